Source: an optimization exercise on an open RTL-to-GDS flow (aim: small area). Production flows keep margins and buffers that such runs may drop. Only simulation tests tie the RTL to the original design; equivalence was not proved. The runs stand in the order in which they began. Some may have run side by side, so a run need not build on the results above it, and the first need not be the original design. Not every run is shown, and edits may drop behaviour that the tests do not exercise. The clock input has no modelled driver; a real chip could not lean on it and would need a root buffer or a full tree. No activity file was given, so power comes from the tool's default toggle rates.

==> config.mk <==
export PLATFORM = sky130hd
export DESIGN_NAME = uart_dbg_top
export DESIGN_NICKNAME = uart_dbg_top
export VERILOG_FILES = /design/flow/design.v
export SDC_FILE = /design/flow/constraint.sdc
export NUM_CORES = 4
export LEC_CHECK = 0
export CAP_MARGIN = 20
export CORE_MARGIN = 2
export CORE_UTILIZATION = 40
export SLEW_MARGIN = 20
==> constraint.sdc <==
create_clock -name core_clock -period 10.0 [get_ports {clk}]
set_input_delay 2.0000 -clock core_clock [delete_from_list [all_inputs] [get_ports {clk}]]
set_output_delay 2.0000 -clock core_clock [all_outputs]
set_load 0.01 [all_outputs]
==> design.v <==
`default_nettype none
package uart_dbg_pkg;
  typedef logic [7:0] byte_t;
  localparam byte_t CMD_READ  = 8'h11;
  localparam byte_t CMD_WRITE = 8'h12;
  localparam byte_t CMD_EXEC  = 8'h13;
  localparam byte_t CODE_ACK = 8'h06;
  localparam byte_t CODE_EOT = 8'h04;
  localparam byte_t CODE_EOC = 8'h14;
  localparam int unsigned FIELD_BYTES = 8;
  localparam int unsigned EXIT_BYTES  = 4;
  localparam int unsigned ENTRY_WIDTH = 64;
  localparam int unsigned LEN_WIDTH   = 16;
endpackage
`default_nettype wire
`timescale 1ns/1ps
`default_nettype none
module baud_timer #(
  parameter int unsigned CLKS_PER_BIT = 16
) (
  input  logic clk,
  input  logic rst_i,
  input  logic run_i,
  input  logic half_i,
  output logic tick_o
);
  localparam int unsigned CW = $clog2(CLKS_PER_BIT);
  localparam logic [CW-1:0] FULL_LOAD = CW'(CLKS_PER_BIT - 1);
  localparam logic [CW-1:0] HALF_LOAD = CW'(CLKS_PER_BIT / 2 - 1);
  logic [CW-1:0] cnt_q;
  always_ff @(posedge clk) begin
    if (rst_i) begin
      cnt_q <= FULL_LOAD;
    end else if (!run_i) begin
      cnt_q <= half_i ? HALF_LOAD : FULL_LOAD;
    end else if (cnt_q == '0) begin
      cnt_q <= FULL_LOAD;
    end else begin
      cnt_q <= cnt_q - 1'b1;
    end
  end
  assign tick_o = run_i && (cnt_q == '0);
endmodule
`default_nettype wire
`timescale 1ns/1ps
`default_nettype none
module uart_rx #(
  parameter int unsigned CLKS_PER_BIT = 16
) (
  input  logic                clk,
  input  logic                rst_i,
  input  logic                rx_i,
  output logic                rx_valid_o,
  output uart_dbg_pkg::byte_t rx_byte_o
);
  typedef enum logic [1:0] {RX_IDLE, RX_START, RX_DATA, RX_STOP} rx_state_e;
  rx_state_e           state_q;
  logic [2:0]          sync_q;
  logic [2:0]          bit_cnt_q;
  uart_dbg_pkg::byte_t shift_q;
  logic                rx_s;
  logic                fall;
  logic                tick;
  assign rx_s = sync_q[1];
  assign fall = sync_q[2] && !sync_q[1];
  baud_timer #(
    .CLKS_PER_BIT ( CLKS_PER_BIT )
  ) i_baud_timer (
    .clk    ( clk                  ),
    .rst_i  ( rst_i                ),
    .run_i  ( state_q != RX_IDLE   ),
    .half_i ( 1'b1                 ),
    .tick_o ( tick                 )
  );
  always_ff @(posedge clk) begin
    if (rst_i) begin
      sync_q    <= 3'b111;
      state_q   <= RX_IDLE;
      bit_cnt_q <= '0;
    end else begin
      sync_q <= {sync_q[1:0], rx_i};
      case (state_q)
        RX_IDLE: begin
          if (fall) state_q <= RX_START;
        end
        RX_START: begin
          if (tick) begin
            state_q   <= rx_s ? RX_IDLE : RX_DATA;
            bit_cnt_q <= '0;
          end
        end
        RX_DATA: begin
          if (tick) begin
            bit_cnt_q <= bit_cnt_q + 1'b1;
            if (bit_cnt_q == 3'd7) state_q <= RX_STOP;
          end
        end
        default: begin
          if (tick) state_q <= RX_IDLE;
        end
      endcase
    end
  end
  always_ff @(posedge clk) begin
    if (state_q == RX_DATA && tick) begin
      shift_q <= {rx_s, shift_q[7:1]};
    end
  end
  assign rx_valid_o = (state_q == RX_STOP) && tick && rx_s;
  assign rx_byte_o  = shift_q;
endmodule
`default_nettype wire
`timescale 1ns/1ps
`default_nettype none
module uart_tx #(
  parameter int unsigned CLKS_PER_BIT = 16
) (
  input  logic                clk,
  input  logic                rst_i,
  input  logic                tx_valid_i,
  input  uart_dbg_pkg::byte_t tx_byte_i,
  output logic                tx_ready_o,
  output logic                tx_o
);
  logic       busy_q;
  logic [3:0] bit_cnt_q;
  logic [8:0] shift_q;
  logic       tx_q;
  logic       tick;
  baud_timer #(
    .CLKS_PER_BIT ( CLKS_PER_BIT )
  ) i_baud_timer (
    .clk    ( clk    ),
    .rst_i  ( rst_i  ),
    .run_i  ( busy_q ),
    .half_i ( 1'b0   ),
    .tick_o ( tick   )
  );
  always_ff @(posedge clk) begin
    if (rst_i) begin
      busy_q    <= 1'b0;
      bit_cnt_q <= '0;
      tx_q      <= 1'b1;
    end else if (!busy_q) begin
      if (tx_valid_i) begin
        busy_q    <= 1'b1;
        bit_cnt_q <= '0;
        tx_q      <= 1'b0;   
      end
    end else if (tick) begin
      tx_q      <= shift_q[0];
      bit_cnt_q <= bit_cnt_q + 1'b1;
      if (bit_cnt_q == 4'd9) busy_q <= 1'b0;
    end
  end
  always_ff @(posedge clk) begin
    if (!busy_q && tx_valid_i) begin
      shift_q <= {1'b1, tx_byte_i};
    end else if (busy_q && tick) begin
      shift_q <= {1'b1, shift_q[8:1]};
    end
  end
  assign tx_ready_o = !busy_q;
  assign tx_o       = tx_q;
endmodule
`default_nettype wire
`timescale 1ns/1ps
`default_nettype none
module dbg_mem #(
  parameter int unsigned MEM_AW = 8
) (
  input  logic                clk,
  input  logic                mem_en_i,
  input  logic                mem_we_i,
  input  logic [MEM_AW-1:0]   mem_addr_i,
  input  uart_dbg_pkg::byte_t mem_wdata_i,
  output uart_dbg_pkg::byte_t mem_rdata_o
);
  localparam int unsigned DEPTH = 2 ** MEM_AW;
  uart_dbg_pkg::byte_t mem_q [DEPTH];
  always_ff @(posedge clk) begin
    if (mem_en_i) begin
      if (mem_we_i) begin
        mem_q[mem_addr_i] <= mem_wdata_i;
      end else begin
        mem_rdata_o <= mem_q[mem_addr_i];
      end
    end
  end
endmodule
`default_nettype wire
`timescale 1ns/1ps
`default_nettype none
module dbg_cmd_fsm #(
  parameter int unsigned MEM_AW = 8
) (
  input  logic                                      clk,
  input  logic                                      rst_i,
  input  logic                                      rx_valid_i,
  input  uart_dbg_pkg::byte_t                       rx_byte_i,
  output logic                                      tx_valid_o,
  output uart_dbg_pkg::byte_t                       tx_byte_o,
  input  logic                                      tx_ready_i,
  output logic                                      mem_en_o,
  output logic                                      mem_we_o,
  output logic [MEM_AW-1:0]                         mem_addr_o,
  output uart_dbg_pkg::byte_t                       mem_wdata_o,
  input  uart_dbg_pkg::byte_t                       mem_rdata_i,
  output logic                                      exec_valid_o,
  output logic [uart_dbg_pkg::ENTRY_WIDTH-1:0]      exec_addr_o,
  input  logic                                      done_i,
  input  logic [8*uart_dbg_pkg::EXIT_BYTES-1:0]     exit_code_i
);
  localparam int unsigned LEN_BYTES = uart_dbg_pkg::LEN_WIDTH / 8;
  localparam int unsigned XCW       = $clog2(uart_dbg_pkg::EXIT_BYTES + 1);
  localparam logic [3:0] EXEC_LAST = 4'(uart_dbg_pkg::FIELD_BYTES - 1);
  localparam logic [3:0] RW_LAST   = 4'(2 * uart_dbg_pkg::FIELD_BYTES - 1);
  localparam logic [3:0] LEN_FIRST = 4'(uart_dbg_pkg::FIELD_BYTES);
  localparam logic [3:0] LEN_END   = 4'(uart_dbg_pkg::FIELD_BYTES + LEN_BYTES);
  typedef enum logic [2:0] {
    S_IDLE, S_HDR, S_ACK, S_WRITE, S_RD_FETCH, S_RD_SEND, S_LAST, S_EOC
  } state_e;
  state_e                                  state_q;
  uart_dbg_pkg::byte_t                     cmd_q;
  logic [3:0]                              byte_cnt_q;
  logic [uart_dbg_pkg::ENTRY_WIDTH-1:0]    entry_q;
  logic [uart_dbg_pkg::LEN_WIDTH-1:0]      len_q;
  logic [MEM_AW-1:0]                       addr_q;
  logic [8*uart_dbg_pkg::EXIT_BYTES-1:0]   exit_q;
  logic [XCW-1:0]                          exit_cnt_q;
  logic                                    done_pend_q;
  logic                                    tx_valid_q;
  uart_dbg_pkg::byte_t                     tx_byte_q;
  logic                                    tx_accept;
  logic                                    hdr_last;
  logic                                    len_last;
  assign tx_accept = tx_valid_o && tx_ready_i;
  assign hdr_last  = (cmd_q == uart_dbg_pkg::CMD_EXEC) ? (byte_cnt_q == EXEC_LAST)
                                                        : (byte_cnt_q == RW_LAST);
  assign len_last  = (len_q == uart_dbg_pkg::LEN_WIDTH'(1));
  always_ff @(posedge clk) begin
    if (rst_i) begin
      state_q     <= S_IDLE;
      byte_cnt_q  <= '0;
      exit_cnt_q  <= '0;
      done_pend_q <= 1'b0;
      tx_valid_q  <= 1'b0;
    end else begin
      if (done_i && state_q != S_EOC) begin
        exit_q      <= exit_code_i;
        done_pend_q <= 1'b1;
      end
      case (state_q)
        S_IDLE: begin
          if (rx_valid_i) begin
            if (rx_byte_i == uart_dbg_pkg::CODE_ACK) begin
              tx_valid_q <= 1'b1;
              tx_byte_q  <= uart_dbg_pkg::CODE_ACK;
              state_q    <= S_LAST;
            end else if (rx_byte_i == uart_dbg_pkg::CMD_READ ||
                         rx_byte_i == uart_dbg_pkg::CMD_WRITE ||
                         rx_byte_i == uart_dbg_pkg::CMD_EXEC) begin
              cmd_q      <= rx_byte_i;
              byte_cnt_q <= '0;
              state_q    <= S_HDR;
            end
          end else if (done_pend_q) begin
            done_pend_q <= 1'b0;
            exit_cnt_q  <= '0;
            tx_valid_q  <= 1'b1;
            tx_byte_q   <= uart_dbg_pkg::CODE_EOC;
            state_q     <= S_EOC;
          end
        end
        S_HDR: begin
          if (rx_valid_i) begin
            byte_cnt_q <= byte_cnt_q + 1'b1;
            if (byte_cnt_q < LEN_FIRST) begin
              entry_q <= {rx_byte_i, entry_q[uart_dbg_pkg::ENTRY_WIDTH-1:8]};
            end else if (byte_cnt_q < LEN_END) begin
              len_q <= {rx_byte_i, len_q[uart_dbg_pkg::LEN_WIDTH-1:8]};
            end
            if (hdr_last) begin
              tx_valid_q <= 1'b1;
              tx_byte_q  <= uart_dbg_pkg::CODE_ACK;
              state_q    <= S_ACK;
            end
          end
        end
        S_ACK: begin
          if (tx_accept) begin
            tx_valid_q <= 1'b0;
            addr_q     <= entry_q[MEM_AW-1:0];
            if (cmd_q == uart_dbg_pkg::CMD_EXEC) begin
              state_q <= S_IDLE;
            end else if (len_q == '0) begin
              tx_valid_q <= 1'b1;
              tx_byte_q  <= uart_dbg_pkg::CODE_EOT;
              state_q    <= S_LAST;
            end else begin
              state_q <= (cmd_q == uart_dbg_pkg::CMD_WRITE) ? S_WRITE : S_RD_FETCH;
            end
          end
        end
        S_WRITE: begin
          if (rx_valid_i) begin
            addr_q <= addr_q + 1'b1;
            len_q  <= len_q - 1'b1;
            if (len_last) begin
              tx_valid_q <= 1'b1;
              tx_byte_q  <= uart_dbg_pkg::CODE_EOT;
              state_q    <= S_LAST;
            end
          end
        end
        S_RD_FETCH: begin
          addr_q  <= addr_q + 1'b1;
          state_q <= S_RD_SEND;
        end
        S_RD_SEND: begin
          if (tx_accept) begin
            len_q <= len_q - 1'b1;
            if (len_last) begin
              tx_valid_q <= 1'b1;
              tx_byte_q  <= uart_dbg_pkg::CODE_EOT;
              state_q    <= S_LAST;
            end else begin
              state_q <= S_RD_FETCH;
            end
          end
        end
        S_LAST: begin
          if (tx_accept) begin
            tx_valid_q <= 1'b0;
            state_q    <= S_IDLE;
          end
        end
        default: begin
          if (tx_accept) begin
            if (exit_cnt_q == XCW'(uart_dbg_pkg::EXIT_BYTES)) begin
              tx_valid_q <= 1'b0;
              state_q    <= S_IDLE;
            end else begin
              tx_byte_q  <= exit_q[7:0];
              exit_q     <= exit_q >> 8;
              exit_cnt_q <= exit_cnt_q + 1'b1;
            end
          end
        end
      endcase
    end
  end
  assign tx_valid_o = tx_valid_q || (state_q == S_RD_SEND);
  assign tx_byte_o  = (state_q == S_RD_SEND) ? mem_rdata_i : tx_byte_q;
  assign mem_en_o    = (state_q == S_WRITE && rx_valid_i) || (state_q == S_RD_FETCH);
  assign mem_we_o    = (state_q == S_WRITE);
  assign mem_addr_o  = addr_q;
  assign mem_wdata_o = rx_byte_i;
  assign exec_valid_o = (state_q == S_ACK) && tx_ready_i && (cmd_q == uart_dbg_pkg::CMD_EXEC);
  assign exec_addr_o  = entry_q;
endmodule
`default_nettype wire
`timescale 1ns/1ps
`default_nettype none
module uart_dbg_top #(
  parameter int unsigned CLKS_PER_BIT = 16,
  parameter int unsigned MEM_AW       = 5
) (
  input  logic                                  clk,
  input  logic                                  rst_i,
  input  logic                                  uart_rx_i,
  output logic                                  uart_tx_o,
  output logic                                  exec_valid_o,
  output logic [uart_dbg_pkg::ENTRY_WIDTH-1:0]  exec_addr_o,
  input  logic                                  done_i,
  input  logic [8*uart_dbg_pkg::EXIT_BYTES-1:0] exit_code_i
);
  logic                rx_valid;
  uart_dbg_pkg::byte_t rx_byte;
  logic                tx_valid;
  uart_dbg_pkg::byte_t tx_byte;
  logic                tx_ready;
  logic                mem_en;
  logic                mem_we;
  logic [MEM_AW-1:0]   mem_addr;
  uart_dbg_pkg::byte_t mem_wdata;
  uart_dbg_pkg::byte_t mem_rdata;
  uart_rx #(
    .CLKS_PER_BIT ( CLKS_PER_BIT )
  ) i_uart_rx (
    .clk        ( clk       ),
    .rst_i      ( rst_i     ),
    .rx_i       ( uart_rx_i ),
    .rx_valid_o ( rx_valid  ),
    .rx_byte_o  ( rx_byte   )
  );
  uart_tx #(
    .CLKS_PER_BIT ( CLKS_PER_BIT )
  ) i_uart_tx (
    .clk        ( clk       ),
    .rst_i      ( rst_i     ),
    .tx_valid_i ( tx_valid  ),
    .tx_byte_i  ( tx_byte   ),
    .tx_ready_o ( tx_ready  ),
    .tx_o       ( uart_tx_o )
  );
  dbg_cmd_fsm #(
    .MEM_AW ( MEM_AW )
  ) i_dbg_cmd_fsm (
    .clk          ( clk          ),
    .rst_i        ( rst_i        ),
    .rx_valid_i   ( rx_valid     ),
    .rx_byte_i    ( rx_byte      ),
    .tx_valid_o   ( tx_valid     ),
    .tx_byte_o    ( tx_byte      ),
    .tx_ready_i   ( tx_ready     ),
    .mem_en_o     ( mem_en       ),
    .mem_we_o     ( mem_we       ),
    .mem_addr_o   ( mem_addr     ),
    .mem_wdata_o  ( mem_wdata    ),
    .mem_rdata_i  ( mem_rdata    ),
    .exec_valid_o ( exec_valid_o ),
    .exec_addr_o  ( exec_addr_o  ),
    .done_i       ( done_i       ),
    .exit_code_i  ( exit_code_i  )
  );
  dbg_mem #(
    .MEM_AW ( MEM_AW )
  ) i_dbg_mem (
    .clk         ( clk       ),
    .mem_en_i    ( mem_en    ),
    .mem_we_i    ( mem_we    ),
    .mem_addr_i  ( mem_addr  ),
    .mem_wdata_i ( mem_wdata ),
    .mem_rdata_o ( mem_rdata )
  );
endmodule
`default_nettype wire
==> run.sh <==
#!/bin/bash
# synth_recipe.tcl (not shown) runs the flow's synth.tcl, then flattens the netlist and writes it again
# the make line also repeats each setting of config.mk as NAME=value (left out here)
make -C /OpenROAD-flow-scripts/flow DESIGN_CONFIG=/design/flow/config.mk WORK_HOME=/design/flow/orfs CLKGATE_MAP_FILE= SYNTH_SCRIPT=/design/flow/synth_recipe.tcl finish
==> flow_metrics.env, run 1 <==
export IMPL_status="no timing/DRC/antenna violations"
export IMPL_gr_total_overflow=0
export IMPL_cts_root_buf="clkbuf_16"
export IMPL_syn_nets=1179
export IMPL_synth_ff_type="edfxtp_1"
export IMPL_cp_required_ns=8.00
export IMPL_p_seq_share_pct=49.8
export IMPL_worst_path_max_fanout=21
export IMPL_finClkSkew_ns=0.0198
export IMPL_cts_tree="done"
export IMPL_cp_arrival_ns=2.85
export IMPL_r2r_start="i_uart_rx.state_q[0]$_SDFFE_PP0P_"
export IMPL_grtUsageTotal_pct=16.7
export IMPL_first_pass_iters=5
export IMPL_antenna_found_initial=0
export IMPL_hold_viol_final=0
export IMPL_coreArea_um2=44400
export IMPL_ant_nets=0
export IMPL_n_antenna_cell=0
export IMPL_hold_slack_ns=0.396
export IMPL_p_comb_share_pct=11.3
export IMPL_insertion_delay_ns=0.58
export IMPL_rows=77
export IMPL_p_switching_w=0.00110
export IMPL_drt_iter0_markers=912
export IMPL_async_flop_share_pct=0
export IMPL_post_route_period_util_pct=48.5
export IMPL_endpoint_kind="output port"
export IMPL_grt_pass1_wl_um=60100
export IMPL_powerDensity_nw_per_um2=206
export IMPL_clkTransAtPathRegs_ns=0.07
export IMPL_dieHeight_um=216
export IMPL_gp_congestion=0.854
export IMPL_hold_path_startpoint="i_uart_rx.i_baud_timer.cnt_q[0]$_SDFF_PP1_"
export IMPL_hold_buffers=0
export IMPL_synth_seq_cells=447
export IMPL_sw_frac_of_total_pct=25.0
export IMPL_io_buffers=101
export IMPL_maxSlewHeadroom_pct=29.3
export IMPL_fin_nets=1291
export IMPL_min_path_cells=1
export IMPL_report_final_slew_viol_count=0
export IMPL_grt_max_degree=65
export IMPL_syn_cell_area_um2=18000
export IMPL_setup_tns_ns=0
export IMPL_cts_buffers=45
export IMPL_yosys_warnings=5
export IMPL_yosysUniqueCellTypes=56
export IMPL_ys_seq_area_share_pct=72.5
export IMPL_ctsResizeCount=0
export IMPL_clkSinkCount=447
export IMPL_area_delta_synth_final_pct=17.9
export IMPL_cellLeakagePower_nw=6.98
export IMPL_io_pins=102
export IMPL_h_tree_depth=2
export IMPL_wl_per_cell_um=21.0
export IMPL_post_cts_buffers=0
export IMPL_vias_per_cell=5.38
export IMPL_start_kind="flip-flop"
export IMPL_first_global_vias=9924
export IMPL_via_count=10012
export IMPL_drc=0
export IMPL_die_area_um2=46800
export IMPL_ir_worst_vdd_mv=0.148
export IMPL_power_internal_w=0.00328
export IMPL_rr_worst_depth=7
export IMPL_worstSetupPathType="flip-flop to output port"
export IMPL_netlist_instances=1121
export IMPL_setup_violations=0
export IMPL_worst_pin_slew_ns=1.05
export IMPL_fin_crit_ns=4.85
export IMPL_p_clk_share_pct=38.8
export IMPL_synth_edff_count=413
export IMPL_rsz0062_at_grt="false"
export IMPL_hp_class="flip-flop to flip-flop"
export IMPL_clockBufferDepth=3
export IMPL_die_w_um=216
export IMPL_clock_fmax_mhz=206
export IMPL_initial_core_util_pct=40.6
export IMPL_maxCapViolations=0
export IMPL_routed_wl_um=39100
export IMPL_syn_area_per_cell_um2=16.1
export IMPL_hpwl_um=24700
export IMPL_critPathLaunch="i_dbg_cmd_fsm.state_q[1]$_SDFFE_PP0P_"
export IMPL_drive_gt1_share_pct=13.1
power groups by stage:
stage / logic, W / clock network [W] / registers [W]
2_1_floorplan: 0.000400 / 0 / 0.00217
3_3_place_gp: 0.000493 / 0 / 0.00222
3_5_place_dp: 0.000499 / 0 / 0.00222
4_1_cts: 0.000503 / 0.00174 / 0.00218
5_1_grt: 0.000549 / 0.00181 / 0.00219
6_report: 0.000497 / 0.00170 / 0.00218
synthesized netlist by cell type, types with 22 or more instances:
master    number  area (um2)
a21oi_1       33         165
a22oi_1       32         240
clkbuf_1      34         128
dfxtp_1       34         681
edfxtp_1     413       12400
ha_1          22         275
inv_1         22        82.6
mux2i_1       33         330
mux4_2        64        1440
nand2_1      113         424
nor2_1        81         304
o21ai_0       57         285
critical path, cell delays in order, from the launching register on:
cell and delay [ns]:
dfxtp_1 0.73, nor2b_1 0.46, nand2_1 0.14, nor3b_1 0.33
clkdlybuf4s50_1 0.62
layer usage:
| layer | global-route usage (%) | up-vias | wire length, um |
|---|---|---|---|
| li1 | - | 4583 | - |
| met5 | 0 | - | 0 |
| met2 | 27.1 | 249 | 18900 |
| met4 | 4.41 | 0 | 818 |
| met1 | 23.7 | 5123 | 17500 |
| met3 | 2.47 | 57 | 1920 |
through the flow:
stage	setup WS (ns)	util, %	instances	instance area, um2	total power (W)
after CTS	5.14	47.8	1861	21200	0.00442
after global routing	5.00	47.9	1862	21300	0.00455
after detailed placement	5.76	44.4	1777	19700	0.00272
after global placement	5.82	44.4	1777	19700	0.00271
final	5.15	47.9	1862	21300	0.00438
after floorplan	0.901	-	1121	18000	0.00257
path summary, 6_finish.rpt:
check                                                                  end  slack (ns)
worst max register to register            i_dbg_mem.mem_q[26][5]$_DFFE_PP_        6.45
worst min-delay path            i_uart_rx.i_baud_timer.cnt_q[0]$_SDFF_PP1_        0.40
worst min register to register  i_uart_rx.i_baud_timer.cnt_q[0]$_SDFF_PP1_        0.40
worst max-delay path                                          exec_valid_o        5.15
kinds of logic after synthesis:
| group | share of synthesized area [%] |
|---|---|
| AOI/OAI and AO/OA | 5.15 |
| DFF | 72.5 |
| buffers and inverters | 1.73 |
| xor gates and xnor gates | 1.17 |
| and+or+nand+nor | 7.91 |
| adders and majority gates | 1.53 |
| muxes | 10.0 |
layout make-up:
class                      instances  area, um2
inverter                          23       86.3
clock buffer                      57       1240
multi-input combinational        598       4680
clock inverter                    27        274
timing repair buffer             118       1150
sequential                       447      13100
fill                            3729      23200
tap                              592        741
cell usage in the layout (no fill, tap or decap), types with 8 or more instances in the layout:
| cell | n |
|---|---|
| nor3_1 | 11 |
| inv_1 | 22 |
| and3_1 | 8 |
| a21oi_1 | 33 |
| a22oi_1 | 32 |
| buf_4 | 16 |
| xnor2_1 | 16 |
| o21ai_0 | 57 |
| edfxtp_1 | 413 |
| clkinv_1 | 10 |
| nand2_1 | 113 |
| nor2_1 | 80 |
| nand3_1 | 14 |
| nand4_1 | 12 |
| clkbuf_1 | 8 |
| dfxtp_1 | 34 |
| xor2_1 | 8 |
| mux2i_1 | 33 |
| mux4_2 | 64 |
| ha_1 | 22 |
| clkbuf_16 | 48 |
| clkdlybuf4s50_1 | 101 |
sequential cells by signal, indices dropped and copies added (netlist names), 2 cells and up:
signal and count:
i_dbg_cmd_fsm.addr_q 5, i_dbg_cmd_fsm.byte_cnt_q 4, i_dbg_cmd_fsm.cmd_q 8, i_dbg_cmd_fsm.entry_q 64, i_dbg_cmd_fsm.exit_cnt_q 3, i_dbg_cmd_fsm.exit_q 32, i_dbg_cmd_fsm.len_q 16, i_dbg_cmd_fsm.state_q 3
i_dbg_cmd_fsm.tx_byte_q 8, i_dbg_mem.mem_q 256, i_dbg_mem.mem_rdata_o 8, i_uart_rx.bit_cnt_q 3, i_uart_rx.i_baud_timer.cnt_q 4, i_uart_rx.shift_q 8, i_uart_rx.state_q 2, i_uart_rx.sync_q 3
i_uart_tx.bit_cnt_q 4, i_uart_tx.i_baud_timer.cnt_q 4, i_uart_tx.shift_q 8
==> run 2, diff against run 1 <==
==> design.v (replaced) <==
`timescale 1ns/1ps
`default_nettype none
module uart_dbg_top #(
  parameter int unsigned CLKS_PER_BIT = 16,
  parameter int unsigned MEM_AW       = 5
) (
  input  logic        clk,
  input  logic        rst_i,
  input  logic        uart_rx_i,
  output logic        uart_tx_o,
  output logic        exec_valid_o,
  output logic [63:0] exec_addr_o,
  input  logic        done_i,
  input  logic [31:0] exit_code_i
);
  logic [2:0] sync_q;
  logic [7:0] rc_q;
  logic [7:0] rxs_q;
  logic       rx_s, fall, rx_idle, rx_tick, rx_valid;
  logic [3:0] rx_k;
  assign rx_s     = sync_q[1];
  assign fall     = sync_q[2] & ~sync_q[1];
  assign rx_idle  = (rc_q == 8'd0);
  assign rx_tick  = (rc_q[3:0] == 4'd8);
  assign rx_k     = rc_q[7:4];
  assign rx_valid = rx_tick && (rx_k == 4'd9) && rx_s;
  always_ff @(posedge clk) begin
    if (rst_i) begin
      sync_q <= 3'b111;
      rc_q   <= 8'd0;
    end else begin
      sync_q <= {sync_q[1:0], uart_rx_i};
      if (rx_idle) begin
        rc_q <= {7'd0, fall};
      end else if (rx_tick && ((rx_k == 4'd0 && rx_s) || rx_k == 4'd9)) begin
        rc_q <= 8'd0;
      end else begin
        rc_q <= rc_q + 8'd1;
      end
    end
  end
  always_ff @(posedge clk) begin
    if (rx_tick && rx_k != 4'd0 && rx_k != 4'd9) begin
      rxs_q <= {rx_s, rxs_q[7:1]};
    end
  end
  logic [7:0] tc_q;
  logic       tx_idle, tx_valid, tx_accept;
  logic [3:0] tx_k;
  logic [55:0] e_q;
  assign tx_idle   = tc_q[7] & tc_q[5];
  assign tx_k      = tc_q[7:4];
  assign tx_accept = tx_valid & tx_idle;
  always_ff @(posedge clk) begin
    if (rst_i) begin
      tc_q <= 8'd160;
    end else if (tx_accept) begin
      tc_q <= 8'd0;
    end else if (!tx_idle) begin
      tc_q <= tc_q + 8'd1;
    end
  end
  always_comb begin
    case (tx_k)
      4'd0:    uart_tx_o = 1'b0;
      4'd1:    uart_tx_o = e_q[0];
      4'd2:    uart_tx_o = e_q[1];
      4'd3:    uart_tx_o = e_q[2];
      4'd4:    uart_tx_o = e_q[3];
      4'd5:    uart_tx_o = e_q[4];
      4'd6:    uart_tx_o = e_q[5];
      4'd7:    uart_tx_o = e_q[6];
      4'd8:    uart_tx_o = e_q[7];
      default: uart_tx_o = 1'b1;
    endcase
  end
  logic [15:0] ring_q [16];
  logic [3:0]  ph_q;
  logic        match, mem_wr;
  logic [4:0]  addr;
  logic [7:0]  ring_byte;
  assign addr      = e_q[36:32];
  assign match     = (ph_q == addr[4:1]);
  assign ring_byte = addr[0] ? ring_q[15][15:8] : ring_q[15][7:0];
  always_ff @(posedge clk) begin
    ph_q <= ph_q + 4'd1;
    for (int i = 1; i < 16; i++) ring_q[i] <= ring_q[i-1];
    if (mem_wr) begin
      ring_q[0] <= addr[0] ? {rxs_q, ring_q[15][7:0]} : {ring_q[15][15:8], rxs_q};
    end else begin
      ring_q[0] <= ring_q[15];
    end
  end
  typedef enum logic [2:0] {
    S_IDLE, S_HDR, S_ACK, S_WRITE, S_RD, S_LACK, S_LEOT, S_EOC
  } state_e;
  state_e      state_q;
  logic        is_x_q, is_w_q;
  logic [3:0]  cnt_q;
  logic [31:0] exit_q;
  logic        pend_q;
  logic        wpend_q;
  logic [15:0] len;
  logic        len_zero, len_one;
  logic        hdr_shift, hdr_last, rd_cap;
  logic [7:0]  tx_byte;
  assign len      = e_q[55:40];
  assign len_zero = (len == 16'd0);
  assign len_one  = (len == 16'd1);
  assign hdr_shift = (state_q == S_HDR) && rx_valid &&
                     (is_x_q ? (cnt_q < 4'd7) : (cnt_q == 4'd0 || cnt_q == 4'd8 || cnt_q == 4'd9));
  assign hdr_last  = is_x_q ? (cnt_q == 4'd7) : (cnt_q == 4'd15);
  assign mem_wr    = wpend_q && match;
  assign rd_cap    = (state_q == S_RD) && (tx_k == 4'd9) && match;
  assign tx_valid = (state_q == S_ACK) || (state_q == S_RD) || (state_q == S_LACK) ||
                    (state_q == S_LEOT) || (state_q == S_EOC);
  always_comb begin
    tx_byte = 8'h06;
    if (state_q == S_LEOT) tx_byte = 8'h04;
    if (state_q == S_EOC) begin
      case (cnt_q[2:0])
        3'd0:    tx_byte = 8'h14;
        3'd1:    tx_byte = exit_q[7:0];
        3'd2:    tx_byte = exit_q[15:8];
        3'd3:    tx_byte = exit_q[23:16];
        default: tx_byte = exit_q[31:24];
      endcase
    end
  end
  always_ff @(posedge clk) begin
    if (rst_i) begin
      state_q <= S_IDLE;
      pend_q  <= 1'b0;
    end else begin
      if (done_i && state_q != S_EOC) begin
        exit_q <= exit_code_i;
        pend_q <= 1'b1;
      end
      case (state_q)
        S_IDLE: begin
          if (rx_valid) begin
            if (rxs_q == 8'h06) begin
              state_q <= S_LACK;
            end else if (rxs_q == 8'h11 || rxs_q == 8'h12 || rxs_q == 8'h13) begin
              is_x_q  <= rxs_q[0] & rxs_q[1];
              is_w_q  <= rxs_q[1] & ~rxs_q[0];
              cnt_q   <= 4'd0;
              state_q <= S_HDR;
            end
          end else if (pend_q) begin
            pend_q  <= 1'b0;
            cnt_q   <= 4'd0;
            state_q <= S_EOC;
          end
        end
        S_HDR: begin
          if (rx_valid) begin
            cnt_q <= cnt_q + 4'd1;
            if (hdr_last) state_q <= S_ACK;
          end
        end
        S_ACK: begin
          if (is_x_q)        state_q <= S_IDLE;
          else if (len_zero) state_q <= S_LEOT;
          else if (is_w_q)   state_q <= S_WRITE;
          else               state_q <= S_RD;
        end
        S_WRITE: begin
          if (rx_valid && len_one) state_q <= S_LEOT;
        end
        S_RD: begin
          if (tx_accept && len_one) state_q <= S_LEOT;
        end
        S_LACK, S_LEOT: begin
          if (tx_accept) state_q <= S_IDLE;
        end
        default: begin
          if (tx_accept) begin
            if (cnt_q == 4'd4) state_q <= S_IDLE;
            else               cnt_q   <= cnt_q + 4'd1;
          end
        end
      endcase
    end
  end
  always_ff @(posedge clk) begin
    if (mem_wr) begin
      wpend_q <= 1'b0;
    end else if (state_q == S_WRITE && rx_valid) begin
      wpend_q <= 1'b1;
    end
  end
  always_ff @(posedge clk) begin
    if (hdr_shift) begin
      e_q <= {rxs_q, e_q[55:8]};
    end else begin
      if (!rst_i && ((state_q == S_WRITE && rx_valid) || (state_q == S_RD && tx_accept))) begin
        e_q[55:40] <= len - 16'd1;
      end
      if (mem_wr || (state_q == S_RD && tx_accept)) begin
        e_q[36:32] <= addr + 5'd1;
      end
      if (rd_cap) begin
        e_q[7:0] <= ring_byte;
      end else if (tx_accept && state_q != S_RD) begin
        e_q[7:0] <= tx_byte;
      end
    end
  end
  assign exec_valid_o = (state_q == S_ACK) && is_x_q;
  assign exec_addr_o  = {rxs_q, e_q};
endmodule
`default_nettype wire
==> run 2 against run 1 <==
Net effect:
- sequential share of layout area grew 1.1 points
- largest power group unchanged
- sequential cell count fell by 61
- critical path depth increased by 2
- clock power fell by 12%
- highest routed layer unchanged
==> flow_metrics.env, run 2 <==
export IMPL_clkSinkCount=386
export IMPL_synth_xor_area_share_pct=2.63
export IMPL_largest_reg_flops=256
export IMPL_fin_crit_ns=4.31
export IMPL_synth_top_cell_area_share_pct=50.2
export IMPL_met1Wirelength_um=9360
export IMPL_first_pass_iters=5
export IMPL_status="no timing/DRC/antenna violations"
export IMPL_rsz0062_at_grt="false"
export IMPL_worst_pin_slew_ns=1.03
export IMPL_worst_path_max_fanout=7
export IMPL_initial_core_util_pct=40.7
export IMPL_critPathLaunch="tc_q[4]$_SDFFE_PP0N_"
export IMPL_grt_max_degree=56
export IMPL_drc=0
export IMPL_synthSimpleGateAreaFrac_pct=8.07
export IMPL_syn_area_per_cell_um2=14.8
export IMPL_finClkSkew_ns=0.0131
export IMPL_hold_slack_ns=0.321
export IMPL_final_cell_mix="284 x dfxtp_1, 102 x edfxtp_1, 101 x clkdlybuf4s50_1"
export IMPL_powerDensity_nw_per_um2=263
export IMPL_maxSlewHeadroom_pct=31.5
export IMPL_maxCapViolations=0
export IMPL_area_delta_synth_final_pct=23.3
export IMPL_coreArea_um2=27900
export IMPL_r2r_end="e_q[4]$_DFFE_PP_"
export IMPL_reg2reg_slack_ns=6.76
export IMPL_fin_nets=931
export IMPL_regMostFlops="ring_q"
export IMPL_synth_compound_area_share_pct=5.48
export IMPL_rows=61
export IMPL_clock_fmax_mhz=232
export IMPL_setup_violations=0
export IMPL_drt_iter0_markers=388
export IMPL_insertion_delay_ns=0.53
export IMPL_r2r_start="cnt_q[0]$_SDFFCE_PP0P_"
export IMPL_report_final_slew_viol_count=0
export IMPL_syn_nets=813
export IMPL_post_route_period_util_pct=43.1
export IMPL_dieHeight_um=172
export IMPL_drive_gt1_share_pct=11.8
export IMPL_syn_cell_area_um2=11300
export IMPL_ant_nets=0
export IMPL_yosysUniqueCellTypes=69
export IMPL_cts_buffers=38
export IMPL_post_cts_buffers=0
export IMPL_synth_area_top_cells="dfxtp_1 50%, edfxtp_1 27%, nor2_1 2.0%, mux2_2 1.9%, xnor2_1 1.6%"
export IMPL_top_layer_used="met4"
export IMPL_synth_comb_area_leader="simple AND/OR/NAND/NOR gates"
export IMPL_hold_viol_final=0
export IMPL_synth_ff_type="dfxtp_1"
export IMPL_dr_wl_met3_um=1340
export IMPL_async_flop_share_pct=0
export IMPL_grtUsageTotal_pct=14.3
export IMPL_die_w_um=172
export IMPL_vias_per_cell=4.68
export IMPL_synthMuxAreaShare_pct=2.79
export IMPL_p_total_w=0.00367
export IMPL_via_count=6038
export IMPL_h_tree_depth=2
export IMPL_cp_endpoint="uart_tx_o"
export IMPL_clockBufferDepth=3
export IMPL_ir_worst_vdd_mv=0.132
export IMPL_wl_per_cell_um=16.3
export IMPL_routed_wl_um=21000
export IMPL_clkTransAtPathRegs_ns=0.07
export IMPL_setup_tns_ns=0
export IMPL_cp_required_ns=8.00
export IMPL_yosys_area_top_type="dfxtp_1"
export IMPL_io_pins=102
export IMPL_gp_congestion=0.815
export IMPL_first_global_vias=5809
export IMPL_rr_worst_depth=6
export IMPL_synth_adder_area_share_pct=1.33
export IMPL_hpwl_um=14100
export IMPL_synth_seq_cells=386
export IMPL_ctsResizeCount=0
export IMPL_cts_root_buf="clkbuf_16"
export IMPL_n_antenna_cell=0
export IMPL_antenna_found_initial=0
export IMPL_cp_arrival_ns=2.31
export IMPL_gr_total_overflow=0
export IMPL_worstSetupPathType="flip-flop to output port"
export IMPL_ys_seq_area_share_pct=77.2
export IMPL_netlist_instances=765
export IMPL_grt_pass1_wl_um=32300
export IMPL_yosys_warnings=2
export IMPL_layout_commonest_cell="dfxtp_1"
export IMPL_largestRegisters="ring_q (256), e_q (56), exit_q (32)"
export IMPL_hold_buffers=0
export IMPL_cellLeakagePower_nw=5.17
export IMPL_endpoint_kind="output port"
export IMPL_start_kind="flip-flop"
export IMPL_hp_class="flip-flop to flip-flop"
export IMPL_yosys_top_cells_count="284 x dfxtp_1, 102 x edfxtp_1, 61 x nor2_1, 33 x a21oi_1, 26 x nand2_1"
export IMPL_synth_edff_count=102
export IMPL_cts_tree="done"
export IMPL_die_area_um2=29700
export IMPL_io_buffers=101
export IMPL_yosysMostFrequentCell="dfxtp_1"
export IMPL_wl_met2_um=9760
run 2: cell count changes in the layout (fill, tap and decap cells not counted), sizes merged, moves of 7 or more:
cell	before	now
ha	22	12
buf	17	3
mux2	3	19
a22oi	32	1
mux2i	33	8
clkinv	21	9
edfxtp	413	102
nand4	12	5
nand2	113	27
nor2	81	62
o21ai	59	11
dfxtp	34	284
mux4	64	1
run 2: through the flow:
stage | cell area, um2 | cells | util [%] | worst slack [ns]
floorplan | 11300 | 765 | - | 6.28
global placement | 12600 | 1221 | 45.3 | 6.22
detailed placement | 12600 | 1221 | 45.3 | 6.16
CTS | 14000 | 1291 | 50.2 | 5.68
global route | 14000 | 1291 | 50.2 | 5.55
finish | 14000 | 1291 | 50.2 | 5.69
run 2: cells by family after synthesis:
kind of cell    Yosys count
simple gates            171
compound gates           90
buf+inv                  44
mux                      28
fa+ha+maj                12
xor+xnor                 34
flops                   386
run 2: critical path: stages, from the launching register on:
cell and delay, ns:
dfxtp_1 0.47, mux4_2 0.53, nor2_1 0.10, a31oi_1 0.05, nor2_1 0.10, a31oi_1 0.05
clkdlybuf4s50_1 0.49
run 2: metal layers:
metal / global-route usage (%) / vias to the layer above
met3: 3.57 / 41
met4: 5.19 / 0
li1: - / 2934
met1: 19.0 / 2907
met5: 0 / -
met2: 22.9 / 156
run 2: how the worst min path moves through the flow:
stage / from / end / cells after the start
2_1_floorplan: ring_q[9][0]$_DFF_P_ / ring_q[10][0]$_DFF_P_ / 0
3_3_place_gp: ring_q[14][1]$_DFF_P_ / ring_q[15][1]$_DFF_P_ / 0
3_5_place_dp: ring_q[2][10]$_DFF_P_ / ring_q[3][10]$_DFF_P_ / 0
4_1_cts: ring_q[9][2]$_DFF_P_ / ring_q[10][2]$_DFF_P_ / 0
5_1_grt: ring_q[9][2]$_DFF_P_ / ring_q[10][2]$_DFF_P_ / 0
6_report: ring_q[9][2]$_DFF_P_ / ring_q[10][2]$_DFF_P_ / 0
run 2: power breakdown:
part	switching [W]	internal (W)	leakage (nW)	total, W
registers	0.0000918	0.00174	3.23	0.00184
clock network	0.000583	0.000903	0.664	0.00149
logic	0.000186	0.000165	1.28	0.000352
total	0.000861	0.00281	5.17	0.00367
run 2: cell type report:
type / count / area, um2
clock buffers: 52 / 1130
clock inverters: 18 / 214
fillers: 2355 / 13900
inverters: 18 / 67.6
multi-input cells: 335 / 2310
flip-flops and latches: 386 / 8750
well taps: 378 / 473
repair buffers: 104 / 1030
==> run 3, diff against run 2 <==
==> flow/run.sh (new file) <==
#!/bin/bash
set -euo pipefail
bash standard.sh synth > synth.log 2>&1
export BUFFER_PORTS_ARGS="-buffer_cell sky130_fd_sc_hd__buf_1"
export CTS_ARGS="-sink_clustering_enable -repair_clock_nets -dont_use_dummy_load"
bash standard.sh finish > finish.log 2>&1
==> standard.sh (new file) <==
#!/bin/bash
# synth_recipe.tcl (not shown) runs the flow's synth.tcl, then flattens the netlist and writes it again
# the make line also repeats each setting of config.mk as NAME=value (left out here)
make -C /OpenROAD-flow-scripts/flow DESIGN_CONFIG=/design/flow/config.mk WORK_HOME=/design/flow/orfs CLKGATE_MAP_FILE= SYNTH_SCRIPT=/design/flow/synth_recipe.tcl "${@:-finish}"
removed: run.sh
==> run 3 against run 2 <==
Net effect:
- critical path depth stayed put
- die area unchanged
- count of clock-buffer cells in the layout is 14 lower
- fmax rose by 9.2%
- synthesized cell count is the same
- sequential cell count is the same
- non-clock buffer count grew 1
- via count is 2.3% lower
==> flow_metrics.env, run 3 <==
export IMPL_syn_cell_area_um2=11300
export IMPL_cellLeakagePower_nw=4.70
export IMPL_powerDensity_nw_per_um2=257
export IMPL_setup_violations=0
export IMPL_cts_buffers=38
export IMPL_synth_top_cell_area_share_pct=50.2
export IMPL_crit_cells=6
export IMPL_p_seq_share_pct=55.1
export IMPL_setup_tns_ns=0
export IMPL_rows=61
export IMPL_n_antenna_cell=0
export IMPL_clkTransAtPathRegs_ns=0.06
export IMPL_yosys_top_cells_count="284 x dfxtp_1, 102 x edfxtp_1, 61 x nor2_1, 33 x a21oi_1, 26 x nand2_1"
export IMPL_path_cells="mux4_2, nor2_1, a31oi_1, nor2_1, a31oi_1, buf_1"
export IMPL_yosys_warnings=2
export IMPL_ys_seq_area_share_pct=77.2
export IMPL_path_delay_family="multiplexers"
export IMPL_largestRegisters="ring_q (256), e_q (56), exit_q (32)"
export IMPL_via_count=5897
export IMPL_wl_per_cell_um=16.2
export IMPL_async_flop_share_pct=0
export IMPL_clkSinkCount=386
export IMPL_vias_per_cell=4.68
export IMPL_report_final_slew_viol_count=0
export IMPL_r2r_start="cnt_q[0]$_SDFFCE_PP0P_"
export IMPL_rsz0062_at_grt="false"
export IMPL_gr_total_overflow=0
export IMPL_antenna_found_initial=0
export IMPL_syn_nets=813
export IMPL_hp_class="flip-flop to flip-flop"
export IMPL_post_route_period_util_pct=39.5
export IMPL_clockBufferDepth=3
export IMPL_regMostFlops="ring_q"
export IMPL_routed_wl_um=20400
export IMPL_ant_nets=0
export IMPL_initial_core_util_pct=40.7
export IMPL_p_total_w=0.00333
export IMPL_largest_reg_flops=256
export IMPL_io_pins=102
export IMPL_synth_edff_count=102
export IMPL_synth_ff_type="dfxtp_1"
export IMPL_min_path_cells=0
export IMPL_first_pass_iters=4
export IMPL_ir_worst_vdd_mv=0.126
export IMPL_sw_frac_of_total_pct=23.6
export IMPL_gp_congestion=0.826
export IMPL_p_clk_share_pct=35.1
export IMPL_drive_gt1_share_pct=9.64
export IMPL_rr_worst_depth=6
export IMPL_hold_viol_final=0
export IMPL_critPathLaunch="tc_q[4]$_SDFFE_PP0N_"
export IMPL_fin_crit_ns=3.95
export IMPL_synth_seq_cells=386
export IMPL_coreArea_um2=27900
export IMPL_fin_nets=932
export IMPL_io_buffers=101
export IMPL_yosysUniqueCellTypes=69
export IMPL_drc=0
export IMPL_crit_slowest_cell="mux4_2"
export IMPL_yosysMostFrequentCell="dfxtp_1"
export IMPL_syn_area_per_cell_um2=14.8
export IMPL_cp_required_ns=8.00
export IMPL_grt_pass1_wl_um=31800
export IMPL_dieHeight_um=172
export IMPL_cts_root_buf="clkbuf_16"
export IMPL_grtUsageTotal_pct=14.1
export IMPL_clock_fmax_mhz=253
export IMPL_h_tree_depth=2
export IMPL_hpwl_um=13900
export IMPL_cp_arrival_ns=1.95
export IMPL_status="no timing/DRC/antenna violations"
export IMPL_worst_pin_slew_ns=0.971
export IMPL_grt_max_degree=56
export IMPL_final_cell_mix="284 x dfxtp_1, 102 x edfxtp_1, 101 x buf_1"
export IMPL_maxCapViolations=0
export IMPL_synth_area_top_cells="dfxtp_1 50%, edfxtp_1 27%, nor2_1 2.0%, mux2_2 1.9%, xnor2_1 1.6%"
export IMPL_ctsResizeCount=0
export IMPL_netlist_instances=765
export IMPL_reg2reg_slack_ns=6.82
export IMPL_r2r_end="e_q[0]$_DFFE_PP_"
export IMPL_maxSlewHeadroom_pct=35.3
export IMPL_p_switching_w=0.000786
export IMPL_finClkSkew_ns=0.0550
export IMPL_cp_endpoint="uart_tx_o"
export IMPL_path_buf_inv=1
export IMPL_fin_util_pct=46.5
export IMPL_worst_path_max_fanout=7
export IMPL_hold_buffers=0
export IMPL_yosys_area_top_type="dfxtp_1"
export IMPL_worstSetupPathType="flip-flop to output port"
export IMPL_post_cts_buffers=0
export IMPL_die_area_um2=29700
export IMPL_layout_commonest_cell="dfxtp_1"
export IMPL_crit_path_max_incr_delay_ns=0.54
export IMPL_p_comb_share_pct=9.7
export IMPL_drt_iter0_markers=418
export IMPL_cts_tree="done"
export IMPL_start_kind="flip-flop"
export IMPL_power_internal_w=0.00254
export IMPL_first_global_vias=5888
export IMPL_die_w_um=172
export IMPL_area_delta_synth_final_pct=14.4
export IMPL_insertion_delay_ns=0.52
export IMPL_endpoint_kind="output port"
run 3: through the flow:
step                worst slack, ns  hold WS, ns  std cells  cell area (um2)
finish                         6.05        0.301       1260            13000
detailed placement             6.54        0.312       1222            12000
floorplan                      6.28        0.310        765            11300
CTS                            6.06        0.302       1260            13000
global route                   5.93        0.304       1260            13000
global placement               6.56        0.310       1222            12000
run 3: final cells by class:
type                    instances  area (um2)
clock buffers                  38         951
inverters                      18        67.6
multi-input cells             335        2310
repair buffers                105         409
flip-flops and latches        386        8750
well taps                     378         473
fillers                      2478       14900
run 3: worst min path at each step:
stage                     slack [ns]              startpoint                endpoint
final                           0.30   ring_q[14][0]$_DFF_P_   ring_q[15][0]$_DFF_P_
after CTS                       0.30   ring_q[14][0]$_DFF_P_   ring_q[15][0]$_DFF_P_
after floorplan                 0.31    ring_q[9][0]$_DFF_P_   ring_q[10][0]$_DFF_P_
after global routing            0.30   ring_q[13][8]$_DFF_P_   ring_q[14][8]$_DFF_P_
after detailed placement        0.31  ring_q[10][14]$_DFF_P_  ring_q[11][14]$_DFF_P_
after global placement          0.31   ring_q[14][7]$_DFF_P_   ring_q[15][7]$_DFF_P_
run 3: per-layer routing:
layer  wire (um)  global-route usage [%]
met1        9280                    18.3
met2        9540                    22.6
met3        1060                    3.39
met4         561                    5.52
met5           0                       0
run 3: power groups by stage:
stage / sequential, W / combinational, W / clock, W
CTS: 0.00184 / 0.000324 / 0.00121
global placement: 0.00187 / 0.000319 / 0
floorplan: 0.00183 / 0.000268 / 0
global route: 0.00185 / 0.000361 / 0.00126
detailed placement: 0.00187 / 0.000323 / 0
finish: 0.00184 / 0.000324 / 0.00117
run 3: kinds of logic (layout without fill, tap and decap cells):
group | after synthesis | after routing | synth area share [%]
DFF | 386 | 386 | 77.2
and+or+nand+nor | 171 | 171 | 8.07
AOI/OAI and AO/OA | 90 | 90 | 5.48
buffers and inverters | 44 | 161 | 2.47
xor gates and xnor gates | 34 | 34 | 2.63
muxes | 28 | 28 | 2.79
adders and majority gates | 12 | 12 | 1.33
==> run 4, diff against run 3 <==
==> flow/run.sh (replaced) <==
#!/bin/bash
set -euo pipefail
bash standard.sh synth > synth.log 2>&1
export BUFFER_PORTS_ARGS="-buffer_cell sky130_fd_sc_hd__buf_1"
export CTS_ARGS="-sink_clustering_enable -repair_clock_nets -dont_use_dummy_load -buf_list sky130_fd_sc_hd__clkbuf_8 -root_buf sky130_fd_sc_hd__clkbuf_8 -sink_clustering_size 20 -sink_clustering_max_diameter 50"
bash standard.sh finish > finish.log 2>&1
==> run 4 against run 3 <==
Net effect:
- register-to-register slack got worse by 0.02 ns
- clock power decreased by 36%
- routed wire length decreased by 1.6%
- synthesized cell count unchanged
- global-route usage decreased by 0.21 points
- still clean on timing, DRC and antenna
- via count decreased by 0.22%
- sequential power about the same
- sequential cell count unchanged
- area after synthesis unchanged
- worst hold slack got worse by 0.039 ns
==> flow_metrics.env, run 4 <==
export IMPL_status="no timing/DRC/antenna violations"
export IMPL_vias_per_cell=4.68
export IMPL_n_antenna_cell=0
export IMPL_first_global_vias=5758
export IMPL_die_area_um2=29700
export IMPL_synth_edff_count=102
export IMPL_dieHeight_um=172
export IMPL_ant_nets=0
export IMPL_final_cell_mix="284 x dfxtp_1, 102 x edfxtp_1, 101 x buf_1"
export IMPL_hold_path_startpoint="ring_q[2][6]$_DFF_P_"
export IMPL_fin_util_pct=44.8
export IMPL_yosys_warnings=2
export IMPL_finClkSkew_ns=0.0631
export IMPL_die_w_um=172
export IMPL_ys_seq_area_share_pct=77.2
export IMPL_syn_nets=813
export IMPL_largest_reg_flops=256
export IMPL_worst_pin_slew_ns=0.961
export IMPL_syn_area_per_cell_um2=14.8
export IMPL_post_cts_buffers=0
export IMPL_maxCapViolations=0
export IMPL_cts_buffers=34
export IMPL_clockBufferDepth=3
export IMPL_clkTransAtPathRegs_ns=0.11
export IMPL_synth_seq_cells=386
export IMPL_yosysUniqueCellTypes=69
export IMPL_grtUsageTotal_pct=13.8
export IMPL_start_kind="flip-flop"
export IMPL_post_route_period_util_pct=39.8
export IMPL_netlist_instances=765
export IMPL_yosys_area_top_type="dfxtp_1"
export IMPL_first_pass_iters=5
export IMPL_regMostFlops="ring_q"
export IMPL_setup_tns_ns=0
export IMPL_drive_gt1_share_pct=9.23
export IMPL_grt_pass1_wl_um=31300
export IMPL_wl_per_cell_um=16.0
export IMPL_cp_required_ns=8.00
export IMPL_drt_iter0_markers=436
export IMPL_async_flop_share_pct=0
export IMPL_yosysMostFrequentCell="dfxtp_1"
export IMPL_hp_class="flip-flop to flip-flop"
export IMPL_cellLeakagePower_nw=4.48
export IMPL_io_buffers=101
export IMPL_synth_area_top_cells="dfxtp_1 50%, edfxtp_1 27%, nor2_1 2.0%, mux2_2 1.9%, xnor2_1 1.6%"
export IMPL_r2r_start="cnt_q[0]$_SDFFCE_PP0P_"
export IMPL_cp_arrival_ns=1.98
export IMPL_worstSetupPathType="flip-flop to output port"
export IMPL_hpwl_um=13900
export IMPL_nFillCells=2528
export IMPL_via_count=5884
export IMPL_fin_crit_ns=3.98
export IMPL_ir_worst_vdd_mv=0.0872
export IMPL_coreArea_um2=27900
export IMPL_io_pins=102
export IMPL_rows=61
export IMPL_hold_viol_final=0
export IMPL_worst_path_max_fanout=7
export IMPL_clkSinkCount=386
export IMPL_cts_tree="done"
export IMPL_antenna_found_initial=0
export IMPL_synth_ff_type="dfxtp_1"
export IMPL_hold_slack_ns=0.262
export IMPL_routed_wl_um=20100
export IMPL_gr_total_overflow=0
export IMPL_critPathLaunch="tc_q[4]$_SDFFE_PP0N_"
export IMPL_clock_fmax_mhz=251
export IMPL_synthSimpleGateAreaFrac_pct=8.07
export IMPL_syn_cell_area_um2=11300
export IMPL_synth_compound_area_share_pct=5.48
export IMPL_gp_congestion=0.826
export IMPL_insertion_delay_ns=0.55
export IMPL_fin_nets=928
export IMPL_maxSlewHeadroom_pct=35.9
export IMPL_grt_max_degree=56
export IMPL_synthMuxAreaShare_pct=2.79
export IMPL_drc=0
export IMPL_endpoint_kind="output port"
export IMPL_synth_adder_area_share_pct=1.33
export IMPL_powerDensity_nw_per_um2=234
export IMPL_initial_core_util_pct=40.7
export IMPL_synth_comb_area_leader="simple AND/OR/NAND/NOR gates"
export IMPL_synth_xor_area_share_pct=2.63
export IMPL_ctsResizeCount=0
export IMPL_synth_top_cell_area_share_pct=50.2
export IMPL_largestRegisters="ring_q (256), e_q (56), exit_q (32)"
export IMPL_setup_violations=0
export IMPL_area_delta_synth_final_pct=10.1
export IMPL_hold_buffers=0
export IMPL_report_final_slew_viol_count=0
export IMPL_yosys_top_cells_count="284 x dfxtp_1, 102 x edfxtp_1, 61 x nor2_1, 33 x a21oi_1, 26 x nand2_1"
export IMPL_h_tree_depth=2
export IMPL_rsz0062_at_grt="false"
export IMPL_cts_root_buf="clkbuf_8"
export IMPL_layout_commonest_cell="dfxtp_1"
## run 4: changes by cell type in the layout (fill, tap and decap cells not counted)
cell / before / now
clkbuf_16: 38 / 0
clkbuf_8: 0 / 34
## run 4: report_power, final
part	switching (W)	total (W)	internal (W)
logic	0.000190	0.000324	0.000133
registers	0.0000924	0.00183	0.00174
clock network	0.000450	0.000754	0.000305
total	0.000732	0.00291	0.00218
## run 4: worst max-delay path, cell delays in order, from the launching register on
cell and delay (ns):
dfxtp_1 0.49, mux4_2 0.54, nor2_1 0.10, a31oi_1 0.05
nor2_1 0.11, a31oi_1 0.05, buf_1 0.14
## run 4: final cells by class
class | count | area, um2 | share of cell area (%)
sequential | 386 | 8750 | 70.1
multi-input combinational | 335 | 2310 | 18.5
tap | 378 | 473 | 3.79
clock buffer | 34 | 468 | 3.75
timing repair buffer | 105 | 409 | 3.28
inverter | 18 | 67.6 | 0.542
## run 4: worst paths after layout
| path | endpoint | slack (ns) | cells past startpoint |
|---|---|---|---|
| min | ring_q[3][6]$_DFF_P_ | 0.26 | 0 |
| min reg2reg | ring_q[3][6]$_DFF_P_ | 0.26 | 0 |
| max reg2reg | e_q[0]$_DFFE_PP_ | 6.80 | 6 |
| max | uart_tx_o | 6.02 | 6 |
## run 4: cell families (layout without fill, tap and decap cells)
kind of cell | count (synthesis) | count (layout)
XOR/XNOR | 34 | 34
buffers and inverters | 44 | 157
adder cells (fa/ha/maj) | 12 | 12
flip-flops | 386 | 386
AND/OR/NAND/NOR | 171 | 171
AO/OA/AOI/OAI | 90 | 90
multiplexers | 28 | 28
## run 4: through the flow
step / cell area (um2) / cells / setup WS (ns) / power [W]
floorplan: 11300 / 765 / 6.28 / 0.00209
global placement: 12000 / 1222 / 6.56 / 0.00218
detailed placement: 12000 / 1222 / 6.54 / 0.00219
CTS: 12500 / 1256 / 6.01 / 0.00294
global route: 12500 / 1256 / 5.89 / 0.00306
finish: 12500 / 1256 / 6.02 / 0.00291
## run 4: per-layer routing
| metal | routed length, um | track usage (%) |
|---|---|---|
| met1 | 9120 | 18.0 |
| met2 | 9130 | 21.8 |
| met3 | 1190 | 3.91 |
| met4 | 681 | 5.74 |
| met5 | 0 | 0 |
==> run 5, diff against run 4 <==
==> flow/run.sh (replaced) <==
#!/bin/bash
set -euo pipefail
bash standard.sh synth > synth.log 2>&1
export BUFFER_PORTS_ARGS="-buffer_cell sky130_fd_sc_hd__buf_1"
export CTS_ARGS="-sink_clustering_enable -repair_clock_nets -dont_use_dummy_load -buf_list sky130_fd_sc_hd__clkbuf_16 -root_buf sky130_fd_sc_hd__clkbuf_16 -sink_clustering_size 40 -sink_clustering_max_diameter 60"
bash standard.sh finish > finish.log 2>&1
==> run 5 against run 4 <==
Net effect:
- first-iteration DRC count decreased by 7.8%
- clock power rose by 24%
- routed wire length shrank 0.37%
- still clean
- die area unchanged
- count of clock-buffer cells in the layout decreased by 7
- power rose by 6.3%
- highest routed layer unchanged
- sequential cell count unchanged
- largest power group unchanged
==> flow_metrics.env, run 5 <==
export IMPL_status="no timing/DRC/antenna violations"
export IMPL_syn_nets=813
export IMPL_finClkSkew_ns=0.0659
export IMPL_antenna_found_initial=0
export IMPL_maxSlewHeadroom_pct=35.2
export IMPL_post_route_period_util_pct=39.9
export IMPL_largestRegisters="ring_q (256), e_q (56), exit_q (32)"
export IMPL_syn_area_per_cell_um2=14.8
export IMPL_async_flop_share_pct=0
export IMPL_final_cell_mix="284 x dfxtp_1, 102 x edfxtp_1, 101 x buf_1"
export IMPL_synth_seq_cells=386
export IMPL_worst_slack_ns=6.01
export IMPL_cts_buffers=27
export IMPL_fin_nets=921
export IMPL_dieHeight_um=172
export IMPL_routed_wl_um=20000
export IMPL_grtUsageTotal_pct=13.7
export IMPL_yosys_warnings=2
export IMPL_nFillCells=2502
export IMPL_post_cts_buffers=0
export IMPL_clock_fmax_mhz=250
export IMPL_hpwl_um=13900
export IMPL_setup_violations=0
export IMPL_report_final_slew_viol_count=0
export IMPL_hold_viol_final=0
export IMPL_netlist_instances=765
export IMPL_fin_crit_ns=3.99
export IMPL_setup_tns_ns=0
export IMPL_h_tree_depth=1
export IMPL_largest_reg_flops=256
export IMPL_ys_seq_area_share_pct=77.2
export IMPL_via_count=5851
export IMPL_io_pins=102
export IMPL_synth_ff_type="dfxtp_1"
export IMPL_maxCapViolations=0
export IMPL_vias_per_cell=4.68
export IMPL_coreArea_um2=27900
export IMPL_drive_gt1_share_pct=8.50
export IMPL_rows=61
export IMPL_synth_top_cell_area_share_pct=50.2
export IMPL_ctsResizeCount=0
export IMPL_syn_cell_area_um2=11300
export IMPL_cellLeakagePower_nw=4.57
export IMPL_die_w_um=172
export IMPL_gp_congestion=0.826
export IMPL_ant_nets=0
export IMPL_clkTransAtPathRegs_ns=0.12
export IMPL_worst_pin_slew_ns=0.972
export IMPL_p_total_w=0.00310
export IMPL_yosys_top_cells_count="284 x dfxtp_1, 102 x edfxtp_1, 61 x nor2_1, 33 x a21oi_1, 26 x nand2_1"
export IMPL_cp_arrival_ns=1.99
export IMPL_cts_tree="done"
export IMPL_endpoint_kind="output port"
export IMPL_insertion_delay_ns=0.56
export IMPL_area_delta_synth_final_pct=11.9
export IMPL_drc=0
export IMPL_clockBufferDepth=3
export IMPL_synth_edff_count=102
export IMPL_io_buffers=101
export IMPL_start_kind="flip-flop"
export IMPL_first_pass_iters=5
export IMPL_grt_max_degree=56
export IMPL_wl_per_cell_um=16.0
export IMPL_powerDensity_nw_per_um2=244
export IMPL_regMostFlops="ring_q"
export IMPL_worstSetupPathType="flip-flop to output port"
export IMPL_n_antenna_cell=0
export IMPL_synth_area_top_cells="dfxtp_1 50%, edfxtp_1 27%, nor2_1 2.0%, mux2_2 1.9%, xnor2_1 1.6%"
export IMPL_die_area_um2=29700
export IMPL_first_global_vias=5692
export IMPL_yosysMostFrequentCell="dfxtp_1"
export IMPL_hold_buffers=0
export IMPL_drt_iter0_markers=402
export IMPL_yosysUniqueCellTypes=69
export IMPL_rsz0062_at_grt="false"
export IMPL_grt_pass1_wl_um=31300
export IMPL_layout_commonest_cell="dfxtp_1"
export IMPL_place_ws_ns=6.54
export IMPL_hp_class="flip-flop to flip-flop"
export IMPL_ir_worst_vdd_mv=0.125
export IMPL_gr_total_overflow=0
export IMPL_cts_root_buf="clkbuf_16"
export IMPL_worst_path_max_fanout=7
export IMPL_yosys_area_top_type="dfxtp_1"
export IMPL_initial_core_util_pct=40.7
export IMPL_clkSinkCount=386
export IMPL_cp_required_ns=8.00
## run 5: changes by cell type in the layout (fill, tap and decap cells not counted)
cell,before,now
clkbuf_16,0,27
clkbuf_8,34,0
## run 5: cells by family (layout without fill, tap and decap cells)
logic type                 Yosys count  in the layout  synth area share [%]
AOI/OAI and AO/OA                   90             90                  5.48
xor gates and xnor gates            34             34                  2.63
adders and majority gates           12             12                  1.33
buffers and inverters               44            150                  2.47
DFF                                386            386                  77.2
muxes                               28             28                  2.79
and+or+nand+nor                    171            171                  8.07
## run 5: path summary, 6_finish.rpt
kind	startpoint	end	slack, ns	cells after the start
worst max-delay path	tc_q[4]$_SDFFE_PP0N_	uart_tx_o	6.01	6
worst min-delay path	ring_q[2][0]$_DFF_P_	ring_q[3][0]$_DFF_P_	0.25	0
worst max register to register	cnt_q[0]$_SDFFCE_PP0P_	e_q[0]$_DFFE_PP_	6.81	6
worst min register to register	ring_q[2][0]$_DFF_P_	ring_q[3][0]$_DFF_P_	0.25	0
## run 5: stage by stage
step                std cells  util, %  hold WS (ns)  cell area, um2
floorplan                 765        -         0.310           11300
global placement         1222     43.1         0.310           12000
detailed placement       1222     43.1         0.312           12000
CTS                      1249     45.5         0.244           12700
global route             1249     45.5         0.236           12700
finish                   1249     45.5         0.246           12700
## run 5: where the power goes
part           internal, W  switching, W  leakage, nW
combinational     0.000133      0.000190         1.01
sequential         0.00174     0.0000926         3.23
clock             0.000474      0.000463        0.333
total              0.00235      0.000745         4.57
## run 5: routing by layer
layer	routed length (um)	GRT usage (%)
met5	0	0
met4	708	5.08
met3	984	2.93
met2	9230	22.0
met1	9120	18.3
## run 5: worst max-delay path, cell delays in order (launching register included)
cell     delay (ns)
dfxtp_1        0.49
mux4_2         0.54
nor2_1         0.10
a31oi_1        0.05
nor2_1         0.11
a31oi_1        0.05
buf_1          0.14
## run 5: cell type report
class / count / area (um2) / share of cell area [%]
flip-flops and latches: 386 / 8750 / 69.0
multi-input cells: 335 / 2310 / 18.2
clock buffers: 27 / 676 / 5.33
well taps: 378 / 473 / 3.73
repair buffers: 105 / 409 / 3.23
inverters: 18 / 67.6 / 0.533
==> run 6, diff against run 5 <==
==> flow/run.sh (replaced) <==
#!/bin/bash
set -euo pipefail
bash standard.sh synth > synth.log 2>&1
export BUFFER_PORTS_ARGS="-buffer_cell sky130_fd_sc_hd__buf_1"
export CTS_ARGS="-sink_clustering_enable -repair_clock_nets -dont_use_dummy_load -buf_list {sky130_fd_sc_hd__clkbuf_4 sky130_fd_sc_hd__clkbuf_8} -root_buf sky130_fd_sc_hd__clkbuf_16 -sink_clustering_size 20 -sink_clustering_max_diameter 40"
bash standard.sh finish > finish.log 2>&1
--- a/config.mk
+++ b/config.mk
@@ -7,5 +7,5 @@
 export LEC_CHECK = 0
 export CAP_MARGIN = 20
 export CORE_MARGIN = 2
-export CORE_UTILIZATION = 40
+export CORE_UTILIZATION = 65
 export SLEW_MARGIN = 20
==> run 6 against run 5 <==
Net effect:
- still clean
- first-iteration DRC count is 21% lower
- synthesized cell count did not move
- worst setup slack improved by 0.099 ns
- sequential cell count unchanged
- clock skew rose by 0.012 ns
- power fell by 4.3%
- non-clock buffer count decreased by 1
- global-route usage grew 8.0 points
- critical path depth stayed put
- fmax grew 2.5%
- combinational power shrank 3%
- worst hold slack improved by 0.056 ns
- largest cell class unchanged
==> flow_metrics.env, run 6 <==
export IMPL_die_w_um=136
export IMPL_yosys_warnings=2
export IMPL_cellLeakagePower_nw=4.52
export IMPL_maxSlewHeadroom_pct=35.2
export IMPL_ctsResizeCount=0
export IMPL_rows=48
export IMPL_fin_nets=929
export IMPL_async_flop_share_pct=0
export IMPL_ys_seq_area_share_pct=77.2
export IMPL_path_cells="mux4_2, nor2_1, a31oi_1, nor2_1, a31oi_1, buf_1"
export IMPL_hold_viol_final=0
export IMPL_clockBufferDepth=3
export IMPL_setup_tns_ns=0
export IMPL_wl_per_cell_um=17.9
export IMPL_syn_nets=813
export IMPL_grt_pass1_wl_um=30800
export IMPL_yosysUniqueCellTypes=69
export IMPL_crit_slowest_cell="mux4_2"
export IMPL_synth_ff_type="dfxtp_1"
export IMPL_largestRegisters="ring_q (256), e_q (56), exit_q (32)"
export IMPL_postLayoutCellArea_um2=12400
export IMPL_first_global_vias=5904
export IMPL_die_area_um2=18500
export IMPL_post_route_period_util_pct=38.9
export IMPL_worst_pin_slew_ns=0.964
export IMPL_reg2reg_slack_ns=6.86
export IMPL_ant_nets=0
export IMPL_initial_core_util_pct=66.0
export IMPL_cts_buffers=36
export IMPL_regMostFlops="ring_q"
export IMPL_endpoint_kind="output port"
export IMPL_insertion_delay_ns=0.50
export IMPL_path_delay_family="multiplexers"
export IMPL_report_final_slew_viol_count=0
export IMPL_cp_arrival_ns=1.89
export IMPL_setup_violations=0
export IMPL_vias_per_cell=5.42
export IMPL_powerDensity_nw_per_um2=240
export IMPL_yosys_area_top_type="dfxtp_1"
export IMPL_routed_wl_um=19700
export IMPL_n_antenna_cell=0
export IMPL_syn_area_per_cell_um2=14.8
export IMPL_synth_area_top_cells="dfxtp_1 50%, edfxtp_1 27%, nor2_1 2.0%, mux2_2 1.9%, xnor2_1 1.6%"
export IMPL_synth_seq_cells=386
export IMPL_via_count=5985
export IMPL_dieHeight_um=136
export IMPL_drc=0
export IMPL_start_kind="flip-flop"
export IMPL_coreArea_um2=17200
export IMPL_io_buffers=101
export IMPL_h_tree_depth=2
export IMPL_gr_total_overflow=0
export IMPL_hold_buffers=0
export IMPL_seqCellArea_um2=8750
export IMPL_synth_top_cell_area_share_pct=50.2
export IMPL_yosys_top_cells_count="284 x dfxtp_1, 102 x edfxtp_1, 61 x nor2_1, 33 x a21oi_1, 26 x nand2_1"
export IMPL_layout_commonest_cell="dfxtp_1"
export IMPL_status="no timing/DRC/antenna violations"
export IMPL_gp_congestion=0.893
export IMPL_hp_class="flip-flop to flip-flop"
export IMPL_multi_input_area_um2=2310
export IMPL_dpl_cell_area_um2=11800
export IMPL_cp_required_ns=8.00
export IMPL_grt_max_degree=56
export IMPL_rsz0062_at_grt="false"
export IMPL_area_delta_synth_final_pct=9.08
export IMPL_antenna_found_initial=0
export IMPL_maxCapViolations=0
export IMPL_nFillCells=1171
export IMPL_grtUsageTotal_pct=21.7
export IMPL_yosysMostFrequentCell="dfxtp_1"
export IMPL_ir_worst_vdd_mv=0.223
export IMPL_worstSetupPathType="flip-flop to output port"
export IMPL_path_buf_inv=1
export IMPL_final_cell_mix="284 x dfxtp_1, 102 x edfxtp_1, 101 x buf_1"
export IMPL_largest_reg_flops=256
export IMPL_crit_path_max_incr_delay_ns=0.54
export IMPL_drt_iter0_markers=319
export IMPL_syn_cell_area_um2=11300
export IMPL_first_pass_iters=5
export IMPL_worst_path_max_fanout=7
export IMPL_cts_root_buf="clkbuf_16"
export IMPL_clock_fmax_mhz=257
export IMPL_cts_tree="done"
export IMPL_netlist_instances=765
export IMPL_clkSinkCount=386
export IMPL_fin_crit_ns=3.89
export IMPL_clkTransAtPathRegs_ns=0.10
export IMPL_finClkSkew_ns=0.0782
export IMPL_io_pins=102
export IMPL_post_cts_buffers=0
export IMPL_synth_edff_count=102
export IMPL_drive_gt1_share_pct=9.33
export IMPL_hpwl_um=13600
[run 6: layer usage]
metal | share of wire, % | track usage, % | up-vias | wire length (um)
li1 | - | - | 2880 | -
met1 | 44 | 28.7 | 2876 | 8590
met2 | 48 | 35.3 | 180 | 9440
met3 | 5.3 | 4.33 | 49 | 1040
met4 | 3.4 | 9.03 | 0 | 663
met5 | 0 | 0 | - | 0
[run 6: worst paths after layout]
check                          from                    to  depth (start not counted)
max            tc_q[4]$_SDFFE_PP0N_             uart_tx_o                          6
min            ring_q[7][9]$_DFF_P_  ring_q[8][9]$_DFF_P_                          0
max reg2reg  cnt_q[0]$_SDFFCE_PP0P_      e_q[7]$_DFFE_PP_                          6
min reg2reg    ring_q[7][9]$_DFF_P_  ring_q[8][9]$_DFF_P_                          0
[run 6: kinds of logic (layout without fill, tap and decap cells)]
kind of cell / after synthesis / after routing / synth area share (%)
AND/OR/NAND/NOR: 171 / 171 / 8.07
buffers and inverters: 44 / 158 / 2.47
AO/OA/AOI/OAI: 90 / 90 / 5.48
adder cells (fa/ha/maj): 12 / 12 / 1.33
flip-flops: 386 / 386 / 77.2
XOR/XNOR: 34 / 34 / 2.63
multiplexers: 28 / 28 / 2.79
[run 6: layout make-up]
class	count	share of cell area, %
inverter	18	0.547
multi-input combinational	335	18.7
sequential	386	70.8
timing repair buffer	104	3.25
tap	225	2.28
clock buffer	36	4.47
[run 6: report_power, final]
group          switching (W)  leakage [nW]  total (W)  internal [W]
Clock               0.000443         0.285   0.000810      0.000367
Sequential         0.0000950          3.23    0.00184       0.00174
Combinational       0.000184          1.00   0.000314      0.000130
Total               0.000722          4.52    0.00296       0.00224
[run 6: worst register-to-register path, delay by kind of cell, from the launching register on]
kind | cells | cell delay (ns)
flip-flops | 1 | 0.46
AND/OR/NAND/NOR | 3 | 1.40
adder cells (fa/ha/maj) | 1 | 0.37
AO/OA/AOI/OAI | 2 | 0.52
[run 6: per-stage QoR]
stage / instances / utilization [%] / total power, W / worst slack, ns / hold WS, ns
5_1_grt: 1104 / 71.9 / 0.00309 / 6.03 / 0.307
3_3_place_gp: 1068 / 68.7 / 0.00217 / 6.61 / 0.310
4_1_cts: 1104 / 71.9 / 0.00299 / 6.10 / 0.305
3_5_place_dp: 1068 / 68.7 / 0.00218 / 6.51 / 0.312
2_1_floorplan: 765 / - / 0.00209 / 6.28 / 0.310
6_report: 1104 / 71.9 / 0.00296 / 6.11 / 0.303
==> run 7, diff against run 6 <==
==> flow/run.sh (replaced) <==
#!/bin/bash
set -euo pipefail
bash standard.sh synth > synth.log 2>&1
export BUFFER_PORTS_ARGS="-buffer_cell sky130_fd_sc_hd__buf_1"
export CTS_ARGS="-sink_clustering_enable -repair_clock_nets -dont_use_dummy_load -buf_list {sky130_fd_sc_hd__clkbuf_8} -root_buf sky130_fd_sc_hd__clkbuf_8 -sink_clustering_size 20 -sink_clustering_max_diameter 60"
bash standard.sh finish > finish.log 2>&1
==> run 7 against run 6 <==
Net effect:
- via count fell by 1.7%
- largest power group unchanged
- first-iteration DRC count rose by 3.1%
- worst setup slack got worse by 0.10 ns
- critical path depth did not move
- synthesized cell count did not move
- global-route usage fell by 0.48 points
- non-clock buffer count did not move
- power fell by 5.8%
- core utilization fell by 1.3 points
- area after synthesis did not move
- routed wire length fell by 0.82%
==> flow_metrics.env, run 7 <==
export IMPL_status="no timing/DRC/antenna violations"
export IMPL_rows=48
export IMPL_worst_path_max_fanout=7
export IMPL_initial_core_util_pct=66.0
export IMPL_cts_tree="done"
export IMPL_insertion_delay_ns=0.58
export IMPL_cts_buffers=24
export IMPL_cp_arrival_ns=2.00
export IMPL_ys_seq_area_share_pct=77.2
export IMPL_powerDensity_nw_per_um2=230
export IMPL_syn_area_per_cell_um2=14.8
export IMPL_largestRegisters="ring_q (256), e_q (56), exit_q (32)"
export IMPL_multi_input_area_um2=2310
export IMPL_seqCellArea_um2=8750
export IMPL_vias_per_cell=5.39
export IMPL_rsz0062_at_grt="false"
export IMPL_setup_tns_ns=0
export IMPL_cts_root_buf="clkbuf_8"
export IMPL_finClkSkew_ns=0.0675
export IMPL_die_area_um2=18500
export IMPL_top_usage_layer="met2"
export IMPL_worstSetupPathType="flip-flop to output port"
export IMPL_wl_per_cell_um=17.9
export IMPL_coreArea_um2=17200
export IMPL_p_total_w=0.00279
export IMPL_worst_pin_slew_ns=0.958
export IMPL_hp_class="flip-flop to flip-flop"
export IMPL_netlist_instances=765
export IMPL_synth_area_top_cells="dfxtp_1 50%, edfxtp_1 27%, nor2_1 2.0%, mux2_2 1.9%, xnor2_1 1.6%"
export IMPL_maxSlewHeadroom_pct=36.1
export IMPL_first_pass_iters=5
export IMPL_hold_buffers=0
export IMPL_use_met2_pct=34.7
export IMPL_io_buffers=101
export IMPL_clkSinkCount=386
export IMPL_grt_max_degree=56
export IMPL_cp_required_ns=8.00
export IMPL_drc=0
export IMPL_fin_crit_ns=4.00
export IMPL_drt_iter0_markers=329
export IMPL_grtUsageTotal_pct=21.2
export IMPL_syn_nets=813
export IMPL_largest_reg_flops=256
export IMPL_worst_slack_ns=6.00
export IMPL_fin_util_pct=70.7
export IMPL_yosysMostFrequentCell="dfxtp_1"
export IMPL_endpoint_kind="output port"
export IMPL_gr_usage_met1_pct=29.0
export IMPL_cellLeakagePower_nw=4.40
export IMPL_crit_slowest_cell="mux4_2"
export IMPL_first_global_vias=5768
export IMPL_yosysUniqueCellTypes=69
export IMPL_clkTransAtPathRegs_ns=0.11
export IMPL_gr_total_overflow=0
export IMPL_ctsResizeCount=0
export IMPL_nFillCells=1191
export IMPL_routed_wl_um=19600
export IMPL_post_cts_buffers=0
export IMPL_hold_viol_final=0
export IMPL_synth_ff_type="dfxtp_1"
export IMPL_place_ws_ns=6.51
export IMPL_crit_path_max_incr_delay_ns=0.54
export IMPL_h_tree_depth=1
export IMPL_dieHeight_um=136
export IMPL_fin_nets=917
export IMPL_dp_cells=1068
export IMPL_path_cells="mux4_2, nor2_1, a31oi_1, nor2_1, a31oi_1, buf_1"
export IMPL_hpwl_um=13600
export IMPL_async_flop_share_pct=0
export IMPL_drive_gt1_share_pct=8.07
export IMPL_die_w_um=136
export IMPL_via_count=5884
export IMPL_ir_worst_vdd_mv=0.214
export IMPL_layout_commonest_cell="dfxtp_1"
export IMPL_synth_top_cell_area_share_pct=50.2
export IMPL_use_met3_pct=3.84
export IMPL_final_cell_mix="284 x dfxtp_1, 102 x edfxtp_1, 101 x buf_1"
export IMPL_gp_congestion=0.893
export IMPL_ant_nets=0
export IMPL_io_pins=102
export IMPL_regMostFlops="ring_q"
export IMPL_clock_fmax_mhz=250
export IMPL_start_kind="flip-flop"
export IMPL_stdcell_count=1092
export IMPL_grt_pass1_wl_um=30400
export IMPL_setup_violations=0
export IMPL_report_final_slew_viol_count=0
export IMPL_synth_seq_cells=386
export IMPL_yosys_top_cells_count="284 x dfxtp_1, 102 x edfxtp_1, 61 x nor2_1, 33 x a21oi_1, 26 x nand2_1"
export IMPL_n_antenna_cell=0
export IMPL_clockBufferDepth=3
export IMPL_syn_cell_area_um2=11300
export IMPL_synth_edff_count=102
export IMPL_antenna_found_initial=0
export IMPL_area_delta_synth_final_pct=7.12
export IMPL_yosys_warnings=2
export IMPL_maxCapViolations=0
export IMPL_yosys_area_top_type="dfxtp_1"
export IMPL_post_route_period_util_pct=40.0
run 7: cell count changes in the layout (fill, tap and decap cells not counted), sizes merged:
cell and delta:
clkbuf -12
run 7: path summary, 6_finish.rpt:
check | from | endpoint | slack [ns] | depth (start not counted)
worst min register to register | ring_q[8][10]$_DFF_P_ | ring_q[9][10]$_DFF_P_ | 0.30 | 0
worst max-delay path | tc_q[4]$_SDFFE_PP0N_ | uart_tx_o | 6.00 | 6
worst max register to register | cnt_q[0]$_SDFFCE_PP0P_ | e_q[2]$_DFFE_PP_ | 6.83 | 6
worst min-delay path | ring_q[8][10]$_DFF_P_ | ring_q[9][10]$_DFF_P_ | 0.30 | 0
run 7: final cells by class:
cell class	count	share of cell area, %
Tap cell	225	2.32
Sequential cell	386	72.1
Clock buffer	24	2.72
Inverter	18	0.557
Timing Repair Buffer	104	3.31
Multi-Input combinational cell	335	19.0
run 7: kinds of logic (layout without fill, tap and decap cells):
group	after synthesis	in the layout	synth area share [%]
buf+inv	44	146	2.47
compound gates	90	90	5.48
flops	386	386	77.2
xor+xnor	34	34	2.63
simple gates	171	171	8.07
mux	28	28	2.79
fa+ha+maj	12	12	1.33
run 7: through the flow:
step / instance area [um2] / hold WS, ns
after floorplan: 11300 / 0.310
after global placement: 11800 / 0.310
after detailed placement: 11800 / 0.312
after CTS: 12100 / 0.286
after global routing: 12100 / 0.298
final: 12100 / 0.297
run 7: worst max-delay path: cells and delay by family (launching register included):
family,cells,cell delay (ns)
and+or+nand+nor,2,0.19
AOI/OAI and AO/OA,2,0.09
buffers and inverters,1,0.13
DFF,1,0.50
muxes,1,0.54
run 7: routing by layer:
layer / part of all wire (%) / up-vias / wire (um)
li1: - / 2857 / -
met2: 47 / 147 / 9280
met1: 44 / 2834 / 8680
met4: 3.1 / 0 / 612
met3: 5.1 / 46 / 1000
met5: 0 / - / 0
run 7: report_power, final:
| part | switching [W] | total (W) | internal [W] | leakage (nW) |
|---|---|---|---|---|
| clock network | 0.000423 | 0.000640 | 0.000217 | 0.173 |
| logic | 0.000183 | 0.000313 | 0.000130 | 1.00 |
| registers | 0.0000950 | 0.00184 | 0.00174 | 3.23 |
==> run 8, diff against run 7 <==
==> flow/run.sh (replaced) <==
#!/bin/bash
set -euo pipefail
bash standard.sh synth > synth.log 2>&1
export BUFFER_PORTS_ARGS="-buffer_cell sky130_fd_sc_hd__buf_1"
export CTS_ARGS="-sink_clustering_enable -repair_clock_nets -dont_use_dummy_load -buf_list {sky130_fd_sc_hd__clkbuf_8} -root_buf sky130_fd_sc_hd__clkbuf_8 -sink_clustering_size 22 -sink_clustering_max_diameter 45"
bash standard.sh finish > finish.log 2>&1
--- a/config.mk
+++ b/config.mk
@@ -7,5 +7,5 @@
 export LEC_CHECK = 0
 export CAP_MARGIN = 20
 export CORE_MARGIN = 2
-export CORE_UTILIZATION = 65
+export CORE_UTILIZATION = 70
 export SLEW_MARGIN = 20
==> run 8 against run 7 <==
Net effect:
- worst setup slack gained 0.055 ns
- synthesized cell count stayed put
- routed wire length up 2.5%
- via count is 1.8% higher
- clock power rose by 8.7%
- count of clock-buffer cells in the layout grew 6
- area after synthesis unchanged
- register-to-register slack about the same
- largest cell class unchanged
- largest power group unchanged
==> flow_metrics.env, run 8 <==
export IMPL_regMostFlops="ring_q"
export IMPL_hold_buffers=0
export IMPL_io_pins=102
export IMPL_setup_violations=0
export IMPL_vias_per_cell=5.50
export IMPL_yosys_warnings=2
export IMPL_report_final_slew_viol_count=0
export IMPL_netlist_instances=765
export IMPL_ir_worst_vdd_mv=0.191
export IMPL_grtUsageTotal_pct=23.3
export IMPL_first_global_vias=5937
export IMPL_syn_cell_area_um2=11300
export IMPL_fin_nets=924
export IMPL_place_ws_ns=6.51
export IMPL_synth_ff_type="dfxtp_1"
export IMPL_start_kind="flip-flop"
export IMPL_synth_edff_count=102
export IMPL_cp_required_ns=8.00
export IMPL_post_route_period_util_pct=39.4
export IMPL_gp_congestion=0.844
export IMPL_synth_area_top_cells="dfxtp_1 50%, edfxtp_1 27%, nor2_1 2.0%, mux2_2 1.9%, xnor2_1 1.6%"
export IMPL_hpwl_um=13800
export IMPL_cts_buffers=30
export IMPL_cts_root_buf="clkbuf_8"
export IMPL_ys_seq_area_share_pct=77.2
export IMPL_powerDensity_nw_per_um2=234
export IMPL_worstSetupPathType="flip-flop to output port"
export IMPL_p_switching_w=0.000713
export IMPL_ant_nets=0
export IMPL_antenna_found_initial=1
export IMPL_h_tree_depth=1
export IMPL_sw_frac_of_total_pct=25.0
export IMPL_final_cell_mix="284 x dfxtp_1, 102 x edfxtp_1, 101 x buf_1"
export IMPL_syn_nets=813
export IMPL_routed_wl_um=20100
export IMPL_cp_arrival_ns=1.94
export IMPL_drc=0
export IMPL_rows=46
export IMPL_p_seq_share_pct=64.4
export IMPL_post_cts_buffers=0
export IMPL_hp_class="flip-flop to flip-flop"
export IMPL_clkTransAtPathRegs_ns=0.11
export IMPL_yosys_area_top_type="dfxtp_1"
export IMPL_setup_tns_ns=0
export IMPL_syn_area_per_cell_um2=14.8
export IMPL_first_pass_iters=5
export IMPL_power_internal_w=0.00214
export IMPL_fin_crit_ns=3.94
export IMPL_min_path_cells=0
export IMPL_hold_viol_final=0
export IMPL_ctsResizeCount=0
export IMPL_largest_reg_flops=256
export IMPL_synth_seq_cells=386
export IMPL_die_area_um2=17200
export IMPL_postLayoutCellArea_um2=12200
export IMPL_rsz0062_at_grt="false"
export IMPL_status="no timing/DRC/antenna violations"
export IMPL_initial_core_util_pct=71.6
export IMPL_p_clk_share_pct=24.4
export IMPL_dpl_cell_area_um2=11800
export IMPL_clkSinkCount=386
export IMPL_worst_slack_ns=6.06
export IMPL_worst_pin_slew_ns=0.941
export IMPL_largestRegisters="ring_q (256), e_q (56), exit_q (32)"
export IMPL_via_count=5991
export IMPL_clock_fmax_mhz=254
export IMPL_yosys_top_cells_count="284 x dfxtp_1, 102 x edfxtp_1, 61 x nor2_1, 33 x a21oi_1, 26 x nand2_1"
export IMPL_rr_worst_depth=8
export IMPL_yosysMostFrequentCell="dfxtp_1"
export IMPL_io_buffers=101
export IMPL_wl_per_cell_um=18.4
export IMPL_drive_gt1_share_pct=8.81
export IMPL_cellLeakagePower_nw=4.45
export IMPL_yosysUniqueCellTypes=69
export IMPL_async_flop_share_pct=0
export IMPL_finClkSkew_ns=0.112
export IMPL_grt_max_degree=56
export IMPL_insertion_delay_ns=0.62
export IMPL_dieHeight_um=131
export IMPL_clockBufferDepth=3
export IMPL_p_comb_share_pct=11.2
export IMPL_area_delta_synth_final_pct=7.82
export IMPL_worst_path_max_fanout=7
export IMPL_synth_top_cell_area_share_pct=50.2
export IMPL_die_w_um=131
export IMPL_maxCapViolations=0
export IMPL_n_antenna_cell=0
export IMPL_gr_total_overflow=0
export IMPL_cts_tree="done"
export IMPL_grt_pass1_wl_um=31800
export IMPL_drt_iter0_markers=411
export IMPL_coreArea_um2=15800
export IMPL_endpoint_kind="output port"
export IMPL_layout_commonest_cell="dfxtp_1"
export IMPL_maxSlewHeadroom_pct=37.3
run 8: cell types whose count changed in the layout (fill, tap and decap cells not counted), sizes merged:
cell | previous run | this run
buf | 104 | 105
clkbuf | 24 | 30
run 8: metrics by stage:
step / total power, W / util, % / hold WS [ns] / instances
after floorplan: 0.00209 / - / 0.310 / 765
after global placement: 0.00217 / 74.6 / 0.311 / 1060
after detailed placement: 0.00219 / 74.6 / 0.312 / 1060
after CTS: 0.00287 / 77.2 / 0.262 / 1090
after global routing: 0.00296 / 77.2 / 0.264 / 1090
final: 0.00286 / 77.2 / 0.261 / 1090
run 8: worst paths after layout:
path                              start                    end  slack (ns)
setup reg to reg     rc_q[1]$_SDFF_PP0_      e_q[49]$_DFFE_PP_        6.84
setup / recovery   tc_q[4]$_SDFFE_PP0N_              uart_tx_o        6.06
hold reg to reg   ring_q[6][10]$_DFF_P_  ring_q[7][10]$_DFF_P_        0.26
hold / removal    ring_q[6][10]$_DFF_P_  ring_q[7][10]$_DFF_P_        0.26
run 8: final cells by class:
type	count	area, um2
clock buffer	30	413
fill	922	3610
inverter	18	67.6
multi-input combinational	335	2310
sequential	386	8750
tap	216	270
timing repair buffer	105	409
run 8: power by group through the flow:
stage | registers (W) | logic (W) | clock network (W)
after floorplan | 0.00183 | 0.000268 | 0
after global placement | 0.00186 | 0.000312 | 0
after detailed placement | 0.00187 | 0.000319 | 0
after CTS | 0.00184 | 0.000321 | 0.000707
after global routing | 0.00185 | 0.000354 | 0.000750
final | 0.00184 | 0.000321 | 0.000696
run 8: critical path, stage by stage (launching register included):
cell     delay, ns
dfxtp_1       0.48
mux4_2        0.54
nor2_1        0.09
a31oi_1       0.05
nor2_1        0.10
a31oi_1       0.04
buf_1         0.13
run 8: kinds of logic (layout without fill, tap and decap cells):
| group | count (synthesis) | in the layout | synth area share (%) |
|---|---|---|---|
| DFF | 386 | 386 | 77.2 |
| and+or+nand+nor | 171 | 171 | 8.07 |
| AOI/OAI and AO/OA | 90 | 90 | 5.48 |
| buffers and inverters | 44 | 153 | 2.47 |
| xor gates and xnor gates | 34 | 34 | 2.63 |
| muxes | 28 | 28 | 2.79 |
| adders and majority gates | 12 | 12 | 1.33 |
run 8: routing by layer:
layer / part of all wire, % / track usage, %
met4: 2.6 / 6.76
met2: 49 / 39.2
met1: 43 / 31.0
met5: 0 / 0
met3: 5.9 / 4.86
==> run 9, diff against run 8 <==
--- a/design.v
+++ b/design.v
@@ -16,7 +16,8 @@
   logic [2:0] sync_q;
   logic [7:0] rc_q;
   logic [7:0] rxs_q;
-  logic       rx_s, fall, rx_idle, rx_tick, rx_valid;
+  logic       rx_s, fall, rx_idle, rx_tick, rx_valid, rx_shift;
+  logic       hp_q, hs_q;
   logic [3:0] rx_k;
   assign rx_s     = sync_q[1];
   assign fall     = sync_q[2] & ~sync_q[1];
@@ -39,8 +40,9 @@
       end
     end
   end
-  always_ff @(posedge clk) begin
-    if (rx_tick && rx_k != 4'd0 && rx_k != 4'd9) begin
+  assign rx_shift = rx_tick && rx_k != 4'd0 && rx_k != 4'd9;
+  always_ff @(posedge clk) begin
+    if (rx_shift || hs_q) begin
       rxs_q <= {rx_s, rxs_q[7:1]};
     end
   end
@@ -102,6 +104,7 @@
   logic        wpend_q;
   logic [15:0] len;
   logic        len_zero, len_one;
+  logic        dp_q, act_q, bw_q, len_ev, ph_last;
   logic        hdr_shift, hdr_last, rd_cap;
   logic [7:0]  tx_byte;
   assign len      = e_q[55:40];
@@ -191,20 +194,38 @@
     end
   end
   always_ff @(posedge clk) begin
-    if (hdr_shift) begin
-      e_q <= {rxs_q, e_q[55:8]};
-    end else begin
-      if (!rst_i && ((state_q == S_WRITE && rx_valid) || (state_q == S_RD && tx_accept))) begin
-        e_q[55:40] <= len - 16'd1;
-      end
-      if (mem_wr || (state_q == S_RD && tx_accept)) begin
-        e_q[36:32] <= addr + 5'd1;
-      end
-      if (rd_cap) begin
-        e_q[7:0] <= ring_byte;
-      end else if (tx_accept && state_q != S_RD) begin
-        e_q[7:0] <= tx_byte;
-      end
+    if (ph_q[2:0] == 3'd7) hs_q <= hp_q;
+    if (hdr_shift)                hp_q <= 1'b1;
+    else if (ph_q[2:0] == 3'd7)   hp_q <= 1'b0;
+  end
+  assign ph_last = (ph_q == 4'd15);
+  assign len_ev  = (state_q == S_WRITE && rx_valid) || (state_q == S_RD && tx_accept);
+  always_ff @(posedge clk) begin
+    if (ph_last) act_q <= dp_q;
+    if (len_ev)       dp_q <= 1'b1;
+    else if (ph_last) dp_q <= 1'b0;
+    bw_q <= ph_last | (bw_q & ~e_q[40]);
+  end
+  always_ff @(posedge clk) begin
+    if (hs_q || act_q) begin
+      e_q[55]    <= act_q ? (e_q[40] ^ bw_q) : rxs_q[0];
+      e_q[54:40] <= e_q[55:41];
+    end
+    if (hs_q) begin
+      e_q[39:37] <= e_q[40:38];
+      e_q[31:8]  <= e_q[32:9];
+    end
+    if (hs_q) begin
+      e_q[36:32] <= e_q[37:33];
+    end else if (mem_wr || (state_q == S_RD && tx_accept)) begin
+      e_q[36:32] <= addr + 5'd1;
+    end
+    if (hs_q) begin
+      e_q[7:0] <= e_q[8:1];
+    end else if (rd_cap) begin
+      e_q[7:0] <= ring_byte;
+    end else if (tx_accept && state_q != S_RD) begin
+      e_q[7:0] <= tx_byte;
     end
   end
   assign exec_valid_o = (state_q == S_ACK) && is_x_q;
==> flow/run.sh (replaced) <==
#!/bin/bash
set -euo pipefail
bash standard.sh synth > synth.log 2>&1
export BUFFER_PORTS_ARGS="-buffer_cell sky130_fd_sc_hd__buf_1"
export CTS_ARGS="-sink_clustering_enable -repair_clock_nets -dont_use_dummy_load -buf_list {sky130_fd_sc_hd__clkbuf_8} -root_buf sky130_fd_sc_hd__clkbuf_8 -sink_clustering_size 20 -sink_clustering_max_diameter 60"
bash standard.sh finish > finish.log 2>&1
--- a/config.mk
+++ b/config.mk
@@ -7,5 +7,5 @@
 export LEC_CHECK = 0
 export CAP_MARGIN = 20
 export CORE_MARGIN = 2
-export CORE_UTILIZATION = 70
+export CORE_UTILIZATION = 65
 export SLEW_MARGIN = 20
==> run 9 against run 8 <==
Net effect:
- core utilization down 5.5 points
- critical path depth unchanged
- combinational power decreased by 37%
- largest cell class unchanged
- sequential share of layout area rose by 3.2 points
- clock power fell by about 10%
- clock skew decreased by 0.069 ns
- global-route usage is 3.2 points lower
- non-clock buffer count shrank 2
- synthesized cell count decreased by 8.4%
- sequential power is 7% lower
- cell count fell by 5.4%
- still clean
==> flow_metrics.env, run 9 <==
export IMPL_drt_iter0_markers=454
export IMPL_first_pass_iters=7
export IMPL_insertion_delay_ns=0.55
export IMPL_n_antenna_cell=0
export IMPL_synth_adder_area_share_pct=1.37
export IMPL_largestRegisters="ring_q (256), e_q (56), exit_q (32)"
export IMPL_synth_comb_area_leader="simple AND/OR/NAND/NOR gates"
export IMPL_clkSinkCount=391
export IMPL_nFillCells=1074
export IMPL_die_w_um=134
export IMPL_ys_seq_area_share_pct=81.2
export IMPL_yosysMostFrequentCell="dfxtp_1"
export IMPL_antenna_found_initial=0
export IMPL_cellLeakagePower_nw=4.44
export IMPL_synth_xor_area_share_pct=1.68
export IMPL_die_area_um2=17900
export IMPL_dp_cells=1008
export IMPL_yosys_warnings=2
export IMPL_grt_pass1_wl_um=28400
export IMPL_yosys_area_top_type="dfxtp_1"
export IMPL_crit_top_cell="nor2_1"
export IMPL_hold_viol_final=0
export IMPL_initial_core_util_pct=66.1
export IMPL_drc=0
export IMPL_status="no timing/DRC/antenna violations"
export IMPL_cts_tree="done"
export IMPL_finClkSkew_ns=0.0438
export IMPL_syn_area_per_cell_um2=15.6
export IMPL_hp_class="flip-flop to flip-flop"
export IMPL_regMostFlops="ring_q"
export IMPL_synth_edff_count=104
export IMPL_synthSimpleGateAreaFrac_pct=6.44
export IMPL_via_count=5525
export IMPL_grt_max_degree=47
export IMPL_cts_buffers=23
export IMPL_report_final_slew_viol_count=0
export IMPL_rows=47
export IMPL_io_pins=102
export IMPL_synth_compound_area_share_pct=5.10
export IMPL_dieHeight_um=134
export IMPL_maxSlewHeadroom_pct=46.8
export IMPL_fin_util_pct=71.7
export IMPL_fin_crit_ns=4.00
export IMPL_hpwl_um=12100
export IMPL_netlist_instances=701
export IMPL_crit_path_max_incr_delay_ns=0.55
export IMPL_yosysUniqueCellTypes=57
export IMPL_clock_fmax_mhz=250
export IMPL_path_cells="mux4_2, nor2_1, a31oi_1, nor2_1, a21oi_1, buf_1"
export IMPL_final_cell_mix="287 x dfxtp_1, 104 x edfxtp_1, 101 x buf_1"
export IMPL_synth_area_top_cells="dfxtp_1 53%, edfxtp_1 29%, mux2_2 2.0%, ha_1 1.4%, xor2_1 1.2%"
export IMPL_seqCellArea_um2=8870
export IMPL_synth_ff_type="dfxtp_1"
export IMPL_fin_nets=861
export IMPL_clockBufferDepth=3
export IMPL_coreArea_um2=16500
export IMPL_post_route_period_util_pct=40.0
export IMPL_worstSetupPathType="flip-flop to output port"
export IMPL_area_delta_synth_final_pct=8.44
export IMPL_vias_per_cell=5.36
export IMPL_powerDensity_nw_per_um2=214
export IMPL_cp_required_ns=8.00
export IMPL_hold_slack_ns=0.319
export IMPL_synth_top_cell_area_share_pct=52.6
export IMPL_ir_worst_vdd_mv=0.167
export IMPL_maxCapViolations=0
export IMPL_stdcell_count=1031
export IMPL_syn_nets=749
export IMPL_grtUsageTotal_pct=20.1
export IMPL_io_buffers=101
export IMPL_worst_pin_slew_ns=0.792
export IMPL_setup_violations=0
export IMPL_rsz0062_at_grt="false"
export IMPL_cp_arrival_ns=2.00
export IMPL_yosys_top_cells_count="287 x dfxtp_1, 104 x edfxtp_1, 29 x nor2_1, 26 x nand2_1, 21 x a21oi_1"
export IMPL_layout_commonest_cell="dfxtp_1"
export IMPL_drive_gt1_share_pct=7.27
export IMPL_gr_total_overflow=0
export IMPL_setup_tns_ns=0
export IMPL_h_tree_depth=1
export IMPL_ctsResizeCount=0
export IMPL_synthMuxAreaShare_pct=2.99
export IMPL_post_cts_buffers=0
export IMPL_crit_slowest_cell="mux4_2"
export IMPL_ant_nets=0
export IMPL_largest_reg_flops=256
export IMPL_hold_buffers=0
export IMPL_gp_congestion=0.861
export IMPL_first_global_vias=5376
export IMPL_routed_wl_um=17900
export IMPL_syn_cell_area_um2=10900
export IMPL_async_flop_share_pct=0
export IMPL_multi_input_area_um2=1920
export IMPL_worst_path_max_fanout=7
export IMPL_synth_seq_cells=391
export IMPL_endpoint_kind="output port"
export IMPL_clkTransAtPathRegs_ns=0.11
export IMPL_cts_root_buf="clkbuf_8"
export IMPL_start_kind="flip-flop"
export IMPL_wl_per_cell_um=17.3
==> run 9: cell types whose count changed in the layout (fill, tap and decap cells not counted), moves of 6 or more <==
| cell | before | now |
|---|---|---|
| o22ai_1 | 1 | 7 |
| nor2_1 | 61 | 28 |
| nor3_1 | 11 | 5 |
| clkbuf_8 | 30 | 23 |
| o21a_1 | 6 | 0 |
| o21ai_0 | 7 | 13 |
| a21oi_1 | 33 | 21 |
| xnor2_1 | 21 | 6 |
==> run 9: worst paths after layout <==
path,endpoint,slack [ns],depth (start not counted),startpoint
worst min-delay path,ring_q[12][7]$_DFF_P_,0.32,0,ring_q[11][7]$_DFF_P_
worst max register to register,cnt_q[0]$_SDFFCE_PP0P_,7.34,5,state_q[2]$_SDFFE_PP0P_
worst min register to register,ring_q[12][7]$_DFF_P_,0.32,0,ring_q[11][7]$_DFF_P_
worst max-delay path,uart_tx_o,6.00,6,tc_q[4]$_SDFFE_PP0N_
==> run 9: where the power goes <==
group | switching (W) | total [W] | internal [W]
clock | 0.000418 | 0.000626 | 0.000209
sequential | 0.0000454 | 0.00171 | 0.00166
combinational | 0.000122 | 0.000201 | 0.0000798
==> run 9: layer usage <==
layer	vias to the layer above	global-route usage [%]	part of all wire, %
li1	2668	-	-
met1	2653	28.5	45
met2	173	32.8	48
met3	31	3.27	5.3
met4	0	5.44	1.8
met5	-	0	0
==> run 9: critical path: cells and delay by family, from the launching register on <==
kind | cells | cell delay (ns)
DFF | 1 | 0.51
muxes | 1 | 0.55
and+or+nand+nor | 2 | 0.20
buffers and inverters | 1 | 0.13
AOI/OAI and AO/OA | 2 | 0.10
==> run 9: metrics by stage <==
stage / power [W] / instance area, um2 / setup slack, ns
after floorplan: 0.00188 / 10900 / 6.02
final: 0.00254 / 11800 / 6.00
after global routing: 0.00264 / 11800 / 5.84
after detailed placement: 0.00194 / 11500 / 6.53
after global placement: 0.00194 / 11500 / 6.60
after CTS: 0.00255 / 11800 / 5.97
==> run 9: logic make-up (layout without fill, tap and decap cells) <==
kind of cell    count (synthesis)  after routing
flops                         391            391
simple gates                  130            130
compound gates                 83             83
buf+inv                        35            145
mux                            29             29
xor+xnor                       21             21
fa+ha+maj                      12             12
==> run 9: layout make-up <==
type / count / share of cell area (%)
Tap cell: 220 / 2.32
Timing Repair Buffer: 103 / 3.33
Sequential cell: 391 / 74.8
Clock buffer: 23 / 2.67
Multi-Input combinational cell: 275 / 16.2
Inverter: 19 / 0.602
==> run 10, diff against run 9 <==
==> flow/run.sh (replaced) <==
#!/bin/bash
set -euo pipefail
bash standard.sh synth > synth.log 2>&1
export BUFFER_PORTS_ARGS="-buffer_cell sky130_fd_sc_hd__buf_1"
export CTS_ARGS="-sink_clustering_enable -repair_clock_nets -dont_use_dummy_load -buf_list {sky130_fd_sc_hd__clkbuf_8} -root_buf sky130_fd_sc_hd__clkbuf_8 -sink_clustering_size 20 -sink_clustering_max_diameter 60"
export RECOVER_POWER=100
bash standard.sh finish > finish.log 2>&1
==> run 10 against run 9 <==
Net effect:
- the layout now fails its checks (capacitance limit, slew limit)
- critical path depth unchanged
- global-route usage unchanged
- area after synthesis unchanged
- routed wire length down 0.35%
- count of clock-buffer cells in the layout unchanged
- synthesized cell count unchanged
- via count about the same
- sequential share of layout area about the same
==> flow_metrics.env, run 10 <==
export IMPL_status="finished with violations"
export IMPL_violations="capacitance limit, slew limit"
export IMPL_start_kind="flip-flop"
export IMPL_worst_path_max_fanout=7
export IMPL_ir_worst_vdd_mv=0.167
export IMPL_rsz0062_at_grt="false"
export IMPL_die_area_um2=17900
export IMPL_synthMuxAreaShare_pct=2.99
export IMPL_post_cts_buffers=0
export IMPL_drc=0
export IMPL_largestRegisters="ring_q (256), e_q (56), exit_q (32)"
export IMPL_fin_crit_ns=4.01
export IMPL_clock_fmax_mhz=249
export IMPL_clkTransAtPathRegs_ns=0.11
export IMPL_cts_buffers=23
export IMPL_vias_per_cell=5.36
export IMPL_synth_comb_area_leader="simple AND/OR/NAND/NOR gates"
export IMPL_synth_area_top_cells="dfxtp_1 53%, edfxtp_1 29%, mux2_2 2.0%, ha_1 1.4%, xor2_1 1.2%"
export IMPL_yosysMostFrequentCell="dfxtp_1"
export IMPL_cp_arrival_ns=2.01
export IMPL_hold_viol_final=0
export IMPL_rr_worst_depth=2
export IMPL_hold_buffers=0
export IMPL_crit_top_cell="nor2_1"
export IMPL_grtUsageTotal_pct=20.1
export IMPL_worst_pin_slew_ns=2.28
export IMPL_h_tree_depth=1
export IMPL_p_switching_w=0.000584
export IMPL_cts_tree="done"
export IMPL_cellLeakagePower_nw=4.44
export IMPL_syn_nets=749
export IMPL_rows=47
export IMPL_cts_root_buf="clkbuf_8"
export IMPL_wl_per_cell_um=17.3
export IMPL_antenna_found_initial=0
export IMPL_syn_cell_area_um2=10900
export IMPL_post_route_period_util_pct=40.1
export IMPL_io_pins=102
export IMPL_hpwl_um=12100
export IMPL_fin_nets=861
export IMPL_clockBufferDepth=3
export IMPL_maxCapViolations=2
export IMPL_synthSimpleGateAreaFrac_pct=6.44
export IMPL_routed_wl_um=17800
export IMPL_crit_slowest_cell="mux4_2"
export IMPL_synth_ff_type="dfxtp_1"
export IMPL_first_pass_iters=6
export IMPL_ys_seq_area_share_pct=81.2
export IMPL_fin_util_pct=71.7
export IMPL_cp_required_ns=8.00
export IMPL_path_cells="mux4_2, nor2_1, a31oi_1, nor2_1, a21oi_1, buf_1"
export IMPL_sw_frac_of_total_pct=23.0
export IMPL_yosysUniqueCellTypes=57
export IMPL_maxSlewHeadroom_pct=-51.8
export IMPL_synth_adder_area_share_pct=1.37
export IMPL_via_count=5530
export IMPL_gp_congestion=0.861
export IMPL_first_global_vias=5376
export IMPL_hp_class="flip-flop to flip-flop"
export IMPL_synth_edff_count=104
export IMPL_p_comb_share_pct=7.9
export IMPL_yosys_warnings=2
export IMPL_dieHeight_um=134
export IMPL_p_clk_share_pct=24.7
export IMPL_coreArea_um2=16500
export IMPL_yosys_area_top_type="dfxtp_1"
export IMPL_r2r_start="hs_q$_DFFE_PN_"
export IMPL_initial_core_util_pct=66.1
export IMPL_netlist_instances=701
export IMPL_die_w_um=134
export IMPL_synth_compound_area_share_pct=5.10
export IMPL_drive_gt1_share_pct=5.43
export IMPL_nFillCells=1074
export IMPL_drt_iter0_markers=460
export IMPL_powerDensity_nw_per_um2=214
export IMPL_endpoint_kind="output port"
export IMPL_crit_path_max_incr_delay_ns=0.56
export IMPL_yosys_top_cells_count="287 x dfxtp_1, 104 x edfxtp_1, 29 x nor2_1, 26 x nand2_1, 21 x a21oi_1"
export IMPL_ant_nets=0
export IMPL_grt_max_degree=47
export IMPL_setup_violations=0
export IMPL_clkSinkCount=391
export IMPL_io_buffers=101
export IMPL_synth_seq_cells=391
export IMPL_setup_tns_ns=0
export IMPL_synth_xor_area_share_pct=1.68
export IMPL_synth_top_cell_area_share_pct=52.6
export IMPL_cp_endpoint="uart_tx_o"
export IMPL_async_flop_share_pct=0
export IMPL_p_seq_share_pct=67.4
export IMPL_critPathLaunch="tc_q[4]$_SDFFE_PP0N_"
export IMPL_final_cell_mix="287 x dfxtp_1, 104 x edfxtp_1, 100 x buf_1"
export IMPL_ctsResizeCount=0
export IMPL_power_internal_w=0.00195
export IMPL_gr_total_overflow=0
export IMPL_report_final_slew_viol_count=80
export IMPL_largest_reg_flops=256
export IMPL_area_delta_synth_final_pct=8.37
export IMPL_syn_area_per_cell_um2=15.6
export IMPL_reg2reg_slack_ns=6.67
export IMPL_worstSetupPathType="flip-flop to output port"
export IMPL_regMostFlops="ring_q"
export IMPL_grt_pass1_wl_um=28400
export IMPL_insertion_delay_ns=0.55
export IMPL_n_antenna_cell=0
export IMPL_finClkSkew_ns=0.0460
export IMPL_r2r_end="e_q[43]$_DFFE_PP_"
export IMPL_layout_commonest_cell="dfxtp_1"
-- run 10: cell count changes in the layout (fill, tap and decap cells not counted), sizes merged --
cell    previous run  this run
buf              103       100
clkbuf            23        26
-- run 10: cell families (layout without fill, tap and decap cells) --
kind of cell / count (synthesis) / count (layout)
buffers and inverters: 35 / 145
XOR/XNOR: 21 / 21
multiplexers: 29 / 29
AND/OR/NAND/NOR: 130 / 130
adder cells (fa/ha/maj): 12 / 12
flip-flops: 391 / 391
AO/OA/AOI/OAI: 83 / 83
-- run 10: through the flow --
stage | hold WS (ns) | power, W | instances | setup WS (ns) | area (um2)
5_1_grt | 0.329 | 0.00264 | 1031 | 5.84 | 11800
2_1_floorplan | 0.310 | 0.00188 | 701 | 6.02 | 10900
6_report | 0.318 | 0.00254 | 1031 | 5.99 | 11800
3_5_place_dp | 0.312 | 0.00194 | 1008 | 6.53 | 11500
3_3_place_gp | 0.310 | 0.00194 | 1008 | 6.60 | 11500
4_1_cts | 0.318 | 0.00255 | 1031 | 5.97 | 11800
-- run 10: cell type report --
type	count	area [um2]	share of cell area (%)
clock buffers	23	317	2.67
inverters	19	71.3	0.602
multi-input cells	275	1920	16.2
flip-flops and latches	391	8870	74.9
well taps	220	275	2.32
repair buffers	103	387	3.26
-- run 10: metal layers --
layer	wire length (um)	GRT usage (%)
met5	0	0
met1	8030	28.5
met3	905	3.27
met4	376	5.44
met2	8480	32.8
-- run 10: critical path: cells and delay by family (launching register included) --
family / cells / cell delay, ns
buffers and inverters: 1 / 0.13
flip-flops: 1 / 0.51
AND/OR/NAND/NOR: 2 / 0.21
AO/OA/AOI/OAI: 2 / 0.10
multiplexers: 1 / 0.56
-- run 10: how the worst min path moves through the flow --
stage                                startpoint                    end  slack (ns)  depth (start not counted)
final                     ring_q[11][7]$_DFF_P_  ring_q[12][7]$_DFF_P_        0.32                          0
after global routing      ring_q[11][7]$_DFF_P_  ring_q[12][7]$_DFF_P_        0.33                          0
after CTS                 ring_q[11][7]$_DFF_P_  ring_q[12][7]$_DFF_P_        0.32                          0
after detailed placement   ring_q[2][8]$_DFF_P_   ring_q[3][8]$_DFF_P_        0.31                          0
after global placement    ring_q[14][1]$_DFF_P_  ring_q[15][1]$_DFF_P_        0.31                          0
after floorplan            ring_q[9][0]$_DFF_P_  ring_q[10][0]$_DFF_P_        0.31                          0
-- run 10: power groups by stage --
stage | registers, W | logic [W] | clock network (W)
detailed placement | 0.00174 | 0.000199 | 0
CTS | 0.00171 | 0.000200 | 0.000644
global placement | 0.00174 | 0.000196 | 0
global route | 0.00172 | 0.000226 | 0.000694
finish | 0.00171 | 0.000201 | 0.000627
floorplan | 0.00172 | 0.000167 | 0
==> run 11, diff against run 10 <==
==> flow/run.sh (replaced) <==
#!/bin/bash
set -euo pipefail
bash standard.sh synth > synth.log 2>&1
export BUFFER_PORTS_ARGS="-buffer_cell sky130_fd_sc_hd__buf_1"
export CTS_ARGS="-sink_clustering_enable -repair_clock_nets -dont_use_dummy_load -buf_list {sky130_fd_sc_hd__clkbuf_16} -root_buf sky130_fd_sc_hd__clkbuf_16 -sink_clustering_size 36 -sink_clustering_max_diameter 80"
bash standard.sh finish > finish.log 2>&1
==> run 11 against run 10 <==
Net effect:
- now clean on timing, DRC and antenna
- sequential cell count did not move
- largest power group unchanged
- power rose by 2.8%
- register-to-register slack improved by 0.67 ns
- fmax fell by 0.35%
- die area did not move
- critical path depth did not move
- sequential share of layout area fell by 0.42 points
- clock skew fell by 0.0085 ns
==> flow_metrics.env, run 11 <==
export IMPL_endpoint_kind="output port"
export IMPL_ant_nets=0
export IMPL_hold_buffers=0
export IMPL_path_cells="mux4_2, nor2_1, a31oi_1, nor2_1, a21oi_1, buf_1"
export IMPL_gr_total_overflow=0
export IMPL_p_comb_share_pct=7.8
export IMPL_grt_pass1_wl_um=29100
export IMPL_clock_fmax_mhz=249
export IMPL_gp_congestion=0.861
export IMPL_postLayoutCellArea_um2=11900
export IMPL_regMostFlops="ring_q"
export IMPL_setup_tns_ns=0
export IMPL_synth_seq_cells=391
export IMPL_ys_seq_area_share_pct=81.2
export IMPL_power_internal_w=0.00202
export IMPL_wl_per_cell_um=17.9
export IMPL_worst_path_max_fanout=7
export IMPL_fin_crit_ns=4.02
export IMPL_report_final_slew_viol_count=0
export IMPL_coreArea_um2=16500
export IMPL_min_path_cells=0
export IMPL_insertion_delay_ns=0.51
export IMPL_post_route_period_util_pct=40.2
export IMPL_maxSlewHeadroom_pct=47.2
export IMPL_drt_iter0_markers=482
export IMPL_path_delay_family="multiplexers"
export IMPL_cts_buffers=15
export IMPL_grtUsageTotal_pct=20.8
export IMPL_setup_violations=0
export IMPL_cts_root_buf="clkbuf_16"
export IMPL_first_pass_iters=7
export IMPL_cp_required_ns=8.00
export IMPL_vias_per_cell=5.36
export IMPL_rsz0062_at_grt="false"
export IMPL_syn_cell_area_um2=10900
export IMPL_ir_worst_vdd_mv=0.181
export IMPL_path_buf_inv=1
export IMPL_syn_nets=749
export IMPL_powerDensity_nw_per_um2=219
export IMPL_cts_tree="done"
export IMPL_yosysUniqueCellTypes=57
export IMPL_cellLeakagePower_nw=4.46
export IMPL_clkSinkCount=391
export IMPL_routed_wl_um=18400
export IMPL_stdcell_count=1023
export IMPL_layout_commonest_cell="dfxtp_1"
export IMPL_yosys_top_cells_count="287 x dfxtp_1, 104 x edfxtp_1, 29 x nor2_1, 26 x nand2_1, 21 x a21oi_1"
export IMPL_cp_endpoint="uart_tx_o"
export IMPL_drc=0
export IMPL_n_antenna_cell=0
export IMPL_die_area_um2=17900
export IMPL_cp_arrival_ns=2.02
export IMPL_crit_path_max_incr_delay_ns=0.56
export IMPL_grt_max_degree=47
export IMPL_p_switching_w=0.000591
export IMPL_drive_gt1_share_pct=6.35
export IMPL_rows=47
export IMPL_largestRegisters="ring_q (256), e_q (56), exit_q (32)"
export IMPL_status="no timing/DRC/antenna violations"
export IMPL_dieHeight_um=134
export IMPL_p_clk_share_pct=26.7
export IMPL_die_w_um=134
export IMPL_yosys_area_top_type="dfxtp_1"
export IMPL_rr_worst_depth=5
export IMPL_post_cts_buffers=0
export IMPL_syn_area_per_cell_um2=15.6
export IMPL_synth_top_cell_area_share_pct=52.6
export IMPL_hold_viol_final=0
export IMPL_reg2reg_slack_ns=7.34
export IMPL_dp_cells=1008
export IMPL_p_seq_share_pct=65.6
export IMPL_synth_edff_count=104
export IMPL_crit_cells=6
export IMPL_io_pins=102
export IMPL_ctsResizeCount=0
export IMPL_clockBufferDepth=3
export IMPL_worstSetupPathType="flip-flop to output port"
export IMPL_hp_class="flip-flop to flip-flop"
export IMPL_initial_core_util_pct=66.1
export IMPL_synth_area_top_cells="dfxtp_1 53%, edfxtp_1 29%, mux2_2 2.0%, ha_1 1.4%, xor2_1 1.2%"
export IMPL_fin_util_pct=72.1
export IMPL_crit_slowest_cell="mux4_2"
export IMPL_async_flop_share_pct=0
export IMPL_finClkSkew_ns=0.0376
export IMPL_critPathLaunch="tc_q[4]$_SDFFE_PP0N_"
export IMPL_yosys_warnings=2
export IMPL_maxCapViolations=0
export IMPL_start_kind="flip-flop"
export IMPL_netlist_instances=701
export IMPL_worst_pin_slew_ns=0.786
export IMPL_io_buffers=101
export IMPL_yosysMostFrequentCell="dfxtp_1"
export IMPL_largest_reg_flops=256
export IMPL_fin_nets=853
export IMPL_r2r_start="state_q[2]$_SDFFE_PP0P_"
export IMPL_crit_top_cell="nor2_1"
export IMPL_synth_ff_type="dfxtp_1"
export IMPL_area_delta_synth_final_pct=8.98
export IMPL_antenna_found_initial=0
export IMPL_r2r_end="cnt_q[1]$_SDFFCE_PP0P_"
export IMPL_clkTransAtPathRegs_ns=0.12
export IMPL_via_count=5482
export IMPL_dpl_cell_area_um2=11500
export IMPL_h_tree_depth=1
export IMPL_sw_frac_of_total_pct=22.6
export IMPL_final_cell_mix="287 x dfxtp_1, 104 x edfxtp_1, 101 x buf_1"
export IMPL_first_global_vias=5386
export IMPL_hpwl_um=12100
## run 11: per-layer routing
layer	up-vias	wire length (um)	share of wire [%]	track usage [%]
li1	2652	-	-	-
met1	2633	8310	45	29.5
met2	165	8730	48	34.0
met3	32	911	5.0	3.12
met4	0	404	2.2	5.85
met5	-	0	0	0
## run 11: area by class of cell
class / count / area, um2
tap: 220 / 275
multi-input combinational: 275 / 1920
timing repair buffer: 103 / 394
fill: 1054 / 4620
clock buffer: 15 / 375
sequential: 391 / 8870
inverter: 19 / 71.3
## run 11: how the worst min path moves through the flow
stage                                     start               endpoint  slack [ns]
after detailed placement   ring_q[2][8]$_DFF_P_   ring_q[3][8]$_DFF_P_        0.31
after global placement    ring_q[14][1]$_DFF_P_  ring_q[15][1]$_DFF_P_        0.31
after floorplan            ring_q[9][0]$_DFF_P_  ring_q[10][0]$_DFF_P_        0.31
final                     ring_q[7][15]$_DFF_P_  ring_q[8][15]$_DFF_P_        0.30
after global routing      ring_q[12][3]$_DFF_P_  ring_q[13][3]$_DFF_P_        0.30
after CTS                 ring_q[7][15]$_DFF_P_  ring_q[8][15]$_DFF_P_        0.30
## run 11: power groups by stage
stage	sequential [W]	combinational, W	clock (W)
global route	0.00172	0.000226	0.000759
CTS	0.00171	0.000200	0.000708
finish	0.00171	0.000202	0.000696
floorplan	0.00172	0.000167	0
detailed placement	0.00174	0.000199	0
global placement	0.00174	0.000196	0
## run 11: cell families (layout without fill, tap and decap cells)
kind of cell	count (synthesis)	after routing	share of synthesized area, %
compound gates	83	83	5.10
xor+xnor	21	21	1.68
fa+ha+maj	12	12	1.37
buf+inv	35	137	1.26
flops	391	391	81.2
mux	29	29	2.99
simple gates	130	130	6.44
## run 11: per-stage QoR
| step | setup WS, ns | hold slack (ns) | power, W |
|---|---|---|---|
| 4_1_cts | 5.96 | 0.303 | 0.00262 |
| 5_1_grt | 5.81 | 0.304 | 0.00270 |
| 6_report | 5.98 | 0.296 | 0.00261 |
| 3_5_place_dp | 6.53 | 0.312 | 0.00194 |
| 2_1_floorplan | 6.02 | 0.310 | 0.00188 |
| 3_3_place_gp | 6.60 | 0.310 | 0.00194 |
==> run 12, diff against run 11 <==
==> flow/run.sh (replaced) <==
#!/bin/bash
set -euo pipefail
bash standard.sh synth > synth.log 2>&1
export BUFFER_PORTS_ARGS="-buffer_cell sky130_fd_sc_hd__buf_1"
export CTS_ARGS="-sink_clustering_enable -repair_clock_nets -dont_use_dummy_load -buf_list {sky130_fd_sc_hd__clkbuf_8} -root_buf sky130_fd_sc_hd__clkbuf_8 -sink_clustering_size 24 -sink_clustering_max_diameter 35"
bash standard.sh finish > finish.log 2>&1
--- a/config.mk
+++ b/config.mk
@@ -7,5 +7,5 @@
 export LEC_CHECK = 0
 export CAP_MARGIN = 20
 export CORE_MARGIN = 2
-export CORE_UTILIZATION = 65
+export CORE_UTILIZATION = 80
 export SLEW_MARGIN = 20
==> run 12 against run 11 <==
Net effect:
- still clean
- power is 7.6% higher
- die area decreased by 18%
- fmax is 9.2% lower
- cell count decreased by 2.2%
- critical path depth is the same
- register-to-register slack worse by 0.81 ns
- sequential share of layout area decreased by 0.49 points
- worst setup slack got worse by 0.41 ns
- combinational power up 27%
- worst hold slack better by 0.013 ns
- first-iteration DRC count rose to 3.4 times the previous value
- highest routed layer unchanged
==> flow_metrics.env, run 12 <==
export IMPL_drive_gt1_share_pct=8.85
export IMPL_post_route_period_util_pct=44.3
export IMPL_die_w_um=121
export IMPL_worst_pin_slew_ns=1.19
export IMPL_power_internal_w=0.00208
export IMPL_antenna_found_initial=1
export IMPL_yosys_area_top_type="dfxtp_1"
export IMPL_rows=42
export IMPL_cp_endpoint="uart_tx_o"
export IMPL_netlist_instances=701
export IMPL_finClkSkew_ns=0.0520
export IMPL_syn_cell_area_um2=10900
export IMPL_layout_commonest_cell="dfxtp_1"
export IMPL_syn_nets=749
export IMPL_rsz0062_at_grt="false"
export IMPL_cts_root_buf="clkbuf_8"
export IMPL_vias_per_cell=6.97
export IMPL_synth_top_cell_area_share_pct=52.6
export IMPL_p_comb_share_pct=9.1
export IMPL_cts_buffers=37
export IMPL_cellLeakagePower_nw=4.54
export IMPL_p_total_w=0.00281
export IMPL_clockBufferDepth=3
export IMPL_h_tree_depth=2
export IMPL_hp_class="flip-flop to flip-flop"
export IMPL_async_flop_share_pct=0
export IMPL_worstSetupPathType="flip-flop to output port"
export IMPL_drc=0
export IMPL_p_switching_w=0.000728
export IMPL_grt_max_degree=50
export IMPL_hold_viol_final=0
export IMPL_gr_usage_met1_pct=51.9
export IMPL_rr_worst_depth=6
export IMPL_syn_area_per_cell_um2=15.6
export IMPL_routed_wl_um=30700
export IMPL_drt_iter0_markers=1642
export IMPL_worst_slack_ns=5.57
export IMPL_clock_fmax_mhz=226
export IMPL_critPathLaunch="tc_q[4]$_SDFFE_PP0N_"
export IMPL_endpoint_kind="output port"
export IMPL_hpwl_um=17800
export IMPL_hold_buffers=0
export IMPL_yosysUniqueCellTypes=57
export IMPL_gr_total_overflow=0
export IMPL_grtUsageTotal_pct=44.1
export IMPL_die_area_um2=14600
export IMPL_insertion_delay_ns=0.56
export IMPL_fin_util_pct=90.2
export IMPL_largest_reg_flops=256
export IMPL_area_delta_synth_final_pct=9.70
export IMPL_synth_edff_count=104
export IMPL_sw_frac_of_total_pct=25.9
export IMPL_reg2reg_slack_ns=6.53
export IMPL_powerDensity_nw_per_um2=234
export IMPL_io_pins=102
export IMPL_cp_required_ns=8.00
export IMPL_cp_arrival_ns=2.43
export IMPL_synth_seq_cells=391
export IMPL_top_usage_layer="met2"
export IMPL_wl_per_cell_um=30.7
export IMPL_use_met3_pct=16.8
export IMPL_p_seq_share_pct=61.5
export IMPL_ctsResizeCount=0
export IMPL_ir_worst_vdd_mv=0.227
export IMPL_yosys_warnings=2
export IMPL_ant_nets=0
export IMPL_initial_core_util_pct=82.2
export IMPL_n_antenna_cell=0
export IMPL_regMostFlops="ring_q"
export IMPL_status="no timing/DRC/antenna violations"
export IMPL_start_kind="flip-flop"
export IMPL_worst_path_max_fanout=7
export IMPL_setup_tns_ns=0
export IMPL_place_ws_ns=6.45
export IMPL_synth_area_top_cells="dfxtp_1 53%, edfxtp_1 29%, mux2_2 2.0%, ha_1 1.4%, xor2_1 1.2%"
export IMPL_maxCapViolations=0
export IMPL_largestRegisters="ring_q (256), e_q (56), exit_q (32)"
export IMPL_fin_crit_ns=4.43
export IMPL_r2r_end="e_q[4]$_DFFE_PP_"
export IMPL_cts_tree="done"
export IMPL_first_global_vias=6916
export IMPL_post_cts_buffers=0
export IMPL_maxSlewHeadroom_pct=20.6
export IMPL_setup_violations=0
export IMPL_clkSinkCount=391
export IMPL_coreArea_um2=13300
export IMPL_yosys_top_cells_count="287 x dfxtp_1, 104 x edfxtp_1, 29 x nor2_1, 26 x nand2_1, 21 x a21oi_1"
export IMPL_r2r_start="cnt_q[2]$_SDFFCE_PP0P_"
export IMPL_p_clk_share_pct=29.4
export IMPL_report_final_slew_viol_count=0
export IMPL_final_cell_mix="287 x dfxtp_1, 104 x edfxtp_1, 101 x buf_1"
export IMPL_ys_seq_area_share_pct=81.2
export IMPL_clkTransAtPathRegs_ns=0.10
export IMPL_hold_slack_ns=0.308
export IMPL_use_met2_pct=67.7
export IMPL_first_pass_iters=7
export IMPL_synth_ff_type="dfxtp_1"
export IMPL_grt_pass1_wl_um=45100
export IMPL_io_buffers=101
export IMPL_dieHeight_um=121
export IMPL_yosysMostFrequentCell="dfxtp_1"
export IMPL_fin_nets=875
export IMPL_via_count=6975
export IMPL_gp_congestion=0.824
-- run 12: stage by stage --
step / cell area [um2] / std cells
floorplan: 10900 / 701
global placement: 11500 / 964
detailed placement: 11500 / 964
CTS: 12000 / 1001
global route: 12000 / 1001
finish: 12000 / 1001
-- run 12: power by group through the flow --
stage / clock network, W / registers, W / logic (W)
2_1_floorplan: 0 / 0.00172 / 0.000167
3_3_place_gp: 0 / 0.00174 / 0.000194
3_5_place_dp: 0 / 0.00175 / 0.000215
4_1_cts: 0.000821 / 0.00172 / 0.000234
5_1_grt: 0.000870 / 0.00173 / 0.000265
6_report: 0.000824 / 0.00173 / 0.000256
-- run 12: logic make-up (layout without fill, tap and decap cells) --
logic type | count (synthesis) | count (layout) | synth area share, %
buf+inv | 35 | 159 | 1.26
fa+ha+maj | 12 | 12 | 1.37
xor+xnor | 21 | 21 | 1.68
simple gates | 130 | 130 | 6.44
compound gates | 83 | 83 | 5.10
mux | 29 | 29 | 2.99
flops | 391 | 391 | 81.2
-- run 12: final cells by class --
type	instances	area, um2
clock buffer	37	509
fill	378	1310
inverter	19	71.3
multi-input combinational	275	1920
sequential	391	8870
tap	176	220
timing repair buffer	103	394
-- run 12: metal layers --
| layer | wire length (um) | vias to the layer above |
|---|---|---|
| li1 | - | 2683 |
| met4 | 2690 | 0 |
| met3 | 4250 | 242 |
| met1 | 9600 | 3209 |
| met2 | 14200 | 841 |
| met5 | 0 | - |
-- run 12: critical path, cell delays in order (launching register included) --
cell,delay (ns)
dfxtp_1,0.56
mux4_2,0.67
nor2_1,0.15
a31oi_1,0.07
nor2_1,0.16
a21oi_1,0.12
buf_1,0.17
-- run 12: worst min-delay path by stage --
stage,from,endpoint,cells past startpoint
after floorplan,ring_q[9][0]$_DFF_P_,ring_q[10][0]$_DFF_P_,0
after CTS,ring_q[12][15]$_DFF_P_,ring_q[13][15]$_DFF_P_,0
after global routing,ring_q[12][15]$_DFF_P_,ring_q[13][15]$_DFF_P_,0
after global placement,ring_q[13][14]$_DFF_P_,ring_q[14][14]$_DFF_P_,0
after detailed placement,ring_q[5][3]$_DFF_P_,ring_q[6][3]$_DFF_P_,0
final,ring_q[5][8]$_DFF_P_,ring_q[6][8]$_DFF_P_,0
==> run 13, diff against run 12 <==
==> flow/run.sh (replaced) <==
#!/bin/bash
set -euo pipefail
bash standard.sh synth > synth.log 2>&1
export BUFFER_PORTS_ARGS="-buffer_cell sky130_fd_sc_hd__buf_1"
export CTS_ARGS="-sink_clustering_enable -repair_clock_nets -dont_use_dummy_load -buf_list {sky130_fd_sc_hd__clkbuf_8} -root_buf sky130_fd_sc_hd__clkbuf_8 -sink_clustering_size 22 -sink_clustering_max_diameter 40"
bash standard.sh finish > finish.log 2>&1
--- a/config.mk
+++ b/config.mk
@@ -7,5 +7,5 @@
 export LEC_CHECK = 0
 export CAP_MARGIN = 20
 export CORE_MARGIN = 2
-export CORE_UTILIZATION = 80
+export CORE_UTILIZATION = 75
 export SLEW_MARGIN = 20
==> run 13 against run 12 <==
Net effect:
- clock skew rose by 0.022 ns
- fmax up 10%
- combinational power fell by 18%
- sequential cell count unchanged
- register-to-register slack improved by 0.66 ns
- worst hold slack worse by 0.049 ns
- design area decreased by 0.61%
- critical path depth unchanged
- area after synthesis unchanged
- routed wire length is 31% lower
- die area up 6.4%
- global-route usage decreased by 16 points
- largest power group unchanged
==> flow_metrics.env, run 13 <==
export IMPL_clock_fmax_mhz=249
export IMPL_report_final_slew_viol_count=0
export IMPL_dieHeight_um=125
export IMPL_ctsResizeCount=0
export IMPL_drive_gt1_share_pct=8.18
export IMPL_rsz0062_at_grt="false"
export IMPL_largestRegisters="ring_q (256), e_q (56), exit_q (32)"
export IMPL_maxCapViolations=0
export IMPL_yosysUniqueCellTypes=57
export IMPL_ys_seq_area_share_pct=81.2
export IMPL_status="no timing/DRC/antenna violations"
export IMPL_worst_pin_slew_ns=0.860
export IMPL_synth_edff_count=104
export IMPL_hold_buffers=0
export IMPL_hp_class="flip-flop to flip-flop"
export IMPL_nFillCells=623
export IMPL_post_cts_buffers=0
export IMPL_antenna_found_initial=1
export IMPL_largest_reg_flops=256
export IMPL_n_antenna_cell=0
export IMPL_first_pass_iters=7
export IMPL_regMostFlops="ring_q"
export IMPL_postLayoutCellArea_um2=11900
export IMPL_fin_crit_ns=4.02
export IMPL_via_count=5862
export IMPL_coreArea_um2=14400
export IMPL_die_area_um2=15600
export IMPL_syn_area_per_cell_um2=15.6
export IMPL_cts_tree="done"
export IMPL_clkSinkCount=391
export IMPL_post_route_period_util_pct=40.2
export IMPL_ant_nets=0
export IMPL_h_tree_depth=1
export IMPL_worst_path_max_fanout=7
export IMPL_cp_required_ns=8.00
export IMPL_clkTransAtPathRegs_ns=0.11
export IMPL_insertion_delay_ns=0.60
export IMPL_layout_commonest_cell="dfxtp_1"
export IMPL_powerDensity_nw_per_um2=222
export IMPL_start_kind="flip-flop"
export IMPL_endpoint_kind="output port"
export IMPL_io_buffers=101
export IMPL_hold_slack_ns=0.259
export IMPL_cp_arrival_ns=2.02
export IMPL_grt_pass1_wl_um=33200
export IMPL_async_flop_share_pct=0
export IMPL_initial_core_util_pct=76.0
export IMPL_finClkSkew_ns=0.0735
export IMPL_syn_cell_area_um2=10900
export IMPL_hold_viol_final=0
export IMPL_grtUsageTotal_pct=27.7
export IMPL_p_total_w=0.00264
export IMPL_ir_worst_vdd_mv=0.236
export IMPL_critPathLaunch="tc_q[4]$_SDFFE_PP0N_"
export IMPL_yosys_warnings=2
export IMPL_drt_iter0_markers=567
export IMPL_synth_area_top_cells="dfxtp_1 53%, edfxtp_1 29%, mux2_2 2.0%, ha_1 1.4%, xor2_1 1.2%"
export IMPL_worstSetupPathType="flip-flop to output port"
export IMPL_hpwl_um=13200
export IMPL_rows=44
export IMPL_io_pins=102
export IMPL_syn_nets=749
export IMPL_clockBufferDepth=3
export IMPL_fin_nets=869
export IMPL_netlist_instances=701
export IMPL_cts_buffers=31
export IMPL_dpl_cell_area_um2=11500
export IMPL_grt_max_degree=50
export IMPL_cts_root_buf="clkbuf_8"
export IMPL_fin_util_pct=82.9
export IMPL_yosys_top_cells_count="287 x dfxtp_1, 104 x edfxtp_1, 29 x nor2_1, 26 x nand2_1, 21 x a21oi_1"
export IMPL_die_w_um=125
export IMPL_area_delta_synth_final_pct=9.03
export IMPL_r2r_start="state_q[2]$_SDFFE_PP0P_"
export IMPL_setup_violations=0
export IMPL_drc=0
export IMPL_routed_wl_um=21300
export IMPL_setup_tns_ns=0
export IMPL_cellLeakagePower_nw=4.49
export IMPL_synth_ff_type="dfxtp_1"
export IMPL_final_cell_mix="287 x dfxtp_1, 104 x edfxtp_1, 101 x buf_1"
export IMPL_hold_path_startpoint="ring_q[7][4]$_DFF_P_"
export IMPL_maxSlewHeadroom_pct=42.2
export IMPL_first_global_vias=5990
export IMPL_yosys_area_top_type="dfxtp_1"
export IMPL_vias_per_cell=5.84
export IMPL_yosysMostFrequentCell="dfxtp_1"
export IMPL_gp_congestion=0.823
export IMPL_gr_total_overflow=0
export IMPL_wl_per_cell_um=21.3
export IMPL_synth_top_cell_area_share_pct=52.6
export IMPL_synth_seq_cells=391
==> run 13: cell counts after synthesis <==
No cell type changed its count.
==> run 13: worst max-delay path, cell delays in order, from the launching register on <==
cell and delay [ns]:
dfxtp_1 0.49, mux4_2 0.53, nor2_1 0.10, a31oi_1 0.05, nor2_1 0.11, a21oi_1 0.05
buf_1 0.15
==> run 13: path summary, 6_finish.rpt <==
check / slack [ns] / end / cells after the start
min reg2reg: 0.26 / ring_q[8][4]$_DFF_P_ / 0
min: 0.26 / ring_q[8][4]$_DFF_P_ / 0
max: 5.98 / uart_tx_o / 6
max reg2reg: 7.19 / cnt_q[0]$_SDFFCE_PP0P_ / 5
==> run 13: cells by family after synthesis <==
group	Yosys count	share of synthesized area, %
flip-flops	391	81.2
AND/OR/NAND/NOR	130	6.44
AO/OA/AOI/OAI	83	5.10
buffers and inverters	35	1.26
multiplexers	29	2.99
XOR/XNOR	21	1.68
adder cells (fa/ha/maj)	12	1.37
==> run 13: through the flow <==
| stage | worst slack, ns | instances |
|---|---|---|
| floorplan | 6.02 | 701 |
| global placement | 6.60 | 972 |
| detailed placement | 6.54 | 972 |
| CTS | 5.98 | 1003 |
| global route | 5.87 | 1003 |
| finish | 5.98 | 1003 |
==> run 13: layout make-up <==
class	instances	area (um2)	area share (%)
sequential	391	8870	74.4
tap	184	230	1.93
clock buffer	31	427	3.58
inverter	19	71.3	0.599
multi-input combinational	275	1920	16.1
timing repair buffer	103	394	3.31
==> run 13: report_power, final <==
part	switching, W	internal, W	total, W
logic	0.000130	0.0000802	0.000210
registers	0.0000480	0.00167	0.00171
clock network	0.000442	0.000276	0.000718
total	0.000620	0.00202	0.00264
==> run 13: per-layer routing <==
metal | GRT usage [%] | share of wire, % | vias up
met5 | 0 | 0.061 | -
met4 | 9.58 | 3.6 | 2
met3 | 5.33 | 6.5 | 69
met2 | 46.8 | 50 | 253
met1 | 36.4 | 40 | 2860
li1 | - | - | 2678
==> run 14, diff against run 13 <==
--- a/design.v
+++ b/design.v
@@ -13,11 +13,13 @@
   input  logic        done_i,
   input  logic [31:0] exit_code_i
 );
+  logic [55:0] e_q;
+  logic [3:0]  ph_q;
+  logic        hp_q, hs_q;
   logic [2:0] sync_q;
   logic [7:0] rc_q;
   logic [7:0] rxs_q;
   logic       rx_s, fall, rx_idle, rx_tick, rx_valid, rx_shift;
-  logic       hp_q, hs_q;
   logic [3:0] rx_k;
   assign rx_s     = sync_q[1];
   assign fall     = sync_q[2] & ~sync_q[1];
@@ -25,6 +27,7 @@
   assign rx_tick  = (rc_q[3:0] == 4'd8);
   assign rx_k     = rc_q[7:4];
   assign rx_valid = rx_tick && (rx_k == 4'd9) && rx_s;
+  assign rx_shift = rx_tick && rx_k != 4'd0 && rx_k != 4'd9;
   always_ff @(posedge clk) begin
     if (rst_i) begin
       sync_q <= 3'b111;
@@ -40,7 +43,6 @@
       end
     end
   end
-  assign rx_shift = rx_tick && rx_k != 4'd0 && rx_k != 4'd9;
   always_ff @(posedge clk) begin
     if (rx_shift || hs_q) begin
       rxs_q <= {rx_s, rxs_q[7:1]};
@@ -49,7 +51,6 @@
   logic [7:0] tc_q;
   logic       tx_idle, tx_valid, tx_accept;
   logic [3:0] tx_k;
-  logic [55:0] e_q;
   assign tx_idle   = tc_q[7] & tc_q[5];
   assign tx_k      = tc_q[7:4];
   assign tx_accept = tx_valid & tx_idle;
@@ -77,7 +78,6 @@
     endcase
   end
   logic [15:0] ring_q [16];
-  logic [3:0]  ph_q;
   logic        match, mem_wr;
   logic [4:0]  addr;
   logic [7:0]  ring_byte;
@@ -94,10 +94,16 @@
     end
   end
   typedef enum logic [2:0] {
-    S_IDLE, S_HDR, S_ACK, S_WRITE, S_RD, S_LACK, S_LEOT, S_EOC
+    S_IDLE  = 3'b000,
+    S_HDR   = 3'b001,
+    S_WRITE = 3'b010,
+    S_ACK   = 3'b100,
+    S_RD    = 3'b101,
+    S_EOT   = 3'b110,
+    S_EOC   = 3'b111
   } state_e;
   state_e      state_q;
-  logic        is_x_q, is_w_q;
+  logic [1:0]  cmd_q;
   logic [3:0]  cnt_q;
   logic [31:0] exit_q;
   logic        pend_q;
@@ -105,29 +111,32 @@
   logic [15:0] len;
   logic        len_zero, len_one;
   logic        dp_q, act_q, bw_q, len_ev, ph_last;
-  logic        hdr_shift, hdr_last, rd_cap;
+  logic        is_cmd, hdr_shift, hdr_last, rd_cap;
   logic [7:0]  tx_byte;
   assign len      = e_q[55:40];
   assign len_zero = (len == 16'd0);
   assign len_one  = (len == 16'd1);
+  assign is_cmd    = (rxs_q[7:2] == 6'b000100) && (rxs_q[1:0] != 2'b00);
+  assign hdr_last  = (cnt_q == 4'd15);
   assign hdr_shift = (state_q == S_HDR) && rx_valid &&
-                     (is_x_q ? (cnt_q < 4'd7) : (cnt_q == 4'd0 || cnt_q == 4'd8 || cnt_q == 4'd9));
-  assign hdr_last  = is_x_q ? (cnt_q == 4'd7) : (cnt_q == 4'd15);
+                     ((cmd_q == 2'b11) ? !hdr_last : (cnt_q == 4'd0 || cnt_q == 4'd8 || cnt_q == 4'd9));
   assign mem_wr    = wpend_q && match;
   assign rd_cap    = (state_q == S_RD) && (tx_k == 4'd9) && match;
-  assign tx_valid = (state_q == S_ACK) || (state_q == S_RD) || (state_q == S_LACK) ||
-                    (state_q == S_LEOT) || (state_q == S_EOC);
+  assign tx_valid = state_q[2];
   always_comb begin
     tx_byte = 8'h06;
-    if (state_q == S_LEOT) tx_byte = 8'h04;
+    if (state_q == S_EOT) tx_byte = 8'h04;
     if (state_q == S_EOC) begin
-      case (cnt_q[2:0])
-        3'd0:    tx_byte = 8'h14;
-        3'd1:    tx_byte = exit_q[7:0];
-        3'd2:    tx_byte = exit_q[15:8];
-        3'd3:    tx_byte = exit_q[23:16];
-        default: tx_byte = exit_q[31:24];
-      endcase
+      if (!cnt_q[2]) begin
+        tx_byte = 8'h14;
+      end else begin
+        case (cnt_q[1:0])
+          2'd0:    tx_byte = exit_q[7:0];
+          2'd1:    tx_byte = exit_q[15:8];
+          2'd2:    tx_byte = exit_q[23:16];
+          default: tx_byte = exit_q[31:24];
+        endcase
+      end
     end
   end
   always_ff @(posedge clk) begin
@@ -143,16 +152,16 @@
         S_IDLE: begin
           if (rx_valid) begin
             if (rxs_q == 8'h06) begin
-              state_q <= S_LACK;
-            end else if (rxs_q == 8'h11 || rxs_q == 8'h12 || rxs_q == 8'h13) begin
-              is_x_q  <= rxs_q[0] & rxs_q[1];
-              is_w_q  <= rxs_q[1] & ~rxs_q[0];
-              cnt_q   <= 4'd0;
+              cmd_q   <= 2'b00;
+              state_q <= S_ACK;
+            end else if (is_cmd) begin
+              cmd_q   <= rxs_q[1:0];
+              cnt_q   <= {rxs_q[1] & rxs_q[0], 3'd0};
               state_q <= S_HDR;
             end
           end else if (pend_q) begin
             pend_q  <= 1'b0;
-            cnt_q   <= 4'd0;
+            cnt_q   <= 4'd11;
             state_q <= S_EOC;
           end
         end
@@ -163,24 +172,26 @@
           end
         end
         S_ACK: begin
-          if (is_x_q)        state_q <= S_IDLE;
-          else if (len_zero) state_q <= S_LEOT;
-          else if (is_w_q)   state_q <= S_WRITE;
-          else               state_q <= S_RD;
+          if (tx_accept) begin
+            if (cmd_q[1] == cmd_q[0]) state_q <= S_IDLE;
+            else if (len_zero)        state_q <= S_EOT;
+            else if (cmd_q[1])        state_q <= S_WRITE;
+            else                      state_q <= S_RD;
+          end
         end
         S_WRITE: begin
-          if (rx_valid && len_one) state_q <= S_LEOT;
+          if (rx_valid && len_one) state_q <= S_EOT;
         end
         S_RD: begin
-          if (tx_accept && len_one) state_q <= S_LEOT;
-        end
-        S_LACK, S_LEOT: begin
+          if (tx_accept && len_one) state_q <= S_EOT;
+        end
+        S_EOT: begin
           if (tx_accept) state_q <= S_IDLE;
         end
         default: begin
           if (tx_accept) begin
-            if (cnt_q == 4'd4) state_q <= S_IDLE;
-            else               cnt_q   <= cnt_q + 4'd1;
+            if (cnt_q == 4'd15) state_q <= S_IDLE;
+            else                cnt_q   <= cnt_q + 4'd1;
           end
         end
       endcase
@@ -228,7 +239,7 @@
       e_q[7:0] <= tx_byte;
     end
   end
-  assign exec_valid_o = (state_q == S_ACK) && is_x_q;
+  assign exec_valid_o = (state_q == S_ACK) && (cmd_q == 2'b11);
   assign exec_addr_o  = {rxs_q, e_q};
 endmodule
 `default_nettype wire
==> flow/run.sh (replaced) <==
#!/bin/bash
set -euo pipefail
bash standard.sh synth > synth.log 2>&1
export BUFFER_PORTS_ARGS="-buffer_cell sky130_fd_sc_hd__buf_1"
export CTS_ARGS="-sink_clustering_enable -repair_clock_nets -dont_use_dummy_load -buf_list {sky130_fd_sc_hd__clkbuf_8} -root_buf sky130_fd_sc_hd__clkbuf_8 -sink_clustering_size 20 -sink_clustering_max_diameter 60"
bash standard.sh finish > finish.log 2>&1
--- a/config.mk
+++ b/config.mk
@@ -7,5 +7,5 @@
 export LEC_CHECK = 0
 export CAP_MARGIN = 20
 export CORE_MARGIN = 2
-export CORE_UTILIZATION = 75
+export CORE_UTILIZATION = 65
 export SLEW_MARGIN = 20
==> run 14 against run 13 <==
Net effect:
- critical endpoint unchanged
- design area is 0.81% lower
- clock skew decreased by 0.023 ns
- non-clock buffer count unchanged
- highest routed layer is now met4
- via count shrank 6.1%
- still clean
- synthesized cell count is 0.57% lower
- first-iteration DRC count shrank 39%
- clock power down 13%
- routed wire length is 15% lower
==> flow_metrics.env, run 14 <==
export IMPL_status="no timing/DRC/antenna violations"
export IMPL_clockBufferDepth=3
export IMPL_dieHeight_um=134
export IMPL_first_global_vias=5541
export IMPL_io_pins=102
export IMPL_antenna_found_initial=0
export IMPL_min_path_cells=0
export IMPL_post_route_period_util_pct=39.9
export IMPL_drive_gt1_share_pct=7.95
export IMPL_routed_wl_um=18200
export IMPL_reg2reg_slack_ns=7.33
export IMPL_first_pass_iters=6
export IMPL_yosysUniqueCellTypes=55
export IMPL_report_final_slew_viol_count=0
export IMPL_cp_arrival_ns=1.99
export IMPL_grt_max_degree=38
export IMPL_clock_fmax_mhz=251
export IMPL_r2r_start="state_q[2]$_SDFFE_PP0P_"
export IMPL_synth_top_cell_area_share_pct=52.6
export IMPL_start_kind="flip-flop"
export IMPL_hold_buffers=0
export IMPL_synth_area_top_cells="dfxtp_1 53%, edfxtp_1 29%, mux2_2 2.5%, ha_1 1.4%, nor2_1 1.4%"
export IMPL_cp_required_ns=8.00
export IMPL_powerDensity_nw_per_um2=212
export IMPL_seqCellArea_um2=8870
export IMPL_grt_pass1_wl_um=28800
export IMPL_finClkSkew_ns=0.0503
export IMPL_setup_tns_ns=0
export IMPL_regMostFlops="ring_q"
export IMPL_yosysMostFrequentCell="dfxtp_1"
export IMPL_place_ws_ns=6.60
export IMPL_yosys_top_cells_count="287 x dfxtp_1, 104 x edfxtp_1, 40 x nor2_1, 24 x mux2_2, 23 x nand2_1"
export IMPL_ir_worst_vdd_mv=0.161
export IMPL_hold_slack_ns=0.308
export IMPL_synth_seq_cells=391
export IMPL_via_count=5503
export IMPL_cellLeakagePower_nw=4.37
export IMPL_vias_per_cell=5.37
export IMPL_insertion_delay_ns=0.57
export IMPL_clkSinkCount=391
export IMPL_synthMuxAreaShare_pct=3.60
export IMPL_cts_buffers=23
export IMPL_rows=47
export IMPL_cts_root_buf="clkbuf_8"
export IMPL_drc=0
export IMPL_yosys_area_top_type="dfxtp_1"
export IMPL_clkTransAtPathRegs_ns=0.13
export IMPL_cts_tree="done"
export IMPL_drt_iter0_markers=345
export IMPL_hold_viol_final=0
export IMPL_gp_congestion=0.834
export IMPL_maxCapViolations=0
export IMPL_setup_violations=0
export IMPL_gr_total_overflow=0
export IMPL_wl_per_cell_um=17.7
export IMPL_initial_core_util_pct=66.1
export IMPL_syn_cell_area_um2=10900
export IMPL_hpwl_um=12700
export IMPL_largestRegisters="ring_q (256), e_q (56), exit_q (32)"
export IMPL_netlist_instances=697
export IMPL_cp_endpoint="uart_tx_o"
export IMPL_die_area_um2=17900
export IMPL_worstSetupPathType="flip-flop to output port"
export IMPL_layout_commonest_cell="dfxtp_1"
export IMPL_nFillCells=1096
export IMPL_fin_nets=855
export IMPL_h_tree_depth=1
export IMPL_post_cts_buffers=0
export IMPL_synthSimpleGateAreaFrac_pct=6.08
export IMPL_coreArea_um2=16500
export IMPL_async_flop_share_pct=0
export IMPL_final_cell_mix="287 x dfxtp_1, 104 x edfxtp_1, 101 x buf_1"
export IMPL_rr_worst_depth=5
export IMPL_largest_reg_flops=256
export IMPL_syn_nets=745
export IMPL_grtUsageTotal_pct=20.8
export IMPL_syn_area_per_cell_um2=15.7
export IMPL_critPathLaunch="tc_q[4]$_SDFFE_PP0P_"
export IMPL_worst_path_max_fanout=7
export IMPL_ctsResizeCount=0
export IMPL_r2r_end="state_q[1]$_SDFFE_PP0P_"
export IMPL_fin_crit_ns=3.99
export IMPL_ant_nets=0
export IMPL_worst_pin_slew_ns=0.901
export IMPL_worst_slack_ns=6.01
export IMPL_io_buffers=101
export IMPL_endpoint_kind="output port"
export IMPL_synth_compound_area_share_pct=4.69
export IMPL_rsz0062_at_grt="false"
export IMPL_synth_ff_type="dfxtp_1"
export IMPL_n_antenna_cell=0
export IMPL_yosys_warnings=2
export IMPL_ys_seq_area_share_pct=81.2
export IMPL_multi_input_area_um2=1910
export IMPL_area_delta_synth_final_pct=8.15
export IMPL_hp_class="flip-flop to flip-flop"
export IMPL_synth_adder_area_share_pct=1.37
export IMPL_synth_edff_count=104
export IMPL_maxSlewHeadroom_pct=39.5
export IMPL_synth_xor_area_share_pct=1.68
export IMPL_synth_comb_area_leader="simple AND/OR/NAND/NOR gates"
export IMPL_p_total_w=0.00251
export IMPL_die_w_um=134
[run 14: changes by cell type after synthesis, sizes merged, moves of 4 or more]
| cell | delta |
|---|---|
| nor2 | +10 |
| clkbuf | +8 |
| nor2b | -7 |
| a21boi | -6 |
| buf | -6 |
| mux2 | +5 |
| inv | -4 |
[run 14: worst max-delay path, stage by stage, from the launching register on]
cell and delay (ns):
dfxtp_1 0.51, mux4_2 0.55, o21ai_0 0.15, o21ai_0 0.10
buf_1 0.13
[run 14: routing by layer]
metal / global-route usage, % / vias up / routed length [um]
met5: 0 / - / 0
met4: 6.26 / 0 / 436
met3: 4.45 / 36 / 975
met2: 34.5 / 172 / 8910
met1: 28.0 / 2662 / 7840
li1: - / 2633 / -
[run 14: area by class of cell]
class	instances	area share (%)
Timing Repair Buffer	103	3.34
Multi-Input combinational cell	273	16.1
Sequential cell	391	75.0
Inverter	15	0.476
Tap cell	220	2.33
Clock buffer	23	2.68
[run 14: power breakdown]
part | leakage (nW) | internal [W] | switching [W] | total [W]
combinational | 0.936 | 0.0000776 | 0.000108 | 0.000185
sequential | 3.27 | 0.00165 | 0.0000442 | 0.00170
clock | 0.165 | 0.000209 | 0.000416 | 0.000625
total | 4.37 | 0.00194 | 0.000568 | 0.00251
[run 14: logic make-up after synthesis]
group | after synthesis
buf+inv | 33
fa+ha+maj | 12
mux | 35
compound gates | 76
flops | 391
xor+xnor | 21
simple gates | 129
[run 14: how the worst min path moves through the flow]
stage | from | endpoint | slack, ns
2_1_floorplan | ring_q[9][0]$_DFF_P_ | ring_q[10][0]$_DFF_P_ | 0.31
3_3_place_gp | ring_q[10][13]$_DFF_P_ | ring_q[11][13]$_DFF_P_ | 0.31
3_5_place_dp | ring_q[2][2]$_DFF_P_ | ring_q[3][2]$_DFF_P_ | 0.31
4_1_cts | ring_q[14][1]$_DFF_P_ | ring_q[15][1]$_DFF_P_ | 0.32
5_1_grt | ring_q[14][1]$_DFF_P_ | ring_q[15][1]$_DFF_P_ | 0.32
6_report | ring_q[14][1]$_DFF_P_ | ring_q[15][1]$_DFF_P_ | 0.31
[run 14: through the flow]
step | cell area, um2 | util [%] | std cells
2_1_floorplan | 10900 | - | 697
3_3_place_gp | 11500 | 69.6 | 1002
3_5_place_dp | 11500 | 69.6 | 1002
4_1_cts | 11800 | 71.5 | 1025
5_1_grt | 11800 | 71.5 | 1025
6_report | 11800 | 71.5 | 1025
==> run 15, diff against run 14 <==
==> flow/run.sh (replaced) <==
#!/bin/bash
set -euo pipefail
bash standard.sh synth > synth.log 2>&1
export BUFFER_PORTS_ARGS="-buffer_cell sky130_fd_sc_hd__buf_1"
export CTS_ARGS="-sink_clustering_enable -repair_clock_nets -dont_use_dummy_load -buf_list {sky130_fd_sc_hd__clkbuf_8} -root_buf sky130_fd_sc_hd__clkbuf_8 -sink_clustering_size 20 -sink_clustering_max_diameter 60"
export POST_FLOORPLAN_TCL=$PWD/flow/rmp.tcl
mkdir -p orfs/objects/sky130hd/uart_dbg_top/base/rmp
bash standard.sh finish > finish.log 2>&1
==> flow/rmp.tcl (new file) <==
# Re-map the combinational logic for area after floorplan
set lib [lindex $::env(LIB_FILES) 0]
restructure -target area -liberty_file $lib \
  -tielo_port "sky130_fd_sc_hd__conb_1/LO" -tiehi_port "sky130_fd_sc_hd__conb_1/HI" \
  -work_dir $::env(OBJECTS_DIR)/rmp -abc_logfile $::env(LOG_DIR)/rmp_abc.log
report_design_area
==> run 15 against run 14 <==
Net effect:
- core utilization shrank 1.3 points
- area after synthesis unchanged
- still clean on timing, DRC and antenna
- fmax fell by 3.2%
- critical endpoint is now exec_valid_o
- register-to-register slack worse by 0.62 ns
- highest routed layer unchanged
- sequential power about the same
- routed wire length is 5.1% higher
- clock power is essentially flat
==> flow_metrics.env, run 15 <==
export IMPL_p_comb_share_pct=5.4
export IMPL_synth_top_cell_area_share_pct=52.6
export IMPL_critPathLaunch="state_q[2]$_SDFFE_PP0P_"
export IMPL_vias_per_cell=5.53
export IMPL_cts_buffers=23
export IMPL_regMostFlops="ring_q"
export IMPL_p_seq_share_pct=68.7
export IMPL_gr_total_overflow=0
export IMPL_fin_util_pct=70.2
export IMPL_hold_viol_final=0
export IMPL_synth_xor_area_share_pct=1.68
export IMPL_fin_nets=872
export IMPL_io_buffers=101
export IMPL_post_route_period_util_pct=41.2
export IMPL_cp_endpoint="exec_valid_o"
export IMPL_ant_nets=0
export IMPL_clkSinkCount=391
export IMPL_p_total_w=0.00243
export IMPL_power_internal_w=0.00190
export IMPL_die_w_um=134
export IMPL_setup_violations=0
export IMPL_worst_slack_ns=5.88
export IMPL_rows=47
export IMPL_cp_arrival_ns=2.12
export IMPL_yosys_area_top_type="dfxtp_1"
export IMPL_gp_congestion=0.840
export IMPL_syn_area_per_cell_um2=15.7
export IMPL_ir_worst_vdd_mv=0.173
export IMPL_final_cell_mix="287 x dfxtp_1, 104 x edfxtp_1, 101 x buf_1"
export IMPL_worstSetupPathType="flip-flop to output port"
export IMPL_dieHeight_um=134
export IMPL_coreArea_um2=16500
export IMPL_grt_max_degree=46
export IMPL_cp_required_ns=8.00
export IMPL_maxCapViolations=0
export IMPL_crit_top_cell="clkinv_1"
export IMPL_die_area_um2=17900
export IMPL_clock_fmax_mhz=243
export IMPL_insertion_delay_ns=0.57
export IMPL_synth_area_top_cells="dfxtp_1 53%, edfxtp_1 29%, mux2_2 2.5%, ha_1 1.4%, nor2_1 1.4%"
export IMPL_drt_iter0_markers=498
export IMPL_largest_reg_flops=256
export IMPL_first_pass_iters=5
export IMPL_cellLeakagePower_nw=4.06
export IMPL_start_kind="flip-flop"
export IMPL_nFillCells=1121
export IMPL_area_delta_synth_final_pct=6.17
export IMPL_path_cells="clkinv_1, nor2_1, clkinv_1, nor4_1, buf_1"
export IMPL_first_global_vias=5654
export IMPL_finClkSkew_ns=0.0762
export IMPL_drive_gt1_share_pct=3.48
export IMPL_cts_tree="done"
export IMPL_rsz0062_at_grt="false"
export IMPL_maxSlewHeadroom_pct=41.0
export IMPL_synthMuxAreaShare_pct=3.60
export IMPL_crit_slowest_cell="dfxtp_1"
export IMPL_rr_worst_depth=10
export IMPL_post_cts_buffers=0
export IMPL_initial_core_util_pct=66.1
export IMPL_min_path_cells=0
export IMPL_status="no timing/DRC/antenna violations"
export IMPL_h_tree_depth=1
export IMPL_yosysUniqueCellTypes=55
export IMPL_ctsResizeCount=0
export IMPL_syn_cell_area_um2=10900
export IMPL_cts_root_buf="clkbuf_8"
export IMPL_via_count=5829
export IMPL_async_flop_share_pct=0
export IMPL_p_switching_w=0.000529
export IMPL_syn_nets=745
export IMPL_setup_tns_ns=0
export IMPL_place_ws_ns=6.43
export IMPL_reg2reg_slack_ns=6.71
export IMPL_report_final_slew_viol_count=0
export IMPL_hold_buffers=0
export IMPL_synth_compound_area_share_pct=4.69
export IMPL_drc=0
export IMPL_synthSimpleGateAreaFrac_pct=6.08
export IMPL_powerDensity_nw_per_um2=209
export IMPL_crit_path_max_incr_delay_ns=0.40
export IMPL_synth_seq_cells=391
export IMPL_p_clk_share_pct=25.9
export IMPL_synth_edff_count=104
export IMPL_antenna_found_initial=0
export IMPL_layout_commonest_cell="dfxtp_1"
export IMPL_synth_comb_area_leader="simple AND/OR/NAND/NOR gates"
export IMPL_sw_frac_of_total_pct=21.8
export IMPL_netlist_instances=697
export IMPL_fin_crit_ns=4.12
export IMPL_wl_per_cell_um=18.1
export IMPL_r2r_start="cnt_q[0]$_DFFE_PP_"
export IMPL_hp_class="flip-flop to flip-flop"
export IMPL_r2r_end="state_q[2]$_SDFFE_PP0P_"
export IMPL_clockBufferDepth=3
export IMPL_io_pins=102
export IMPL_endpoint_kind="output port"
export IMPL_ys_seq_area_share_pct=81.2
export IMPL_routed_wl_um=19100
export IMPL_worst_pin_slew_ns=0.876
export IMPL_n_antenna_cell=0
export IMPL_grtUsageTotal_pct=21.2
export IMPL_synth_adder_area_share_pct=1.37
export IMPL_stdcell_count=1054
export IMPL_yosysMostFrequentCell="dfxtp_1"
export IMPL_largestRegisters="ring_q (256), e_q (56), exit_q (32)"
export IMPL_grt_pass1_wl_um=29600
export IMPL_yosys_warnings=2
export IMPL_dp_cells=1031
export IMPL_synth_ff_type="dfxtp_1"
export IMPL_hpwl_um=13300
export IMPL_yosys_top_cells_count="287 x dfxtp_1, 104 x edfxtp_1, 40 x nor2_1, 24 x mux2_2, 23 x nand2_1"
export IMPL_worst_path_max_fanout=11
export IMPL_clkTransAtPathRegs_ns=0.11
==> run 15: cell counts after synthesis <==
No cell type changed its count.
==> run 15: logic make-up after synthesis <==
logic type,Yosys count
buffers and inverters,33
XOR/XNOR,21
AND/OR/NAND/NOR,129
flip-flops,391
AO/OA/AOI/OAI,76
adder cells (fa/ha/maj),12
multiplexers,35
==> run 15: worst max-delay path, delay by kind of cell (launching register included) <==
family,cells,cell delay [ns]
buf+inv,3,0.65
simple gates,2,0.57
flops,1,0.40
==> run 15: layout make-up <==
class	count	area, um2	area share, %
Sequential cell	391	8870	76.4
Multi-Input combinational cell	245	1470	12.6
Timing Repair Buffer	106	417	3.59
Clock buffer	23	317	2.73
Tap cell	220	275	2.37
Inverter	69	259	2.23
==> run 15: worst min path at each step <==
stage                       endpoint  slack (ns)                   from
6_report       ring_q[15][4]$_DFF_P_        0.29  ring_q[14][4]$_DFF_P_
5_1_grt        ring_q[15][4]$_DFF_P_        0.31  ring_q[14][4]$_DFF_P_
4_1_cts        ring_q[15][4]$_DFF_P_        0.30  ring_q[14][4]$_DFF_P_
3_5_place_dp   ring_q[11][9]$_DFF_P_        0.31  ring_q[10][9]$_DFF_P_
3_3_place_gp    ring_q[8][9]$_DFF_P_        0.31   ring_q[7][9]$_DFF_P_
2_1_floorplan  ring_q[10][0]$_DFF_P_        0.31   ring_q[9][0]$_DFF_P_
==> run 15: power by group through the flow <==
stage	clock (W)	sequential, W	combinational, W
4_1_cts	0.000648	0.00167	0.000131
3_3_place_gp	0	0.00170	0.000131
6_report	0.000628	0.00167	0.000131
2_1_floorplan	0	0.00171	0.000163
3_5_place_dp	0	0.00170	0.000130
5_1_grt	0.000698	0.00167	0.000146
==> run 15: routing by layer <==
metal | routed length (um) | vias up | global-route usage [%]
met5 | 0 | - | 0
met4 | 684 | 0 | 7.74
met3 | 1100 | 45 | 3.61
met2 | 9050 | 225 | 34.9
met1 | 8250 | 2810 | 28.8
li1 | - | 2749 | -
==> run 15: metrics by stage <==
stage / area, um2 / hold WS (ns)
3_5_place_dp: 11300 / 0.312
6_report: 11600 / 0.295
2_1_floorplan: 10900 / 0.310
4_1_cts: 11600 / 0.302
3_3_place_gp: 11300 / 0.310
5_1_grt: 11600 / 0.309
==> run 16, diff against run 15 <==
--- a/flow/run.sh
+++ b/flow/run.sh
@@ -4,5 +4,6 @@
 export BUFFER_PORTS_ARGS="-buffer_cell sky130_fd_sc_hd__buf_1"
 export CTS_ARGS="-sink_clustering_enable -repair_clock_nets -dont_use_dummy_load -buf_list {sky130_fd_sc_hd__clkbuf_8} -root_buf sky130_fd_sc_hd__clkbuf_8 -sink_clustering_size 20 -sink_clustering_max_diameter 60"
 export POST_FLOORPLAN_TCL=$PWD/flow/rmp.tcl
+export POST_CTS_TCL=$PWD/flow/ctsfix.tcl
 mkdir -p orfs/objects/sky130hd/uart_dbg_top/base/rmp
 bash standard.sh finish > finish.log 2>&1
==> flow/ctsfix.tcl (new file) <==
# Upsize the clock buffers that drive other clock buffers: the leaf buffers
# then see sharp input edges and the flip-flop clock pins stay well inside
# the slew limit.
set up 0
foreach inst [get_cells *] {
  if {[get_property $inst ref_name] ne "sky130_fd_sc_hd__clkbuf_8"} { continue }
  set net [get_nets -of_objects [get_pins -of_objects $inst -filter "direction==output"]]
  set drives_buf 0
  foreach p [get_pins -of_objects $net -filter "direction==input"] {
    if {[string match "*clkbuf*" [get_property [get_cells -of_objects $p] ref_name]]} {
      set drives_buf 1
    }
  }
  if {$drives_buf} {
    replace_cell $inst sky130_fd_sc_hd__clkbuf_16
    incr up
  }
}
puts "ctsfix: upsized $up clock buffers"
if {$up > 0} {
  detailed_placement
  check_placement -verbose
}
==> run 16 against run 15 <==
Net effect:
- still clean
- register-to-register slack better by 0.03 ns
- worst setup slack gained 0.064 ns
- design area increased by 0.29%
- global-route usage is essentially flat
- critical path type unchanged
- critical endpoint unchanged
- largest power group unchanged
==> flow_metrics.env, run 16 <==
export IMPL_status="no timing/DRC/antenna violations"
export IMPL_hpwl_um=13300
export IMPL_grt_max_degree=46
export IMPL_yosys_warnings=2
export IMPL_regMostFlops="ring_q"
export IMPL_setup_violations=0
export IMPL_die_w_um=134
export IMPL_clkTransAtPathRegs_ns=0.11
export IMPL_hold_viol_final=0
export IMPL_post_route_period_util_pct=40.5
export IMPL_yosysMostFrequentCell="dfxtp_1"
export IMPL_synth_area_top_cells="dfxtp_1 53%, edfxtp_1 29%, mux2_2 2.5%, ha_1 1.4%, nor2_1 1.4%"
export IMPL_first_global_vias=5641
export IMPL_dieHeight_um=134
export IMPL_path_delay_family="buffers and inverters"
export IMPL_grtUsageTotal_pct=21.3
export IMPL_yosys_top_cells_count="287 x dfxtp_1, 104 x edfxtp_1, 40 x nor2_1, 24 x mux2_2, 23 x nand2_1"
export IMPL_die_area_um2=17900
export IMPL_path_buf_inv=3
export IMPL_cp_required_ns=8.00
export IMPL_synth_ff_type="dfxtp_1"
export IMPL_gr_usage_met1_pct=28.9
export IMPL_cts_tree="done"
export IMPL_nFillCells=1110
export IMPL_largest_reg_flops=256
export IMPL_n_antenna_cell=0
export IMPL_vias_per_cell=5.51
export IMPL_powerDensity_nw_per_um2=211
export IMPL_path_cells="clkinv_1, nor2_1, clkinv_1, nor4_1, buf_1"
export IMPL_cp_arrival_ns=2.05
export IMPL_gp_congestion=0.840
export IMPL_crit_slowest_cell="dfxtp_1"
export IMPL_start_kind="flip-flop"
export IMPL_wl_per_cell_um=18.1
export IMPL_fin_crit_ns=4.05
export IMPL_finClkSkew_ns=0.0627
export IMPL_syn_nets=745
export IMPL_endpoint_kind="output port"
export IMPL_ys_seq_area_share_pct=81.2
export IMPL_coreArea_um2=16500
export IMPL_netlist_instances=697
export IMPL_final_cell_mix="287 x dfxtp_1, 104 x edfxtp_1, 101 x buf_1"
export IMPL_clock_fmax_mhz=247
export IMPL_largestRegisters="ring_q (256), e_q (56), exit_q (32)"
export IMPL_clkSinkCount=391
export IMPL_insertion_delay_ns=0.51
export IMPL_worst_pin_slew_ns=0.873
export IMPL_drc=0
export IMPL_gr_total_overflow=0
export IMPL_crit_top_cell="clkinv_1"
export IMPL_crit_path_max_incr_delay_ns=0.40
export IMPL_use_met2_pct=34.9
export IMPL_synth_seq_cells=391
export IMPL_syn_cell_area_um2=10900
export IMPL_rows=47
export IMPL_hp_class="flip-flop to flip-flop"
export IMPL_ir_worst_vdd_mv=0.175
export IMPL_first_pass_iters=5
export IMPL_antenna_found_initial=0
export IMPL_layout_commonest_cell="dfxtp_1"
export IMPL_syn_area_per_cell_um2=15.7
export IMPL_fin_nets=872
export IMPL_initial_core_util_pct=66.1
export IMPL_area_delta_synth_final_pct=6.48
export IMPL_yosysUniqueCellTypes=55
export IMPL_synth_edff_count=104
export IMPL_fin_util_pct=70.4
export IMPL_cellLeakagePower_nw=4.07
export IMPL_via_count=5808
export IMPL_routed_wl_um=19100
export IMPL_maxCapViolations=0
export IMPL_top_usage_layer="met2"
export IMPL_use_met3_pct=3.54
export IMPL_grt_pass1_wl_um=29600
export IMPL_yosys_area_top_type="dfxtp_1"
export IMPL_drive_gt1_share_pct=3.48
export IMPL_synth_top_cell_area_share_pct=52.6
export IMPL_worst_path_max_fanout=11
export IMPL_rsz0062_at_grt="false"
export IMPL_maxSlewHeadroom_pct=41.2
export IMPL_report_final_slew_viol_count=0
export IMPL_setup_tns_ns=0
export IMPL_io_buffers=101
export IMPL_worstSetupPathType="flip-flop to output port"
export IMPL_drt_iter0_markers=461
export IMPL_async_flop_share_pct=0
export IMPL_io_pins=102
export IMPL_ant_nets=0
run 16: cell counts after synthesis:
No cell type changed its count.
run 16: final timing paths:
check	startpoint	endpoint	slack (ns)	cells after the start
worst min register to register	ring_q[14][4]$_DFF_P_	ring_q[15][4]$_DFF_P_	0.31	0
worst min-delay path	ring_q[14][4]$_DFF_P_	ring_q[15][4]$_DFF_P_	0.31	0
worst max-delay path	state_q[2]$_SDFFE_PP0P_	exec_valid_o	5.95	5
worst max register to register	e_q[49]$_DFFE_PP_	state_q[2]$_SDFFE_PP0P_	6.74	8
run 16: kinds of logic (layout without fill, tap and decap cells):
| kind of cell | after synthesis | count (layout) | synth area share [%] |
|---|---|---|---|
| compound gates | 76 | 137 | 4.70 |
| xor+xnor | 21 | 1 | 1.68 |
| fa+ha+maj | 12 | 0 | 1.37 |
| buf+inv | 33 | 198 | 1.41 |
| flops | 391 | 391 | 81.2 |
| mux | 35 | 0 | 3.60 |
| simple gates | 129 | 107 | 6.08 |
run 16: through the flow:
stage	hold WS, ns	total power [W]	area (um2)	setup slack, ns	cells
2_1_floorplan	0.310	0.00187	10900	6.02	697
3_3_place_gp	0.310	0.00183	11300	6.44	1031
3_5_place_dp	0.312	0.00183	11300	6.43	1031
5_1_grt	0.325	0.00254	11600	5.72	1054
6_report	0.311	0.00245	11600	5.95	1054
run 16: per-layer routing:
layer / part of all wire [%] / up-vias / wire length, um
met2: 48 / 228 / 9070
li1: - / 2748 / -
met3: 5.5 / 41 / 1040
met5: 0 / - / 0
met4: 3.5 / 0 / 666
met1: 43 / 2791 / 8290
run 16: power breakdown:
| group | total, W | internal [W] | switching (W) |
|---|---|---|---|
| clock | 0.000655 | 0.000237 | 0.000419 |
| combinational | 0.000131 | 0.0000431 | 0.0000879 |
| sequential | 0.00167 | 0.00165 | 0.0000210 |
| total | 0.00245 | 0.00193 | 0.000528 |
run 16: worst register-to-register path, cell delays in order (launching register included):
cell and delay (ns):
edfxtp_1 0.44, or4_1 0.53, or3_1 0.37, nor4_1 0.43, o21a_1 0.19, o21ai_0 0.08
nor4_1 0.58, clkinv_1 0.25, a221oi_1 0.30
run 16: final cells by class:
type | instances | area, um2 | area share [%]
clock buffers | 23 | 350 | 3.01
multi-input cells | 245 | 1470 | 12.6
flip-flops and latches | 391 | 8870 | 76.2
well taps | 220 | 275 | 2.37
inverters | 69 | 259 | 2.23
repair buffers | 106 | 417 | 3.58
==> run 17, diff against run 16 <==
--- a/design.v
+++ b/design.v
@@ -49,7 +49,7 @@
     end
   end
   logic [7:0] tc_q;
-  logic       tx_idle, tx_valid, tx_accept;
+  logic       tx_idle, tx_valid, tx_accept, tx_shift;
   logic [3:0] tx_k;
   assign tx_idle   = tc_q[7] & tc_q[5];
   assign tx_k      = tc_q[7:4];
@@ -63,20 +63,8 @@
       tc_q <= tc_q + 8'd1;
     end
   end
-  always_comb begin
-    case (tx_k)
-      4'd0:    uart_tx_o = 1'b0;
-      4'd1:    uart_tx_o = e_q[0];
-      4'd2:    uart_tx_o = e_q[1];
-      4'd3:    uart_tx_o = e_q[2];
-      4'd4:    uart_tx_o = e_q[3];
-      4'd5:    uart_tx_o = e_q[4];
-      4'd6:    uart_tx_o = e_q[5];
-      4'd7:    uart_tx_o = e_q[6];
-      4'd8:    uart_tx_o = e_q[7];
-      default: uart_tx_o = 1'b1;
-    endcase
-  end
+  assign tx_shift  = (tc_q[3:0] == 4'd15) && (tx_k != 4'd0) && (!tx_k[3] || tx_k == 4'd8);
+  assign uart_tx_o = (tx_k == 4'd0) ? 1'b0 : (tx_k[3] && tx_k != 4'd8) ? 1'b1 : e_q[0];
   logic [15:0] ring_q [16];
   logic        match, mem_wr;
   logic [4:0]  addr;
@@ -231,7 +219,7 @@
     end else if (mem_wr || (state_q == S_RD && tx_accept)) begin
       e_q[36:32] <= addr + 5'd1;
     end
-    if (hs_q) begin
+    if (hs_q || tx_shift) begin
       e_q[7:0] <= e_q[8:1];
     end else if (rd_cap) begin
       e_q[7:0] <= ring_byte;
==> flow/run.sh (replaced) <==
#!/bin/bash
set -euo pipefail
bash standard.sh synth > synth.log 2>&1
export BUFFER_PORTS_ARGS="-buffer_cell sky130_fd_sc_hd__buf_1"
export CTS_ARGS="-sink_clustering_enable -repair_clock_nets -dont_use_dummy_load -buf_list {sky130_fd_sc_hd__clkbuf_8} -root_buf sky130_fd_sc_hd__clkbuf_8 -sink_clustering_size 22 -sink_clustering_max_diameter 80"
export POST_FLOORPLAN_TCL=$PWD/flow/rmp.tcl
export POST_CTS_TCL=$PWD/flow/ctsfix.tcl
mkdir -p orfs/objects/sky130hd/uart_dbg_top/base/rmp
bash standard.sh finish > finish.log 2>&1
==> flow/ctsfix.tcl (replaced) <==
# Upsize leaf clock buffers whose flip-flop clock pins would see a slow
# edge, so every clock pin stays well inside the slew limit.
estimate_parasitics -placement
set_propagated_clock [all_clocks]
set up 0
foreach inst [get_cells *] {
  if {[get_property $inst ref_name] ne "sky130_fd_sc_hd__clkbuf_8"} { continue }
  set net [get_nets -of_objects [get_pins -of_objects $inst -filter "direction==output"]]
  set worst 0.0
  foreach p [get_pins -of_objects $net -filter "direction==input"] {
    set s [get_property $p slew_max]
    if {$s > $worst} { set worst $s }
  }
  if {$worst > 0.110} {
    puts "ctsfix: [get_full_name $inst] worst sink slew $worst, upsizing"
    replace_cell $inst sky130_fd_sc_hd__clkbuf_16
    incr up
  }
}
puts "ctsfix: upsized $up clock buffers"
if {$up > 0} {
  detailed_placement
  check_placement -verbose
  estimate_parasitics -placement
}
==> run 17 against run 16 <==
Net effect:
- core utilization increased by 0.62 points
- area after synthesis rose by 0.39%
- synthesized cell count shrank 0.43%
- clock power grew 24%
- combinational power increased by 34%
- largest cell class unchanged
- highest routed layer unchanged
==> flow_metrics.env, run 17 <==
export IMPL_clkTransAtPathRegs_ns=0.08
export IMPL_io_buffers=101
export IMPL_netlist_instances=694
export IMPL_ys_seq_area_share_pct=80.8
export IMPL_drt_iter0_markers=483
export IMPL_first_global_vias=5589
export IMPL_layout_commonest_cell="dfxtp_1"
export IMPL_report_final_slew_viol_count=0
export IMPL_setup_violations=0
export IMPL_antenna_found_initial=0
export IMPL_routed_wl_um=19300
export IMPL_insertion_delay_ns=0.53
export IMPL_yosys_top_cells_count="287 x dfxtp_1, 104 x edfxtp_1, 34 x nor2_1, 20 x nand2_1, 19 x mux2_2"
export IMPL_whs_endpoint="ring_q[1][5]$_DFF_P_"
export IMPL_grt_max_degree=35
export IMPL_maxSlewHeadroom_pct=34.5
export IMPL_ir_worst_vdd_mv=0.170
export IMPL_synth_seq_cells=391
export IMPL_clkSinkCount=391
export IMPL_synth_top_cell_area_share_pct=52.4
export IMPL_coreArea_um2=16500
export IMPL_first_pass_iters=5
export IMPL_hpwl_um=12900
export IMPL_grtUsageTotal_pct=21.8
export IMPL_ant_nets=0
export IMPL_fin_nets=859
export IMPL_area_delta_synth_final_pct=7.00
export IMPL_hold_path_startpoint="ring_q[0][5]$_DFF_P_"
export IMPL_yosys_warnings=2
export IMPL_io_pins=102
export IMPL_start_kind="flip-flop"
export IMPL_async_flop_share_pct=0
export IMPL_wl_per_cell_um=18.5
export IMPL_yosysMostFrequentCell="dfxtp_1"
export IMPL_cp_required_ns=8.00
export IMPL_r2r_start="rc_q[4]$_SDFF_PP0_"
export IMPL_vias_per_cell=5.45
export IMPL_use_met3_pct=3.74
export IMPL_initial_core_util_pct=66.4
export IMPL_yosys_area_top_type="dfxtp_1"
export IMPL_yosysUniqueCellTypes=63
export IMPL_r2r_end="cmd_q[0]$_SDFFCE_PN0P_"
export IMPL_n_antenna_cell=0
export IMPL_top_usage_layer="met2"
export IMPL_finClkSkew_ns=0.0335
export IMPL_hp_class="flip-flop to flip-flop"
export IMPL_maxCapViolations=0
export IMPL_powerDensity_nw_per_um2=227
export IMPL_hold_viol_final=0
export IMPL_syn_cell_area_um2=11000
export IMPL_cellLeakagePower_nw=4.14
export IMPL_place_ws_ns=6.58
export IMPL_drc=0
export IMPL_die_area_um2=17900
export IMPL_endpoint_kind="output port"
export IMPL_fin_crit_ns=3.67
export IMPL_gp_congestion=0.854
export IMPL_nFillCells=1085
export IMPL_hold_slack_ns=0.304
export IMPL_use_met2_pct=36.0
export IMPL_via_count=5672
export IMPL_rr_worst_depth=8
export IMPL_grt_pass1_wl_um=30100
export IMPL_post_route_period_util_pct=36.7
export IMPL_cts_tree="done"
export IMPL_rows=47
export IMPL_fin_util_pct=71.0
export IMPL_worst_path_max_fanout=10
export IMPL_setup_tns_ns=0
export IMPL_largest_reg_flops=256
export IMPL_final_cell_mix="287 x dfxtp_1, 104 x edfxtp_1, 101 x buf_1"
export IMPL_reg2reg_slack_ns=6.89
export IMPL_worst_slack_ns=6.33
export IMPL_synth_area_top_cells="dfxtp_1 52%, edfxtp_1 28%, mux2_2 2.0%, ha_1 1.4%, nor2_1 1.2%"
export IMPL_min_path_cells=0
export IMPL_clock_fmax_mhz=273
export IMPL_largestRegisters="ring_q (256), e_q (56), exit_q (32)"
export IMPL_drive_gt1_share_pct=3.17
export IMPL_worst_pin_slew_ns=0.972
export IMPL_gr_usage_met1_pct=30.2
export IMPL_dieHeight_um=134
export IMPL_die_w_um=134
export IMPL_synth_edff_count=104
export IMPL_syn_nets=742
export IMPL_rsz0062_at_grt="false"
export IMPL_synth_ff_type="dfxtp_1"
export IMPL_gr_total_overflow=0
export IMPL_cp_arrival_ns=1.67
export IMPL_regMostFlops="ring_q"
export IMPL_syn_area_per_cell_um2=15.8
export IMPL_status="no timing/DRC/antenna violations"
export IMPL_worstSetupPathType="flip-flop to output port"
run 17: cell count changes in the layout (fill, tap and decap cells not counted), moves of 3 or more:
cell / before / now
a22o_1: 3 / 0
o21a_1: 7 / 3
a21oi_1: 21 / 14
nor2_1: 32 / 39
clkinv_1: 69 / 66
a31oi_1: 4 / 1
clkbuf_8: 20 / 1
nor4_1: 11 / 7
clkbuf_16: 3 / 20
run 17: logic make-up after synthesis:
logic type	synth area share [%]
AO/OA/AOI/OAI	5.20
flip-flops	80.8
adder cells (fa/ha/maj)	1.37
XOR/XNOR	1.76
AND/OR/NAND/NOR	6.49
multiplexers	3.00
buffers and inverters	1.33
run 17: worst max-delay path, cell delays in order, from the launching register on:
cell and delay, ns:
dfxtp_1 0.53, clkinv_1 0.24, nand2_1 0.18, nor4_1 0.08, buf_1 0.14
run 17: routing by layer:
metal  wire (um)  share of wire, %
met1        8450                44
met2        9290                48
met3        1090               5.6
met4         450               2.3
met5           0                 0
run 17: area by class of cell:
| cell class | instances | area [um2] | area share, % |
|---|---|---|---|
| clock buffer | 21 | 514 | 4.38 |
| inverter | 66 | 248 | 2.11 |
| multi-input combinational | 239 | 1430 | 12.2 |
| sequential | 391 | 8870 | 75.6 |
| tap | 220 | 275 | 2.35 |
| timing repair buffer | 104 | 402 | 3.42 |
run 17: through the flow:
stage / cells / power [W] / area, um2
after global placement: 1020 / 0.00189 / 11200
after floorplan: 694 / 0.00188 / 11000
final: 1041 / 0.00267 / 11700
after detailed placement: 1020 / 0.00189 / 11200
after global routing: 1041 / 0.00276 / 11700
run 17: report_power, final:
part	switching (W)	internal (W)	total (W)
logic	0.000116	0.0000592	0.000175
clock network	0.000445	0.000367	0.000811
registers	0.0000308	0.00165	0.00168
total	0.000592	0.00208	0.00267
run 17: how the worst max path moves through the flow:
stage | startpoint | end | slack (ns)
6_report | state_q[1]$_SDFFE_PP0P_ | exec_valid_o | 6.33
5_1_grt | state_q[1]$_SDFFE_PP0P_ | exec_valid_o | 6.24
3_5_place_dp | rst_i | rc_q[0]$_SDFF_PP0_ | 6.58
3_3_place_gp | rst_i | rc_q[0]$_SDFF_PP0_ | 6.66
2_1_floorplan | rst_i | exit_q[0]$_DFFE_PP_ | 6.01
==> run 18, diff against run 17 <==
==> flow/run.sh (replaced) <==
#!/bin/bash
set -euo pipefail
bash standard.sh synth > synth.log 2>&1
export BUFFER_PORTS_ARGS="-buffer_cell sky130_fd_sc_hd__buf_1"
export CTS_ARGS="-sink_clustering_enable -repair_clock_nets -dont_use_dummy_load -buf_list {sky130_fd_sc_hd__clkbuf_8} -root_buf sky130_fd_sc_hd__clkbuf_8 -sink_clustering_size 20 -sink_clustering_max_diameter 60"
export POST_FLOORPLAN_TCL=$PWD/flow/rmp.tcl
export POST_CTS_TCL=$PWD/flow/ctsfix.tcl
mkdir -p orfs/objects/sky130hd/uart_dbg_top/base/rmp
bash standard.sh finish > finish.log 2>&1
==> run 18 against run 17 <==
Net effect:
- largest cell class unchanged
- non-clock buffer count stayed put
- still clean
- first-iteration DRC count fell by 18%
- sequential share of layout area grew 0.89 points
- routed wire length is 6.0% lower
- register-to-register slack improved by 0.03 ns
- clock skew increased by 0.048 ns
- critical endpoint unchanged
- highest routed layer unchanged
==> flow_metrics.env, run 18 <==
export IMPL_hpwl_um=12900
export IMPL_worst_path_max_fanout=10
export IMPL_grtUsageTotal_pct=20.7
export IMPL_stdcell_count=1045
export IMPL_path_cells="clkinv_1, nand2_1, nor4_1, buf_1"
export IMPL_status="no timing/DRC/antenna violations"
export IMPL_crit_slowest_cell="dfxtp_1"
export IMPL_fin_nets=863
export IMPL_powerDensity_nw_per_um2=218
export IMPL_grt_max_degree=35
export IMPL_endpoint_kind="output port"
export IMPL_report_final_slew_viol_count=0
export IMPL_syn_nets=742
export IMPL_nFillCells=1135
export IMPL_drt_iter0_markers=397
export IMPL_setup_violations=0
export IMPL_ys_seq_area_share_pct=80.8
export IMPL_largest_reg_flops=256
export IMPL_largestRegisters="ring_q (256), e_q (56), exit_q (32)"
export IMPL_synth_ff_type="dfxtp_1"
export IMPL_yosys_warnings=2
export IMPL_fin_util_pct=70.2
export IMPL_coreArea_um2=16500
export IMPL_ir_worst_vdd_mv=0.156
export IMPL_antenna_found_initial=0
export IMPL_rows=47
export IMPL_clkTransAtPathRegs_ns=0.11
export IMPL_p_total_w=0.00253
export IMPL_cp_arrival_ns=1.70
export IMPL_cellLeakagePower_nw=4.08
export IMPL_vias_per_cell=5.37
export IMPL_yosys_top_cells_count="287 x dfxtp_1, 104 x edfxtp_1, 34 x nor2_1, 20 x nand2_1, 19 x mux2_2"
export IMPL_die_w_um=134
export IMPL_n_antenna_cell=0
export IMPL_rsz0062_at_grt="false"
export IMPL_insertion_delay_ns=0.57
export IMPL_cts_tree="done"
export IMPL_yosysMostFrequentCell="dfxtp_1"
export IMPL_syn_area_per_cell_um2=15.8
export IMPL_setup_tns_ns=0
export IMPL_worstSetupPathType="flip-flop to output port"
export IMPL_gr_total_overflow=0
export IMPL_dieHeight_um=134
export IMPL_io_pins=102
export IMPL_post_route_period_util_pct=37.0
export IMPL_gp_congestion=0.854
export IMPL_drc=0
export IMPL_via_count=5607
export IMPL_synth_seq_cells=391
export IMPL_io_buffers=101
export IMPL_hold_viol_final=0
export IMPL_area_delta_synth_final_pct=5.76
export IMPL_hp_class="flip-flop to flip-flop"
export IMPL_regMostFlops="ring_q"
export IMPL_first_pass_iters=5
export IMPL_start_kind="flip-flop"
export IMPL_synth_area_top_cells="dfxtp_1 52%, edfxtp_1 28%, mux2_2 2.0%, ha_1 1.4%, nor2_1 1.2%"
export IMPL_multi_input_area_um2=1430
export IMPL_final_cell_mix="287 x dfxtp_1, 104 x edfxtp_1, 101 x buf_1"
export IMPL_worst_pin_slew_ns=0.972
export IMPL_first_global_vias=5474
export IMPL_dp_cells=1020
export IMPL_fin_crit_ns=3.70
export IMPL_maxSlewHeadroom_pct=34.5
export IMPL_reg2reg_slack_ns=6.92
export IMPL_yosysUniqueCellTypes=63
export IMPL_yosys_area_top_type="dfxtp_1"
export IMPL_layout_commonest_cell="dfxtp_1"
export IMPL_synth_edff_count=104
export IMPL_ant_nets=0
export IMPL_netlist_instances=694
export IMPL_drive_gt1_share_pct=3.64
export IMPL_clock_fmax_mhz=270
export IMPL_finClkSkew_ns=0.0813
export IMPL_crit_path_max_incr_delay_ns=0.53
export IMPL_synth_top_cell_area_share_pct=52.4
export IMPL_cp_required_ns=8.00
export IMPL_grt_pass1_wl_um=28800
export IMPL_async_flop_share_pct=0
export IMPL_maxCapViolations=0
export IMPL_die_area_um2=17900
export IMPL_routed_wl_um=18100
export IMPL_initial_core_util_pct=66.4
export IMPL_wl_per_cell_um=17.3
export IMPL_seqCellArea_um2=8870
export IMPL_syn_cell_area_um2=11000
export IMPL_clkSinkCount=391
## run 18: changes by cell type in the layout (fill, tap and decap cells not counted)
cell       before  now
clkbuf_16      20    3
clkbuf_8        1   22
## run 18: critical path, delay by kind of cell (launching register included)
family | cells | cell delay (ns)
DFF | 1 | 0.53
buffers and inverters | 2 | 0.37
and+or+nand+nor | 2 | 0.25
## run 18: where the power goes
part           total [W]  internal (W)  switching, W
clock           0.000670      0.000252      0.000418
sequential       0.00168       0.00165     0.0000303
combinational   0.000175     0.0000592      0.000116
total            0.00253       0.00196      0.000564
## run 18: cell type report
cell class | instances | share of cell area, %
multi-input cells | 239 | 12.3
clock buffers | 25 | 3.26
repair buffers | 104 | 3.46
inverters | 66 | 2.14
flip-flops and latches | 391 | 76.4
well taps | 220 | 2.37
## run 18: path summary, 6_finish.rpt
path	depth (start not counted)	from	end
setup / recovery	4	state_q[1]$_SDFFE_PP0P_	exec_valid_o
hold / removal	0	ring_q[8][0]$_DFF_P_	ring_q[9][0]$_DFF_P_
setup reg to reg	8	rc_q[4]$_SDFF_PP0_	cnt_q[0]$_DFFE_PP_
hold reg to reg	0	ring_q[8][0]$_DFF_P_	ring_q[9][0]$_DFF_P_
## run 18: through the flow
stage,setup slack [ns],hold slack [ns],area (um2)
3_3_place_gp,6.66,0.310,11200
2_1_floorplan,6.01,0.310,11000
6_report,6.30,0.309,11600
5_1_grt,6.17,0.307,11600
3_5_place_dp,6.58,0.312,11200
## run 18: logic make-up after synthesis
logic type,share of synthesized area (%)
multiplexers,3.00
buffers and inverters,1.33
XOR/XNOR,1.76
adder cells (fa/ha/maj),1.37
AND/OR/NAND/NOR,6.49
flip-flops,80.8
AO/OA/AOI/OAI,5.20
## run 18: layer usage
layer / wire length (um) / part of all wire [%] / global-route usage (%) / vias to the layer above
met1: 8130 / 45 / 29.1 / 2684
met2: 8440 / 47 / 32.7 / 165
li1: - / - / - / 2721
met5: 0 / 0 / 0 / -
met3: 1050 / 5.8 / 4.57 / 37
met4: 500 / 2.8 / 6.50 / 0
==> run 19, diff against run 18 <==
--- a/flow/ctsfix.tcl
+++ b/flow/ctsfix.tcl
@@ -7,11 +7,13 @@
   if {[get_property $inst ref_name] ne "sky130_fd_sc_hd__clkbuf_8"} { continue }
   set net [get_nets -of_objects [get_pins -of_objects $inst -filter "direction==output"]]
   set worst 0.0
+  set leaf 1
   foreach p [get_pins -of_objects $net -filter "direction==input"] {
+    if {[string match "*clkbuf*" [get_property [get_cells -of_objects $p] ref_name]]} { set leaf 0 }
     set s [get_property $p slew_max]
     if {$s > $worst} { set worst $s }
   }
-  if {$worst > 0.110} {
+  if {$leaf && $worst > 0.118} {
     puts "ctsfix: [get_full_name $inst] worst sink slew $worst, upsizing"
     replace_cell $inst sky130_fd_sc_hd__clkbuf_16
     incr up
==> run 19 against run 18 <==
Net effect:
- cell count stayed put
- worst setup slack gained 0.035 ns
- fmax increased by 0.96%
- clock power is 4.0% lower
- critical path depth unchanged
- clock skew shrank 0.043 ns
- first-iteration DRC count grew 2.8%
- worst hold slack got worse by 0.0083 ns
- sequential share of layout area rose by 0.22 points
- routed wire length is 0.22% higher
- largest power group unchanged
==> flow_metrics.env, run 19 <==
export IMPL_status="no timing/DRC/antenna violations"
export IMPL_yosysMostFrequentCell="dfxtp_1"
export IMPL_whs_endpoint="ring_q[15][8]$_DFF_P_"
export IMPL_cellLeakagePower_nw=4.06
export IMPL_layout_commonest_cell="dfxtp_1"
export IMPL_gr_total_overflow=0
export IMPL_report_final_slew_viol_count=0
export IMPL_cp_required_ns=8.00
export IMPL_clkTransAtPathRegs_ns=0.11
export IMPL_crit_slowest_cell="dfxtp_1"
export IMPL_gp_congestion=0.854
export IMPL_regMostFlops="ring_q"
export IMPL_place_ws_ns=6.58
export IMPL_maxCapViolations=0
export IMPL_rows=47
export IMPL_start_kind="flip-flop"
export IMPL_path_delay_family="flip-flops"
export IMPL_yosysUniqueCellTypes=63
export IMPL_worstSetupPathType="flip-flop to output port"
export IMPL_path_buf_inv=2
export IMPL_routed_wl_um=18200
export IMPL_ys_seq_area_share_pct=80.8
export IMPL_syn_nets=742
export IMPL_r2r_end="cnt_q[0]$_DFFE_PP_"
export IMPL_cts_tree="done"
export IMPL_hpwl_um=12900
export IMPL_hold_viol_final=0
export IMPL_yosys_top_cells_count="287 x dfxtp_1, 104 x edfxtp_1, 34 x nor2_1, 20 x nand2_1, 19 x mux2_2"
export IMPL_io_buffers=101
export IMPL_post_route_period_util_pct=36.7
export IMPL_sw_frac_of_total_pct=22.5
export IMPL_worst_pin_slew_ns=0.962
export IMPL_first_global_vias=5470
export IMPL_io_pins=102
export IMPL_largestRegisters="ring_q (256), e_q (56), exit_q (32)"
export IMPL_grt_pass1_wl_um=28800
export IMPL_p_switching_w=0.000564
export IMPL_antenna_found_initial=0
export IMPL_crit_path_max_incr_delay_ns=0.52
export IMPL_syn_area_per_cell_um2=15.8
export IMPL_async_flop_share_pct=0
export IMPL_largest_reg_flops=256
export IMPL_yosys_area_top_type="dfxtp_1"
export IMPL_p_comb_share_pct=7.0
export IMPL_drt_iter0_markers=408
export IMPL_synth_edff_count=104
export IMPL_via_count=5636
export IMPL_multi_input_area_um2=1430
export IMPL_synth_seq_cells=391
export IMPL_maxSlewHeadroom_pct=35.2
export IMPL_grtUsageTotal_pct=20.7
export IMPL_p_seq_share_pct=67.3
export IMPL_fin_crit_ns=3.67
export IMPL_fin_nets=863
export IMPL_worst_slack_ns=6.33
export IMPL_synth_top_cell_area_share_pct=52.4
export IMPL_seqCellArea_um2=8870
export IMPL_r2r_start="rc_q[4]$_SDFF_PP0_"
export IMPL_power_internal_w=0.00194
export IMPL_reg2reg_slack_ns=6.86
export IMPL_endpoint_kind="output port"
export IMPL_yosys_warnings=2
export IMPL_coreArea_um2=16500
export IMPL_wl_per_cell_um=17.4
export IMPL_drive_gt1_share_pct=3.64
export IMPL_vias_per_cell=5.39
export IMPL_final_cell_mix="287 x dfxtp_1, 104 x edfxtp_1, 101 x buf_1"
export IMPL_die_area_um2=17900
export IMPL_hold_path_startpoint="ring_q[14][8]$_DFF_P_"
export IMPL_min_path_cells=0
export IMPL_p_clk_share_pct=25.7
export IMPL_clock_fmax_mhz=273
export IMPL_first_pass_iters=7
export IMPL_drc=0
export IMPL_finClkSkew_ns=0.0387
export IMPL_cp_arrival_ns=1.67
export IMPL_setup_violations=0
export IMPL_ir_worst_vdd_mv=0.156
export IMPL_synth_ff_type="dfxtp_1"
export IMPL_path_cells="clkinv_1, nand2_1, nor4_1, buf_1"
export IMPL_clkSinkCount=391
export IMPL_insertion_delay_ns=0.55
export IMPL_area_delta_synth_final_pct=5.45
export IMPL_syn_cell_area_um2=11000
export IMPL_hp_class="flip-flop to flip-flop"
export IMPL_ant_nets=0
export IMPL_synth_area_top_cells="dfxtp_1 52%, edfxtp_1 28%, mux2_2 2.0%, ha_1 1.4%, nor2_1 1.2%"
export IMPL_netlist_instances=694
export IMPL_nFillCells=1136
export IMPL_setup_tns_ns=0
export IMPL_die_w_um=134
export IMPL_rsz0062_at_grt="false"
export IMPL_n_antenna_cell=0
export IMPL_powerDensity_nw_per_um2=216
export IMPL_initial_core_util_pct=66.4
export IMPL_worst_path_max_fanout=10
export IMPL_grt_max_degree=35
export IMPL_dieHeight_um=134
export IMPL_rr_worst_depth=8
[run 19: cells by family after synthesis]
| kind of cell | Yosys count | share of synthesized area, % |
|---|---|---|
| DFF | 391 | 80.8 |
| and+or+nand+nor | 128 | 6.49 |
| AOI/OAI and AO/OA | 76 | 5.20 |
| buffers and inverters | 35 | 1.33 |
| muxes | 30 | 3.00 |
| xor gates and xnor gates | 22 | 1.76 |
| adders and majority gates | 12 | 1.37 |
[run 19: per-layer routing]
layer  track usage, %  wire, um  vias up
li1                 -         -     2718
met1             29.1      8130     2686
met2             32.6      8360      191
met3             4.38      1130       41
met4             6.97       550        0
met5                0         0        -
[run 19: power groups by stage]
stage | logic [W] | clock network [W] | registers (W)
6_report | 0.000175 | 0.000643 | 0.00168
5_1_grt | 0.000197 | 0.000721 | 0.00169
3_5_place_dp | 0.000171 | 0 | 0.00172
3_3_place_gp | 0.000175 | 0 | 0.00172
2_1_floorplan | 0.000155 | 0 | 0.00173
[run 19: worst max path at each step]
stage	depth (start not counted)	start	endpoint	slack [ns]
5_1_grt	4	state_q[1]$_SDFFE_PP0P_	exec_valid_o	6.19
3_5_place_dp	4	rst_i	rc_q[0]$_SDFF_PP0_	6.58
2_1_floorplan	2	rst_i	exit_q[0]$_DFFE_PP_	6.01
3_3_place_gp	4	rst_i	rc_q[0]$_SDFF_PP0_	6.66
6_report	4	state_q[1]$_SDFFE_PP0P_	exec_valid_o	6.33
[run 19: cell type report]
type                    count  share of cell area (%)
clock buffers              25                    2.97
well taps                 220                    2.38
flip-flops and latches    391                    76.7
multi-input cells         239                    12.4
repair buffers            104                    3.47
inverters                  66                    2.14
[run 19: through the flow]
step           instances  instance area, um2  hold WS [ns]  power [W]  utilization (%)
6_report            1045               11600         0.301    0.00250             70.0
5_1_grt             1045               11600         0.287    0.00260             70.0
3_5_place_dp        1020               11200         0.312    0.00189             67.9
3_3_place_gp        1020               11200         0.310    0.00189             67.9
2_1_floorplan        694               11000         0.310    0.00188                -
[run 19: worst register-to-register path: stages, from the launching register on]
cell	delay, ns
dfxtp_1	0.36
clkinv_1	0.11
nor4_1	0.44
clkinv_1	0.18
nor3_1	0.48
clkinv_1	0.37
o2111ai_1	0.24
nand2_1	0.09
nor3_1	0.49
==> run 20, diff against run 19 <==
--- a/flow/ctsfix.tcl
+++ b/flow/ctsfix.tcl
@@ -1,5 +1,46 @@
-# Upsize leaf clock buffers whose flip-flop clock pins would see a slow
-# edge, so every clock pin stays well inside the slew limit.
+# Clock tree clean-up after CTS:
+# 1. bypass the clock buffers that only drive other clock buffers below the
+#    root, so the root drives the leaf buffers directly;
+# 2. upsize leaf clock buffers whose flip-flop clock pins would see a slow
+#    edge, so every clock pin stays well inside the slew limit.
+set block [ord::get_db_block]
+set bypassed 0
+foreach inst [$block getInsts] {
+  if {![string match "sky130_fd_sc_hd__clkbuf_*" [[$inst getMaster] getName]]} { continue }
+  set a [$inst findITerm A]
+  set x [$inst findITerm X]
+  set in_net [$a getNet]
+  set out_net [$x getNet]
+  if {$in_net eq "NULL" || $out_net eq "NULL"} { continue }
+  # the input must come from another clock buffer (not the port)
+  set drv_is_buf 0
+  foreach it [$in_net getITerms] {
+    if {[$it isOutputSignal] && [string match "sky130_fd_sc_hd__clkbuf_*" [[[$it getInst] getMaster] getName]]} {
+      set drv_is_buf 1
+    }
+  }
+  if {!$drv_is_buf} { continue }
+  # every load must be a clock buffer input
+  set loads {}
+  set only_bufs 1
+  foreach it [$out_net getITerms] {
+    if {$it eq $x} { continue }
+    if {![string match "sky130_fd_sc_hd__clkbuf_*" [[[$it getInst] getMaster] getName]]} { set only_bufs 0 }
+    lappend loads $it
+  }
+  if {!$only_bufs || [llength $loads] == 0 || [llength [$out_net getBTerms]] > 0} { continue }
+  foreach it $loads {
+    $it disconnect
+    $it connect $in_net
+  }
+  $x disconnect
+  $a disconnect
+  odb::dbInst_destroy $inst
+  odb::dbNet_destroy $out_net
+  incr bypassed
+}
+puts "ctsfix: bypassed $bypassed clock buffers"
+
 estimate_parasitics -placement
 set_propagated_clock [all_clocks]
 set up 0
==> run 20 against run 19 <==
Net effect:
- count of clock-buffer cells in the layout fell by 2
- largest power group unchanged
- first-iteration DRC count is 2.7% higher
- sequential cell count did not move
- power shrank 1.1%
- highest routed layer unchanged
- clock skew decreased by 0.0025 ns
- sequential power about the same
==> flow_metrics.env, run 20 <==
export IMPL_die_area_um2=17900
export IMPL_post_route_period_util_pct=37.0
export IMPL_worstSetupPathType="flip-flop to output port"
export IMPL_synth_seq_cells=391
export IMPL_setup_tns_ns=0
export IMPL_worst_pin_slew_ns=0.973
export IMPL_synth_area_top_cells="dfxtp_1 52%, edfxtp_1 28%, mux2_2 2.0%, ha_1 1.4%, nor2_1 1.2%"
export IMPL_ir_worst_vdd_mv=0.156
export IMPL_clkSinkCount=391
export IMPL_syn_cell_area_um2=11000
export IMPL_cp_arrival_ns=1.70
export IMPL_insertion_delay_ns=0.57
export IMPL_cp_required_ns=8.00
export IMPL_yosys_area_top_type="dfxtp_1"
export IMPL_grtUsageTotal_pct=21.8
export IMPL_dpl_cell_area_um2=11200
export IMPL_hp_class="flip-flop to flip-flop"
export IMPL_largest_reg_flops=256
export IMPL_drc=0
export IMPL_powerDensity_nw_per_um2=214
export IMPL_endpoint_kind="output port"
export IMPL_setup_violations=0
export IMPL_yosys_top_cells_count="287 x dfxtp_1, 104 x edfxtp_1, 34 x nor2_1, 20 x nand2_1, 19 x mux2_2"
export IMPL_maxCapViolations=0
export IMPL_yosysUniqueCellTypes=63
export IMPL_drt_iter0_markers=419
export IMPL_gp_congestion=0.854
export IMPL_start_kind="flip-flop"
export IMPL_io_pins=102
export IMPL_min_path_cells=0
export IMPL_layout_commonest_cell="dfxtp_1"
export IMPL_reg2reg_slack_ns=6.89
export IMPL_drive_gt1_share_pct=3.40
export IMPL_finClkSkew_ns=0.0361
export IMPL_area_delta_synth_final_pct=5.20
export IMPL_final_cell_mix="287 x dfxtp_1, 104 x edfxtp_1, 101 x buf_1"
export IMPL_worst_slack_ns=6.30
export IMPL_grt_pass1_wl_um=28700
export IMPL_cellLeakagePower_nw=4.05
export IMPL_rows=47
export IMPL_coreArea_um2=16500
export IMPL_die_w_um=134
export IMPL_regMostFlops="ring_q"
export IMPL_vias_per_cell=5.41
export IMPL_grt_max_degree=35
export IMPL_n_antenna_cell=0
export IMPL_netlist_instances=694
export IMPL_gr_total_overflow=0
export IMPL_place_ws_ns=6.58
export IMPL_report_final_slew_viol_count=0
export IMPL_async_flop_share_pct=0
export IMPL_hpwl_um=12900
export IMPL_wl_per_cell_um=17.4
export IMPL_fin_nets=861
export IMPL_ant_nets=0
export IMPL_routed_wl_um=18100
export IMPL_synth_top_cell_area_share_pct=52.4
export IMPL_postLayoutCellArea_um2=11500
export IMPL_syn_area_per_cell_um2=15.8
export IMPL_clkTransAtPathRegs_ns=0.11
export IMPL_worst_path_max_fanout=10
export IMPL_maxSlewHeadroom_pct=34.4
export IMPL_fin_util_pct=69.8
export IMPL_yosysMostFrequentCell="dfxtp_1"
export IMPL_via_count=5647
export IMPL_hold_viol_final=0
export IMPL_initial_core_util_pct=66.4
export IMPL_fin_crit_ns=3.70
export IMPL_synth_edff_count=104
export IMPL_rsz0062_at_grt="false"
export IMPL_yosys_warnings=2
export IMPL_synth_ff_type="dfxtp_1"
export IMPL_first_pass_iters=5
export IMPL_antenna_found_initial=0
export IMPL_first_global_vias=5444
export IMPL_clock_fmax_mhz=270
export IMPL_largestRegisters="ring_q (256), e_q (56), exit_q (32)"
export IMPL_status="no timing/DRC/antenna violations"
export IMPL_rr_worst_depth=8
export IMPL_dieHeight_um=134
export IMPL_syn_nets=742
export IMPL_io_buffers=101
export IMPL_ys_seq_area_share_pct=80.8
==> run 20: changes by cell type in the layout (fill, tap and decap cells not counted) <==
cell / before / now
clkbuf_8: 25 / 23
==> run 20: logic make-up (layout without fill, tap and decap cells) <==
logic type	Yosys count	after routing	share of synthesized area (%)
and+or+nand+nor	128	106	6.49
muxes	30	0	3.00
xor gates and xnor gates	22	1	1.76
AOI/OAI and AO/OA	76	132	5.20
buffers and inverters	35	193	1.33
DFF	391	391	80.8
adders and majority gates	12	0	1.37
==> run 20: cell type report <==
class | count | area (um2)
flip-flops and latches | 391 | 8870
inverters | 66 | 248
fillers | 1141 | 4980
well taps | 220 | 275
multi-input cells | 239 | 1430
clock buffers | 23 | 317
repair buffers | 104 | 402
==> run 20: per-layer routing <==
metal / GRT usage [%] / part of all wire [%]
met5: 0 / 0
met2: 32.6 / 46
met3: 6.84 / 6.7
met4: 11.0 / 2.8
met1: 29.1 / 44
==> run 20: path summary, 6_finish.rpt <==
check | start | to
worst max-delay path | state_q[1]$_SDFFE_PP0P_ | exec_valid_o
worst max register to register | rc_q[4]$_SDFF_PP0_ | cnt_q[0]$_DFFE_PP_
worst min-delay path | ring_q[14][8]$_DFF_P_ | ring_q[15][8]$_DFF_P_
worst min register to register | ring_q[14][8]$_DFF_P_ | ring_q[15][8]$_DFF_P_
==> run 20: report_power, final <==
group	leakage [nW]	internal [W]	switching, W
clock network	0.165	0.000204	0.000410
registers	3.32	0.00165	0.0000304
logic	0.568	0.0000592	0.000117
==> run 20: critical path, cell delays in order (launching register included) <==
cell and delay [ns]:
dfxtp_1 0.53, clkinv_1 0.23, nand2_1 0.17, nor4_1 0.08, buf_1 0.14
==> run 20: per-stage QoR <==
stage                     hold slack, ns  power [W]  cells
after floorplan                    0.310    0.00188    694
after global placement             0.310    0.00189   1020
after detailed placement           0.312    0.00189   1020
after global routing               0.288    0.00258   1043
final                              0.299    0.00247   1043
==> run 21, diff against run 20 <==
==> flow/run.sh (replaced) <==
#!/bin/bash
set -euo pipefail
bash standard.sh synth > synth.log 2>&1
export BUFFER_PORTS_ARGS="-buffer_cell sky130_fd_sc_hd__buf_1"
export CTS_ARGS="-sink_clustering_enable -repair_clock_nets -dont_use_dummy_load -buf_list {sky130_fd_sc_hd__clkbuf_8} -root_buf sky130_fd_sc_hd__clkbuf_8 -sink_clustering_size 22 -sink_clustering_max_diameter 60"
export POST_FLOORPLAN_TCL=$PWD/flow/rmp.tcl
export POST_CTS_TCL=$PWD/flow/ctsfix.tcl
mkdir -p orfs/objects/sky130hd/uart_dbg_top/base/rmp
bash standard.sh finish > finish.log 2>&1
==> run 21 against run 20 <==
Net effect:
- combinational power about the same
- fmax down 1.3%
- sequential cell count unchanged
- clock skew up 0.021 ns
- count of clock-buffer cells in the layout down 2
- first-iteration DRC count up 13%
- largest cell class unchanged
- design area up 0.44%
- sequential power about the same
- non-clock buffer count unchanged
- worst hold slack worse by 0.0021 ns
- routed wire length up 1.5%
- core utilization up 0.31 points
==> flow_metrics.env, run 21 <==
export IMPL_maxSlewHeadroom_pct=34.4
export IMPL_setup_violations=0
export IMPL_drive_gt1_share_pct=3.17
export IMPL_async_flop_share_pct=0
export IMPL_yosysMostFrequentCell="dfxtp_1"
export IMPL_via_count=5585
export IMPL_die_w_um=134
export IMPL_synth_ff_type="dfxtp_1"
export IMPL_grt_max_degree=35
export IMPL_wl_per_cell_um=17.7
export IMPL_hold_viol_final=0
export IMPL_netlist_instances=694
export IMPL_status="no timing/DRC/antenna violations"
export IMPL_die_area_um2=17900
export IMPL_drc=0
export IMPL_insertion_delay_ns=0.60
export IMPL_final_cell_mix="287 x dfxtp_1, 104 x edfxtp_1, 101 x buf_1"
export IMPL_ir_worst_vdd_mv=0.144
export IMPL_crit_slowest_cell="dfxtp_1"
export IMPL_vias_per_cell=5.37
export IMPL_post_route_period_util_pct=37.5
export IMPL_first_global_vias=5427
export IMPL_synth_seq_cells=391
export IMPL_cellLeakagePower_nw=4.07
export IMPL_start_kind="flip-flop"
export IMPL_synth_area_top_cells="dfxtp_1 52%, edfxtp_1 28%, mux2_2 2.0%, ha_1 1.4%, nor2_1 1.2%"
export IMPL_hold_slack_ns=0.297
export IMPL_yosys_top_cells_count="287 x dfxtp_1, 104 x edfxtp_1, 34 x nor2_1, 20 x nand2_1, 19 x mux2_2"
export IMPL_grtUsageTotal_pct=21.9
export IMPL_synth_edff_count=104
export IMPL_hp_class="flip-flop to flip-flop"
export IMPL_stdcell_count=1041
export IMPL_ant_nets=0
export IMPL_gp_congestion=0.854
export IMPL_gr_total_overflow=0
export IMPL_use_met3_pct=7.90
export IMPL_worst_path_max_fanout=10
export IMPL_fin_util_pct=70.1
export IMPL_routed_wl_um=18400
export IMPL_dieHeight_um=134
export IMPL_yosys_warnings=2
export IMPL_n_antenna_cell=0
export IMPL_path_buf_inv=2
export IMPL_seqCellArea_um2=8870
export IMPL_gr_usage_met1_pct=28.9
export IMPL_cp_required_ns=8.00
export IMPL_syn_area_per_cell_um2=15.8
export IMPL_initial_core_util_pct=66.4
export IMPL_powerDensity_nw_per_um2=217
export IMPL_worst_slack_ns=6.25
export IMPL_dp_cells=1020
export IMPL_multi_input_area_um2=1430
export IMPL_clkTransAtPathRegs_ns=0.12
export IMPL_regMostFlops="ring_q"
export IMPL_hpwl_um=12900
export IMPL_cp_arrival_ns=1.75
export IMPL_drt_iter0_markers=475
export IMPL_coreArea_um2=16500
export IMPL_finClkSkew_ns=0.0575
export IMPL_grt_pass1_wl_um=28900
export IMPL_path_delay_family="flip-flops"
export IMPL_ys_seq_area_share_pct=80.8
export IMPL_layout_commonest_cell="dfxtp_1"
export IMPL_fin_nets=859
export IMPL_yosys_area_top_type="dfxtp_1"
export IMPL_path_cells="clkinv_1, nand2_1, nor4_1, buf_1"
export IMPL_endpoint_kind="output port"
export IMPL_largest_reg_flops=256
export IMPL_place_ws_ns=6.58
export IMPL_use_met2_pct=33.5
export IMPL_setup_tns_ns=0
export IMPL_largestRegisters="ring_q (256), e_q (56), exit_q (32)"
export IMPL_area_delta_synth_final_pct=5.67
export IMPL_nFillCells=1132
export IMPL_clock_fmax_mhz=267
export IMPL_clkSinkCount=391
export IMPL_syn_cell_area_um2=11000
export IMPL_fin_crit_ns=3.75
export IMPL_antenna_found_initial=0
export IMPL_io_pins=102
export IMPL_crit_path_max_incr_delay_ns=0.54
export IMPL_yosysUniqueCellTypes=63
export IMPL_rows=47
export IMPL_top_usage_layer="met2"
export IMPL_io_buffers=101
export IMPL_worstSetupPathType="flip-flop to output port"
export IMPL_maxCapViolations=0
export IMPL_report_final_slew_viol_count=0
export IMPL_rsz0062_at_grt="false"
export IMPL_synth_top_cell_area_share_pct=52.4
export IMPL_worst_pin_slew_ns=0.973
export IMPL_syn_nets=742
export IMPL_first_pass_iters=5
run 21: cell counts after synthesis:
No cell type changed its count.
run 21: through the flow:
| stage | power, W | cell area, um2 |
|---|---|---|
| 6_report | 0.00252 | 11600 |
| 3_3_place_gp | 0.00189 | 11200 |
| 5_1_grt | 0.00262 | 11600 |
| 2_1_floorplan | 0.00188 | 11000 |
| 3_5_place_dp | 0.00189 | 11200 |
run 21: path summary, 6_finish.rpt:
check	startpoint	to	slack (ns)	depth (start not counted)
max	state_q[1]$_SDFFE_PP0P_	exec_valid_o	6.25	4
min	ring_q[4][1]$_DFF_P_	ring_q[5][1]$_DFF_P_	0.30	0
max reg2reg	rc_q[4]$_SDFF_PP0_	cmd_q[0]$_SDFFCE_PN0P_	6.94	8
min reg2reg	ring_q[4][1]$_DFF_P_	ring_q[5][1]$_DFF_P_	0.30	0
run 21: area by class of cell:
type	instances	area share (%)
clock buffer	21	3.17
tap	220	2.37
sequential	391	76.5
timing repair buffer	104	3.47
multi-input combinational	239	12.3
inverter	66	2.14
run 21: power breakdown:
part | switching [W] | total [W] | internal, W
Sequential | 0.0000306 | 0.00168 | 0.00165
Combinational | 0.000114 | 0.000174 | 0.0000592
Clock | 0.000419 | 0.000666 | 0.000246
run 21: logic make-up after synthesis:
family	after synthesis	synth area share, %
DFF	391	80.8
and+or+nand+nor	128	6.49
AOI/OAI and AO/OA	76	5.20
buffers and inverters	35	1.33
muxes	30	3.00
xor gates and xnor gates	22	1.76
adders and majority gates	12	1.37
run 21: metal layers:
metal | up-vias | share of wire, %
li1 | 2713 | -
met1 | 2664 | 45
met2 | 177 | 47
met3 | 31 | 6.3
met4 | 0 | 2.4
met5 | - | 0
==> run 22, diff against run 21 <==
--- a/design.v
+++ b/design.v
@@ -98,7 +98,7 @@
   logic        wpend_q;
   logic [15:0] len;
   logic        len_zero, len_one;
-  logic        dp_q, act_q, bw_q, len_ev, ph_last;
+  logic        act_q, bw_q, len_ev, ph_last, is_hdr, op_edge, op_q;
   logic        is_cmd, hdr_shift, hdr_last, rd_cap;
   logic [7:0]  tx_byte;
   assign len      = e_q[55:40];
@@ -192,17 +192,16 @@
       wpend_q <= 1'b1;
     end
   end
-  always_ff @(posedge clk) begin
-    if (ph_q[2:0] == 3'd7) hs_q <= hp_q;
-    if (hdr_shift)                hp_q <= 1'b1;
-    else if (ph_q[2:0] == 3'd7)   hp_q <= 1'b0;
-  end
   assign ph_last = (ph_q == 4'd15);
   assign len_ev  = (state_q == S_WRITE && rx_valid) || (state_q == S_RD && tx_accept);
-  always_ff @(posedge clk) begin
-    if (ph_last) act_q <= dp_q;
-    if (len_ev)       dp_q <= 1'b1;
-    else if (ph_last) dp_q <= 1'b0;
+  assign is_hdr  = (state_q == S_HDR);
+  assign op_edge = is_hdr ? (ph_q[2:0] == 3'd7) : ph_last;
+  assign hs_q    = op_q & is_hdr;
+  assign act_q   = op_q & ~is_hdr;
+  always_ff @(posedge clk) begin
+    if (op_edge) op_q <= hp_q;
+    if (hdr_shift || len_ev) hp_q <= 1'b1;
+    else if (op_edge)        hp_q <= 1'b0;
     bw_q <= ph_last | (bw_q & ~e_q[40]);
   end
   always_ff @(posedge clk) begin
==> flow/run.sh (replaced) <==
#!/bin/bash
set -euo pipefail
bash standard.sh synth > synth.log 2>&1
export BUFFER_PORTS_ARGS="-buffer_cell sky130_fd_sc_hd__buf_1"
export CTS_ARGS="-sink_clustering_enable -repair_clock_nets -dont_use_dummy_load -buf_list {sky130_fd_sc_hd__clkbuf_8} -root_buf sky130_fd_sc_hd__clkbuf_8 -sink_clustering_size 20 -sink_clustering_max_diameter 60"
export POST_FLOORPLAN_TCL=$PWD/flow/rmp.tcl
export POST_CTS_TCL=$PWD/flow/ctsfix.tcl
mkdir -p orfs/objects/sky130hd/uart_dbg_top/base/rmp
bash standard.sh finish > finish.log 2>&1
==> run 22 against run 21 <==
Net effect:
- routed wire length up 1.2%
- sequential share of layout area rose by 0.13 points
- area after synthesis down 1.3%
- sequential power about the same
- worst setup slack worse by 0.20 ns
- first-iteration DRC count shrank 0.63%
- highest routed layer unchanged
- largest cell class unchanged
- critical path type unchanged
- still clean
- clock skew increased by 0.0049 ns
- count of clock-buffer cells in the layout rose by 1
- register-to-register slack worse by 0.24 ns
- core utilization about the same
==> flow_metrics.env, run 22 <==
export IMPL_place_ws_ns=6.52
export IMPL_status="no timing/DRC/antenna violations"
export IMPL_worst_path_max_fanout=8
export IMPL_rr_worst_depth=8
export IMPL_first_global_vias=5460
export IMPL_hold_path_startpoint="ring_q[8][7]$_DFF_P_"
export IMPL_regMostFlops="ring_q"
export IMPL_coreArea_um2=16400
export IMPL_crit_slowest_cell="dfxtp_1"
export IMPL_path_cells="clkinv_1, nor3_1, and3_1, buf_1"
export IMPL_maxCapViolations=0
export IMPL_syn_nets=747
export IMPL_setup_violations=0
export IMPL_min_path_cells=0
export IMPL_synth_ff_type="dfxtp_1"
export IMPL_die_w_um=133
export IMPL_r2r_end="cmd_q[0]$_SDFFCE_PN0P_"
export IMPL_syn_area_per_cell_um2=15.5
export IMPL_grtUsageTotal_pct=22.4
export IMPL_async_flop_share_pct=0
export IMPL_p_switching_w=0.000607
export IMPL_worst_pin_slew_ns=1.01
export IMPL_drt_iter0_markers=472
export IMPL_yosysMostFrequentCell="dfxtp_1"
export IMPL_grt_max_degree=36
export IMPL_reg2reg_slack_ns=6.70
export IMPL_maxSlewHeadroom_pct=32.1
export IMPL_largest_reg_flops=256
export IMPL_fin_crit_ns=3.95
export IMPL_cellLeakagePower_nw=3.96
export IMPL_crit_path_max_incr_delay_ns=0.45
export IMPL_report_final_slew_viol_count=0
export IMPL_insertion_delay_ns=0.56
export IMPL_clock_fmax_mhz=253
export IMPL_rsz0062_at_grt="false"
export IMPL_nFillCells=1065
export IMPL_final_cell_mix="286 x dfxtp_1, 103 x edfxtp_1, 101 x buf_1"
export IMPL_cp_arrival_ns=1.95
export IMPL_post_route_period_util_pct=39.5
export IMPL_worstSetupPathType="flip-flop to output port"
export IMPL_power_internal_w=0.00194
export IMPL_finClkSkew_ns=0.0624
export IMPL_via_count=5650
export IMPL_synth_area_top_cells="dfxtp_1 53%, edfxtp_1 29%, mux2_2 2.0%, nor2_1 1.6%, a21oi_1 1.4%"
export IMPL_sw_frac_of_total_pct=23.8
export IMPL_io_buffers=101
export IMPL_p_clk_share_pct=24.0
export IMPL_powerDensity_nw_per_um2=221
export IMPL_yosys_warnings=2
export IMPL_ir_worst_vdd_mv=0.166
export IMPL_die_area_um2=17700
export IMPL_hold_viol_final=0
export IMPL_yosys_area_top_type="dfxtp_1"
export IMPL_gp_congestion=0.884
export IMPL_drc=0
export IMPL_stdcell_count=1043
export IMPL_vias_per_cell=5.42
export IMPL_n_antenna_cell=0
export IMPL_largestRegisters="ring_q (256), e_q (56), exit_q (32)"
export IMPL_layout_commonest_cell="dfxtp_1"
export IMPL_cp_required_ns=8.00
export IMPL_p_comb_share_pct=9.1
export IMPL_initial_core_util_pct=66.0
export IMPL_start_kind="flip-flop"
export IMPL_dieHeight_um=133
export IMPL_synth_seq_cells=389
export IMPL_syn_cell_area_um2=10800
export IMPL_grt_pass1_wl_um=29100
export IMPL_first_pass_iters=5
export IMPL_gr_total_overflow=0
export IMPL_synth_top_cell_area_share_pct=52.9
export IMPL_clkSinkCount=389
export IMPL_antenna_found_initial=0
export IMPL_synth_edff_count=103
export IMPL_p_seq_share_pct=66.9
export IMPL_drive_gt1_share_pct=3.28
export IMPL_hp_class="flip-flop to flip-flop"
export IMPL_rows=47
export IMPL_routed_wl_um=18600
export IMPL_io_pins=102
export IMPL_netlist_instances=699
export IMPL_whs_endpoint="ring_q[9][7]$_DFF_P_"
export IMPL_clkTransAtPathRegs_ns=0.11
export IMPL_area_delta_synth_final_pct=6.32
export IMPL_r2r_start="rc_q[7]$_SDFF_PP0_"
export IMPL_yosysUniqueCellTypes=55
export IMPL_fin_nets=861
export IMPL_fin_util_pct=70.1
export IMPL_wl_per_cell_um=17.8
export IMPL_endpoint_kind="output port"
export IMPL_worst_slack_ns=6.05
export IMPL_hpwl_um=13200
export IMPL_setup_tns_ns=0
export IMPL_ant_nets=0
export IMPL_dp_cells=1021
export IMPL_yosys_top_cells_count="286 x dfxtp_1, 103 x edfxtp_1, 45 x nor2_1, 30 x a21oi_1, 21 x nand2_1"
export IMPL_ys_seq_area_share_pct=81.5
run 22: layout make-up:
type                       count  area (um2)  share of cell area [%]
clock buffer                  22         314                    2.73
tap                          220         275                    2.39
multi-input combinational    241        1450                    12.6
sequential                   389        8820                    76.6
inverter                      68         255                    2.22
timing repair buffer         103         394                    3.43
run 22: metrics by stage:
step / total power (W) / hold WS (ns) / cell area, um2
5_1_grt: 0.00265 / 0.296 / 11500
3_3_place_gp: 0.00197 / 0.310 / 11200
2_1_floorplan: 0.00199 / 0.310 / 10800
3_5_place_dp: 0.00196 / 0.312 / 11200
6_report: 0.00255 / 0.307 / 11500
run 22: power groups by stage:
stage               clock network (W)  logic (W)  registers [W]
floorplan                           0   0.000219        0.00177
global placement                    0   0.000231        0.00174
detailed placement                  0   0.000226        0.00174
global route                 0.000691   0.000252        0.00171
finish                       0.000611   0.000232        0.00170
run 22: cells by family after synthesis:
family / after synthesis / share of synthesized area [%]
buffers and inverters: 30 / 1.09
AO/OA/AOI/OAI: 84 / 5.18
adder cells (fa/ha/maj): 13 / 1.48
XOR/XNOR: 22 / 1.78
multiplexers: 25 / 2.53
AND/OR/NAND/NOR: 136 / 6.45
flip-flops: 389 / 81.5
run 22: worst max-delay path, delay by kind of cell (launching register included):
kind,cells,cell delay (ns)
buffers and inverters,2,0.47
DFF,1,0.45
and+or+nand+nor,2,0.47
run 22: how the worst max path moves through the flow:
stage	startpoint	end	slack [ns]	cells past startpoint
after floorplan	rst_i	exit_q[0]$_DFFE_PP_	6.01	2
after global placement	rst_i	rc_q[0]$_SDFF_PP0_	6.51	4
after detailed placement	rst_i	rc_q[0]$_SDFF_PP0_	6.52	4
after global routing	state_q[2]$_SDFFE_PP0P_	exec_valid_o	5.91	4
final	state_q[2]$_SDFFE_PP0P_	exec_valid_o	6.05	4
run 22: routing by layer:
metal | GRT usage, % | share of wire, %
met5 | 0 | 0
met4 | 11.6 | 3.4
met3 | 6.78 | 5.9
met2 | 33.5 | 46
met1 | 30.0 | 45
==> run 23, diff against run 22 <==
--- a/config.mk
+++ b/config.mk
@@ -7,5 +7,5 @@
 export LEC_CHECK = 0
 export CAP_MARGIN = 20
 export CORE_MARGIN = 2
-export CORE_UTILIZATION = 65
+export CORE_UTILIZATION = 58
 export SLEW_MARGIN = 20
==> run 23 against run 22 <==
Net effect:
- still clean on timing, DRC and antenna
- power increased by 1.0%
- via count decreased by 0.32%
- first-iteration DRC count decreased by 17%
- critical path type unchanged
- critical endpoint unchanged
- highest routed layer unchanged
==> flow_metrics.env, run 23 <==
export IMPL_status="no timing/DRC/antenna violations"
export IMPL_p_seq_share_pct=66.2
export IMPL_clkTransAtPathRegs_ns=0.11
export IMPL_first_pass_iters=5
export IMPL_rows=49
export IMPL_nFillCells=1357
export IMPL_dpl_cell_area_um2=11200
export IMPL_cp_arrival_ns=1.90
export IMPL_hold_viol_final=0
export IMPL_yosys_warnings=2
export IMPL_routed_wl_um=18600
export IMPL_post_route_period_util_pct=39.0
export IMPL_io_buffers=101
export IMPL_synth_comb_area_leader="simple AND/OR/NAND/NOR gates"
export IMPL_finClkSkew_ns=0.0404
export IMPL_ant_nets=0
export IMPL_final_cell_mix="286 x dfxtp_1, 103 x edfxtp_1, 101 x buf_1"
export IMPL_maxSlewHeadroom_pct=37.3
export IMPL_yosysMostFrequentCell="dfxtp_1"
export IMPL_io_pins=102
export IMPL_maxCapViolations=0
export IMPL_regMostFlops="ring_q"
export IMPL_drive_gt1_share_pct=3.28
export IMPL_fin_util_pct=63.6
export IMPL_powerDensity_nw_per_um2=223
export IMPL_synth_area_top_cells="dfxtp_1 53%, edfxtp_1 29%, mux2_2 2.0%, nor2_1 1.6%, a21oi_1 1.4%"
export IMPL_critPathLaunch="state_q[2]$_SDFFE_PP0P_"
export IMPL_syn_nets=747
export IMPL_fin_crit_ns=3.90
export IMPL_hpwl_um=12900
export IMPL_ir_worst_vdd_mv=0.167
export IMPL_via_count=5632
export IMPL_power_internal_w=0.00196
export IMPL_layout_commonest_cell="dfxtp_1"
export IMPL_rsz0062_at_grt="false"
export IMPL_cp_required_ns=8.00
export IMPL_postLayoutCellArea_um2=11500
export IMPL_setup_tns_ns=0
export IMPL_die_w_um=141
export IMPL_dieHeight_um=141
export IMPL_largest_reg_flops=256
export IMPL_gr_total_overflow=0
export IMPL_p_comb_share_pct=8.9
export IMPL_coreArea_um2=18100
export IMPL_synthMuxAreaShare_pct=2.53
export IMPL_ys_seq_area_share_pct=81.5
export IMPL_antenna_found_initial=0
export IMPL_cellLeakagePower_nw=3.96
export IMPL_hold_path_startpoint="ring_q[0][1]$_DFF_P_"
export IMPL_clkSinkCount=389
export IMPL_yosys_area_top_type="dfxtp_1"
export IMPL_synth_top_cell_area_share_pct=52.9
export IMPL_drc=0
export IMPL_synth_xor_area_share_pct=1.78
export IMPL_insertion_delay_ns=0.59
export IMPL_synthSimpleGateAreaFrac_pct=6.45
export IMPL_synth_compound_area_share_pct=5.18
export IMPL_drt_iter0_markers=393
export IMPL_setup_violations=0
export IMPL_yosys_top_cells_count="286 x dfxtp_1, 103 x edfxtp_1, 45 x nor2_1, 30 x a21oi_1, 21 x nand2_1"
export IMPL_p_switching_w=0.000616
export IMPL_wl_per_cell_um=17.7
export IMPL_endpoint_kind="output port"
export IMPL_worstSetupPathType="flip-flop to output port"
export IMPL_fin_nets=861
export IMPL_p_clk_share_pct=24.9
export IMPL_synth_edff_count=103
export IMPL_multi_input_area_um2=1450
export IMPL_synth_ff_type="dfxtp_1"
export IMPL_synth_adder_area_share_pct=1.48
export IMPL_yosysUniqueCellTypes=55
export IMPL_dp_cells=1029
export IMPL_n_antenna_cell=0
export IMPL_worst_pin_slew_ns=0.939
export IMPL_die_area_um2=19800
export IMPL_area_delta_synth_final_pct=6.59
export IMPL_synth_seq_cells=389
export IMPL_initial_core_util_pct=59.6
export IMPL_stdcell_count=1052
export IMPL_largestRegisters="ring_q (256), e_q (56), exit_q (32)"
export IMPL_worst_path_max_fanout=8
export IMPL_seqCellArea_um2=8820
export IMPL_start_kind="flip-flop"
export IMPL_report_final_slew_viol_count=0
export IMPL_async_flop_share_pct=0
export IMPL_gp_congestion=0.868
export IMPL_grtUsageTotal_pct=20.2
export IMPL_grt_pass1_wl_um=29300
export IMPL_hold_slack_ns=0.310
export IMPL_netlist_instances=699
export IMPL_syn_cell_area_um2=10800
export IMPL_first_global_vias=5488
export IMPL_clock_fmax_mhz=257
export IMPL_sw_frac_of_total_pct=23.9
export IMPL_vias_per_cell=5.35
export IMPL_grt_max_degree=36
export IMPL_r2r_start="state_q[0]$_SDFFE_PP0P_"
export IMPL_hp_class="flip-flop to flip-flop"
export IMPL_syn_area_per_cell_um2=15.5
## run 23: cell counts after synthesis
No cell type changed its count.
## run 23: cells by family (layout without fill, tap and decap cells)
| group | Yosys count | count (layout) |
|---|---|---|
| and+or+nand+nor | 136 | 105 |
| AOI/OAI and AO/OA | 84 | 136 |
| muxes | 25 | 0 |
| DFF | 389 | 389 |
| xor gates and xnor gates | 22 | 0 |
| buffers and inverters | 30 | 193 |
| adders and majority gates | 13 | 0 |
## run 23: critical path, cell delays in order (launching register included)
cell and delay (ns):
dfxtp_1 0.41, clkinv_1 0.26, nor3_1 0.26, and3_1 0.21, buf_1 0.19
## run 23: per-layer routing
layer	share of wire (%)	wire (um)	GRT usage, %	vias to the layer above
met1	47	8730	27.5	2717
met5	0	0	0	-
li1	-	-	-	2718
met4	3.0	552	9.11	0
met2	45	8280	29.5	158
met3	5.4	1010	7.20	39
## run 23: final timing paths
kind                               end  cells past startpoint  slack, ns
setup reg to reg      e_q[3]$_DFFE_PP_                      6       6.66
hold / removal    ring_q[1][1]$_DFF_P_                      0       0.31
setup / recovery          exec_valid_o                      4       6.10
hold reg to reg   ring_q[1][1]$_DFF_P_                      0       0.31
## run 23: per-stage QoR
stage / setup slack (ns) / total power, W
6_report: 6.10 / 0.00257
5_1_grt: 5.90 / 0.00268
3_5_place_dp: 6.56 / 0.00196
3_3_place_gp: 6.57 / 0.00197
2_1_floorplan: 6.01 / 0.00199
## run 23: power by group through the flow
stage | logic (W) | registers (W) | clock network (W)
3_5_place_dp | 0.000226 | 0.00174 | 0
2_1_floorplan | 0.000219 | 0.00177 | 0
3_3_place_gp | 0.000230 | 0.00174 | 0
5_1_grt | 0.000254 | 0.00171 | 0.000720
6_report | 0.000228 | 0.00170 | 0.000641
## run 23: final cells by class
type,instances,area share [%]
clock buffer,23,2.94
inverter,68,2.21
multi-input combinational,241,12.6
sequential,389,76.5
tap,229,2.48
timing repair buffer,102,3.35
==> run 24, diff against run 23 <==
--- a/config.mk
+++ b/config.mk
@@ -7,5 +7,5 @@
 export LEC_CHECK = 0
 export CAP_MARGIN = 20
 export CORE_MARGIN = 2
-export CORE_UTILIZATION = 58
+export CORE_UTILIZATION = 72
 export SLEW_MARGIN = 20
==> run 24 against run 23 <==
Net effect:
- still clean
- non-clock buffer count up 1
- count of clock-buffer cells in the layout down 2
- design area down 0.66%
- core utilization up 15 points
- register-to-register slack better by 0.02 ns
- sequential power about the same
- clock power down 3%
- synthesized cell count unchanged
- first-iteration DRC count up 34%
- largest cell class unchanged
==> flow_metrics.env, run 24 <==
export IMPL_grt_pass1_wl_um=30400
export IMPL_synth_seq_cells=389
export IMPL_worst_slack_ns=6.06
export IMPL_setup_violations=0
export IMPL_yosysUniqueCellTypes=55
export IMPL_stdcell_count=1006
export IMPL_worstSetupPathType="flip-flop to output port"
export IMPL_hp_class="flip-flop to flip-flop"
export IMPL_coreArea_um2=14600
export IMPL_drc=0
export IMPL_cellLeakagePower_nw=3.95
export IMPL_syn_nets=747
export IMPL_vias_per_cell=5.72
export IMPL_worst_pin_slew_ns=0.986
export IMPL_grtUsageTotal_pct=26.0
export IMPL_cp_endpoint="exec_valid_o"
export IMPL_setup_tns_ns=0
export IMPL_ys_seq_area_share_pct=81.5
export IMPL_report_final_slew_viol_count=0
export IMPL_synthSimpleGateAreaFrac_pct=6.45
export IMPL_n_antenna_cell=0
export IMPL_first_global_vias=5621
export IMPL_dp_cells=985
export IMPL_synth_ff_type="dfxtp_1"
export IMPL_yosys_top_cells_count="286 x dfxtp_1, 103 x edfxtp_1, 45 x nor2_1, 30 x a21oi_1, 21 x nand2_1"
export IMPL_synth_top_cell_area_share_pct=52.9
export IMPL_largestRegisters="ring_q (256), e_q (56), exit_q (32)"
export IMPL_grt_max_degree=36
export IMPL_cp_required_ns=8.00
export IMPL_crit_path_max_incr_delay_ns=0.44
export IMPL_maxSlewHeadroom_pct=33.5
export IMPL_syn_cell_area_um2=10800
export IMPL_synth_comb_area_leader="simple AND/OR/NAND/NOR gates"
export IMPL_syn_area_per_cell_um2=15.5
export IMPL_synth_area_top_cells="dfxtp_1 53%, edfxtp_1 29%, mux2_2 2.0%, nor2_1 1.6%, a21oi_1 1.4%"
export IMPL_drt_iter0_markers=525
export IMPL_die_w_um=127
export IMPL_powerDensity_nw_per_um2=223
export IMPL_rows=44
export IMPL_final_cell_mix="286 x dfxtp_1, 103 x edfxtp_1, 101 x buf_1"
export IMPL_ir_worst_vdd_mv=0.178
export IMPL_crit_slowest_cell="dfxtp_1"
export IMPL_routed_wl_um=19600
export IMPL_yosys_warnings=2
export IMPL_endpoint_kind="output port"
export IMPL_path_cells="clkinv_1, nor3_1, and3_1, buf_1"
export IMPL_worst_path_max_fanout=8
export IMPL_io_pins=102
export IMPL_hpwl_um=13100
export IMPL_synth_adder_area_share_pct=1.48
export IMPL_yosys_area_top_type="dfxtp_1"
export IMPL_via_count=5758
export IMPL_hold_slack_ns=0.326
export IMPL_place_ws_ns=6.44
export IMPL_p_total_w=0.00255
export IMPL_reg2reg_slack_ns=6.68
export IMPL_finClkSkew_ns=0.0270
export IMPL_fin_nets=860
export IMPL_ant_nets=0
export IMPL_rsz0062_at_grt="false"
export IMPL_synth_xor_area_share_pct=1.78
export IMPL_fin_crit_ns=3.94
export IMPL_netlist_instances=699
export IMPL_wl_per_cell_um=19.5
export IMPL_gr_total_overflow=0
export IMPL_synthMuxAreaShare_pct=2.53
export IMPL_synth_edff_count=103
export IMPL_yosysMostFrequentCell="dfxtp_1"
export IMPL_post_route_period_util_pct=39.4
export IMPL_antenna_found_initial=0
export IMPL_nFillCells=835
export IMPL_first_pass_iters=5
export IMPL_critPathLaunch="state_q[2]$_SDFFE_PP0P_"
export IMPL_layout_commonest_cell="dfxtp_1"
export IMPL_clock_fmax_mhz=254
export IMPL_cp_arrival_ns=1.94
export IMPL_regMostFlops="ring_q"
export IMPL_die_area_um2=16000
export IMPL_hold_viol_final=0
export IMPL_status="no timing/DRC/antenna violations"
export IMPL_dieHeight_um=127
export IMPL_clkTransAtPathRegs_ns=0.11
export IMPL_drive_gt1_share_pct=3.16
export IMPL_area_delta_synth_final_pct=5.89
export IMPL_initial_core_util_pct=74.2
export IMPL_insertion_delay_ns=0.55
export IMPL_rr_worst_depth=6
export IMPL_synth_compound_area_share_pct=5.18
export IMPL_gp_congestion=0.888
export IMPL_start_kind="flip-flop"
export IMPL_maxCapViolations=0
export IMPL_r2r_start="state_q[0]$_SDFFE_PP0P_"
export IMPL_clkSinkCount=389
export IMPL_async_flop_share_pct=0
export IMPL_io_buffers=101
export IMPL_largest_reg_flops=256
export IMPL_r2r_end="e_q[4]$_DFFE_PP_"
run 24: how the worst min path moves through the flow:
stage,start,to,cells past startpoint
finish,ring_q[6][9]$_DFF_P_,ring_q[7][9]$_DFF_P_,0
global route,ring_q[6][9]$_DFF_P_,ring_q[7][9]$_DFF_P_,0
detailed placement,ring_q[13][3]$_DFF_P_,ring_q[14][3]$_DFF_P_,0
global placement,ring_q[0][0]$_DFF_P_,ring_q[1][0]$_DFF_P_,0
floorplan,ring_q[9][0]$_DFF_P_,ring_q[10][0]$_DFF_P_,0
run 24: power breakdown:
part           switching (W)  internal [W]
logic               0.000155     0.0000726
registers          0.0000401       0.00166
clock network       0.000417      0.000204
total               0.000613       0.00194
run 24: final cells by class:
type	count	area, um2	area share (%)
Multi-Input combinational cell	241	1450	12.6
Inverter	68	255	2.23
Tap cell	184	230	2.01
Timing Repair Buffer	103	394	3.44
Sequential cell	389	8820	77.0
Clock buffer	21	312	2.72
run 24: kinds of logic after synthesis:
logic type               after synthesis
AO/OA/AOI/OAI                         84
flip-flops                           389
AND/OR/NAND/NOR                      136
multiplexers                          25
adder cells (fa/ha/maj)               13
buffers and inverters                 30
XOR/XNOR                              22
run 24: worst max-delay path: cells and delay by family (launching register included):
family	cells	cell delay (ns)
AND/OR/NAND/NOR	2	0.48
buffers and inverters	2	0.49
flip-flops	1	0.44
run 24: stage by stage:
step / util (%) / instance area (um2)
floorplan: - / 10800
global placement: 76.4 / 11100
detailed placement: 76.4 / 11100
global route: 78.5 / 11500
finish: 78.5 / 11500
run 24: metal layers:
| layer | up-vias | part of all wire, % | track usage [%] |
|---|---|---|---|
| met5 | - | 0 | 0 |
| met4 | 0 | 3.1 | 11.4 |
| met3 | 52 | 7.3 | 8.31 |
| met2 | 264 | 48 | 41.4 |
| met1 | 2726 | 41 | 33.1 |
| li1 | 2716 | - | - |
==> run 25, diff against run 24 <==
--- a/design.v
+++ b/design.v
@@ -198,11 +198,12 @@
   assign op_edge = is_hdr ? (ph_q[2:0] == 3'd7) : ph_last;
   assign hs_q    = op_q & is_hdr;
   assign act_q   = op_q & ~is_hdr;
+  assign bw_q = hp_q;
   always_ff @(posedge clk) begin
     if (op_edge) op_q <= hp_q;
-    if (hdr_shift || len_ev) hp_q <= 1'b1;
-    else if (op_edge)        hp_q <= 1'b0;
-    bw_q <= ph_last | (bw_q & ~e_q[40]);
+    if (hdr_shift || len_ev)  hp_q <= 1'b1;
+    else if (is_hdr)          hp_q <= hp_q & ~op_edge;
+    else if (op_q)            hp_q <= hp_q & ~e_q[40];
   end
   always_ff @(posedge clk) begin
     if (hs_q || act_q) begin
--- a/config.mk
+++ b/config.mk
@@ -7,5 +7,5 @@
 export LEC_CHECK = 0
 export CAP_MARGIN = 20
 export CORE_MARGIN = 2
-export CORE_UTILIZATION = 72
+export CORE_UTILIZATION = 65
 export SLEW_MARGIN = 20
==> run 25 against run 24 <==
Net effect:
- critical path depth did not move
- global-route usage fell by 5.1 points
- register-to-register slack worse by 0.11 ns
- sequential power barely moved
- first-iteration DRC count shrank 37%
- still clean
- routed wire length down 12%
- worst setup slack improved by 0.20 ns
- sequential share of layout area decreased by 0.25 points
- cell count increased by 3.1%
- fmax up 5.4%
- clock power shrank 2%
==> flow_metrics.env, run 25 <==
export IMPL_status="no timing/DRC/antenna violations"
export IMPL_fin_crit_ns=3.74
export IMPL_r2r_start="op_q$_DFFE_PP_"
export IMPL_postLayoutCellArea_um2=11500
export IMPL_yosysMostFrequentCell="dfxtp_1"
export IMPL_final_cell_mix="285 x dfxtp_1, 103 x edfxtp_1, 101 x buf_1"
export IMPL_insertion_delay_ns=0.57
export IMPL_hp_class="flip-flop to flip-flop"
export IMPL_drive_gt1_share_pct=3.18
export IMPL_drt_iter0_markers=333
export IMPL_vias_per_cell=5.31
export IMPL_min_path_cells=0
export IMPL_endpoint_kind="output port"
export IMPL_yosys_top_cells_count="285 x dfxtp_1, 103 x edfxtp_1, 37 x nor2_1, 26 x nand2_1, 20 x a21oi_1"
export IMPL_ant_nets=0
export IMPL_n_antenna_cell=0
export IMPL_synth_edff_count=103
export IMPL_setup_violations=0
export IMPL_reg2reg_slack_ns=6.57
export IMPL_dieHeight_um=133
export IMPL_netlist_instances=693
export IMPL_syn_cell_area_um2=10800
export IMPL_report_final_slew_viol_count=0
export IMPL_hpwl_um=12300
export IMPL_ir_worst_vdd_mv=0.169
export IMPL_ys_seq_area_share_pct=81.3
export IMPL_coreArea_um2=16400
export IMPL_via_count=5511
export IMPL_grtUsageTotal_pct=20.9
export IMPL_drc=0
export IMPL_dpl_cell_area_um2=11200
export IMPL_gr_total_overflow=0
export IMPL_stdcell_count=1037
export IMPL_cellLeakagePower_nw=3.99
export IMPL_area_delta_synth_final_pct=5.98
export IMPL_dp_cells=1016
export IMPL_die_area_um2=17700
export IMPL_largest_reg_flops=256
export IMPL_post_route_period_util_pct=37.4
export IMPL_worstSetupPathType="flip-flop to output port"
export IMPL_largestRegisters="ring_q (256), e_q (56), exit_q (32)"
export IMPL_setup_tns_ns=0
export IMPL_syn_nets=740
export IMPL_yosys_area_top_type="dfxtp_1"
export IMPL_cp_required_ns=8.00
export IMPL_async_flop_share_pct=0
export IMPL_worst_path_max_fanout=9
export IMPL_hold_path_startpoint="ring_q[0][1]$_DFF_P_"
export IMPL_synth_seq_cells=388
export IMPL_maxCapViolations=0
export IMPL_maxSlewHeadroom_pct=29.7
export IMPL_first_pass_iters=5
export IMPL_rr_worst_depth=5
export IMPL_worst_pin_slew_ns=1.04
export IMPL_rsz0062_at_grt="false"
export IMPL_powerDensity_nw_per_um2=224
export IMPL_syn_area_per_cell_um2=15.6
export IMPL_grt_pass1_wl_um=27300
export IMPL_hold_viol_final=0
export IMPL_wl_per_cell_um=16.7
export IMPL_cp_arrival_ns=1.74
export IMPL_gp_congestion=0.887
export IMPL_layout_commonest_cell="dfxtp_1"
export IMPL_rows=47
export IMPL_initial_core_util_pct=66.0
export IMPL_grt_max_degree=36
export IMPL_yosysUniqueCellTypes=59
export IMPL_whs_endpoint="ring_q[1][1]$_DFF_P_"
export IMPL_start_kind="flip-flop"
export IMPL_antenna_found_initial=0
export IMPL_regMostFlops="ring_q"
export IMPL_synth_top_cell_area_share_pct=52.7
export IMPL_io_pins=102
export IMPL_r2r_end="e_q[6]$_DFFE_PP_"
export IMPL_routed_wl_um=17400
export IMPL_yosys_warnings=2
export IMPL_clkTransAtPathRegs_ns=0.10
export IMPL_first_global_vias=5216
export IMPL_synth_ff_type="dfxtp_1"
export IMPL_io_buffers=101
export IMPL_die_w_um=133
export IMPL_clock_fmax_mhz=267
export IMPL_finClkSkew_ns=0.0313
export IMPL_clkSinkCount=388
export IMPL_fin_nets=855
export IMPL_synth_area_top_cells="dfxtp_1 53%, edfxtp_1 29%, mux2_2 1.8%, xor2_1 1.3%, nor2_1 1.3%"
run 25: cell types whose count changed after synthesis, moves of 4 or more:
cell	change
nor2_1	-8
o21ai_0	+4
clkbuf_1	-4
a21oi_1	-10
nand2_1	+5
nand3_1	+4
run 25: cells by family after synthesis:
| logic type | after synthesis | synth area share, % |
|---|---|---|
| flip-flops | 388 | 81.3 |
| AND/OR/NAND/NOR | 133 | 6.36 |
| AO/OA/AOI/OAI | 85 | 5.63 |
| buffers and inverters | 30 | 1.26 |
| XOR/XNOR | 23 | 1.86 |
| multiplexers | 22 | 2.23 |
| adder cells (fa/ha/maj) | 12 | 1.36 |
run 25: worst max path at each step:
| stage | endpoint | slack (ns) | start |
|---|---|---|---|
| floorplan | exit_q[0]$_DFFE_PP_ | 6.03 | rst_i |
| global placement | e_q[5]$_DFFE_PP_ | 5.99 | op_q$_DFFE_PP_ |
| detailed placement | e_q[6]$_DFFE_PP_ | 5.58 | op_q$_DFFE_PP_ |
| global route | exec_valid_o | 6.13 | state_q[1]$_SDFFE_PP0P_ |
| finish | exec_valid_o | 6.26 | state_q[1]$_SDFFE_PP0P_ |
run 25: metrics by stage:
step / utilization [%] / power, W / setup WS, ns / hold WS (ns)
finish: 69.9 / 0.00257 / 6.26 / 0.314
global route: 69.9 / 0.00268 / 6.13 / 0.311
detailed placement: 68.0 / 0.00199 / 5.58 / 0.312
global placement: 68.0 / 0.00198 / 5.99 / 0.310
floorplan: - / 0.00196 / 6.03 / 0.310
run 25: layout make-up:
class                           count  area, um2
Clock buffer                       21        312
Multi-Input combinational cell    243       1460
Tap cell                          220        275
Inverter                           62        233
Timing Repair Buffer              103        394
Fill cell                        1122       4940
Sequential cell                   388       8800
run 25: critical path: stages (launching register included):
cell      delay, ns
dfxtp_1        0.49
clkinv_1       0.32
nand3_1        0.19
nor2_1         0.06
buf_1          0.14
run 25: routing by layer:
layer,wire length (um),up-vias,global-route usage (%)
li1,-,2703,-
met1,7960,2601,28.0
met2,7890,181,31.0
met3,1070,26,6.63
met4,448,0,10.7
met5,0,-,0
run 25: power breakdown:
part / total (W) / internal [W] / switching, W
Sequential: 0.00172 / 0.00167 / 0.0000454
Combinational: 0.000241 / 0.0000791 / 0.000162
Clock: 0.000609 / 0.000204 / 0.000405
Total: 0.00257 / 0.00196 / 0.000613
==> run 26, diff against run 25 <==
--- a/config.mk
+++ b/config.mk
@@ -5,7 +5,7 @@
 export SDC_FILE = /design/flow/constraint.sdc
 export NUM_CORES = 4
 export LEC_CHECK = 0
-export CAP_MARGIN = 20
+export CAP_MARGIN = 0
 export CORE_MARGIN = 2
 export CORE_UTILIZATION = 65
-export SLEW_MARGIN = 20
+export SLEW_MARGIN = 0
==> run 26 against run 25 <==
Net effect:
- synthesized cell count did not move
- cell count is the same
- critical path depth up 1
- critical path type is now flip-flop to flip-flop
- register-to-register slack worse by 0.92 ns
- power about the same
- sequential power about the same
- count of clock-buffer cells in the layout stayed put
- die area unchanged
- area after synthesis unchanged
- still clean
- sequential cell count did not move
- clock skew down 0.00070 ns
- via count is 0.29% lower
==> flow_metrics.env, run 26 <==
export IMPL_status="no timing/DRC/antenna violations"
export IMPL_hp_class="flip-flop to flip-flop"
export IMPL_powerDensity_nw_per_um2=224
export IMPL_drt_iter0_markers=333
export IMPL_io_pins=102
export IMPL_grtUsageTotal_pct=20.9
export IMPL_synth_edff_count=103
export IMPL_cp_required_ns=10.26
export IMPL_syn_cell_area_um2=10800
export IMPL_yosys_warnings=2
export IMPL_gr_total_overflow=0
export IMPL_first_global_vias=5216
export IMPL_cp_arrival_ns=4.61
export IMPL_yosysMostFrequentCell="dfxtp_1"
export IMPL_synth_top_cell_area_share_pct=52.7
export IMPL_fin_nets=855
export IMPL_final_cell_mix="285 x dfxtp_1, 103 x edfxtp_1, 101 x buf_1"
export IMPL_dieHeight_um=133
export IMPL_ys_seq_area_share_pct=81.3
export IMPL_synth_ff_type="dfxtp_1"
export IMPL_netlist_instances=693
export IMPL_place_ws_ns=5.58
export IMPL_synth_area_top_cells="dfxtp_1 53%, edfxtp_1 29%, mux2_2 1.8%, xor2_1 1.3%, nor2_1 1.3%"
export IMPL_drive_gt1_share_pct=3.06
export IMPL_maxSlewHeadroom_pct=26.3
export IMPL_coreArea_um2=16400
export IMPL_setup_tns_ns=0
export IMPL_worst_pin_slew_ns=1.10
export IMPL_regMostFlops="ring_q"
export IMPL_clkSinkCount=388
export IMPL_finClkSkew_ns=0.0306
export IMPL_ant_nets=0
export IMPL_dp_cells=1016
export IMPL_initial_core_util_pct=66.0
export IMPL_setup_violations=0
export IMPL_die_area_um2=17700
export IMPL_multi_input_area_um2=1460
export IMPL_layout_commonest_cell="dfxtp_1"
export IMPL_hold_viol_final=0
export IMPL_hold_slack_ns=0.315
export IMPL_stdcell_count=1037
export IMPL_syn_nets=740
export IMPL_p_switching_w=0.000612
export IMPL_async_flop_share_pct=0
export IMPL_yosysUniqueCellTypes=59
export IMPL_ir_worst_vdd_mv=0.169
export IMPL_gp_congestion=0.887
export IMPL_yosys_top_cells_count="285 x dfxtp_1, 103 x edfxtp_1, 37 x nor2_1, 26 x nand2_1, 20 x a21oi_1"
export IMPL_grt_pass1_wl_um=27300
export IMPL_post_route_period_util_pct=43.5
export IMPL_path_delay_family="buffers and inverters"
export IMPL_worst_path_max_fanout=35
export IMPL_fin_crit_ns=4.35
export IMPL_area_delta_synth_final_pct=5.98
export IMPL_cellLeakagePower_nw=3.98
export IMPL_io_buffers=101
export IMPL_routed_wl_um=17400
export IMPL_p_clk_share_pct=23.7
export IMPL_drc=0
export IMPL_path_buf_inv=2
export IMPL_wl_per_cell_um=16.7
export IMPL_clkTransAtPathRegs_ns=0.11
export IMPL_endpoint_kind="flip-flop"
export IMPL_n_antenna_cell=0
export IMPL_rows=47
export IMPL_crit_path_max_incr_delay_ns=1.00
export IMPL_report_final_slew_viol_count=0
export IMPL_worstSetupPathType="flip-flop to flip-flop"
export IMPL_via_count=5495
export IMPL_maxCapViolations=0
export IMPL_rsz0062_at_grt="false"
export IMPL_first_pass_iters=6
export IMPL_grt_max_degree=36
export IMPL_synth_seq_cells=388
export IMPL_sw_frac_of_total_pct=23.8
export IMPL_die_w_um=133
export IMPL_seqCellArea_um2=8800
export IMPL_crit_slowest_cell="a21oi_1"
export IMPL_largestRegisters="ring_q (256), e_q (56), exit_q (32)"
export IMPL_yosys_area_top_type="dfxtp_1"
export IMPL_syn_area_per_cell_um2=15.6
export IMPL_p_seq_share_pct=66.9
export IMPL_nFillCells=1122
export IMPL_p_comb_share_pct=9.4
export IMPL_insertion_delay_ns=0.57
export IMPL_largest_reg_flops=256
export IMPL_clock_fmax_mhz=230
export IMPL_worst_slack_ns=5.65
export IMPL_hpwl_um=12300
export IMPL_power_internal_w=0.00196
export IMPL_p_total_w=0.00257
export IMPL_crit_top_cell="clkinv_1"
export IMPL_path_cells="nand3_1, clkinv_1, a21oi_1, clkinv_1, or3_1"
export IMPL_start_kind="flip-flop"
export IMPL_antenna_found_initial=0
export IMPL_vias_per_cell=5.30
## run 26: final timing paths
path / from / endpoint / slack, ns / cells after the start
setup / recovery: op_q$_DFFE_PP_ / e_q[6]$_DFFE_PP_ / 5.65 / 5
hold / removal: ring_q[0][1]$_DFF_P_ / ring_q[1][1]$_DFF_P_ / 0.32 / 0
setup reg to reg: op_q$_DFFE_PP_ / e_q[6]$_DFFE_PP_ / 5.65 / 5
hold reg to reg: ring_q[0][1]$_DFF_P_ / ring_q[1][1]$_DFF_P_ / 0.32 / 0
## run 26: area by class of cell
| type | instances | area share [%] |
|---|---|---|
| Tap cell | 220 | 2.40 |
| Multi-Input combinational cell | 243 | 12.7 |
| Clock buffer | 21 | 2.72 |
| Sequential cell | 388 | 76.7 |
| Timing Repair Buffer | 103 | 3.44 |
| Inverter | 62 | 2.03 |
## run 26: stage by stage
step	instance area, um2	utilization, %
detailed placement	11200	68.0
global placement	11200	68.0
floorplan	10800	-
finish	11500	69.9
global route	11500	69.9
## run 26: power groups by stage
| stage | Clock [W] | Sequential [W] | Combinational, W |
|---|---|---|---|
| final | 0.000609 | 0.00172 | 0.000241 |
| after global routing | 0.000688 | 0.00173 | 0.000267 |
| after detailed placement | 0 | 0.00175 | 0.000239 |
| after global placement | 0 | 0.00175 | 0.000232 |
| after floorplan | 0 | 0.00175 | 0.000217 |
## run 26: kinds of logic after synthesis
group / share of synthesized area (%)
AO/OA/AOI/OAI: 5.63
XOR/XNOR: 1.86
adder cells (fa/ha/maj): 1.36
buffers and inverters: 1.26
flip-flops: 81.3
multiplexers: 2.23
AND/OR/NAND/NOR: 6.36
## run 26: metal layers
metal  vias up  part of all wire, %  GRT usage [%]
li1       2703                    -              -
met3        26                  5.8           6.63
met5         -                    0              0
met1      2601                   46           28.0
met4         0                  2.6           10.7
met2       165                   45           31.0

afterwards: timing with drivers on the ports:
The flow's constraints put no driver on any port. The routed layouts listed below were extracted and timed again, unchanged, in two steps.
Step 1, drivers: a clkbuf_16 drives clk and a buf_2 each remaining input, both assumed.
Step 2, shift: input delay + t, output delay - t, t = (earliest + latest rising clock arrival at the registers) / 2. This alone moves slack from input paths to output paths.
a / b / c = ideal ports / drivers / drivers and shift; a / b = the first two.
run	t (ns)	slack for setup (ns)	worst setup path after step 2	clock arrival spread, ns	worst data-port slew with drivers (ns)
run 1	0.621	5.150 / 5.097 / 5.718	register to output	0.022 / 0.022	0.07
run 2	0.564	5.687 / 5.643 / 6.099	input to register	0.013 / 0.014	0.07
run 3	0.545	6.052 / 6.003 / 6.479	input to register	0.057 / 0.056	0.07
run 4	0.556	6.022 / 5.979 / 6.511	input to register	0.064 / 0.063	0.07
run 5	0.578	6.007 / 5.961 / 6.492	input to register	0.067 / 0.066	0.07
run 6	0.505	6.106 / 6.064 / 6.548	input to register	0.079 / 0.078	0.05
run 7	0.587	6.003 / 5.965 / 6.535	input to register	0.068 / 0.068	0.04
run 8	0.599	6.058 / 6.019 / 6.458	input to register	0.112 / 0.112	0.04
run 9	0.566	6.000 / 5.963 / 6.529	register to output	0.044 / 0.044	0.05
run 10	0.567	5.991 / 5.954 / 5.842	input to register	0.046 / 0.046	0.04
run 11	0.538	5.977 / 5.932 / 6.470	register to output	0.039 / 0.039	0.05
run 12	0.576	5.571 / 5.533 / 6.109	register to output	0.053 / 0.052	0.06
run 13	0.606	5.983 / 5.946 / 6.552	register to output	0.074 / 0.074	0.06
run 14	0.578	6.013 / 5.977 / 6.555	register to output	0.050 / 0.050	0.04
run 15	0.575	5.883 / 5.842 / 6.417	register to output	0.077 / 0.076	0.04
run 16	0.526	5.946 / 5.900 / 6.427	register to output	0.063 / 0.063	0.04
run 17	0.554	6.333 / 6.292 / 6.586	input to register	0.034 / 0.034	0.04
run 18	0.564	6.298 / 6.260 / 6.549	input to register	0.082 / 0.083	0.04
run 19	0.575	6.333 / 6.294 / 6.558	input to register	0.038 / 0.039	0.04
run 20	0.587	6.296 / 6.258 / 6.549	input to register	0.037 / 0.037	0.04
run 21	0.610	6.248 / 6.209 / 6.572	input to register	0.059 / 0.060	0.04
run 22	0.571	6.053 / 6.015 / 6.520	input to register	0.062 / 0.063	0.05
run 23	0.614	6.104 / 6.065 / 6.530	input to register	0.042 / 0.042	0.07
run 24	0.585	6.058 / 6.016 / 6.410	input to register	0.028 / 0.027	0.04
run 25	0.597	6.260 / 6.219 / 6.327	input to register	0.032 / 0.032	0.04
run 26	0.597	5.648 / 5.648 / 5.648	register to register	0.031 / 0.031	0.04
The setup slack of run 10, which loses most, moves by -0.037 ns with the drivers and by -0.149 ns with both steps.
